From an optimization exercise on the open Yosys and OpenROAD flow, aimed at small area; shortcuts taken in it are not production practice.
Where RTL was checked, it was by simulation tests only, not by an equivalence proof against the original.
Runs are listed by start time; runs that overlapped did not see each other's results, and the first one shown may already differ from the original design.
Some runs may be left out. An edit can pass the tests and still lose a function that they never use.
For runs 3 to 6, only the layout was checked, not whether the RTL still works.

==> design/flow/design.v <==
`timescale 1ns / 1ps
package lbed_pkg;
	localparam int STRIDE     = 16;
	localparam int MAX_GROUPS = 4096;
	localparam int SAMPLE_W = 16;
	localparam int TIME_W   = 48;
	localparam int LEVEL_W  = 20;
	localparam int IVL_W    = 16;
	localparam int CFG_W    = 20;
	localparam int CFG_IDX_W = 1;
	localparam int FILL_W = $clog2(STRIDE);
	localparam int SUM_W  = SAMPLE_W + FILL_W;
	localparam int CNT_W  = $clog2(MAX_GROUPS + 1);
	localparam int PROD_W = 2 * SUM_W - 1;
	localparam int ACC_W  = PROD_W + CNT_W - 1;
	localparam int SQ_W   = ACC_W + (ACC_W % 2);
	localparam int ROOT_W = SQ_W / 2;
	localparam int REM_W  = ROOT_W + 2;
	localparam int SUB_W  = (REM_W > CNT_W + 1) ? REM_W : CNT_W + 1;
	localparam int STEP_W = $clog2(SQ_W + 1);
	localparam logic [CFG_IDX_W-1:0] REG_RISE_THRESHOLD = 1'b0;
	localparam logic [CFG_IDX_W-1:0] REG_MIN_INTERVAL   = 1'b1;
	typedef struct packed {
		logic             start;
		logic [ACC_W-1:0] dividend;
		logic [CNT_W-1:0] divisor;
	} ds_req_t;
	typedef struct packed {
		logic              done;
		logic [ROOT_W-1:0] root;
	} ds_rsp_t;
endpackage
`timescale 1ns / 1ps
import lbed_pkg::*;
module lbed_divsqrt
(
	input  logic    clk,
	input  logic    arst_n,
	input  lbed_pkg::ds_req_t req,
	output lbed_pkg::ds_rsp_t rsp
);
	typedef enum logic [3:0] {
		PH_IDLE = 4'b0001,
		PH_DIV  = 4'b0010,
		PH_SQRT = 4'b0100,
		PH_DONE = 4'b1000
	} phase_t;
	phase_t             phase_q;
	logic [STEP_W-1:0]  step_q;
	logic [SQ_W-1:0]    num_q;
	logic [SUB_W-1:0]   rem_q;
	logic [ROOT_W-1:0]  root_q;
	logic [CNT_W-1:0]   divisor_q;
	logic [SUB_W-1:0] op_a;
	logic [SUB_W-1:0] op_b;
	logic [SUB_W:0]   diff;
	logic             ge;
	always_comb begin
		if (phase_q == PH_SQRT) begin
			op_a = SUB_W'({rem_q[REM_W-3:0], num_q[SQ_W-1 -: 2]});
			op_b = SUB_W'({root_q, 2'b01});
		end else begin
			op_a = SUB_W'({rem_q[CNT_W-1:0], num_q[SQ_W-1]});
			op_b = SUB_W'(divisor_q);
		end
		diff = {1'b0, op_a} - {1'b0, op_b};
		ge   = ~diff[SUB_W];
	end
	always_ff @(posedge clk or negedge arst_n) begin
		if (!arst_n) begin
			phase_q <= PH_IDLE;
			step_q  <= '0;
		end else begin
			unique case (phase_q)
				PH_IDLE: begin
					if (req.start) begin
						phase_q <= PH_DIV;
						step_q  <= '0;
					end
				end
				PH_DIV: begin
					if (step_q == STEP_W'(SQ_W - 1)) begin
						phase_q <= PH_SQRT;
						step_q  <= '0;
					end else begin
						step_q <= step_q + STEP_W'(1);
					end
				end
				PH_SQRT: begin
					if (step_q == STEP_W'(ROOT_W - 1)) begin
						phase_q <= PH_DONE;
					end else begin
						step_q <= step_q + STEP_W'(1);
					end
				end
				PH_DONE: phase_q <= PH_IDLE;
				default: phase_q <= PH_IDLE;
			endcase
		end
	end
	always_ff @(posedge clk) begin
		unique case (phase_q)
			PH_IDLE: begin
				num_q     <= SQ_W'(req.dividend);
				divisor_q <= req.divisor;
				rem_q     <= '0;
				root_q    <= '0;
			end
			PH_DIV: begin
				num_q <= {num_q[SQ_W-2:0], ge};
				if (step_q == STEP_W'(SQ_W - 1)) begin
					rem_q <= '0;
				end else begin
					rem_q <= ge ? diff[SUB_W-1:0] : op_a;
				end
			end
			PH_SQRT: begin
				num_q  <= {num_q[SQ_W-3:0], 2'b00};
				rem_q  <= ge ? diff[SUB_W-1:0] : op_a;
				root_q <= {root_q[ROOT_W-2:0], ge};
			end
			default: begin
				num_q <= num_q;
			end
		endcase
	end
	assign rsp.done = (phase_q == PH_DONE);
	assign rsp.root = root_q;
endmodule
`timescale 1ns / 1ps
import lbed_pkg::*;
module low_band_energy_beat_detector_core
(
	input  logic                 clk,
	input  logic                 arst_n,
	input  logic                 cfg_we,
	input  logic [lbed_pkg::CFG_IDX_W-1:0] cfg_index,
	input  logic [lbed_pkg::CFG_W-1:0]     cfg_wdata,
	input  logic                 s_tvalid,
	output logic                 s_tready,
	input  logic [63:0]          s_tdata,    
	input  logic                 s_tlast,    
	output logic                 m_tvalid,
	input  logic                 m_tready,
	output logic [23:0]          m_tdata,    
	output logic                 m_tuser     
);
	typedef enum logic [5:0] {
		ST_IDLE   = 6'b000001,
		ST_MUL    = 6'b000010,
		ST_ACC    = 6'b000100,
		ST_FINISH = 6'b001000,
		ST_ROOT   = 6'b010000,
		ST_DECIDE = 6'b100000
	} state_t;
	state_t state_q;
	logic [LEVEL_W-1:0] thr_q;
	logic [IVL_W-1:0]   min_ivl_q;
	logic signed [SUM_W-1:0] group_sum_q;
	logic [FILL_W-1:0]       fill_q;
	logic [ACC_W-1:0]        acc_q;
	logic [CNT_W-1:0]        count_q;
	logic [LEVEL_W-1:0] prev_q;
	logic               have_prev_q;
	logic [TIME_W-1:0]  last_beat_q;
	logic [SUM_W-1:0]   mag_q;
	logic [PROD_W-1:0]  prod_q;
	logic               last_q;
	logic [TIME_W-1:0]  time_q;
	logic [LEVEL_W-1:0] level_res_q;
	logic               valid_res_q;
	logic               m_tvalid_q;
	logic               beat_out_q;
	logic [LEVEL_W-1:0] level_out_q;
	logic               valid_out_q;
	lbed_pkg::ds_req_t ds_req;
	lbed_pkg::ds_rsp_t ds_rsp;
	logic signed [SAMPLE_W-1:0] in_sample;
	logic [TIME_W-1:0]          in_time;
	logic                       accept;
	logic                       take_sample;
	logic                       group_full;
	logic signed [SUM_W-1:0]    new_sum;
	logic [2*SUM_W-1:0]         square;
	logic                       out_free;
	logic                       rise;
	logic [TIME_W-1:0]          elapsed;
	logic                       beat_c;
	assign in_sample = s_tdata[15:0];
	assign in_time   = s_tdata[63:16];
	assign s_tready    = (state_q == ST_IDLE);
	assign accept      = s_tvalid && s_tready;
	assign take_sample = (count_q < CNT_W'(MAX_GROUPS));
	assign group_full  = (fill_q == FILL_W'(STRIDE - 1));
	assign new_sum     = group_sum_q + SUM_W'(in_sample);
	assign square      = mag_q * mag_q;
	assign out_free    = !m_tvalid_q || m_tready;
	assign rise    = (level_res_q > prev_q) && ((level_res_q - prev_q) > thr_q);
	assign elapsed = time_q - last_beat_q;
	assign beat_c  = valid_res_q && have_prev_q && rise && (elapsed > TIME_W'(min_ivl_q));
	assign ds_req.start    = (state_q == ST_FINISH) && (count_q != '0);
	assign ds_req.dividend = acc_q;
	assign ds_req.divisor  = count_q;
	lbed_divsqrt u_divsqrt (
		.clk    (clk),
		.arst_n (arst_n),
		.req    (ds_req),
		.rsp    (ds_rsp)
	);
	always_ff @(posedge clk or negedge arst_n) begin
		if (!arst_n) begin
			thr_q     <= '0;
			min_ivl_q <= '0;
		end else if (cfg_we) begin
			unique case (cfg_index)
				REG_RISE_THRESHOLD: thr_q     <= cfg_wdata[LEVEL_W-1:0];
				REG_MIN_INTERVAL:   min_ivl_q <= cfg_wdata[IVL_W-1:0];
				default:            thr_q     <= thr_q;
			endcase
		end
	end
	always_ff @(posedge clk or negedge arst_n) begin
		if (!arst_n) begin
			state_q     <= ST_IDLE;
			group_sum_q <= '0;
			fill_q      <= '0;
			acc_q       <= '0;
			count_q     <= '0;
			prev_q      <= '0;
			have_prev_q <= 1'b0;
			last_beat_q <= '0;
			m_tvalid_q  <= 1'b0;
		end else begin
			if (state_q == ST_DECIDE && out_free) begin
				m_tvalid_q <= 1'b1;
			end else if (m_tready) begin
				m_tvalid_q <= 1'b0;
			end
			unique case (state_q)
				ST_IDLE: begin
					if (accept) begin
						if (take_sample && group_full) begin
							group_sum_q <= '0;
							fill_q      <= '0;
							state_q     <= ST_MUL;
						end else begin
							if (take_sample) begin
								group_sum_q <= new_sum;
								fill_q      <= fill_q + FILL_W'(1);
							end
							state_q <= s_tlast ? ST_FINISH : ST_IDLE;
						end
					end
				end
				ST_MUL: state_q <= ST_ACC;
				ST_ACC: begin
					acc_q   <= acc_q + ACC_W'(prod_q);
					count_q <= count_q + CNT_W'(1);
					state_q <= last_q ? ST_FINISH : ST_IDLE;
				end
				ST_FINISH: state_q <= (count_q != '0) ? ST_ROOT : ST_DECIDE;
				ST_ROOT: begin
					if (ds_rsp.done) begin
						state_q <= ST_DECIDE;
					end
				end
				ST_DECIDE: begin
					if (out_free) begin
						if (valid_res_q) begin
							prev_q      <= level_res_q;
							have_prev_q <= 1'b1;
						end
						if (beat_c) begin
							last_beat_q <= time_q;
						end
						group_sum_q <= '0;
						fill_q      <= '0;
						acc_q       <= '0;
						count_q     <= '0;
						state_q     <= ST_IDLE;
					end
				end
				default: state_q <= ST_IDLE;
			endcase
		end
	end
	always_ff @(posedge clk) begin
		if (accept) begin
			last_q <= s_tlast;
			time_q <= in_time;
			mag_q  <= new_sum[SUM_W-1] ? (~new_sum + SUM_W'(1)) : new_sum;
		end
		if (state_q == ST_MUL) begin
			prod_q <= square[PROD_W-1:0];
		end
		if (state_q == ST_FINISH) begin
			level_res_q <= '0;
			valid_res_q <= 1'b0;
		end
		if (state_q == ST_ROOT && ds_rsp.done) begin
			level_res_q <= ds_rsp.root[LEVEL_W-1:0];
			valid_res_q <= 1'b1;
		end
		if (state_q == ST_DECIDE && out_free) begin
			beat_out_q  <= beat_c;
			level_out_q <= level_res_q;
			valid_out_q <= valid_res_q;
		end
	end
	assign m_tvalid = m_tvalid_q;
	assign m_tdata  = {3'b000, level_out_q, beat_out_q};
	assign m_tuser  = valid_out_q;
endmodule
==> design/flow/run.sh <==
#!/bin/bash
# synth_recipe.tcl (not shown) runs the flow's synth.tcl, then flattens the netlist and writes it again
# the make line also repeats each setting of config.mk as NAME=value (left out here)
make -C /OpenROAD-flow-scripts/flow DESIGN_CONFIG=/design/flow/config.mk WORK_HOME=/design/flow/orfs CLKGATE_MAP_FILE= SYNTH_SCRIPT=/design/flow/synth_recipe.tcl finish
==> design/flow/config.mk <==
export PLATFORM = sky130hd
export DESIGN_NAME = low_band_energy_beat_detector_core
export DESIGN_NICKNAME = low_band_energy_beat_detector_core
export VERILOG_FILES = /design/flow/design.v
export SDC_FILE = /design/flow/constraint.sdc
export NUM_CORES = 4
export LEC_CHECK = 0
export CAP_MARGIN = 20
export CORE_MARGIN = 2
export CORE_UTILIZATION = 40
export PLACE_DENSITY = 0.6
export SLEW_MARGIN = 20
==> design/flow/constraint.sdc <==
create_clock -name core_clock -period 9.0 [get_ports {clk}]
set_input_delay 1.8000 -clock core_clock [delete_from_list [all_inputs] [get_ports {clk}]]
set_output_delay 1.8000 -clock core_clock [all_outputs]
set_load 0.01 [all_outputs]
==> results of run 1 <==
==> metrics by stage <==
stage / cell area [µm²] / hold slack [ns]
after floorplan: 39000 / 0.426
after global placement: 41600 / 0.454
after detailed placement: 41600 / 0.464
after CTS: 43500 / 0.482
after global routing: 43500 / 0.513
final: 43500 / 0.481
==> state kept, by name, indices dropped and copies added, names as in the netlist, 4 cells and up <==
signal and count:
count_q 13, u_divsqrt.rem_q 26, acc_q 51, state_q 6
u_divsqrt.root_q 26, thr_q 20, u_divsqrt.phase_q 4, group_sum_q 20
last_beat_q 48, u_divsqrt.num_q 52, time_q 48, level_out_q 20
prev_q 20, prod_q 38, fill_q 4, u_divsqrt.divisor_q 13
mag_q 20, level_res_q 20, u_divsqrt.step_q 6, min_ivl_q 16
==> cell usage after synthesis, drive strengths merged (28+ instances only) <==
| library cell | count |
|---|---|
| inv | 548 |
| nand2 | 483 |
| ha | 345 |
| fa | 283 |
| edfxtp | 266 |
| a21oi | 216 |
| dfrtp | 208 |
| nor2 | 188 |
| o21ai | 169 |
| and2 | 143 |
| xnor2 | 118 |
| clkbuf | 103 |
| a21o | 90 |
| mux2 | 89 |
| xor2 | 78 |
| nand3 | 58 |
| a22oi | 52 |
| nor3 | 44 |
| nand4 | 35 |
| o21bai | 34 |
| nor2b | 30 |
| o21a | 28 |
==> worst min-delay path by stage <==
stage	endpoint	slack [ns]	cells after the start
floorplan	level_out_q[0]	0.43	0
global placement	have_prev_q	0.45	1
detailed placement	have_prev_q	0.46	1
CTS	have_prev_q	0.48	1
global route	group_sum_q[2]	0.51	2
finish	have_prev_q	0.48	1
==> cells in the final DEF, fill, tap and decap left out, types with 11 or more instances in the layout <==
master                            count
sky130_fd_sc_hd__inv_1              546
sky130_fd_sc_hd__nand2_1            482
sky130_fd_sc_hd__ha_1               345
sky130_fd_sc_hd__fa_1               283
sky130_fd_sc_hd__edfxtp_1           266
sky130_fd_sc_hd__a21oi_1            213
sky130_fd_sc_hd__dfrtp_1            208
sky130_fd_sc_hd__nor2_1             186
sky130_fd_sc_hd__o21ai_0            162
sky130_fd_sc_hd__and2_1             141
sky130_fd_sc_hd__xnor2_1            118
sky130_fd_sc_hd__clkdlybuf4s50_1    113
sky130_fd_sc_hd__a21o_1              90
sky130_fd_sc_hd__xor2_1              78
sky130_fd_sc_hd__mux2_2              69
sky130_fd_sc_hd__nand3_1             57
sky130_fd_sc_hd__clkbuf_16           55
sky130_fd_sc_hd__a22oi_1             52
sky130_fd_sc_hd__nor3_1              42
sky130_fd_sc_hd__nand4_1             35
sky130_fd_sc_hd__buf_4               35
sky130_fd_sc_hd__o21bai_1            33
sky130_fd_sc_hd__nor2b_1             29
sky130_fd_sc_hd__o21a_1              28
sky130_fd_sc_hd__nand2b_1            27
sky130_fd_sc_hd__and3_1              23
sky130_fd_sc_hd__mux2_4              20
sky130_fd_sc_hd__a211oi_1            18
sky130_fd_sc_hd__nor4_1              18
sky130_fd_sc_hd__a22o_1              17
sky130_fd_sc_hd__or3_1               16
sky130_fd_sc_hd__o31ai_1             16
sky130_fd_sc_hd__mux2i_1             16
sky130_fd_sc_hd__clkinv_2            15
sky130_fd_sc_hd__o211ai_1            13
sky130_fd_sc_hd__a31oi_1             13
sky130_fd_sc_hd__a21boi_0            12
sky130_fd_sc_hd__a31o_2              11
==> cells by family after synthesis <==
family,share of synthesized area
and+or+nand+nor,0.135
AOI/OAI and AO/OA,0.128
buffers and inverters,0.0658
adders and majority gates,0.256
DFF,0.340
muxes,0.0317
other,0.0000961
xor gates and xnor gates,0.0440
==> final cells by class <==
| cell class | count | area, µm² | share of cell area |
|---|---|---|---|
| clock inverter | 39 | 442 | 0.0102 |
| timing repair buffer | 150 | 1430 | 0.0329 |
| sequential | 477 | 13300 | 0.305 |
| multi-input combinational | 2816 | 23300 | 0.535 |
| tap | 1276 | 1600 | 0.0367 |
| clock buffer | 65 | 1410 | 0.0325 |
| inverter | 548 | 2060 | 0.0473 |
==> critical path: stages (launching register included) <==
cell                       delay, ns
sky130_fd_sc_hd__edfxtp_1       0.82
sky130_fd_sc_hd__inv_1          0.31
sky130_fd_sc_hd__ha_1           0.28
sky130_fd_sc_hd__or2_2          0.31
sky130_fd_sc_hd__fa_1           0.54
sky130_fd_sc_hd__inv_1          0.05
sky130_fd_sc_hd__fa_1           0.50
sky130_fd_sc_hd__inv_1          0.05
sky130_fd_sc_hd__fa_1           0.51
sky130_fd_sc_hd__fa_1           0.44
sky130_fd_sc_hd__fa_1           0.54
sky130_fd_sc_hd__inv_1          0.05
sky130_fd_sc_hd__fa_1           0.52
sky130_fd_sc_hd__inv_1          0.04
sky130_fd_sc_hd__ha_1           0.34
sky130_fd_sc_hd__a21oi_1        0.21
sky130_fd_sc_hd__nor2b_1        0.16
sky130_fd_sc_hd__a22oi_1        0.13
sky130_fd_sc_hd__nor2b_1        0.18
sky130_fd_sc_hd__o21ai_0        0.37
sky130_fd_sc_hd__a31oi_1        0.25
sky130_fd_sc_hd__o41ai_1        0.40
sky130_fd_sc_hd__o21ai_0        0.26
sky130_fd_sc_hd__a221o_1        0.40
sky130_fd_sc_hd__a21oi_1        0.18
sky130_fd_sc_hd__xnor2_1        0.09
==> routing by layer <==
layer | up-vias | track usage
met5 | - | 0
met4 | 2 | 0.0468
met3 | 109 | 0.0213
li1 | 13641 | -
met1 | 13670 | 0.241
met2 | 480 | 0.311
==> reports/results.txt, run 1 <==
The worst register-to-register path begins at mag_q[6]. The worst register-to-register path has a depth of 25. For this run, the leading register cell type out of synthesis is sky130_fd_sc_hd__edfxtp_1.

The part of the cycle the worst path needs was 0.906; the post-detailed-route DRC marker count was 0. The biggest area contributor in the post-synthesis netlist is sky130_fd_sc_hd__edfxtp_1. STA classifies the critical path startpoint as a flop.

By area the synthesized netlist is led by sky130_fd_sc_hd__edfxtp_1 (20%), sky130_fd_sc_hd__fa_1 (15%), sky130_fd_sc_hd__dfrtp_1 (13%), sky130_fd_sc_hd__ha_1 (11%), sky130_fd_sc_hd__inv_1 (5.3%). The number of routed nets with antenna violations is 0. The growth of design area from synthesis to finish was 11.4%. The end-of-flow core utilization was 0.450.

The die covers 0.100 mm². The sum of met2 wire segment lengths after detailed routing was 41900 µm; the cell count after synthesis was 3963. Fill cells in the final layout number 9255. The tools report the sequential element share of the synthesized area as 0.340. The capturing element of the worst setup path was prod_q[38]. For the setup clock skew after layout, the log shows 0.0651 ns.

After layout, the worst setup slack is 0.846 ns. Post-CTS repair changed the size of 0 cells. The weighted congestion at the end of routability-driven global placement came out at 0.865.

The clock transition time at the flip-flop clock pins of the worst setup and hold paths is 0.06 ns, and the count of flip-flops with a built-in enable after synthesis is 266. The run gives 477 as the clock sink total. Summed over all layers, the global routing overflow is 0. The clock latency on the worst-skew pair is 0.66 ns, and the setup violation total in the final timing report is 0. The share of layout cells above drive strength 1 was 0.0654. The achievable clock frequency was 0.123 GHz. CTS placed an instance of sky130_fd_sc_hd__clkbuf_16 at the clock tree root.

Port buffering added 114 buffers. Along the worst path, the maximum fanout reaches 17. Prior to clock tree synthesis, the placed netlist has a worst setup slack of 0.883 ns. For flop-to-flop paths, the worst setup slack is 0.85 ns.

The initial core utilization is 0.404, and the synthesis warning total is 2. After detailed routing, the average wire length per cell comes to 16.3 µm. Counting the buffers created by CTS gives 55. The tools report the core region area as 0.0967 mm². In this run the count of I/O pins placed on the die edge is 118. After detailed routing, the wire length on met1 is 40500 µm. The logs give 0 for the number of max-cap violations and 66800 µm for the HPWL reported at the end of detailed placement. The tools report the required time at the worst-slack endpoint as 9.39 ns. Setup repair after global routing left no endpoint under its margin. The flow ran to the end and the layout has no timing, DRC or antenna violations.

0 antenna diodes ended up in the layout. Entering global routing, the biggest net connects 120 pins. The run gives 0.290 as the headroom to the max-slew limit. The global routing usage summed across all routing layers was 0.180.

Hold path startpoint: have_prev_q. The mean area per synthesized cell is 9.85 µm². The worst setup path startpoint was mag_q[6]. At the pin with the least slew margin, the transition time is 1.06 ns. In this run the core area contains 114 standard-cell rows.

The worst hold path class was reg2reg. From left edge to right edge, the die measures 316 µm. The worst register-to-register path ends at prod_q[38]. The routed layout has 27902 vias. In this run the post-CTS setup repair buffer count came out at 0. The via density per instance works out to 5.19. The post-layout minimum cycle time works out to 8.15 ns. The highest layer touched by signal routing is met5. In this run, post-CTS hold repair placed 0 buffers.

The flop and latch count out of synthesis was 477; the initial antenna violation count was 2. The run gives 2 as the CTS H-tree depth. TritonCTS built the clock tree. The cell count after placement was 5267. The pre-antenna-repair detailed-routing pass consisted of 8 iterations.

The length of routed met3 wiring came out at 3190 µm. No sink is reached through more buffers than the 3 on the longest clock path. The fraction of post-synthesis cell area in the top cell type by area was 0.205.

Wire length of the first global-routing pass: 148000 µm. The max-slew violation count is 0, and the chip height is 316 µm. The detailed router finished its first iteration with 1473 violations. The endpoint class of the critical path is a flop. The async set-or-reset flop fraction in the synthesized netlist came out at 0.440.

The run gives 29014 as the via count of the first global-routing pass. The run gives 8.54 ns as the data arrival time of the critical path. Type of the worst setup path: reg2reg. The wire length reported by the detailed router is 87600 µm.

The tools report the number of non-filler instances in the completed layout as 5371. The run gives 0 as the count of final hold-check violations. For the number of nets in the layout, the log shows 4767. The synthesized netlist contains 97 unique library cells. Summed over all failing endpoints, the final setup total negative slack is 0 ns.

The netlist area before placement came out at 0.0390 mm².
Power of run 1 is not shown: default switching activity piles up to over one toggle a cycle in this logic, so the estimate is an artifact.
==> run 2: changes to the inputs <==
==> design/flow/design.v (replaced) <==
`timescale 1ns / 1ps
package lbed_pkg;
	localparam int STRIDE     = 16;
	localparam int MAX_GROUPS = 4096;
	localparam int SAMPLE_W  = 16;
	localparam int TIME_W    = 48;
	localparam int LEVEL_W   = 20;
	localparam int IVL_W     = 16;
	localparam int CFG_W     = 20;
	localparam int CFG_IDX_W = 1;
	localparam int ACC_L   = 52;                
	localparam int CNT_L   = 12;                
	localparam int RING_L  = ACC_L + CNT_L + TIME_W;
	localparam int B_W     = 21;                
	localparam logic [CFG_IDX_W-1:0] REG_RISE_THRESHOLD = 1'b0;
	localparam logic [CFG_IDX_W-1:0] REG_MIN_INTERVAL   = 1'b1;
endpackage
`timescale 1ns / 1ps
module lbed_divsqrt
(
	input  logic clk,
	input  logic init,      
	input  logic en,        
	input  logic a,
	input  logic b,
	input  logic t,
	output logic borrow_q,
	output logic gt_q
);
	logic d;
	assign d = a ^ b ^ borrow_q;
	always_ff @(posedge clk) begin
		if (init) begin
			borrow_q <= 1'b0;
			gt_q     <= 1'b0;
		end else if (en) begin
			borrow_q <= (~a & b) | (~(a ^ b) & borrow_q);
			if (d != t)
				gt_q <= d;
		end
	end
endmodule
`timescale 1ns / 1ps
import lbed_pkg::*;
module low_band_energy_beat_detector_core
(
	input  logic                 clk,
	input  logic                 arst_n,
	input  logic                 cfg_we,
	input  logic [lbed_pkg::CFG_IDX_W-1:0] cfg_index,
	input  logic [lbed_pkg::CFG_W-1:0]     cfg_wdata,
	input  logic                 s_tvalid,
	output logic                 s_tready,
	input  logic [63:0]          s_tdata,    
	input  logic                 s_tlast,    
	output logic                 m_tvalid,
	input  logic                 m_tready,
	output logic [23:0]          m_tdata,    
	output logic                 m_tuser     
);
	localparam logic [3:0]
		ST_INIT  = 4'd0,
		ST_IDLE  = 4'd1,
		ST_SADDW = 4'd2,
		ST_SADD  = 4'd3,
		ST_SQW   = 4'd4,
		ST_SQ    = 4'd5,
		ST_ACC   = 4'd6,
		ST_ROOTW = 4'd7,
		ST_ROOTI = 4'd8,
		ST_ROOT  = 4'd9,
		ST_DECW  = 4'd10,
		ST_DEC   = 4'd11,
		ST_LOAD  = 4'd12;
	localparam logic [6:0] P_LAST = 7'(RING_L - 1);
	localparam logic [6:0] P_ACCL = 7'(ACC_L - 1);      
	localparam logic [6:0] P_CNT0 = 7'(ACC_L);          
	localparam logic [6:0] P_CNTL = 7'(ACC_L + CNT_L - 1);
	localparam logic [6:0] P_TIM0 = 7'(ACC_L + CNT_L);  
	logic [3:0]  state_q, state_d;
	logic [6:0]  p_q;
	logic [LEVEL_W-1:0] thr_q;
	logic [IVL_W-1:0]   ivl_q;
	logic               thr_set_q, ivl_set_q;
	logic [RING_L-1:0]  ring_q;
	logic [B_W-1:0]     b_q;
	logic [LEVEL_W-1:0] prev_q;
	logic [3:0]         fill_q;
	logic               sat_q, any_q, have_prev_q;
	logic [4:0]         k_q;
	logic [3:0]         i_q;
	logic               c_q, c2_q, m_q, mn_q, sgn_q, upd_q;
	logic               m_tvalid_q, beat_out_q, valid_out_q;
	logic [4:0] w;
	logic       p_last, in_acc, win0, win2;
	assign w      = p_q[4:0];
	assign p_last = (p_q == P_LAST);
	assign in_acc = (p_q <= P_ACCL);
	assign win0   = (p_q[6:5] == 2'd0) && (w <= 5'd20);
	assign win2   = (p_q[6:5] == 2'd2) && (w <= 5'd20);
	logic r0, tap;
	assign r0  = ring_q[0];
	assign tap = b_q[0];
	logic [4:0] s_off;
	logic [6:0] q;
	logic       q_pos, q_le19, q_le20;
	assign s_off  = k_q + {1'b0, i_q};
	assign q      = p_q - {2'b00, s_off};
	assign q_pos  = ~q[6];
	assign q_le19 = q_pos && (q[5:0] <= 6'd19);
	assign q_le20 = q_pos && (q[5:0] <= 6'd20);
	logic st_sq, st_root;
	assign st_sq   = (state_q == ST_SQ);
	assign st_root = (state_q == ST_ROOT);
	logic stream, sub, y, sum, cout;
	always_comb begin
		stream = 1'b0;
		if (st_sq)
			stream = q_pos & tap;
		else if (st_root)
			stream = q_le20 & tap;
		sub = st_sq ? (k_q == 5'd19) : sgn_q;
		y   = (in_acc && (st_sq || st_root)) ? ((m_q & stream) ^ sub) : 1'b0;
	end
	assign sum  = r0 ^ y ^ c_q;
	assign cout = (r0 & y) | (r0 & c_q) | (y & c_q);
	logic [5:0] t_idx;
	logic       tbit;
	assign t_idx = p_q[5:0];
	assign tbit  = s_tdata[16 + t_idx];
	logic sbit;
	assign sbit = s_tdata[(w > 5'd15) ? 4'd15 : w[3:0]];
	logic r_in;
	always_comb begin
		if (state_q == ST_INIT)
			r_in = 1'b0;
		else if (state_q == ST_LOAD)
			r_in = (p_q < P_TIM0) ? 1'b0 : (beat_out_q ? tbit : r0);
		else
			r_in = sum;
	end
	logic b_en, b_in, urule;
	always_comb begin
		if (w == k_q)
			urule = 1'b1;
		else if (w == k_q + 5'd1)
			urule = ~sgn_q;
		else if (w == k_q + 5'd2)
			urule = sgn_q;
		else
			urule = tap;
	end
	always_comb begin
		b_en = 1'b0;
		b_in = tap;
		unique case (state_q)
			ST_INIT: begin b_en = win0; b_in = 1'b0; end
			ST_SADD: begin b_en = 1'b1; b_in = tap ^ sbit ^ c2_q; end
			ST_SQ: begin
				b_en = (in_acc && q_le19) || (p_q == P_CNT0);
				b_in = (k_q == 5'd0) ? 1'b0 : tap;
			end
			ST_ROOTI: begin b_en = win2; b_in = (w == 5'd19); end
			ST_ROOT: begin
				b_en = (in_acc && q_le20) || (upd_q && win2);
				b_in = (upd_q && win2) ? urule : tap;
			end
			ST_DEC: begin b_en = win0; b_in = 1'b0; end
			default: ;
		endcase
	end
	logic dec_init, lvl_en, tim_en;
	logic lvl_t, tim_t;
	logic br1, gt1, br2, gt2;
	logic [LEVEL_W:0] thr_ext;
	assign thr_ext  = {thr_q, 1'b0};
	assign dec_init = (state_q == ST_DEC) && (p_q == 7'd0);
	assign lvl_en   = (state_q == ST_DEC) && win0 && (w != 5'd0);
	assign tim_en   = (state_q == ST_DEC) && (p_q >= P_TIM0);
	assign lvl_t    = thr_ext[w] & thr_set_q;
	assign tim_t    = (t_idx < 6'd16) ? (ivl_q[t_idx[3:0]] & ivl_set_q) : 1'b0;
	lbed_divsqrt u_cmp_lvl (
		.clk(clk), .init(dec_init), .en(lvl_en),
		.a(tap), .b(prev_q[0]), .t(lvl_t),
		.borrow_q(br1), .gt_q(gt1)
	);
	lbed_divsqrt u_cmp_tim (
		.clk(clk), .init(dec_init), .en(tim_en),
		.a(tbit), .b(r0), .t(tim_t),
		.borrow_q(br2), .gt_q(gt2)
	);
	logic beat;
	assign beat = have_prev_q & any_q & ~br1 & gt1 & gt2;
	logic [3:0] st_fin;
	assign st_fin = any_q ? ST_ROOTW : ST_DECW;
	always_comb begin
		state_d = state_q;
		unique case (state_q)
			ST_INIT:  if (p_last) state_d = ST_IDLE;
			ST_IDLE: begin
				if (s_tvalid) begin
					if (sat_q)
						state_d = s_tlast ? st_fin : ST_ACC;
					else
						state_d = ST_SADDW;
				end
			end
			ST_SADDW: if (p_q == 7'd31 || p_q == 7'd63 || p_last) state_d = ST_SADD;
			ST_SADD: begin
				if (w == 5'd20) begin
					if (fill_q == 4'd15)
						state_d = ST_SQW;
					else
						state_d = s_tlast ? st_fin : ST_ACC;
				end
			end
			ST_SQW:   if (p_last) state_d = ST_SQ;
			ST_SQ:    if (p_last && k_q == 5'd31) state_d = s_tlast ? st_fin : ST_ACC;
			ST_ACC:   state_d = ST_IDLE;
			ST_ROOTW: if (p_last) state_d = ST_ROOTI;
			ST_ROOTI: if (p_last) state_d = ST_ROOT;
			ST_ROOT:  if (p_last && k_q == 5'd31) state_d = ST_DECW;
			ST_DECW:  if (p_last && !m_tvalid_q) state_d = ST_DEC;
			ST_DEC:   if (p_last) state_d = ST_LOAD;
			ST_LOAD:  if (p_last) state_d = ST_ACC;
			default:  state_d = ST_IDLE;
		endcase
	end
	assign s_tready = (state_q == ST_ACC);
	always_ff @(posedge clk or negedge arst_n) begin
		if (!arst_n) begin
			state_q     <= ST_INIT;
			p_q         <= '0;
			fill_q      <= '0;
			sat_q       <= 1'b0;
			any_q       <= 1'b0;
			have_prev_q <= 1'b0;
			thr_set_q   <= 1'b0;
			ivl_set_q   <= 1'b0;
			m_tvalid_q  <= 1'b0;
		end else begin
			state_q <= state_d;
			p_q     <= p_last ? 7'd0 : p_q + 7'd1;
			if (cfg_we) begin
				if (cfg_index == REG_RISE_THRESHOLD)
					thr_set_q <= 1'b1;
				else
					ivl_set_q <= 1'b1;
			end
			if (state_q == ST_SADD && w == 5'd20)
				fill_q <= fill_q + 4'd1;
			if (state_q == ST_SQW)
				any_q <= 1'b1;
			if (st_sq && p_q == P_CNTL && cout)
				sat_q <= 1'b1;
			if (state_q == ST_LOAD && p_q == 7'd0)
				have_prev_q <= have_prev_q | any_q;
			if (state_q == ST_ACC && s_tlast) begin
				fill_q     <= '0;
				sat_q      <= 1'b0;
				any_q      <= 1'b0;
				m_tvalid_q <= 1'b1;
			end else if (m_tready) begin
				m_tvalid_q <= 1'b0;
			end
		end
	end
	always_ff @(posedge clk) begin
		if (cfg_we) begin
			if (cfg_index == REG_RISE_THRESHOLD)
				thr_q <= cfg_wdata[LEVEL_W-1:0];
			else
				ivl_q <= cfg_wdata[IVL_W-1:0];
		end
	end
	always_ff @(posedge clk) begin
		ring_q <= {r_in, ring_q[RING_L-1:1]};
		if (b_en)
			b_q <= {b_in, b_q[B_W-1:1]};
		if (state_q == ST_DEC && lvl_en && any_q)
			prev_q <= {tap, prev_q[LEVEL_W-1:1]};
		if (p_last) begin
			unique case (state_q)
				ST_SQW:  c_q <= 1'b1;
				ST_ROOTI: c_q <= 1'b1;
				ST_ROOT: c_q <= (k_q != 5'd31) & sgn_q;
				default: c_q <= 1'b0;
			endcase
		end else if (p_q == P_ACCL) begin
			c_q <= st_sq && (k_q == 5'd19);
		end else if (p_q == P_CNTL) begin
			c_q <= 1'b0;
		end else begin
			c_q <= cout;
		end
		c2_q <= (state_q == ST_SADD && w != 5'd20) ? ((tap & sbit) | (tap & c2_q) | (sbit & c2_q)) : 1'b0;
		unique case (state_q)
			ST_SQW: begin
				k_q <= 5'd19;
				i_q <= 4'd0;
				m_q <= b_q[19];
			end
			ST_SQ: begin
				if (p_q == P_CNT0)
					k_q <= k_q - 5'd1;
				if (in_acc && q_pos && q == {2'b00, k_q} - 7'd1)
					mn_q <= tap;
				if (p_last)
					m_q <= mn_q;
			end
			ST_ROOTW: begin
				k_q   <= 5'd19;
				i_q   <= 4'd0;
				sgn_q <= 1'b1;
				upd_q <= 1'b0;
			end
			ST_ROOTI, ST_ROOT: begin
				if (st_root && p_q == P_ACCL) begin
					if (i_q == 4'd12) begin
						i_q   <= 4'd0;
						k_q   <= k_q - 5'd1;
						upd_q <= 1'b1;
						sgn_q <= ~sum;
					end else begin
						i_q <= i_q + 4'd1;
					end
				end
				if (p_last)
					upd_q <= 1'b0;
				if (p_q >= P_CNT0 && p_q <= P_CNTL && (p_q - P_CNT0) == {3'b000, i_q})
					m_q <= r0;
				if (i_q == 4'd12 && p_q == P_TIM0)
					m_q <= sat_q;
			end
			default: ;
		endcase
		if (state_q == ST_LOAD && p_q == 7'd0) begin
			beat_out_q  <= beat;
			valid_out_q <= any_q;
		end
	end
	assign m_tvalid = m_tvalid_q;
	assign m_tdata  = {3'b000, prev_q & {LEVEL_W{valid_out_q}}, beat_out_q};
	assign m_tuser  = valid_out_q;
endmodule
==> run 2 against run 1 <==
  * Largest cell class is now sequential cells
  * Critical path type unchanged
  * Critical path depth fell by 11
  * Via count fell by 79%
  * Sequential cell count fell by 246
  * Highest routed layer is now met4
  * Still clean on timing, DRC and antenna
  * Worst hold slack got worse by 0.16 ns
  * Routed wire length fell by 78%
  * Global-route usage fell by 1.9 points
  * Synthesized cell count fell by 82%
==> reports/results.txt, run 2 <==
The tightest min-delay check is of the reg2reg type. Worst hold path cell count: 0. The via density per instance came out at 5.20. Chip height: 156 µm. The tree is rooted in a sky130_fd_sc_hd__clkbuf_16.

The flip-flop count of the largest register, all copies and words added was 112. The tools report the initial antenna violation count as 0. The largest registers in the layout are ring_q x112, b_q x21. The total clock buffers created by CTS was 24.

The total of buffers placed on input and output ports was 114. The logs give 0 for the setup violation total in the final timing report and 5886 for the vias after detailed routing. Total negative setup slack: 0 ns. Timing would allow up to 0.218 GHz.

The first global-routing pass estimated 31700 µm of wire. The number of non-filler instances in the completed layout was 1131. After the last flow step, the layout net total stands at 950.

Ranked by total cell area, the synthesized netlist is headed by sky130_fd_sc_hd__edfxtp_1 (30%), sky130_fd_sc_hd__dfxtp_1 (26%), sky130_fd_sc_hd__dfrtp_1 (5.7%), sky130_fd_sc_hd__mux4_2 (3.7%), sky130_fd_sc_hd__ha_1 (3.4%). The worst register-to-register path has a depth of 14. Measured along the x axis, the die boundary spans 156 µm. The number of hold buffers added after CTS was 0. The run gives 1 as the CTS H-tree depth. The via count of the first global-routing pass was 6225; the share of layout cells above drive strength 1 was 0.0910.

Summing every instance area after synthesis gives 0.00919 mm². The max-slew violation count was 0. During synthesis, Yosys emitted a total of 2 warnings. The number of inserted diodes was 0; the part of the cycle the worst path needs was 0.509. The flow ran to the end and the layout has no timing, DRC or antenna violations.

The core region area came out at 0.0226 mm². For the cell count after placement, the log shows 1087. After technology mapping, the gate count stands at 720. The tools report the global-route congestion overflow total as 0. The required time at the worst-slack endpoint is 9.26 ns. TritonCTS built the clock tree. In this run the worst path has a maximum fanout of 8. Among all stages on the critical path, the largest delay is contributed by sky130_fd_sc_hd__edfxtp_1. The async set-or-reset flop fraction in the synthesized netlist was 0.0909.

The setup path with the least slack is of type reg2reg. The sequential element share of the synthesized area came out at 0.615. The worst setup path is launched from a flop.

No sink is reached through more buffers than the 3 on the longest clock path. The count of flip-flops with a built-in enable after synthesis came out at 92. For the pin with the worst max-slew slack, the measured transition is 0.877 ns.

Relative to the synthesized area, the layout overhead comes to 23.7%. In this run, synthesis produced a sequential element count of 231. The weighted congestion at the end of routability-driven global placement was 0.874. The floorplan has 55 rows.

Setup repair after global routing left no endpoint under its margin. Fill cells in the final layout number 1955. After detailed routing, the average wire length per cell comes to 17.0 µm.

The global routing usage summed across all routing layers was 0.162; the delay of the slowest cell on the worst path was 0.52 ns. The tools report the combined flip-flop and latch cell area as 0.00565 mm². Once detailed placement completed, the half-perimeter wirelength came to 13400 µm. Traced cell by cell, the critical path runs through ha_1 > fa_1 > a21o_1 > a21oi_1 > xor2_1 > ha_1 > inv_1 > a211oi_1 > nor3_1 > nand4b_1 > or3b_1 > a221oi_1 > fa_1 > or3_1. The initial DRC count was 325; the post-detailed-route DRC marker count was 0. STA classifies the critical path endpoint as a flop. The multi-input combinational cells in the finished layout cover a total of 0.00326 mm².

Count of final hold-check violations: 0. The tool flagged a number of max-cap violations equal to 0. Number of routed nets with antenna violations: 0. More flip-flops sit in one register than any other, and that register is ring_q. The mean area per synthesized cell came out at 12.8 µm². The post-layout minimum cycle time was 4.58 ns.

For the clock sink total, the log shows 231. The run gives 73 as the number of distinct library cells after synthesis. For this run, the leading register cell type out of synthesis is sky130_fd_sc_hd__dfxtp_1. For the worst setup path, the data arrival time is 4.83 ns.

The headroom to the max-slew limit was 0.415. The total setup buffers inserted after CTS was 0. The biggest area contributor in the post-synthesis netlist is sky130_fd_sc_hd__edfxtp_1. The most frequent standard cell in the layout excluding fill and tap cells is sky130_fd_sc_hd__dfxtp_1. Entering global routing, the biggest net connects 35 pins. Clock transition time at the flip-flop clock pins of the worst setup and hold paths: 0.06 ns. The fraction of post-synthesis cell area in the top cell type by area was 0.301; the clock latency on the worst-skew pair was 0.52 ns.

Yosys instantiated no cell more often than sky130_fd_sc_hd__dfxtp_1. The tools report the first-pass detailed-route iteration total as 4. Leaving out fill and tap cells, the most frequent cells in the layout are sky130_fd_sc_hd__dfxtp_1 (118), sky130_fd_sc_hd__clkdlybuf4s50_1 (113), sky130_fd_sc_hd__edfxtp_1 (92), sky130_fd_sc_hd__nor2_1 (54), sky130_fd_sc_hd__nand2_1 (40). After detailed routing, the total wire length is 19200 µm. Gates resized during post-CTS repair numbered 0. The initial core utilization is 0.407. By count the netlist is led by sky130_fd_sc_hd__dfxtp_1 (118), sky130_fd_sc_hd__edfxtp_1 (92), sky130_fd_sc_hd__nor2_1 (54), sky130_fd_sc_hd__nand2_1 (40), sky130_fd_sc_hd__a21oi_1 (27). On the final layout, the worst clock skew is 0.00940 ns. The logs give 0.0242 mm² for the floorplan die area and 118 for the I/O pin count.
## run 2: cell types whose count changed in the layout (fill, tap and decap cells not counted), sizes merged, moves of 174 or more
cell,previous run,this run
fa,283,6
ha,345,25
edfxtp,266,92
a21oi,216,28
nand2,483,40
inv,551,32
dfrtp,208,21
## run 2: routing by layer
| metal | GRT usage | part of all wire |
|---|---|---|
| met1 | 0.219 | 0.46 |
| met2 | 0.269 | 0.47 |
| met3 | 0.0244 | 0.043 |
| met4 | 0.0520 | 0.027 |
| met5 | 0 | 0 |
## run 2: worst max-delay path: cells and delay by family, from the launching register on
family | cells | cell delay, ns
adder cells (fa/ha/maj) | 4 | 1.54
AND/OR/NAND/NOR | 4 | 1.12
AO/OA/AOI/OAI | 4 | 0.96
flip-flops | 1 | 0.52
XOR/XNOR | 1 | 0.10
buffers and inverters | 1 | 0.07
## run 2: logic make-up after synthesis
group	share of synthesized area
AOI/OAI and AO/OA	0.0816
xor gates and xnor gates	0.0343
adders and majority gates	0.0471
buffers and inverters	0.0323
DFF	0.615
muxes	0.0752
other	0.000408
and+or+nand+nor	0.114
## run 2: area by class of cell
cell class,count,share of cell area
sequential,231,0.497
multi-input combinational,427,0.286
timing repair buffer,117,0.102
clock buffer,34,0.0681
tap,285,0.0314
inverter,27,0.00891
clock inverter,10,0.00616
## run 2: worst paths after layout
kind                       slack [ns]  startpoint          to
max                              4.42      k_q[0]       sgn_q
min                              0.32  ring_q[38]  ring_q[37]
max reg2reg                      4.42      k_q[0]       sgn_q
min reg2reg                      0.32  ring_q[38]  ring_q[37]
max in group asynchronous        7.37      arst_n      p_q[6]
min in group asynchronous        1.27      arst_n      p_q[4]
## run 2: through the flow
| stage | hold WS, ns | utilization | worst slack [ns] | instance area (µm²) |
|---|---|---|---|---|
| 2_1_floorplan | 0.310 | - | 4.47 | 9200 |
| 3_3_place_gp | 0.314 | 0.466 | 4.42 | 10500 |
| 3_5_place_dp | 0.312 | 0.466 | 4.38 | 10500 |
| 4_1_cts | 0.324 | 0.504 | 4.44 | 11400 |
| 5_1_grt | 0.331 | 0.504 | 4.12 | 11400 |
| 6_report | 0.324 | 0.504 | 4.42 | 11400 |
Power of run 2 is not shown: the default activity estimate is doubtful for this run.
==> run 3: changes to the inputs <==
--- a/design/flow/design.v
+++ b/design/flow/design.v
@@ -141,11 +141,12 @@
 	end
 	logic b_en, b_in, urule;
+	logic seen_q, just_q;
 	always_comb begin
-		if (w == k_q)
-			urule = 1'b1;
-		else if (w == k_q + 5'd1)
-			urule = ~sgn_q;
-		else if (w == k_q + 5'd2)
+		if (just_q)
 			urule = sgn_q;
+		else if (!seen_q && tap)
+			urule = ~sgn_q;
+		else if (!seen_q && b_q[1])
+			urule = 1'b1;
 		else
 			urule = tap;
@@ -328,5 +329,5 @@
 				if (p_last)
 					upd_q <= 1'b0;
-				if (p_q >= P_CNT0 && p_q <= P_CNTL && (p_q - P_CNT0) == {3'b000, i_q})
+				if (p_q[6:4] == 3'b011 && p_q[3:2] != 2'b00 && p_q[3:0] == i_q + 4'd4)
 					m_q <= r0;
 				if (i_q == 4'd12 && p_q == P_TIM0)
@@ -335,4 +336,11 @@
 			default: ;
 		endcase
+		if (p_q[6:5] != 2'd2) begin
+			seen_q <= 1'b0;
+			just_q <= 1'b0;
+		end else begin
+			just_q <= tap & ~seen_q;
+			seen_q <= seen_q | tap;
+		end
 		if (state_q == ST_LOAD && p_q == 7'd0) begin
 			beat_out_q  <= beat;
--- a/design/flow/config.mk
+++ b/design/flow/config.mk
@@ -8,5 +8,8 @@
 export CAP_MARGIN = 20
 export CORE_MARGIN = 2
-export CORE_UTILIZATION = 40
-export PLACE_DENSITY = 0.6
+export CORE_UTILIZATION = 55
+export CTS_BUF_LIST = sky130_fd_sc_hd__clkbuf_4 sky130_fd_sc_hd__clkbuf_8
+export CTS_CLUSTER_DIAMETER = 50
+export CTS_CLUSTER_SIZE = 20
+export PLACE_DENSITY = 0.7
 export SLEW_MARGIN = 20
==> run 3 against run 2 <==
  * Still clean
  * Routed wire length down 3.3%
  * Sequential share of layout area up 4.1 points
  * Non-clock buffer count unchanged
  * Register-to-register slack better by 0.15 ns
  * Critical endpoint is now s_tready
  * Highest routed layer unchanged
==> reports/results.txt, run 3 <==
In this run the cell area of the synthesized design comes to 0.00892 mm². Worst reg2reg path depth: 11. The tool flagged a number of max-cap violations equal to 0. The floorplan die area is 0.0173 mm², and the initial core utilization is 0.562. In this run, CTS created clock tree buffers numbering 19.

TritonCTS built the clock tree. Startpoint of the lowest-slack register-to-register path: p_q[0]. For the I/O pin count, the log shows 118.

The cell sitting at the root of the clock tree is a sky130_fd_sc_hd__clkbuf_8. The clock period could shrink to 4.59 ns. STA classifies the critical path endpoint as a primary output.

For the final routed database, the setup TNS stands at 0 ns. The synthesized design contains 233 register bits. The via density per instance works out to 5.52.

On the critical path, the stage with the largest delay is an instance of sky130_fd_sc_hd__dfrtp_1. The weighted congestion at the end of routability-driven global placement is 0.884, and the first-pass detailed-route iteration total is 6. Data arrives at the worst endpoint at 2.79 ns. The run gives 0.323 ns as the hold slack. Worst hold path class: reg2reg. Die width: 131 µm. Cell count after placement: 983. The initial antenna violation count came out at 0. The finished layout holds 1016 standard cells, fillers aside. Setup violations remaining at the end of the flow were counted as 0. Worst hold path cell count: 0. The register name with the most flops was ring_q. Share of layout cells above drive strength 1: 0.0738.

The tools report the maximum number of pins on one net before global-route repair as 38. Setup repair after global routing left no endpoint under its margin. Along the worst path, the maximum fanout reaches 22. After detailed routing, the number of remaining DRC violations is 0. After synthesis, the cell types taking the most area are sky130_fd_sc_hd__edfxtp_1 (31%), sky130_fd_sc_hd__dfxtp_1 (27%), sky130_fd_sc_hd__dfrtp_1 (5.9%), sky130_fd_sc_hd__mux4_2 (3.5%), sky130_fd_sc_hd__mux4_1 (2.6%). Wire length of the first global-routing pass: 30400 µm.

The largest registers in the layout are ring_q x112, b_q x21. Initial DRC count: 358. No sink is reached through more buffers than the 3 on the longest clock path. Cell count after synthesis: 683. The path with the worst hold slack has its endpoint at ring_q[6]. The core region area is 0.0159 mm².

The end-of-flow core utilization was 0.666. In this run the remaining antenna-violating nets after routing total 0. The via count of the first global-routing pass came out at 5760. The part of the cycle the worst path needs came out at 0.510.

The type of element launching the critical path was a flop. Traced cell by cell, the critical path runs through clkinv_1 > nor3_1 > clkdlybuf4s50_1. The library cell used most frequently in the layout, excluding fill and tap cells, is sky130_fd_sc_hd__dfxtp_1. The clock arrives with 0.0166 ns of skew. The type of the worst setup path is reg2out. The growth of design area from synthesis to finish is 18.6%, and the number of hold buffers added after CTS is 0. The critical register-to-register path endpoint was sgn_q. The CTS H-tree depth came out at 1. The startpoint identified for the worst hold timing path is ring_q[7]. For the HPWL reported at the end of detailed placement, the log shows 13300 µm. After synthesis, the most frequently instantiated cells are sky130_fd_sc_hd__dfxtp_1 (120), sky130_fd_sc_hd__edfxtp_1 (92), sky130_fd_sc_hd__nand2_1 (47), sky130_fd_sc_hd__nor2_1 (39), sky130_fd_sc_hd__a21oi_1 (28). The tools report the count of final hold-check violations as 0.

In this run the vertical extent of the chip is 131 µm. The clock latency on the worst-skew pair is 0.52 ns. The flip-flop count of the largest register, all copies and words added was 112; the post-cts repair resize count was 0.

CTS saw 233 sinks. Based on the critical path, the design can be clocked at up to 0.218 GHz. For the global routing usage summed across all routing layers, the log shows 0.218. The delay of the slowest cell on the worst path works out to 0.79 ns. The fraction of post-synthesis cell area in the top cell type by area works out to 0.310.

The mean area per synthesized cell was 13.1 µm². The tools report the global-route congestion overflow total as 0. In the layout the commonest cells are sky130_fd_sc_hd__dfxtp_1 (120), sky130_fd_sc_hd__clkdlybuf4s50_1 (113), sky130_fd_sc_hd__edfxtp_1 (92), sky130_fd_sc_hd__nand2_1 (47), sky130_fd_sc_hd__nor2_1 (39). After detailed routing, the average wire length per cell comes to 18.3 µm.

STA puts the critical path data required time at 7.20 ns. At the pin with the least slew margin, the transition time is 1.01 ns. 0 antenna diodes ended up in the layout. The count of flip-flops with a built-in enable after synthesis is 92, and the wire length reported by the detailed router is 18600 µm.

The biggest area contributor in the post-synthesis netlist is sky130_fd_sc_hd__edfxtp_1. The headroom to the max-slew limit is 0.322. Clock-pin slew was measured on the worst setup and hold paths at 0.12 ns.

In the final design database the tool counted 904 nets. The async set-or-reset flop fraction in the synthesized netlist works out to 0.0901. In this run the core area contains 46 standard-cell rows. The most common cell in the netlist was sky130_fd_sc_hd__dfxtp_1.

Number of distinct library cells after synthesis: 66. The run gives 0 as the max-slew violation count. The run gives 4.57 ns as the reg-to-reg setup timing slack. The predominant post-synthesis flop cell is sky130_fd_sc_hd__dfxtp_1. The total of buffers placed on input and output ports was 114; the total setup buffers inserted after CTS was 0. The run finished with no timing, DRC or antenna violations. The tools report the synthesis warning total as 2.

The vias after detailed routing came out at 5605. The sequential element share of the synthesized area was 0.638.
run 3: changes by cell type after synthesis, sizes merged, moves of 4 or more:
cell | previous run | this run
a211oi | 5 | 11
ha | 25 | 18
inv | 27 | 19
nand2 | 40 | 47
nand3 | 22 | 11
nor2 | 55 | 39
nor2b | 7 | 12
nor3 | 9 | 19
nor4 | 5 | 1
o21ai | 24 | 28
o22ai | 8 | 4
xnor2 | 20 | 10
xor2 | 16 | 12
run 3: layer usage:
| metal | vias to the layer above | global-route usage | routed length (µm) |
|---|---|---|---|
| li1 | 2679 | - | - |
| met1 | 2707 | 0.296 | 8040 |
| met2 | 176 | 0.361 | 9080 |
| met3 | 43 | 0.0355 | 909 |
| met4 | 0 | 0.0737 | 567 |
| met5 | - | 0 | 0 |
run 3: per-stage QoR:
stage,worst slack [ns],area [µm²]
floorplan,5.04,8930
global placement,4.44,10200
detailed placement,4.39,10200
CTS,4.43,10600
global route,4.15,10600
finish,4.41,10600
run 3: worst max-delay path, delay by kind of cell, from the launching register on:
family	cells	cell delay, ns
buffers and inverters	2	1.06
AND/OR/NAND/NOR	1	0.41
flip-flops	1	0.79
run 3: worst max path at each step:
stage,endpoint,depth (start not counted),from
2_1_floorplan,u_cmp_tim.gt_q,9,s_tdata[41]
3_3_place_gp,u_cmp_tim.gt_q,10,s_tdata[17]
3_5_place_dp,u_cmp_tim.gt_q,10,s_tdata[17]
4_1_cts,s_tready,3,state_q[1]
5_1_grt,sgn_q,11,p_q[0]
6_report,s_tready,3,state_q[1]
run 3: cell type report:
| cell class | count | area (µm²) |
|---|---|---|
| timing repair buffer | 117 | 1160 |
| sequential | 233 | 5690 |
| fill | 1220 | 5300 |
| inverter | 22 | 82.6 |
| multi-input combinational | 396 | 2990 |
| tap | 216 | 270 |
| clock buffer | 22 | 290 |
| clock inverter | 10 | 93.8 |
run 3: kinds of logic after synthesis:
logic type               Yosys count  synth area share
adder cells (fa/ha/maj)           24            0.0387
XOR/XNOR                          22            0.0216
multiplexers                      34            0.0744
flip-flops                       233             0.638
AND/OR/NAND/NOR                  198             0.114
other                              1          0.000420
buffers and inverters             56            0.0292
AO/OA/AOI/OAI                    115            0.0840
Power of run 3 is not shown: the default activity estimate is doubtful for this run.
==> run 4: changes to the inputs <==
==> design/flow/flow/run.sh (new file) <==
#!/bin/bash
# Standard layout, except that the port buffers are the smallest buffer cell.
set -euo pipefail
export BUFFER_PORTS_ARGS="-buffer_cell sky130_fd_sc_hd__buf_1"
bash standard.sh > standard_make.log 2>&1
==> design/flow/standard.sh (new file) <==
#!/bin/bash
# synth_recipe.tcl (not shown) runs the flow's synth.tcl, then flattens the netlist and writes it again
# the make line also repeats each setting of config.mk as NAME=value (left out here)
make -C /OpenROAD-flow-scripts/flow DESIGN_CONFIG=/design/flow/config.mk WORK_HOME=/design/flow/orfs CLKGATE_MAP_FILE= SYNTH_SCRIPT=/design/flow/synth_recipe.tcl "${@:-finish}"
removed: design/flow/run.sh
==> run 4 against run 3 <==
  * Via count increased by 0.61%
  * Synthesized area unchanged
  * Sequential cell count did not move
==> reports/results.txt, run 4 <==
The run gives 17500 µm as the wire length reported by the detailed router. The count of buffers added on input and output ports is 114. The placement-stage worst setup slack is 4.71 ns, and the share of layout cells above drive strength 1 is 0.0841. From bottom edge to top edge, the die measures 131 µm.

The number of placed instances, taps included, is 985. The floorplan has 46 rows. Max-cap violations in this run came to 0. The clock period could shrink to 4.20 ns. The cell area that synthesis handed to floorplanning was 0.00892 mm².

The initial core utilization is 0.562. The max-slew violation count was 0. The number of hold buffers added after CTS was 0; the synthesis warning total was 2. The logs give 5767 for the via count of the first global-routing pass and 1 for the CTS H-tree depth. The worst hold path belongs to the class reg2reg. The top cell types in the final layout, fill and taps aside, are sky130_fd_sc_hd__dfxtp_1 (120), sky130_fd_sc_hd__buf_1 (114), sky130_fd_sc_hd__edfxtp_1 (92), sky130_fd_sc_hd__nand2_1 (47), sky130_fd_sc_hd__nor2_1 (39). The number of inserted diodes was 0; the async set-or-reset flop fraction in the synthesized netlist was 0.0901. The most used flip-flop cell after synthesis is sky130_fd_sc_hd__dfxtp_1. After detailed routing, the average wire length per cell comes to 17.1 µm. The worst hold path begins at ring_q[58]. A synthesized cell averages 13.1 µm². The tools report the number of nets in the layout as 908.

The tools report the count of final hold-check violations as 0. The first TritonRoute pass finished after 7 iterations. The clock sink total came out at 233. Number of routed nets with antenna violations: 0.

The logs give 5639 for the vias after detailed routing and 9.30 ns for the required time at the worst-slack endpoint. The buffer depth of the longest clock path is 3. The run gives 0 as the setup violation total in the final timing report. The post-detailed-route DRC marker count is 0. The register with the most flip-flops in the layout has 112 of them. The global routing usage summed across all routing layers came out at 0.205. The flop and latch count out of synthesis is 233, and the post-cts repair resize count is 0. In the routed layout, each cell is associated on average with a via count of 5.50. The total clock buffers created by CTS was 22; the number of distinct library cells after synthesis was 66. The clock transition time at the flip-flop clock pins of the worst setup and hold paths works out to 0.10 ns.

The fraction of post-synthesis cell area in the top cell type by area was 0.310; the delay of the slowest cell on the worst path was 0.51 ns. The HPWL reported at the end of detailed placement is 12300 µm, and the slew of the pin with the lowest slew margin is 1.02 ns. The library cell used most frequently in the layout, excluding fill and tap cells, is sky130_fd_sc_hd__dfxtp_1.

In this run the critical register-to-register path is launched from k_q[0]. The register with the most flip-flops in the final layout is ring_q. The growth of design area from synthesis to finish was 13.1%; the part of the cycle the worst path needs was 0.467.

By area the synthesized netlist is led by sky130_fd_sc_hd__edfxtp_1 (31%), sky130_fd_sc_hd__dfxtp_1 (27%), sky130_fd_sc_hd__dfrtp_1 (5.9%), sky130_fd_sc_hd__mux4_2 (3.5%), sky130_fd_sc_hd__mux4_1 (2.6%). Endpoint class of the critical path: a flop. TritonCTS built the clock tree.

For the final database, setup skew stands at 0.0272 ns. Among all cell types in the netlist, the one instantiated most often is sky130_fd_sc_hd__dfxtp_1. Entering global routing, the biggest net connects 38 pins. The total overflow left after global routing is 0. The die width is 131 µm. The root buffer cell is sky130_fd_sc_hd__clkbuf_8.

The logs give 0.923 for the weighted congestion at the end of routability-driven global placement and 0 ns for the total negative setup slack. The flow ran to the end and the layout has no timing, DRC or antenna violations. The worst setup path is launched from a flop. The most area-hungry cell type in the Yosys netlist is sky130_fd_sc_hd__edfxtp_1. The count of flip-flops with a built-in enable after synthesis works out to 92.

Walking the worst path, the cells encountered are ha_1 > fa_1 > a21o_1 > a21oi_1 > xor2_1 > ha_1 > xnor2_1 > o21ai_0 > and4_1 > nor3_1 > fa_1 > or3_1. Clock latency on the worst-skew pair, taken at its later pin, is 0.55 ns. Along the worst path, the maximum fanout reaches 7.

The I/O pin count was 118. The largest registers in the layout are ring_q x112, b_q x21. Synthesis produced 683 cells.

For this design, the slowest cell found on the critical path is sky130_fd_sc_hd__edfxtp_1. Timing would allow up to 0.238 GHz. The run gives 28800 µm as the wire length of the first global-routing pass. Setup repair after global routing left no endpoint under its margin.

The total setup buffers inserted after CTS is 0. The tools report the worst setup path startpoint as k_q[0]. The worst path meets setup with 4.80 ns of slack. The region available for standard cell placement spans 0.0159 mm².

Ranked by instance count, the synthesized netlist is headed by sky130_fd_sc_hd__dfxtp_1 (120), sky130_fd_sc_hd__edfxtp_1 (92), sky130_fd_sc_hd__nand2_1 (47), sky130_fd_sc_hd__nor2_1 (39), sky130_fd_sc_hd__a21oi_1 (28). The finished layout holds 1025 standard cells, fillers aside. For the initial antenna violation count, the log shows 0.

By startpoint and endpoint, the worst setup path is classified as reg2reg. The die covers 0.0173 mm². For the data arrival time of the critical path, the log shows 4.51 ns.

The first routing iteration left 401 violations. The logs give 0.320 for the headroom to the max-slew limit and 0.638 for the sequential element share of the synthesized area.
[run 4: layout make-up]
class / count / area [µm²]
clock buffers: 23 / 310
clock inverters: 17 / 278
fillers: 1242 / 5790
inverters: 22 / 82.6
multi-input cells: 396 / 3000
flip-flops and latches: 233 / 5690
well taps: 216 / 270
repair buffers: 118 / 458
[run 4: path summary, 6_finish.rpt]
kind | endpoint | slack (ns) | depth (start not counted)
min in group asynchronous | fill_q[1] | 1.20 | 2
min reg2reg | ring_q[57] | 0.33 | 0
max in group asynchronous | state_q[0] | 7.55 | 2
max | sgn_q | 4.80 | 12
max reg2reg | sgn_q | 4.80 | 12
min | ring_q[57] | 0.33 | 0
[run 4: cell families after synthesis]
logic type,Yosys count,share of synthesized area
XOR/XNOR,22,0.0216
multiplexers,34,0.0744
buffers and inverters,56,0.0292
adder cells (fa/ha/maj),24,0.0387
AO/OA/AOI/OAI,115,0.0840
other,1,0.000420
flip-flops,233,0.638
AND/OR/NAND/NOR,198,0.114
[run 4: stage by stage]
stage	cell area (µm²)	hold WS, ns	utilization
2_1_floorplan	8930	0.310	-
3_3_place_gp	9490	0.311	0.598
3_5_place_dp	9490	0.312	0.598
4_1_cts	10100	0.333	0.635
5_1_grt	10100	0.337	0.635
6_report	10100	0.331	0.635
[run 4: critical path: cells and delay by family, from the launching register on]
family	cells	cell delay, ns
AOI/OAI and AO/OA	3	0.58
and+or+nand+nor	3	0.83
DFF	1	0.51
adders and majority gates	4	1.50
xor gates and xnor gates	2	0.54
[run 4: layer usage]
metal | wire [µm] | GRT usage | share of wire | up-vias
met2 | 8450 | 0.338 | 0.48 | 164
met3 | 916 | 0.0382 | 0.052 | 34
li1 | - | - | - | 2707
met4 | 399 | 0.0664 | 0.023 | 0
met5 | 0 | 0 | 0 | -
met1 | 7780 | 0.276 | 0.44 | 2734
Power of run 4 is not shown: the default activity estimate is doubtful for this run.
==> run 5: changes to the inputs <==
==> design/flow/flow/run.sh (replaced) <==
#!/bin/bash
set -euo pipefail
export BUFFER_PORTS_ARGS="-buffer_cell sky130_fd_sc_hd__buf_1"
export CTS_ARGS="-sink_clustering_enable -repair_clock_nets -dont_use_dummy_load -buf_list {sky130_fd_sc_hd__clkbuf_4 sky130_fd_sc_hd__clkbuf_8} -sink_clustering_size 20 -sink_clustering_max_diameter 50"
bash standard.sh > standard_make.log 2>&1
--- a/design/flow/config.mk
+++ b/design/flow/config.mk
@@ -9,7 +9,4 @@
 export CORE_MARGIN = 2
 export CORE_UTILIZATION = 55
-export CTS_BUF_LIST = sky130_fd_sc_hd__clkbuf_4 sky130_fd_sc_hd__clkbuf_8
-export CTS_CLUSTER_DIAMETER = 50
-export CTS_CLUSTER_SIZE = 20
 export PLACE_DENSITY = 0.7
 export SLEW_MARGIN = 20
==> run 5 against run 4 <==
  * Still clean
  * First-iteration DRC count decreased by 16%
  * Non-clock buffer count unchanged
  * Critical path depth stayed put
  * Global-route usage is 0.21 points lower
  * Clock-buffer cell count is 1 lower
  * Sequential cell count unchanged
  * Synthesized cell count is the same
  * Setup slack improved by 0.016 ns
  * Die area stayed put
  * Largest cell class unchanged
  * Highest routed layer unchanged
==> reports/results.txt, run 5 <==
The run gives 66 as the number of distinct library cells after synthesis. After the first detailed-routing iteration, the DRC count stood at 336. The largest registers in the layout are ring_q x112, b_q x21.

The async set-or-reset flop fraction in the synthesized netlist was 0.0901; the weighted congestion at the end of routability-driven global placement was 0.923. In this run the critical register-to-register path is launched from p_q[0]. The total number of placement rows was 46; the data arrival time of the critical path was 4.44 ns. The slew of the pin with the lowest slew margin is 1.00 ns. The multi-input combinational cells in the finished layout cover a total of 0.00300 mm². For this run, the leading register cell type out of synthesis is sky130_fd_sc_hd__dfxtp_1. The floorplan step defined a core boundary enclosing 0.0159 mm². Across all hold checks on the routed design, the worst slack comes to 0.287 ns. Derived from the worst setup path, the maximum achievable clock frequency is 0.239 GHz. For this run, the slowest stage of the critical path takes 0.51 ns. The worst hold path cell count was 0; the flip-flop count of the largest register, all copies and words added was 112. The count of flip-flops with a built-in enable after synthesis is 92, and the worst reg2reg path depth is 12.

Yosys instantiated no cell more often than sky130_fd_sc_hd__dfxtp_1. After detailed routing, the average wire length per cell comes to 17.3 µm. The worst setup path is launched from a flop.

The number of buffers and inverters on the critical path is 2. In the layout the commonest cells are sky130_fd_sc_hd__dfxtp_1 (120), sky130_fd_sc_hd__buf_1 (114), sky130_fd_sc_hd__edfxtp_1 (92), sky130_fd_sc_hd__nand2_1 (47), sky130_fd_sc_hd__nor2_1 (39). The commonest cells after synthesis are sky130_fd_sc_hd__dfxtp_1 (120), sky130_fd_sc_hd__edfxtp_1 (92), sky130_fd_sc_hd__nand2_1 (47), sky130_fd_sc_hd__nor2_1 (39), sky130_fd_sc_hd__a21oi_1 (28). The run gives 0.617 as the end-of-flow core utilization. On the final layout, the worst clock skew is 0.0570 ns.

I/O pin count: 118. Clock transition time at the flip-flop clock pins of the worst setup and hold paths: 0.10 ns. The clock passes through at most 3 buffers. In the final timing run, aggregate negative setup slack is 0 ns. The area growth from synthesis to layout is 9.88%. The final layout contains routed wiring with a total length of 17400 µm.

The initial core utilization was 0.562. After detailed routing, the number of remaining DRC violations is 0. Global routing finished with a remaining overflow of 0.

The run gives 0 as the max-slew violation count. The clock net in this run drives a total of 233 sinks. The synthesized design spends more area on one cell type than any other, namely sky130_fd_sc_hd__edfxtp_1. The CTS H-tree depth was 1.

The min-delay analysis places its worst path in the category reg2reg. The part of the cycle the worst path needs was 0.465; the number of routed nets with antenna violations was 0. The tools report the reg-to-reg setup timing slack as 4.81 ns. TritonCTS built the clock tree. The HPWL reported at the end of detailed placement is 12300 µm, and the headroom to the max-slew limit is 0.330.

Max-cap violations in this run came to 0. The post-layout minimum cycle time is 4.19 ns, and the global routing usage summed across all routing layers is 0.202. The share of layout cells above drive strength 1 is 0.0645, and the maximum number of pins on one net before global-route repair is 38.

Sequential element share of the synthesized area: 0.638. The highest net fanout along the worst path is 37, and the setup violation total in the final timing report is 0. The cell area that synthesis handed to floorplanning was 0.00892 mm². The root buffer cell chosen for the clock tree is sky130_fd_sc_hd__clkbuf_8. The setup path with the least slack is of type reg2reg. Yosys attributes the largest share of cell area to sky130_fd_sc_hd__edfxtp_1 (31%), sky130_fd_sc_hd__dfxtp_1 (27%), sky130_fd_sc_hd__dfrtp_1 (5.9%), sky130_fd_sc_hd__mux4_2 (3.5%), sky130_fd_sc_hd__mux4_1 (2.6%). Counting the fill cells in the layout gives 1261. The critical register-to-register path endpoint is sgn_q. The worst hold path terminates at ring_q[17].

The combined flip-flop and latch cell area is 0.00569 mm². The worst setup path is captured at a flop. Register name with the most flops: ring_q. The synthesized design contains 233 register bits.

Detailed routing inserted a total of 5662 vias. The total of buffers placed on input and output ports came out at 114. For the total setup buffers inserted after CTS, the log shows 0. Setup repair after global routing left no endpoint under its margin.

Among all stages on the critical path, the largest delay is contributed by sky130_fd_sc_hd__fa_1. The number of clock buffers added by TritonCTS is 22. Synthesis produced a netlist whose cell count is 683. In this run the horizontal extent of the chip is 131 µm. The repair_antennas step left the layout with diodes totalling 0.

The run finished with no timing, DRC or antenna violations. Excluding fillers, the count of instances in the completed layout stands at 1007. Dividing the detail-routed via count by the number of cells gives 5.62.

Dividing the synthesized area by the synthesized cell count gives 13.1 µm². The first global-routing pass estimated 28500 µm of wire. For the first-pass detailed-route iteration total, the log shows 5.

Floorplan die area: 0.0173 mm². The dominant delay contributor by cell family on the critical path was adder cells. The tools report the count of final hold-check violations as 0.

Data on the critical path is required at its endpoint by 9.25 ns. The later pin in the worst-skew pair is clocked with a latency of 0.54 ns. Yosys printed 2 warnings.

The most frequent standard cell in the layout excluding fill and tap cells was sky130_fd_sc_hd__dfxtp_1. The number of hold buffers added after CTS was 0; the fraction of post-synthesis cell area in the top cell type by area was 0.310. The initial antenna violation count was 0; the number of nets in the layout was 908.

In this run, placement finished with an instance count of 985. Walking the worst path, the cells encountered are buf_4 > inv_1 > ha_1 > fa_1 > nor2b_1 > o21ai_0 > xnor2_1 > o21ai_0 > and4_1 > nor3_1 > fa_1 > or3_1. In this run the most critical hold path is launched from ring_q[18]. The post-cts repair resize count is 0, and the chip height is 131 µm.

The via count of the first global-routing pass was 5709.
run 5: cell counts after synthesis:
No cell type changed its count.
run 5: layout make-up:
cell class / instances / share of cell area
Sequential cell: 233 / 0.580
Multi-Input combinational cell: 396 / 0.306
Timing Repair Buffer: 118 / 0.0467
Clock buffer: 22 / 0.0309
Tap cell: 216 / 0.0276
Inverter: 22 / 0.00842
run 5: logic make-up (layout without fill, tap and decap cells):
kind of cell / after synthesis / count (layout) / synth area share
adders and majority gates: 24 / 24 / 0.0387
AOI/OAI and AO/OA: 115 / 115 / 0.0840
other: 1 / 3 / 0.000420
muxes: 34 / 34 / 0.0744
and+or+nand+nor: 198 / 198 / 0.114
DFF: 233 / 233 / 0.638
buffers and inverters: 56 / 162 / 0.0292
xor gates and xnor gates: 22 / 22 / 0.0216
run 5: layer usage:
metal  share of wire  up-vias  global-route usage
met3           0.046       36              0.0351
met2            0.48      159               0.335
met5               0        -                   0
met1            0.45     2782               0.274
met4           0.025        0              0.0682
li1                -     2685                   -
run 5: worst max-delay path by stage:
stage                 from              to  slack, ns  depth (start not counted)
3_5_place_dp   s_tdata[17]  u_cmp_tim.gt_q       4.71                         10
5_1_grt             p_q[0]           sgn_q       4.52                         12
4_1_cts             p_q[0]           sgn_q       4.79                         12
2_1_floorplan  s_tdata[41]  u_cmp_tim.gt_q       5.04                          9
6_report            p_q[0]           sgn_q       4.81                         12
3_3_place_gp   s_tdata[17]  u_cmp_tim.gt_q       4.80                         10
run 5: per-stage QoR:
stage               area, µm²  setup WS [ns]
CTS                      9800           4.79
global route             9810           4.52
finish                   9810           4.81
detailed placement       9490           4.71
global placement         9490           4.80
floorplan                8930           5.04
Power of run 5 is not shown: the default activity estimate is doubtful for this run.
==> run 6: changes to the inputs <==
==> design/flow/flow/run.sh (replaced) <==
#!/bin/bash
set -euo pipefail
export BUFFER_PORTS_ARGS="-buffer_cell sky130_fd_sc_hd__buf_1"
export CTS_ARGS="-sink_clustering_enable -repair_clock_nets -dont_use_dummy_load -buf_list {sky130_fd_sc_hd__clkbuf_2 sky130_fd_sc_hd__clkbuf_4} -sink_clustering_size 12 -sink_clustering_max_diameter 50"
bash standard.sh > standard_make.log 2>&1
==> run 6 against run 5 <==
  * Clock skew decreased by 0.011 ns
  * First-iteration DRC count increased by 6.8%
  * Die area unchanged
  * Sequential cell count unchanged
  * Setup slack got worse by 0.095 ns
  * Routed wire length increased by 0.12%
  * Sequential share of layout area increased by 0.61 points
  * Synthesized area unchanged
  * Critical endpoint is now s_tready
==> reports/results.txt, run 6 <==
The run finished with no timing, DRC or antenna violations. TritonCTS built the clock tree. The vias after detailed routing was 5642. Chip height: 131 µm. The initial core utilization is 0.562. Worst hold path class: reg2reg.

The tools report the root buffer cell as sky130_fd_sc_hd__clkbuf_4. Total number of placement rows: 46. Setup violations remaining at the end of the flow were counted as 0. The library cell used most frequently in the layout, excluding fill and tap cells, is sky130_fd_sc_hd__dfxtp_1.

After synthesis the netlist holds a flip-flop and latch count of 233. For flop-to-flop paths, the worst setup slack is 4.80 ns. At the pin with the least slew margin, the transition time is 0.994 ns. The floorplan step set the die width to 131 µm. CTS H-tree depth: 1. The largest registers in the layout are ring_q x112, b_q x21. The total area inside the core boundary comes to 0.0159 mm². After clock tree synthesis, the clock-pin slew on the worst setup and hold paths is 0.12 ns.

The tools report the headroom to the max-slew limit as 0.334. The fraction of post-synthesis cell area in the top cell type by area was 0.310. The run gives 7.20 ns as the required time at the worst-slack endpoint. The combined flip-flop and latch cell area is 0.00569 mm². In this run, the number of DRC markers left after iteration 0 of detailed routing was 359. STA classifies the critical path startpoint as a flop. For this run the aggregate overflow at the end of global routing stands at 0. The layout has 1287 filler cells. The tools report the wire length reported by the detailed router as 17400 µm.

118 I/O pins were placed. The first global-routing pass estimated 28600 µm of wire. The average wire per cell in the routed design came out at 17.2 µm. The run gives 0 as the count of final hold-check violations. The flip-flop count of the largest register, all copies and words added is 112, and the cell count after synthesis is 683. The part of the cycle the worst path needs came out at 0.476. STA classifies the critical path endpoint as a primary output. Clock sink total: 233.

Count of flip-flops with a built-in enable after synthesis: 92. Mux cell area share after synthesis: 0.0744. For the sequential element share of the synthesized area, the log shows 0.638. After detailed routing, the number of vias per cell comes to 5.57. The predominant post-synthesis flop cell was sky130_fd_sc_hd__dfxtp_1.

The multi-input combinational cells in the finished layout cover a total of 0.00300 mm². The logs give 0 for the number of routed nets with antenna violations and 0.00892 mm² for the netlist area before placement. In the layout the commonest cells are sky130_fd_sc_hd__dfxtp_1 (120), sky130_fd_sc_hd__buf_1 (114), sky130_fd_sc_hd__edfxtp_1 (92), sky130_fd_sc_hd__nand2_1 (47), sky130_fd_sc_hd__nor2_1 (39).

The basic-gate share of the synthesized area counting and, or, nand and nor cells was 0.114; the data arrival time of the critical path was 2.48 ns. For this design, the CTS-stage hold fixing added 0 buffers. The share of layout cells above drive strength 1 came out at 0.0692. The logs give 0.203 for the global routing usage summed across all routing layers and 0.63 ns for the clock latency on the worst-skew pair.

Entering global routing, the biggest net connects 38 pins. Input and output buffers added on the ports amount to 114. The number of gates resized after CTS was 0. Total clock buffers created by CTS: 26.

The most area-hungry cell type in the Yosys netlist is sky130_fd_sc_hd__edfxtp_1. The mean area per synthesized cell is 13.1 µm², and the initial antenna violation count is 1. The max-slew violation count is 0, and the synthesized-area fraction occupied by ao, oa, aoi and oai cells is 0.0840.

The logs give 5 for the first-pass detailed-route iteration total and 5774 for the via count of the first global-routing pass. The post-detailed-route DRC marker count is 0. The largest family of logic cells by synthesized area is simple AND/OR/NAND/NOR gates. Floorplan die area: 0.0173 mm². The worst path needs 4.28 ns of the cycle, external delays included. The growth of design area from synthesis to finish is 8.73%. sky130_fd_sc_hd__dfxtp_1 is the most common cell in the netlist. Counting distinct cell types in the post-synthesis netlist gives 66.

Between clock sinks in the finished design, the worst skew comes to 0.0462 ns. Across the run, the number of max-cap violations was 0. The share of the synthesized netlist area taken by xor and xnor gates works out to 0.0216. Post-CTS timing repair inserted 0 buffers for setup.

HPWL reported at the end of detailed placement: 12300 µm. The register with the most flip-flops in the final layout is ring_q. In the final design database the tool counted 912 nets. Setup repair after global routing left no endpoint under its margin. In the post-synthesis netlist, the biggest area contributors are sky130_fd_sc_hd__edfxtp_1 (31%), sky130_fd_sc_hd__dfxtp_1 (27%), sky130_fd_sc_hd__dfrtp_1 (5.9%), sky130_fd_sc_hd__mux4_2 (3.5%), sky130_fd_sc_hd__mux4_1 (2.6%).

The total negative setup slack came out at 0 ns. The async set-or-reset flop fraction in the synthesized netlist works out to 0.0901. The synthesis warning total is 2, and the weighted congestion at the end of routability-driven global placement is 0.923.

The fraction of the mapped netlist area in adder cells is 0.0387, and the achievable clock frequency is 0.233 GHz. By count the netlist is led by sky130_fd_sc_hd__dfxtp_1 (120), sky130_fd_sc_hd__edfxtp_1 (92), sky130_fd_sc_hd__nand2_1 (47), sky130_fd_sc_hd__nor2_1 (39), sky130_fd_sc_hd__a21oi_1 (28). The clock passes through at most 3 buffers.

Type of the worst setup path: reg2out. In this run the worst path has a maximum fanout of 22.
==> run 6: cell families after synthesis <==
logic type	count (synthesis)
xor gates and xnor gates	22
and+or+nand+nor	198
AOI/OAI and AO/OA	115
buffers and inverters	56
other	1
DFF	233
adders and majority gates	24
muxes	34
==> run 6: area by class of cell <==
| class | count | share of cell area |
|---|---|---|
| diodes | 2 | 0.000516 |
| flip-flops and latches | 233 | 0.587 |
| repair buffers | 118 | 0.0472 |
| multi-input cells | 396 | 0.309 |
| clock buffers | 26 | 0.0201 |
| inverters | 22 | 0.00851 |
| well taps | 216 | 0.0278 |
==> run 6: critical path, cell delays in order, from the launching register on <==
cell and delay (ns):
sky130_fd_sc_hd__dfrtp_1 0.78, sky130_fd_sc_hd__clkinv_1 0.43, sky130_fd_sc_hd__nor3_1 0.44, sky130_fd_sc_hd__buf_1 0.21
==> run 6: final timing paths <==
| check | from | to | depth (start not counted) |
|---|---|---|---|
| max | state_q[1] | s_tready | 3 |
| min | ring_q[102] | ring_q[101] | 0 |
| max reg2reg | p_q[0] | sgn_q | 12 |
| min reg2reg | ring_q[102] | ring_q[101] | 0 |
| max in group asynchronous | arst_n | state_q[0] | 2 |
| min in group asynchronous | arst_n | p_q[4] | 2 |
==> run 6: metrics by stage <==
stage	hold slack (ns)	area, µm²	utilization	std cells	worst slack, ns
after floorplan	0.310	8930	-	685	5.04
after global placement	0.311	9490	0.598	985	4.80
after detailed placement	0.312	9490	0.598	985	4.71
after CTS	0.314	9690	0.610	1011	4.69
after global routing	0.313	9700	0.611	1013	4.48
final	0.307	9700	0.611	1013	4.72
==> run 6: per-layer routing <==
metal	part of all wire	up-vias	wire, µm	global-route usage
met1	0.45	2729	7790	0.276
met4	0.023	0	395	0.0676
met2	0.48	171	8390	0.334
li1	-	2707	-	-
met3	0.049	35	849	0.0351
met5	0	-	0	0
Power of run 6 is not shown: the default activity estimate is doubtful for this run.
==> run 7: changes to the inputs <==
==> design/flow/design.v (replaced) <==
`timescale 1ns / 1ps
package lbed_pkg;
	localparam int STRIDE     = 16;
	localparam int MAX_GROUPS = 4096;
	localparam int SAMPLE_W  = 16;
	localparam int TIME_W    = 48;
	localparam int LEVEL_W   = 20;
	localparam int IVL_W     = 16;
	localparam int CFG_W     = 20;
	localparam int CFG_IDX_W = 1;
	localparam int ACC_L   = 52;                
	localparam int CNT_L   = 12;                
	localparam int RING_L  = ACC_L + CNT_L + TIME_W + LEVEL_W;
	localparam int B_W     = 21;                
	localparam logic [CFG_IDX_W-1:0] REG_RISE_THRESHOLD = 1'b0;
	localparam logic [CFG_IDX_W-1:0] REG_MIN_INTERVAL   = 1'b1;
endpackage
`timescale 1ns / 1ps
module lbed_divsqrt
(
	input  logic clk,
	input  logic init,      
	input  logic en,        
	input  logic a,
	input  logic b,
	input  logic t,
	output logic borrow_q,
	output logic gt_q,
	output logic gt_d
);
	logic d;
	assign d    = a ^ b ^ borrow_q;
	assign gt_d = (en && (d != t)) ? d : gt_q;
	always_ff @(posedge clk) begin
		if (init) begin
			borrow_q <= 1'b0;
			gt_q     <= 1'b0;
		end else if (en) begin
			borrow_q <= (~a & b) | (~(a ^ b) & borrow_q);
			gt_q     <= gt_d;
		end
	end
endmodule
`timescale 1ns / 1ps
import lbed_pkg::*;
module low_band_energy_beat_detector_core
(
	input  logic                 clk,
	input  logic                 arst_n,
	input  logic                 cfg_we,
	input  logic [lbed_pkg::CFG_IDX_W-1:0] cfg_index,
	input  logic [lbed_pkg::CFG_W-1:0]     cfg_wdata,
	input  logic                 s_tvalid,
	output logic                 s_tready,
	input  logic [63:0]          s_tdata,    
	input  logic                 s_tlast,    
	output logic                 m_tvalid,
	input  logic                 m_tready,
	output logic [23:0]          m_tdata,    
	output logic                 m_tuser     
);
	localparam logic [3:0]
		ST_INIT  = 4'd0,
		ST_IDLE  = 4'd1,
		ST_SADDW = 4'd2,
		ST_SADD  = 4'd3,
		ST_SQW   = 4'd4,
		ST_SQ    = 4'd5,
		ST_ACC   = 4'd6,
		ST_ROOTW = 4'd7,
		ST_ROOTI = 4'd8,
		ST_ROOT  = 4'd9,
		ST_DECW  = 4'd10,
		ST_DEC   = 4'd11,
		ST_LOAD  = 4'd12;
	localparam logic [7:0] P_LAST = 8'(RING_L - 1);                  
	localparam logic [7:0] P_ACCL = 8'(ACC_L - 1);                   
	localparam logic [7:0] P_CNT0 = 8'(ACC_L);                       
	localparam logic [7:0] P_CNTL = 8'(ACC_L + CNT_L - 1);           
	localparam logic [7:0] P_TIM0 = 8'(ACC_L + CNT_L);               
	localparam logic [7:0] P_TIML = 8'(ACC_L + CNT_L + TIME_W - 1);  
	localparam logic [7:0] P_PRV0 = 8'(ACC_L + CNT_L + TIME_W);      
	logic [3:0]  state_q, state_d;
	logic [7:0]  p_q;
	logic [LEVEL_W-1:0] thr_q;
	logic [IVL_W-1:0]   ivl_q;
	logic               thr_set_q, ivl_set_q;
	logic [RING_L-1:0]  ring_q;
	logic [B_W-1:0]     b_q;
	logic [3:0]         fill_q;
	logic               sat_q, any_q, have_prev_q;
	logic [4:0]         s_q;        
	logic [3:0]         i_q;        
	logic               c_q, c2_q, m_q, mn_q, sgn_q, upd_q, tgt_q;
	logic               seen_q, just_q;
	logic               m_tvalid_q, beat_out_q, valid_out_q;
	logic [4:0] w;
	logic       p_last, in_acc, win2, in_tim, in_prv;
	assign w      = p_q[4:0];
	assign p_last = (p_q == P_LAST);
	assign in_acc = (p_q <= P_ACCL);
	assign win2   = (p_q[7:5] == 3'd2) && (w <= 5'd20);    
	assign in_tim = (p_q >= P_TIM0) && (p_q <= P_TIML);
	assign in_prv = (p_q >= P_PRV0);
	logic r0, tap;
	assign r0  = ring_q[0];
	assign tap = b_q[0];
	logic [6:0] q;
	logic       q_pos, q_le19, q_le20;
	assign q      = p_q[6:0] - {2'b00, s_q};
	assign q_pos  = ~q[6];
	assign q_le19 = q_pos && (q[5:0] <= 6'd19);
	assign q_le20 = q_pos && (q[5:0] <= 6'd20);
	logic st_sq, st_root, st_dec;
	assign st_sq   = (state_q == ST_SQ);
	assign st_root = (state_q == ST_ROOT);
	assign st_dec  = (state_q == ST_DEC);
	logic passes_done;
	assign passes_done = (s_q == 5'd31) && (i_q == 4'd0);
	logic stream, sub, y, sum, cout;
	always_comb begin
		stream = 1'b0;
		if (st_sq)
			stream = q_pos & tap;
		else if (st_root)
			stream = q_le20 & tap;
		sub = st_sq ? (s_q == 5'd19) : sgn_q;
		y   = (in_acc && (st_sq || st_root)) ? ((m_q & stream) ^ sub) : 1'b0;
	end
	assign sum  = r0 ^ y ^ c_q;
	assign cout = (r0 & y) | (r0 & c_q) | (y & c_q);
	logic [5:0]  t_idx;
	logic [63:0] tdat;
	logic        tbit;
	assign t_idx = p_q[5:0];
	assign tdat  = {16'd0, s_tdata[63:16]};
	assign tbit  = tdat[t_idx];
	logic sbit;
	assign sbit = w[4] ? s_tdata[15] : s_tdata[w[3:0]];
	logic gsum;
	assign gsum = (fill_q != 4'd0) & tap;
	logic r_in;
	always_comb begin
		if (state_q == ST_INIT)
			r_in = 1'b0;
		else if (state_q == ST_LOAD)
			r_in = (p_q < P_TIM0) ? 1'b0 : ((beat_out_q && in_tim) ? tbit : r0);
		else if (st_dec && in_prv && any_q)
			r_in = tap;
		else
			r_in = sum;
	end
	logic urule;
	always_comb begin
		if (just_q)
			urule = sgn_q;
		else if (!seen_q && tap)
			urule = ~sgn_q;
		else if (!seen_q && b_q[1])
			urule = 1'b1;
		else
			urule = tap;
	end
	logic b_en, b_in;
	always_comb begin
		b_en = 1'b0;
		b_in = tap;
		unique case (state_q)
			ST_SADD: begin b_en = 1'b1; b_in = gsum ^ sbit ^ c2_q; end
			ST_SQ:   b_en = (in_acc && q_le19) || (p_q == P_CNT0);
			ST_ROOTI: begin b_en = win2; b_in = (w == 5'd19); end
			ST_ROOT: begin
				b_en = (in_acc && q_le20) || (upd_q && win2);
				b_in = (upd_q && win2) ? urule : tap;
			end
			ST_DEC: begin b_en = (p_q >= P_TIML); b_in = any_q & tap; end
			default: ;
		endcase
	end
	logic [4:0] lidx;
	logic       cmp_init, cmp_en, cmp_a, cmp_t, br, gt, gt_d;
	assign lidx     = {~p_q[4], p_q[3:0]};
	assign cmp_init = st_dec && (p_q == P_CNTL || p_q == P_TIML);
	assign cmp_en   = st_dec && (in_tim || in_prv);
	assign cmp_a    = in_prv ? tap : tbit;
	assign cmp_t    = in_prv ? (thr_q[lidx] & thr_set_q)
	                         : ((t_idx < 6'd16) ? (ivl_q[t_idx[3:0]] & ivl_set_q) : 1'b0);
	lbed_divsqrt u_cmp (
		.clk(clk), .init(cmp_init), .en(cmp_en),
		.a(cmp_a), .b(r0), .t(cmp_t),
		.borrow_q(br), .gt_q(gt), .gt_d(gt_d)
	);
	logic beat;
	assign beat = have_prev_q & any_q & ~br & gt & tgt_q;
	logic [3:0] st_fin;
	assign st_fin = any_q ? ST_ROOTW : ST_DECW;
	always_comb begin
		state_d = state_q;
		unique case (state_q)
			ST_INIT:  if (p_last) state_d = ST_IDLE;
			ST_IDLE: begin
				if (s_tvalid && !m_tvalid_q) begin
					if (sat_q)
						state_d = s_tlast ? st_fin : ST_ACC;
					else
						state_d = ST_SADDW;
				end
			end
			ST_SADDW: if ((w == 5'd31 && p_q[7:5] != 3'd3) || p_last) state_d = ST_SADD;
			ST_SADD: begin
				if (w == 5'd20) begin
					if (fill_q == 4'd15)
						state_d = ST_SQW;
					else
						state_d = s_tlast ? st_fin : ST_ACC;
				end
			end
			ST_SQW:   if (p_last) state_d = ST_SQ;
			ST_SQ:    if (p_last && passes_done) state_d = s_tlast ? st_fin : ST_ACC;
			ST_ACC:   state_d = ST_IDLE;
			ST_ROOTW: if (p_last) state_d = ST_ROOTI;
			ST_ROOTI: if (p_last) state_d = ST_ROOT;
			ST_ROOT:  if (p_last && passes_done) state_d = ST_DECW;
			ST_DECW:  if (p_last) state_d = ST_DEC;
			ST_DEC:   if (p_last) state_d = ST_LOAD;
			ST_LOAD:  if (p_last) state_d = ST_ACC;
			default:  state_d = ST_IDLE;
		endcase
	end
	assign s_tready = (state_q == ST_ACC);
	always_ff @(posedge clk or negedge arst_n) begin
		if (!arst_n) begin
			state_q     <= ST_INIT;
			p_q         <= '0;
			fill_q      <= '0;
			sat_q       <= 1'b0;
			any_q       <= 1'b0;
			have_prev_q <= 1'b0;
			thr_set_q   <= 1'b0;
			ivl_set_q   <= 1'b0;
			m_tvalid_q  <= 1'b0;
		end else begin
			state_q <= state_d;
			p_q     <= p_last ? 8'd0 : p_q + 8'd1;
			if (cfg_we) begin
				if (cfg_index == REG_RISE_THRESHOLD)
					thr_set_q <= 1'b1;
				else
					ivl_set_q <= 1'b1;
			end
			if (state_q == ST_SADD && w == 5'd20)
				fill_q <= fill_q + 4'd1;
			if (state_q == ST_SQW)
				any_q <= 1'b1;
			if (st_sq && p_q == P_CNTL && cout)
				sat_q <= 1'b1;
			if (state_q == ST_LOAD && p_q == 8'd0)
				have_prev_q <= have_prev_q | any_q;
			if (state_q == ST_ACC && s_tlast) begin
				fill_q     <= '0;
				sat_q      <= 1'b0;
				any_q      <= 1'b0;
				m_tvalid_q <= 1'b1;
			end else if (m_tready) begin
				m_tvalid_q <= 1'b0;
			end
		end
	end
	always_ff @(posedge clk) begin
		if (cfg_we) begin
			if (cfg_index == REG_RISE_THRESHOLD)
				thr_q <= cfg_wdata[LEVEL_W-1:0];
			else
				ivl_q <= cfg_wdata[IVL_W-1:0];
		end
	end
	always_ff @(posedge clk) begin
		ring_q <= {r_in, ring_q[RING_L-1:1]};
		if (b_en)
			b_q <= {b_in, b_q[B_W-1:1]};
		if (p_last) begin
			unique case (state_q)
				ST_SQW:   c_q <= 1'b1;
				ST_ROOTI: c_q <= 1'b1;
				ST_ROOT:  c_q <= ~passes_done & sgn_q;
				default:  c_q <= 1'b0;
			endcase
		end else if (p_q == P_ACCL) begin
			c_q <= st_sq && (s_q == 5'd19);      
		end else if (p_q == P_CNTL) begin
			c_q <= 1'b0;
		end else begin
			c_q <= cout;
		end
		c2_q <= (state_q == ST_SADD && w != 5'd20) ? ((gsum & sbit) | (gsum & c2_q) | (sbit & c2_q)) : 1'b0;
		unique case (state_q)
			ST_SQW: begin
				s_q <= 5'd19;
				i_q <= 4'd0;
				m_q <= b_q[19];
			end
			ST_SQ: begin
				if (p_q == P_CNT0)
					s_q <= s_q - 5'd1;
				if (in_acc && q_pos && q == {2'b00, s_q} - 7'd1)
					mn_q <= tap;
				if (p_last)
					m_q <= mn_q;
			end
			ST_ROOTW: begin
				s_q   <= 5'd19;
				i_q   <= 4'd0;
				sgn_q <= 1'b1;
				upd_q <= 1'b0;
			end
			ST_ROOTI, ST_ROOT: begin
				if (st_root && p_q == P_ACCL) begin
					if (i_q == 4'd12) begin
						i_q   <= 4'd0;
						s_q   <= s_q - 5'd13;
						upd_q <= 1'b1;
						sgn_q <= ~sum;
					end else begin
						i_q <= i_q + 4'd1;
						s_q <= s_q + 5'd1;
					end
				end
				if (p_last)
					upd_q <= 1'b0;
				if (p_q[7:4] == 4'b0011 && p_q[3:2] != 2'b00 && p_q[3:0] == i_q + 4'd4)
					m_q <= r0;
				if (i_q == 4'd12 && p_q == P_TIM0)
					m_q <= sat_q;
			end
			default: ;
		endcase
		if (p_q[7:5] != 3'd2) begin
			seen_q <= 1'b0;
			just_q <= 1'b0;
		end else begin
			just_q <= tap & ~seen_q;
			seen_q <= seen_q | tap;
		end
		if (st_dec && p_q == P_TIML)
			tgt_q <= gt_d;
		if (state_q == ST_LOAD && p_q == 8'd0) begin
			beat_out_q  <= beat;
			valid_out_q <= any_q;
		end
	end
	assign m_tvalid = m_tvalid_q;
	assign m_tdata  = {3'b000, b_q[LEVEL_W:1], beat_out_q};
	assign m_tuser  = valid_out_q;
endmodule
--- a/design/flow/config.mk
+++ b/design/flow/config.mk
@@ -6,4 +6,5 @@
 export NUM_CORES = 4
 export LEC_CHECK = 0
+export ABC_AREA = 1
 export CAP_MARGIN = 20
 export CORE_MARGIN = 2
==> run 7 against run 6 <==
  * Utilization is 0.20 points lower
  * Sequential share of layout area is 1.3 points lower
  * Register-to-register slack better by 0.35 ns
  * Clock skew is 0.034 ns higher
  * Worst hold slack worse by 0.034 ns
  * First-iteration DRC count is 1.4% lower
  * Sequential cell count stayed put
  * Design area is 1.1% lower
  * Die area is 1.2% lower
==> reports/results.txt, run 7 <==
The mean area per synthesized cell is 9.93 µm², and the initial core utilization is 0.559. The max-slew violation count is 0. The post-cts repair resize count is 0, and the achievable clock frequency is 0.259 GHz. Final hold analysis gives a worst-case slack of 0.272 ns.

Sequential element share of the synthesized area: 0.624. In this run, synthesis produced a sequential element count of 233. Weighted congestion at the end of routability-driven global placement: 0.925.

TritonCTS built the clock tree. The logs give 12500 µm for the HPWL reported at the end of detailed placement and 0 for the number of hold buffers added after CTS. The share of layout cells above drive strength 1 is 0.0545, and the count of final hold-check violations is 0. The detailed router finished its first iteration with 354 violations. The tools report the setup violation total in the final timing report as 0. The tools report the root buffer cell as sky130_fd_sc_hd__clkbuf_4. Fill cells in the final layout number 1408.

Initial antenna violation count: 1. Of all cell types, the one taking the most synthesized area is sky130_fd_sc_hd__dfxtp_1. Counting instances in the post-synthesis netlist gives the leading cell types as sky130_fd_sc_hd__nand2_1 (154), sky130_fd_sc_hd__dfxtp_1 (138), sky130_fd_sc_hd__inv_1 (108), sky130_fd_sc_hd__nor2_1 (100), sky130_fd_sc_hd__edfxtp_1 (73).

Counting flops per register, the top entry is ring_q. The tools report the maximum number of pins on one net before global-route repair as 55. For this block, the via count after detailed routing is 6294.

After detailed routing, the number of remaining DRC violations is 0. Type of element launching the critical path: a flop. The via density per instance is 5.13, and the clock latency on the worst-skew pair is 0.65 ns.

The count of flip-flops with a built-in enable after synthesis works out to 73. Highest net fanout along the worst path: 54. First-pass detailed-route iteration total: 7.

The register with the most flip-flops in the layout has 132 of them. For the I/O pin count, the log shows 118. Summed over all layers, the routed wires come to 17800 µm. On the final layout, the worst clock skew is 0.0806 ns.

The die covers 0.0171 mm². STA classifies the critical path endpoint as a flop. For the netlist area before placement, the log shows 0.00882 mm².

The run gives 1 as the CTS H-tree depth. For the number of nets in the layout, the log shows 1126. The part of the cycle the worst path needs works out to 0.428. The number of routed nets with antenna violations is 0, and the clock sink total is 233.

The tools report the global routing usage summed across all routing layers as 0.213. The path class of the tightest hold or removal check is reg2reg. The tools report the cell count after synthesis as 888. The critical path is of the reg2reg type. The number of clock buffers added by TritonCTS is 26. Dividing the detail-routed wire length by the instance count gives 14.5 µm. The total number of placement rows is 46, and the total negative setup slack is 0 ns. Data arrives at the worst endpoint at 4.22 ns. Compared with the post-synthesis result, the final layout area differs by 8.90%. In this run the horizontal extent of the chip is 131 µm.

Setup repair after global routing left no endpoint under its margin. The via count of the first global-routing pass came out at 6035. After clock tree synthesis, the clock-pin slew on the worst setup and hold paths is 0.11 ns. Yosys printed 2 warnings. The library cell used most frequently in the layout, excluding fill and tap cells, is sky130_fd_sc_hd__nand2_1. In this run the post-CTS setup repair buffer count came out at 0. The most common cell in the netlist is sky130_fd_sc_hd__nand2_1. The chip height is 131 µm.

For the pin with the worst max-slew slack, the measured transition is 0.974 ns. The largest registers in the layout are ring_q x132, b_q x21, thr_q x20. The headroom to the max-slew limit came out at 0.347. For the core region area, the log shows 0.0158 mm².

The post-layout minimum cycle time was 3.85 ns. The predominant post-synthesis flop cell was sky130_fd_sc_hd__dfxtp_1. Async set-or-reset flop fraction in the synthesized netlist: 0.0944.

Max-cap violations in this run came to 0. The total of buffers placed on input and output ports is 114. Summed over all layers, the global routing overflow is 0. Fraction of post-synthesis cell area in the top cell type by area: 0.313. The run finished with no timing, DRC or antenna violations. Ranked by total cell area, the synthesized netlist is headed by sky130_fd_sc_hd__dfxtp_1 (31%), sky130_fd_sc_hd__edfxtp_1 (25%), sky130_fd_sc_hd__nand2_1 (6.6%), sky130_fd_sc_hd__dfrtp_1 (6.2%), sky130_fd_sc_hd__inv_1 (4.6%). Synthesis instantiated 46 different standard cells from the library. STA puts the critical path data required time at 9.36 ns. The first global-routing pass estimated 28800 µm of wire. Leaving out fill and tap cells, the most frequent cells in the layout are sky130_fd_sc_hd__nand2_1 (154), sky130_fd_sc_hd__dfxtp_1 (138), sky130_fd_sc_hd__buf_1 (114), sky130_fd_sc_hd__inv_1 (108), sky130_fd_sc_hd__nor2_1 (100). The clock passes through at most 3 buffers.
==> run 7: critical path: stages, from the launching register on <==
cell	delay, ns
sky130_fd_sc_hd__dfrtp_1	0.39
sky130_fd_sc_hd__inv_2	0.61
sky130_fd_sc_hd__ha_1	0.29
sky130_fd_sc_hd__inv_1	0.06
sky130_fd_sc_hd__fa_1	0.40
sky130_fd_sc_hd__nand3_1	0.10
sky130_fd_sc_hd__nand2_1	0.06
sky130_fd_sc_hd__or2_2	0.27
sky130_fd_sc_hd__nand2_1	0.09
sky130_fd_sc_hd__inv_1	0.05
sky130_fd_sc_hd__nand2_1	0.06
sky130_fd_sc_hd__nand2_1	0.06
sky130_fd_sc_hd__o21ai_0	0.21
sky130_fd_sc_hd__nand2_1	0.09
sky130_fd_sc_hd__nand2_1	0.06
sky130_fd_sc_hd__nand3_1	0.09
sky130_fd_sc_hd__fa_1	0.44
sky130_fd_sc_hd__or2_2	0.30
==> run 7: layer usage <==
layer | vias to the layer above | GRT usage | routed length (µm)
met2 | 179 | 0.348 | 8280
met3 | 47 | 0.0366 | 865
met5 | - | 0 | 0
met1 | 2916 | 0.287 | 8090
li1 | 3152 | - | -
met4 | 0 | 0.0782 | 539
==> run 7: cell families after synthesis <==
group	synth area share
buffers and inverters	0.0656
XOR/XNOR	0.0139
flip-flops	0.624
AO/OA/AOI/OAI	0.0880
other	0.000425
AND/OR/NAND/NOR	0.169
adder cells (fa/ha/maj)	0.0383
==> run 7: final cells by class <==
| cell class | count | area, µm² | share of cell area |
|---|---|---|---|
| multi-input combinational | 519 | 2740 | 0.286 |
| clock buffer | 26 | 195 | 0.0203 |
| tap | 216 | 270 | 0.0281 |
| inverter | 113 | 429 | 0.0447 |
| sequential | 233 | 5510 | 0.573 |
| antenna | 1 | 2.50 | 0.000261 |
| timing repair buffer | 118 | 458 | 0.0477 |
==> run 7: stage by stage <==
step | setup slack [ns] | instances | util | cell area [µm²]
final | 5.15 | 1226 | 0.609 | 9600
after CTS | 5.17 | 1225 | 0.609 | 9600
after global routing | 4.92 | 1226 | 0.609 | 9600
after detailed placement | 5.04 | 1199 | 0.596 | 9400
after floorplan | 5.37 | 890 | - | 8820
after global placement | 5.08 | 1199 | 0.596 | 9400
==> run 7: worst paths after layout <==
kind	from	slack (ns)	cells after the start	to
worst max-delay path	p_q[0]	5.15	17	sgn_q
min in group asynchronous	arst_n	1.11	2	fill_q[3]
worst min-delay path	ring_q[15]	0.27	0	ring_q[14]
worst min register to register	ring_q[15]	0.27	0	ring_q[14]
max in group asynchronous	arst_n	7.58	2	p_q[2]
worst max register to register	p_q[0]	5.15	17	sgn_q
Power of run 7 is not shown: the default activity estimate is doubtful for this run.
==> run 8: changes to the inputs <==
--- a/design/flow/config.mk
+++ b/design/flow/config.mk
@@ -6,5 +6,4 @@
 export NUM_CORES = 4
 export LEC_CHECK = 0
-export ABC_AREA = 1
 export CAP_MARGIN = 20
 export CORE_MARGIN = 2
==> run 8 against run 7 <==
  * Still clean
  * Clock-buffer cell count fell by 2
  * Worst hold slack lost 0.0053 ns
  * Non-clock buffer count is 1 lower
  * Synthesized area decreased by 0.60%
  * Die area fell by 0.58%
  * Sequential share of layout area up 0.64 points
  * Global-route usage decreased by 1.3 points
  * Register-to-register slack got worse by 0.07 ns
  * Maximum frequency is 9.2% lower
  * Cell count is 19% lower
  * Routed wire length fell by 6.8%
  * Critical endpoint is now b_q[20]
==> reports/results.txt, run 8 <==
The chip height came out at 130 µm. The tools report the cell count after synthesis as 669. Among all flip-flop cells after synthesis, the most frequent one is sky130_fd_sc_hd__dfxtp_1.

Setup repair after global routing left no endpoint under its margin. Sorting the synthesized cells by area gives the leading types as sky130_fd_sc_hd__dfxtp_1 (32%), sky130_fd_sc_hd__edfxtp_1 (25%), sky130_fd_sc_hd__dfrtp_1 (6.3%), sky130_fd_sc_hd__mux4_1 (3.3%), sky130_fd_sc_hd__mux4_2 (3.1%). The startpoint identified for the worst register-to-register timing path is p_q[1]. In the synthesized netlist, the cells that appear most often are sky130_fd_sc_hd__dfxtp_1 (138), sky130_fd_sc_hd__edfxtp_1 (73), sky130_fd_sc_hd__nor2_1 (45), sky130_fd_sc_hd__nand2_1 (33), sky130_fd_sc_hd__inv_1 (27).

The post-layout minimum cycle time was 4.24 ns. Register name with the most flops: ring_q. The share of layout cells above drive strength 1 works out to 0.0704.

The run gives 0.00876 mm² as the netlist area before placement. Leaving out fill and tap cells, the most frequent cell in the layout is sky130_fd_sc_hd__dfxtp_1. In the layout the commonest cells are sky130_fd_sc_hd__dfxtp_1 (138), sky130_fd_sc_hd__buf_1 (114), sky130_fd_sc_hd__edfxtp_1 (73), sky130_fd_sc_hd__nor2_1 (45), sky130_fd_sc_hd__nand2_1 (33). The global-route congestion overflow total came out at 0. Setup violations remaining at the end of the flow were counted as 0. The total area inside the core boundary comes to 0.0157 mm².

Adding up every negative setup slack in the final design gives 0 ns. The root buffer cell was sky130_fd_sc_hd__clkbuf_4. The growth of design area from synthesis to finish works out to 8.34%. After synthesis, the mean cell area works out to 13.1 µm². The I/O pin count came out at 118.

Buffers added to address setup during post-CTS repair amount to 0. The die covers 0.0170 mm². The clock sink total was 233; the die width was 130 µm. The initial DRC count came out at 371.

The hold path startpoint is ring_q[43]. The weighted congestion at the end of routability-driven global placement is 0.883, and the sequential element share of the synthesized area is 0.628. The first global-routing pass estimated 26800 µm of wire.

In the routed design, unresolved DRC markers number 0. The tool flagged a number of max-cap violations equal to 0. The worst hold path cell count was 0.

The CTS H-tree depth is 1, and the fraction of post-synthesis cell area in the top cell type by area is 0.315. The run gives 9.32 ns as the required time at the worst-slack endpoint. In this run the worst path has a maximum fanout of 2.

After the last flow step, the layout net total stands at 898. The reg-to-reg setup timing slack is 5.08 ns. In this run, distinct cell masters in the synthesized netlist total 74. The total clock buffers created by CTS is 24, and the post-cts repair resize count is 0. The logs give 0.327 for the headroom to the max-slew limit and 0.64 ns for the clock latency on the worst-skew pair. Detailed routing inserted a total of 5496 vias.

The count of final hold-check violations was 0. The wire-length estimate of the detail-placed layout is 11800 µm. Setup clock skew after layout: 0.106 ns.

The worst reg2reg path depth was 11; the via count of the first global-routing pass was 5446. The first-pass detailed-route iteration total was 7. The worst setup path is of the in2reg kind. The largest registers in the layout are ring_q x132, b_q x21, thr_q x20. The endpoint class of the critical path is a flop. Clock transition time at the flip-flop clock pins of the worst setup and hold paths: 0.11 ns. Summed over all layers, the routed wires come to 16600 µm. The total number of placement rows is 46, and the number of routed nets with antenna violations is 0.

The register with the most flip-flops in the layout has 132 of them. The count of buffers added on input and output ports is 114. The path with the worst hold slack has its endpoint at ring_q[42].

The flow ran to the end and the layout has no timing, DRC or antenna violations. In this run the deepest clock path goes through 3 buffers. Most common cell in the netlist: sky130_fd_sc_hd__dfxtp_1. The synthesis warning total is 2, and the number of inserted diodes is 0.

The via density per instance was 5.51; the initial antenna violation count was 0. The tools report the global routing usage summed across all routing layers as 0.200. Buffers inserted to repair hold after CTS numbered 0. The tools report the initial core utilization as 0.558. TritonCTS built the clock tree. Most area-hungry cell type in the Yosys netlist: sky130_fd_sc_hd__dfxtp_1. After detailed routing, the average wire length per cell comes to 16.6 µm.

Critical register-to-register path endpoint: b_q[20]. The achievable clock frequency is 0.236 GHz, and the flop and latch count out of synthesis is 233. Yosys mapped a number of flops with a built-in enable equal to 73. The max-slew violation count was 0; the async set-or-reset flop fraction in the synthesized netlist was 0.0944. Type of element launching the critical path: an input pin. Entering global routing, the biggest net connects 37 pins.

The part of the cycle the worst path needs came out at 0.471. The min-delay analysis places its worst path in the category reg2reg. The run gives 4.57 ns as the data arrival time of the critical path. At the pin with the least slew margin, the transition time is 1.01 ns.
==> run 8: cell types whose count changed in the layout (fill, tap and decap cells not counted), moves of 12 or more <==
cell	before	now
sky130_fd_sc_hd__nand2_1	154	33
sky130_fd_sc_hd__inv_1	108	27
sky130_fd_sc_hd__nor2_1	100	45
sky130_fd_sc_hd__o21ai_0	64	21
sky130_fd_sc_hd__nand3_1	51	17
sky130_fd_sc_hd__mux2i_1	0	12
sky130_fd_sc_hd__mux4_2	0	12
sky130_fd_sc_hd__xnor2_1	6	18
==> run 8: cell type report <==
cell class / count / area, µm²
multi-input cells: 378 / 2980
flip-flops and latches: 233 / 5510
inverters: 29 / 109
clock buffers: 24 / 180
repair buffers: 117 / 450
well taps: 216 / 270
fillers: 1301 / 6220
==> run 8: metrics by stage <==
| stage | utilization | hold WS, ns | area [µm²] | std cells | setup WS (ns) |
|---|---|---|---|---|---|
| after floorplan | - | 0.310 | 8770 | 671 | 4.45 |
| after global placement | 0.593 | 0.313 | 9320 | 973 | 4.21 |
| after detailed placement | 0.593 | 0.312 | 9320 | 973 | 4.19 |
| after CTS | 0.604 | 0.249 | 9500 | 997 | 4.80 |
| after global routing | 0.604 | 0.266 | 9500 | 997 | 4.63 |
| final | 0.604 | 0.267 | 9500 | 997 | 4.76 |
==> run 8: logic make-up after synthesis <==
family / after synthesis / share of synthesized area
AO/OA/AOI/OAI: 105 / 0.0814
XOR/XNOR: 31 / 0.0310
adder cells (fa/ha/maj): 24 / 0.0385
buffers and inverters: 60 / 0.0330
flip-flops: 233 / 0.628
multiplexers: 38 / 0.0814
other: 1 / 0.000428
AND/OR/NAND/NOR: 177 / 0.106
==> run 8: critical path, stage by stage <==
cell and delay (ns):
sky130_fd_sc_hd__buf_1 0.07, sky130_fd_sc_hd__mux4_2 0.46, sky130_fd_sc_hd__mux4_2 0.47, sky130_fd_sc_hd__mux2_2 0.31
sky130_fd_sc_hd__fa_1 0.43, sky130_fd_sc_hd__inv_1 0.06, sky130_fd_sc_hd__a21oi_1 0.06, sky130_fd_sc_hd__a2111o_1 0.42
sky130_fd_sc_hd__a41oi_1 0.22, sky130_fd_sc_hd__a211oi_1 0.08, sky130_fd_sc_hd__a21o_1 0.17
==> run 8: routing by layer <==
metal | wire, µm | part of all wire | GRT usage | up-vias
met3 | 925 | 0.056 | 0.0377 | 34
met4 | 349 | 0.021 | 0.0588 | 0
met5 | 0 | 0 | 0 | -
met2 | 8030 | 0.49 | 0.330 | 183
met1 | 7250 | 0.44 | 0.273 | 2637
li1 | - | - | - | 2642
==> run 8: worst max-delay path by stage <==
stage	startpoint	to	slack, ns	depth (start not counted)
after CTS	s_tdata[11]	b_q[20]	4.80	11
after detailed placement	s_tdata[15]	b_q[20]	4.19	11
after global placement	s_tdata[15]	b_q[20]	4.21	11
final	s_tdata[11]	b_q[20]	4.76	11
after floorplan	s_tdata[11]	b_q[20]	4.45	10
after global routing	s_tdata[15]	b_q[20]	4.63	11
Power of run 8 is not shown: the default activity estimate is doubtful for this run.
==> run 9: changes to the inputs <==
--- a/design/flow/design.v
+++ b/design/flow/design.v
@@ -92,5 +92,5 @@
 	logic [4:0]         s_q;        
 	logic [3:0]         i_q;        
-	logic               c_q, c2_q, m_q, mn_q, sgn_q, upd_q, tgt_q;
+	logic               c_q, c2_q, m_q, mn_q, sgn_q, tgt_q;
 	logic               seen_q, just_q;
 	logic               m_tvalid_q, beat_out_q, valid_out_q;
@@ -106,24 +106,23 @@
 	assign r0  = ring_q[0];
 	assign tap = b_q[0];
-	logic [6:0] q;
-	logic       q_pos, q_le19, q_le20;
-	assign q      = p_q[6:0] - {2'b00, s_q};
-	assign q_pos  = ~q[6];
-	assign q_le19 = q_pos && (q[5:0] <= 6'd19);
-	assign q_le20 = q_pos && (q[5:0] <= 6'd20);
-	logic st_sq, st_root, st_dec;
+	logic       q_pos, q_le20;
+	assign q_pos  = (p_q[5:0] >= {1'b0, s_q});
+	assign q_le20 = q_pos && (p_q[5:0] <= {1'b0, s_q} + 6'd20);
+	logic st_sq, st_root, st_dec, upd;
 	assign st_sq   = (state_q == ST_SQ);
 	assign st_root = (state_q == ST_ROOT);
 	assign st_dec  = (state_q == ST_DEC);
+	assign upd     = st_root && (i_q == 4'd4);    
+	logic [7:0] p_inc;
+	assign p_inc = p_q + 8'd1;
 	logic passes_done;
-	assign passes_done = (s_q == 5'd31) && (i_q == 4'd0);
+	assign passes_done = st_sq ? (s_q == 5'd20) : ((s_q == 5'd31) && (i_q == 4'd4));
 	logic stream, sub, y, sum, cout;
 	always_comb begin
-		stream = 1'b0;
-		if (st_sq)
-			stream = q_pos & tap;
-		else if (st_root)
-			stream = q_le20 & tap;
-		sub = st_sq ? (s_q == 5'd19) : sgn_q;
+		if (q_le20)
+			stream = tap;
+		else
+			stream = st_sq & q_pos & b_q[B_W-1];
+		sub = sgn_q;
 		y   = (in_acc && (st_sq || st_root)) ? ((m_q & stream) ^ sub) : 1'b0;
 	end
@@ -168,9 +167,9 @@
 		unique case (state_q)
 			ST_SADD: begin b_en = 1'b1; b_in = gsum ^ sbit ^ c2_q; end
-			ST_SQ:   b_en = (in_acc && q_le19) || (p_q == P_CNT0);
+			ST_SQ:   b_en = in_acc && q_le20;
 			ST_ROOTI: begin b_en = win2; b_in = (w == 5'd19); end
 			ST_ROOT: begin
-				b_en = (in_acc && q_le20) || (upd_q && win2);
-				b_in = (upd_q && win2) ? urule : tap;
+				b_en = (in_acc && q_le20) || (upd && win2);
+				b_in = (upd && win2) ? urule : tap;
 			end
 			ST_DEC: begin b_en = (p_q >= P_TIML); b_in = any_q & tap; end
@@ -242,5 +241,5 @@
 		end else begin
 			state_q <= state_d;
-			p_q     <= p_last ? 8'd0 : p_q + 8'd1;
+			p_q     <= p_last ? 8'd0 : p_inc;
 			if (cfg_we) begin
 				if (cfg_index == REG_RISE_THRESHOLD)
@@ -281,11 +280,10 @@
 		if (p_last) begin
 			unique case (state_q)
-				ST_SQW:   c_q <= 1'b1;
-				ST_ROOTI: c_q <= 1'b1;
-				ST_ROOT:  c_q <= ~passes_done & sgn_q;
-				default:  c_q <= 1'b0;
+				ST_ROOTI:       c_q <= 1'b1;
+				ST_SQ, ST_ROOT: c_q <= ~passes_done & sgn_q;
+				default:        c_q <= 1'b0;
 			endcase
 		end else if (p_q == P_ACCL) begin
-			c_q <= st_sq && (s_q == 5'd19);      
+			c_q <= st_sq && (s_q == 5'd0);      
 		end else if (p_q == P_CNTL) begin
 			c_q <= 1'b0;
@@ -296,12 +294,15 @@
 		unique case (state_q)
 			ST_SQW: begin
-				s_q <= 5'd19;
-				i_q <= 4'd0;
-				m_q <= b_q[19];
+				s_q   <= 5'd0;
+				i_q   <= 4'd4;
+				m_q   <= tap;
+				sgn_q <= 1'b0;
 			end
 			ST_SQ: begin
-				if (p_q == P_CNT0)
-					s_q <= s_q - 5'd1;
-				if (in_acc && q_pos && q == {2'b00, s_q} - 7'd1)
+				if (p_q == P_CNT0) begin
+					s_q   <= s_q + 5'd1;
+					sgn_q <= (s_q == 5'd18);   
+				end
+				if (p_q == {1'b0, s_q, 1'b1})
 					mn_q <= tap;
 				if (p_last)
@@ -310,14 +311,12 @@
 			ST_ROOTW: begin
 				s_q   <= 5'd19;
-				i_q   <= 4'd0;
+				i_q   <= 4'd4;
 				sgn_q <= 1'b1;
-				upd_q <= 1'b0;
 			end
 			ST_ROOTI, ST_ROOT: begin
 				if (st_root && p_q == P_ACCL) begin
-					if (i_q == 4'd12) begin
-						i_q   <= 4'd0;
+					if (i_q == 4'd0) begin
+						i_q   <= 4'd4;
 						s_q   <= s_q - 5'd13;
-						upd_q <= 1'b1;
 						sgn_q <= ~sum;
 					end else begin
@@ -326,9 +325,7 @@
 					end
 				end
-				if (p_last)
-					upd_q <= 1'b0;
-				if (p_q[7:4] == 4'b0011 && p_q[3:2] != 2'b00 && p_q[3:0] == i_q + 4'd4)
+				if (p_q[7:4] == 4'b0011 && p_q[3:2] != 2'b00 && p_q[3:0] == i_q)
 					m_q <= r0;
-				if (i_q == 4'd12 && p_q == P_TIM0)
+				if (i_q == 4'd0 && p_q == P_TIM0)
 					m_q <= sat_q;
 			end
==> design/flow/flow/run.sh (replaced) <==
#!/bin/bash
set -euo pipefail
export BUFFER_PORTS_ARGS="-buffer_cell sky130_fd_sc_hd__buf_1"
export CTS_ARGS="-sink_clustering_enable -repair_clock_nets -dont_use_dummy_load -buf_list {sky130_fd_sc_hd__clkbuf_4} -sink_clustering_size 11 -sink_clustering_max_diameter 40"
bash standard.sh > standard_make.log 2>&1
--- a/design/flow/config.mk
+++ b/design/flow/config.mk
@@ -8,5 +8,5 @@
 export CAP_MARGIN = 20
 export CORE_MARGIN = 2
-export CORE_UTILIZATION = 55
-export PLACE_DENSITY = 0.7
+export CORE_UTILIZATION = 65
+export PLACE_DENSITY = 0.8
 export SLEW_MARGIN = 20
==> run 9 against run 8 <==
  * Still clean
  * Routed wire length shrank 2.6%
  * Setup slack gained 0.21 ns
  * Non-clock buffer count grew 3
  * Sequential cell count shrank 1
  * Synthesized area shrank 3.3%
  * Clock skew shrank 0.064 ns
  * Synthesized cell count shrank 3.4%
  * Worst hold slack gained 0.041 ns
  * Die area shrank 18%
  * Critical endpoint is now ring_q[131]
==> reports/results.txt, run 9 <==
During placement, the flow inserted port buffers numbering 114. Setup repair after global routing left no endpoint under its margin. The clock latency on the worst-skew pair is 0.63 ns, and the netlist area before placement is 0.00848 mm². During synthesis, Yosys emitted a total of 2 warnings. Yosys attributes the largest share of cell area to sky130_fd_sc_hd__dfxtp_1 (33%), sky130_fd_sc_hd__edfxtp_1 (26%), sky130_fd_sc_hd__dfrtp_1 (6.5%), sky130_fd_sc_hd__ha_1 (3.5%), sky130_fd_sc_hd__mux2i_1 (3.3%). Max-cap violations in this run came to 0.

At the worst endpoint, the arrival time is 4.53 ns. By instance count, the leading cell after synthesis is sky130_fd_sc_hd__dfxtp_1. The flow ran to the end and the layout has no timing, DRC or antenna violations.

The run gives 0 as the total setup buffers inserted after CTS. I/O pin count: 118. The global routing usage summed across all routing layers was 0.237.

The most used flip-flop cell after synthesis is sky130_fd_sc_hd__dfxtp_1. The detailed router finished its first iteration with 380 violations. The tools report the total negative setup slack as 0 ns. The chip height came out at 118 µm. The run gives 0 as the number of routed nets with antenna violations. The via count of the first global-routing pass is 5506. Routability-driven placement finished with a final weighted congestion of 0.950. The tools report the clock sink total as 232. Relative to the synthesized area, the layout overhead comes to 8.83%. The number of different library cells used by synthesis comes to 66. The vias after detailed routing came out at 5349. For the buffer depth of the longest clock path, the log shows 3.

TritonCTS built the clock tree. The post-layout minimum cycle time works out to 4.03 ns. The first TritonRoute pass finished after 7 iterations. The highest net fanout along the worst path was 42; the number of hold buffers added after CTS was 0.

The max-slew violation count came out at 0. Wires add up to 16100 µm. The tools report the headroom to the max-slew limit as 0.344. Register name with the most flops: ring_q. The floorplan step defined a die boundary enclosing 0.0140 mm². Most frequent standard cell in the layout excluding fill and tap cells: sky130_fd_sc_hd__dfxtp_1. Via density per instance: 5.72.

The number of clock buffers added by TritonCTS is 29. After floorplanning, the core was divided into 41 placement rows. The number of inserted diodes is 0.

In the final layout, the registers with the most flip-flops are ring_q x132, b_q x21, thr_q x20. Worst hold path class: reg2reg. Entering global routing, the biggest net connects 43 pins.

In this run, synthesis produced a sequential element count of 232. In the synthesized netlist, the cells that appear most often are sky130_fd_sc_hd__dfxtp_1 (138), sky130_fd_sc_hd__edfxtp_1 (72), sky130_fd_sc_hd__nand2_1 (42), sky130_fd_sc_hd__nor2_1 (38), sky130_fd_sc_hd__mux2i_1 (28). The mean area per synthesized cell was 13.1 µm²; the clock transition time at the flip-flop clock pins of the worst setup and hold paths was 0.11 ns. The die is 118 µm wide. For this run, the post-layout net count is 883. The part of the cycle the worst path needs was 0.448. Setup violations remaining at the end of the flow were counted as 0. For the required time at the worst-slack endpoint, the log shows 9.50 ns.

The critical path is of the reg2reg type. The total overflow left after global routing is 0. The root buffer cell was sky130_fd_sc_hd__clkbuf_4. In the routed design, unresolved DRC markers number 0.

The wire length of the first global-routing pass came out at 27100 µm. For the final database, setup skew stands at 0.0417 ns. The initial core utilization is 0.669. Async set-or-reset flop fraction in the synthesized netlist: 0.0948. The worst setup path is launched from a flop. Of all cell types, the one taking the most synthesized area is sky130_fd_sc_hd__dfxtp_1.

The HPWL after detailed placement is 11400 µm. STA classifies the critical path endpoint as a flop. After detailed routing, the average wire length per cell comes to 17.2 µm. The count of final hold-check violations was 0. The share of layout cells above drive strength 1 came out at 0.0747. After clock tree synthesis, the repair step resized 0 gates. The fraction of post-synthesis cell area in the top cell type by area works out to 0.326.

For the CTS H-tree depth, the log shows 1. For this run, the top clock speed supported by timing is 0.248 GHz. After floorplanning, the core was sized to cover 0.0127 mm². The count of flip-flops with a built-in enable after synthesis was 72; the flip-flop count of the largest register, all copies and words added was 132.

The slew of the pin with the lowest slew margin came out at 0.984 ns. The tools report the initial antenna violation count as 0. The top cell types in the final layout, fill and taps aside, are sky130_fd_sc_hd__dfxtp_1 (138), sky130_fd_sc_hd__buf_1 (114), sky130_fd_sc_hd__edfxtp_1 (72), sky130_fd_sc_hd__nand2_1 (42), sky130_fd_sc_hd__nor2_1 (38).

The run gives 646 as the cell count after synthesis. The tools report the sequential element share of the synthesized area as 0.646.
-- run 9: changes by cell type after synthesis, moves of 5 or more --
cell / previous run / this run
sky130_fd_sc_hd__mux2i_1: 12 / 28
sky130_fd_sc_hd__nand2_1: 33 / 42
sky130_fd_sc_hd__clkbuf_1: 13 / 21
sky130_fd_sc_hd__a22oi_1: 3 / 10
sky130_fd_sc_hd__nor2_1: 45 / 38
sky130_fd_sc_hd__xor2_1: 13 / 7
sky130_fd_sc_hd__a21o_1: 7 / 2
sky130_fd_sc_hd__a21oi_1: 21 / 16
sky130_fd_sc_hd__ha_1: 19 / 24
sky130_fd_sc_hd__mux4_1: 11 / 6
sky130_fd_sc_hd__nor3b_1: 6 / 1
-- run 9: metal layers --
layer | global-route usage | vias up | wire length, µm
met1 | 0.323 | 2571 | 7050
met2 | 0.395 | 199 | 7880
met5 | 0 | - | 0
li1 | - | 2549 | -
met3 | 0.0458 | 30 | 934
met4 | 0.0610 | 0 | 257
-- run 9: area by class of cell --
| type | instances | area (µm²) |
|---|---|---|
| clock buffers | 29 | 218 |
| fillers | 885 | 3450 |
| inverters | 23 | 86.3 |
| multi-input cells | 359 | 2760 |
| flip-flops and latches | 232 | 5480 |
| well taps | 172 | 215 |
| repair buffers | 120 | 473 |
-- run 9: worst max-delay path, cell delays in order, from the launching register on --
cell	delay, ns
sky130_fd_sc_hd__dfrtp_2	1.02
sky130_fd_sc_hd__ha_1	0.41
sky130_fd_sc_hd__nor2b_1	0.14
sky130_fd_sc_hd__o21a_1	0.16
sky130_fd_sc_hd__o31ai_1	0.49
sky130_fd_sc_hd__mux2i_1	0.25
sky130_fd_sc_hd__nand3_1	0.10
sky130_fd_sc_hd__mux2i_1	0.20
sky130_fd_sc_hd__fa_1	0.48
sky130_fd_sc_hd__mux2i_1	0.20
sky130_fd_sc_hd__nor2_1	0.08
sky130_fd_sc_hd__a211oi_1	0.30
sky130_fd_sc_hd__a211oi_1	0.10
-- run 9: path summary, 6_finish.rpt --
kind / startpoint / endpoint / slack [ns] / cells past startpoint
max: p_q[1] / ring_q[131] / 4.97 / 12
min in group asynchronous: arst_n / have_prev_q / 1.14 / 2
min reg2reg: ring_q[8] / ring_q[7] / 0.31 / 0
max reg2reg: p_q[1] / ring_q[131] / 4.97 / 12
min: ring_q[8] / ring_q[7] / 0.31 / 0
max in group asynchronous: arst_n / p_q[1] / 7.58 / 2
-- run 9: cells by family (layout without fill, tap and decap cells) --
group           count (synthesis)  in the layout  synth area share
compound gates                 94             94            0.0774
xor+xnor                       22             22            0.0227
fa+ha+maj                      29             29            0.0449
buf+inv                        57            172            0.0298
flops                         232            232             0.646
mux                            46             46            0.0809
other cells                     1              3          0.000442
simple gates                  165            165            0.0979
-- run 9: stage by stage --
step / util / std cells / hold slack (ns) / area, µm² / setup slack (ns)
after floorplan: - / 648 / 0.310 / 8480 / 5.13
after global placement: 0.711 / 906 / 0.314 / 9010 / 4.84
after detailed placement: 0.711 / 906 / 0.312 / 9010 / 4.80
after CTS: 0.728 / 935 / 0.316 / 9220 / 5.08
after global routing: 0.728 / 935 / 0.309 / 9220 / 4.90
final: 0.728 / 935 / 0.308 / 9220 / 4.97
Power of run 9 is not shown: the default activity estimate is doubtful for this run.
==> run 10: changes to the inputs <==
==> design/flow/flow/run.sh (replaced) <==
#!/bin/bash
set -euo pipefail
export BUFFER_PORTS_ARGS="-buffer_cell sky130_fd_sc_hd__buf_1"
export CTS_ARGS="-sink_clustering_enable -repair_clock_nets -dont_use_dummy_load -buf_list {sky130_fd_sc_hd__clkbuf_4} -sink_clustering_size 10 -sink_clustering_max_diameter 40"
bash standard.sh > standard_make.log 2>&1
--- a/design/flow/config.mk
+++ b/design/flow/config.mk
@@ -8,5 +8,5 @@
 export CAP_MARGIN = 20
 export CORE_MARGIN = 2
-export CORE_UTILIZATION = 65
-export PLACE_DENSITY = 0.8
+export CORE_UTILIZATION = 70
+export PLACE_DENSITY = 0.85
 export SLEW_MARGIN = 20
==> run 10 against run 9 <==
  * Critical path depth grew 2
  * Setup slack lost 0.040 ns
  * Sequential share of layout area grew 0.25 points
  * Cell count shrank 2.8%
  * Utilization grew 4.3 points
  * Routed wire length grew 4.7%
  * Highest routed layer unchanged
  * Synthesized area is the same
  * Clock-buffer cell count is the same
  * Via count grew 2.1%
  * Non-clock buffer count shrank 1
  * Synthesized cell count is the same
==> reports/results.txt, run 10 <==
The tools report the total number of placement rows as 40. The maximum number of pins on one net before global-route repair is 43. The synthesized netlist occupies a cell area of 0.00848 mm². The number of nets in the layout was 882.

The largest registers in the layout are ring_q x132, b_q x21, thr_q x20. The initial core utilization is 0.712. Highest net fanout along the worst path: 9. The worst setup path startpoint was s_q[2]. The headroom to the max-slew limit is 0.341, and the mean area per synthesized cell is 13.1 µm². The achievable clock frequency is 0.246 GHz. The longest clock path from root to sink contains 3 buffers. The run gives 0 as the global-route congestion overflow total. After synthesis, the cell types taking the most area are sky130_fd_sc_hd__dfxtp_1 (33%), sky130_fd_sc_hd__edfxtp_1 (26%), sky130_fd_sc_hd__dfrtp_1 (6.5%), sky130_fd_sc_hd__ha_1 (3.5%), sky130_fd_sc_hd__mux2i_1 (3.3%). The share of layout cells above drive strength 1 was 0.0735. For the worst setup path, the data arrival time is 4.55 ns. The fraction of post-synthesis cell area in the top cell type by area came out at 0.326. The run gives 5570 as the via count of the first global-routing pass.

After clock tree synthesis, the clock-pin slew on the worst setup and hold paths is 0.10 ns. At the worst endpoint, the required time is 9.48 ns. The chip height came out at 114 µm. In this run the post-CTS setup repair buffer count came out at 0.

The flip-flop count of the largest register, all copies and words added came out at 132. For the number of hold buffers added after CTS, the log shows 0. The clock sink total is 232. Most frequent standard cell in the layout excluding fill and tap cells: sky130_fd_sc_hd__dfxtp_1. Setup violation total in the final timing report: 0.

The count of final hold-check violations is 0, and the placement-stage worst setup slack is 4.79 ns. Yosys mapped the design onto 66 distinct sky130hd cell types. The initial antenna violation count came out at 0.

The first detailed-routing pass ran for 5 iterations. For the clock latency on the worst-skew pair, the log shows 0.61 ns. The tools report the type of element launching the critical path as a flop.

The part of the cycle the worst path needs came out at 0.452. At the end of routability-driven placement, the weighted congestion stood at 0.980. The finished layout holds 909 standard cells, fillers aside. The run gives 29 as the total clock buffers created by CTS. Dividing the detail-routed via count by the number of cells gives 6.01. The tools report the sequential element share of the synthesized area as 0.646.

Setup repair after global routing left no endpoint under its margin. The worst path needs 4.07 ns of the cycle, external delays included. For this run, the number of Yosys warnings is 2.

The core region is 0.0119 mm². Setup slack on the critical path of the routed design comes to 4.93 ns. The capturing element of the worst setup path was ring_q[131].

Pin placement for this block handled 118 I/O pins. The number of max-cap violations came out at 0. The worst hold path belongs to the class reg2reg. The top cell types in the final layout, fill and taps aside, are sky130_fd_sc_hd__dfxtp_1 (138), sky130_fd_sc_hd__buf_1 (114), sky130_fd_sc_hd__edfxtp_1 (72), sky130_fd_sc_hd__nand2_1 (42), sky130_fd_sc_hd__nor2_1 (38). The setup path with the least slack is of type reg2reg. The growth of design area from synthesis to finish is 8.37%, and the average wire per cell in the routed design is 18.6 µm. By count the netlist is led by sky130_fd_sc_hd__dfxtp_1 (138), sky130_fd_sc_hd__edfxtp_1 (72), sky130_fd_sc_hd__nand2_1 (42), sky130_fd_sc_hd__nor2_1 (38), sky130_fd_sc_hd__mux2i_1 (28). The cell count after placement was 880.

After clock tree synthesis, the repair step resized 0 gates. The tools report the number of routed nets with antenna violations as 0. The die width is 114 µm.

The die covers 0.0130 mm². TritonCTS built the clock tree. The run finished with no timing, DRC or antenna violations. The first global-routing pass estimated 27400 µm of wire. Port buffering added 114 buffers.

Worst reg2reg path depth: 14. In the synthesized netlist the dominant register cell turns out to be sky130_fd_sc_hd__dfxtp_1. The max-slew violation count came out at 0. The vias after detailed routing came out at 5461.

The tools report the wire length reported by the detailed router as 16900 µm. The tools report the endpoint class of the critical path as a flop. Across the routed clock network, the largest skew measured is 0.0669 ns. ring_q holds more flip-flops than any other register. Summed over all nets, the half-perimeter wirelength after detailed placement is 12000 µm. For this run, design rule violations remaining after detail routing come to 0. The slew of the pin with the lowest slew margin is 0.989 ns, and the initial DRC count is 563. In this run the clock root is driven by a sky130_fd_sc_hd__clkbuf_4. The most common cell in the netlist was sky130_fd_sc_hd__dfxtp_1. The worst register-to-register path begins at s_q[2]. The async set-or-reset flop fraction in the synthesized netlist was 0.0948. The tools report the end-of-flow core utilization as 0.771.

Synthesis inferred 232 register bits. In this run the critical register-to-register path is captured at ring_q[131]. The run gives 0.266 as the global routing usage summed across all routing layers. The setup check on the worst reg-to-reg path leaves a slack of 4.93 ns. The tools report the total negative setup slack as 0 ns. The run gives 1 as the CTS H-tree depth.

The most area-hungry cell type in the Yosys netlist was sky130_fd_sc_hd__dfxtp_1. Synthesis produced a netlist whose cell count is 646. The count of flip-flops with a built-in enable after synthesis works out to 72.

0 antenna diodes ended up in the layout.
run 10: worst min path at each step:
stage,end,depth (start not counted),start
after global routing,ring_q[57],0,ring_q[58]
after global placement,ring_q[117],0,ring_q[118]
after floorplan,ring_q[0],0,ring_q[1]
after CTS,ring_q[60],0,ring_q[61]
final,ring_q[123],0,ring_q[124]
after detailed placement,ring_q[0],0,ring_q[1]
run 10: stage by stage:
| stage | hold WS [ns] | instance area, µm² |
|---|---|---|
| 2_1_floorplan | 0.310 | 8480 |
| 6_report | 0.312 | 9190 |
| 5_1_grt | 0.298 | 9190 |
| 4_1_cts | 0.295 | 9190 |
| 3_3_place_gp | 0.313 | 8970 |
| 3_5_place_dp | 0.312 | 8970 |
run 10: layout make-up:
| cell class | count | area, µm² |
|---|---|---|
| well taps | 147 | 184 |
| inverters | 23 | 86.3 |
| fillers | 733 | 2730 |
| flip-flops and latches | 232 | 5480 |
| clock buffers | 29 | 218 |
| repair buffers | 119 | 465 |
| multi-input cells | 359 | 2760 |
run 10: routing by layer:
layer | share of wire | track usage | vias to the layer above
met4 | 0.033 | 0.100 | 0
met3 | 0.066 | 0.0542 | 56
met1 | 0.40 | 0.343 | 2602
met2 | 0.50 | 0.448 | 254
li1 | - | - | 2549
met5 | 0 | 0 | -
run 10: cells by family (layout without fill, tap and decap cells):
logic type | Yosys count | count (layout) | synth area share
AO/OA/AOI/OAI | 94 | 94 | 0.0774
XOR/XNOR | 22 | 22 | 0.0227
adder cells (fa/ha/maj) | 29 | 29 | 0.0449
buffers and inverters | 57 | 171 | 0.0298
flip-flops | 232 | 232 | 0.646
multiplexers | 46 | 46 | 0.0809
other | 1 | 3 | 0.000442
AND/OR/NAND/NOR | 165 | 165 | 0.0979
run 10: worst max-delay path, cell delays in order, from the launching register on:
cell	delay, ns
sky130_fd_sc_hd__edfxtp_1	0.59
sky130_fd_sc_hd__ha_1	0.33
sky130_fd_sc_hd__xor2_1	0.18
sky130_fd_sc_hd__ha_1	0.30
sky130_fd_sc_hd__and4b_1	0.22
sky130_fd_sc_hd__o21a_1	0.11
sky130_fd_sc_hd__o31ai_1	0.44
sky130_fd_sc_hd__mux2i_1	0.24
sky130_fd_sc_hd__nand3_1	0.10
sky130_fd_sc_hd__mux2i_1	0.19
sky130_fd_sc_hd__fa_1	0.48
sky130_fd_sc_hd__mux2i_1	0.16
sky130_fd_sc_hd__nor2_1	0.09
sky130_fd_sc_hd__a211oi_1	0.41
sky130_fd_sc_hd__a211oi_1	0.12
Power of run 10 is not shown: the default activity estimate is doubtful for this run.
==> run 11: changes to the inputs <==
==> design/flow/flow/run.sh (replaced) <==
#!/bin/bash
# Layout flow: the standard flow, with three changes.
# 1. After the standard synthesis, the combinational gates are re-mapped for area by
#    reopt.tcl (yosys + ABC); every flip-flop keeps its instance, name and cell type.
# 2. Port buffers use the smallest buffer cell.
# 3. CTS uses clkbuf_4 only, small sink clusters and no dummy loads.
set -euo pipefail
export BUFFER_PORTS_ARGS="-buffer_cell sky130_fd_sc_hd__buf_1"
export CTS_ARGS="-sink_clustering_enable -repair_clock_nets -dont_use_dummy_load -buf_list {sky130_fd_sc_hd__clkbuf_4} -sink_clustering_size 10 -sink_clustering_max_diameter 40"
RES="$PWD/orfs/results/${FLOW_PLATFORM}/low_band_energy_beat_detector_core/base"
bash standard.sh "$RES/1_2_yosys.v" > standard_synth.log 2>&1
cp "$RES/1_2_yosys.v" "$RES/1_2_yosys_standard.v"
REOPT_NETLIST="$RES/1_2_yosys.v" REOPT_ABC="$PWD/flow/reopt.abc" \
  yosys -c flow/reopt.tcl > reopt_yosys.log 2>&1
bash standard.sh > standard_layout.log 2>&1
==> design/flow/flow/reopt.abc (new file) <==
strash
&get -n
&deepsyn -T 40
&put
dch -f
amap
==> design/flow/flow/reopt.tcl (new file) <==
# Re-map the combinational logic of the standard synthesis netlist for area.
# The flip-flops are kept as they are (same instances, names and cell types); only the
# gates between them are re-synthesized by ABC with an area-oriented script.
yosys -import
set lib  $::env(FLOW_HOME)/platforms/$::env(FLOW_PLATFORM)/lib/sky130_fd_sc_hd__tt_025C_1v80.lib
set net  $::env(REOPT_NETLIST)
set top  $::env(FLOW_TOP)
read_liberty -ignore_miss_func $lib
blackbox sky130_fd_sc_hd__df* sky130_fd_sc_hd__edf* sky130_fd_sc_hd__sdf* sky130_fd_sc_hd__dl*
read_verilog $net
hierarchy -top $top
flatten
# wires inside the flattened gates get names like cell.pin: make them internal
yosys rename -hide w:*.*
opt -purge
abc -liberty $lib -dont_use sky130_fd_sc_hd__probe_p_8 -dont_use sky130_fd_sc_hd__probec_p_8 \
  -dont_use sky130_fd_sc_hd__lpflow_* -dont_use sky130_fd_sc_hd__clkdly* -dont_use sky130_fd_sc_hd__dlygate* \
  -dont_use sky130_fd_sc_hd__dlymetal* -script $::env(REOPT_ABC)
opt_clean -purge
hierarchy -top $top
read_liberty -lib -overwrite $lib
hilomap -hicell sky130_fd_sc_hd__conb_1 HI -locell sky130_fd_sc_hd__conb_1 LO
insbuf -buf sky130_fd_sc_hd__buf_1 A X
opt_clean -purge
check -assert -mapped
stat -liberty $lib
write_verilog -noattr -nohex -nodec $net
==> run 11 against run 10 <==
  * Worst hold slack better by 0.015 ns
  * Register-to-register slack worse by 0.04 ns
  * Still clean on timing, DRC and antenna
  * Critical path type unchanged
  * Routed wire length is 19% higher
==> reports/results.txt, run 11 <==
For the clock sink total, the log shows 232. The part of the cycle the worst path needs is 0.457, and the post-detailed-route DRC marker count is 0. The logs give 0.0747 for the met3 layer usage reported by global route and 1007 for the initial DRC count. 0 antenna diodes ended up in the layout. The clock latency on the worst-skew pair came out at 0.63 ns. The post-layout minimum cycle time works out to 4.12 ns. The most frequent standard cell in the layout excluding fill and tap cells is sky130_fd_sc_hd__dfxtp_1. The slew of the pin with the lowest slew margin came out at 1.08 ns. During synthesis, Yosys emitted a total of 2 warnings. The headroom to the max-slew limit came out at 0.280. Setup violations remaining at the end of the flow were counted as 0. In the final layout, flip-flops and latches occupy 0.00548 mm². In the post-route analysis, the smallest setup slack over all paths is 4.88 ns. The via count of the first global-routing pass was 5924; the clock transition time at the flip-flop clock pins of the worst setup and hold paths was 0.10 ns. In the routed layout, each cell is associated on average with a via count of 6.42. The mapped netlist covers 0.00762 mm². Leaving out fill and tap cells, the most frequent cells in the layout are sky130_fd_sc_hd__dfxtp_1 (138), sky130_fd_sc_hd__buf_1 (114), sky130_fd_sc_hd__nor2_1 (96), sky130_fd_sc_hd__edfxtp_1 (72), sky130_fd_sc_hd__clkinv_1 (62). The first global-routing pass estimated 31100 µm of wire.

TritonCTS built the clock tree. The number of hold buffers added after CTS was 0. After floorplanning, the core was divided into 38 placement rows. The maximum number of pins on one net before global-route repair was 23. The die covers 0.0117 mm². The growth of design area from synthesis to finish is 11.3%, and the buffer depth of the longest clock path is 3.

The tools report the weighted congestion at the end of routability-driven global placement as 1.02. The flow ran to the end and the layout has no timing, DRC or antenna violations. The mean area per synthesized cell came out at 11.8 µm². Global routing usage summed across all routing layers: 0.350. The path class of the tightest hold or removal check is reg2reg. The tools report the routing usage on met2 as 0.574.

Summed over all failing endpoints, the final setup total negative slack is 0 ns. Dividing the detail-routed wire length by the instance count gives 21.7 µm. Max-slew violation count: 0.

The HPWL reported at the end of detailed placement was 14200 µm. In this run the count of I/O pins placed on the die edge is 118. Counting the buffers created by CTS gives 30. Ranked by flip-flop count, first place goes to ring_q. The run gives 0 as the count of final hold-check violations. The region available for standard cell placement spans 0.0107 mm². The total setup buffers inserted after CTS is 0, and the total of buffers placed on input and output ports is 114. The worst setup path is launched from a flop. The number of nets in the layout came out at 883. The initial core utilization was 0.709. The tools report the initial antenna violation count as 0.

Global routing finished with a remaining overflow of 0. Derived from the worst setup path, the maximum achievable clock frequency is 0.243 GHz. Share of layout cells above drive strength 1: 0.0443. At the placement stage, the worst setup path has a slack of 5.14 ns.

The register with the most flip-flops in the layout has 132 of them. The tool flagged a number of max-cap violations equal to 0. The setup clock skew after layout is 0.0595 ns, and the die width is 108 µm. The tools report the post-cts repair resize count as 0. The first detailed-routing pass ran for 13 iterations. The data arrival time of the critical path came out at 4.68 ns.

STA classifies the critical path endpoint as a flop. In this run the clock root is driven by a sky130_fd_sc_hd__clkbuf_4. The worst setup path is of the reg2reg kind. In the final layout, the multi-input gates occupy 0.00191 mm². The tools report the final-layout fill cell count as 655. For the met1 track demand over resource, the log shows 0.445.

After global routing, the most crowded layer is met2. In this run the vertical extent of the chip is 108 µm. The run gives 0 as the number of routed nets with antenna violations.

Along the worst path, the maximum fanout reaches 15. The tools report the cell count after synthesis as 646. The largest registers in the layout are ring_q x132, b_q x21, thr_q x20. STA puts the critical path data required time at 9.57 ns.

The logs give 5972 for the vias after detailed routing and 1 for the CTS H-tree depth. The routed design has 20200 µm of wire. Setup repair after global routing left no endpoint under its margin.
run 11: final cells by class:
cell class,count,area share
Clock buffer,30,0.0266
Inverter,62,0.0274
Multi-Input combinational cell,348,0.226
Sequential cell,232,0.646
Tap cell,140,0.0207
Timing Repair Buffer,118,0.0540
run 11: final timing paths:
kind | start | endpoint | slack, ns | depth (start not counted)
max in group asynchronous | arst_n | state_q[3] | 7.55 | 2
hold / removal | ring_q[108] | ring_q[107] | 0.33 | 0
min in group asynchronous | arst_n | p_q[6] | 1.14 | 2
setup / recovery | p_q[0] | u_cmp.gt_q | 4.88 | 13
setup reg to reg | p_q[0] | u_cmp.gt_q | 4.88 | 13
hold reg to reg | ring_q[108] | ring_q[107] | 0.33 | 0
run 11: worst max-delay path, cell delays in order, from the launching register on:
cell and delay, ns:
sky130_fd_sc_hd__dfrtp_1 0.43, sky130_fd_sc_hd__clkinv_1 0.19, sky130_fd_sc_hd__nor2_1 0.85, sky130_fd_sc_hd__clkinv_1 0.72, sky130_fd_sc_hd__o22ai_1 0.34, sky130_fd_sc_hd__nor3_1 0.08, sky130_fd_sc_hd__nor4_1 0.35, sky130_fd_sc_hd__a311oi_1 0.09
sky130_fd_sc_hd__o21ai_0 0.16, sky130_fd_sc_hd__o21ai_0 0.23, sky130_fd_sc_hd__nor2_1 0.20, sky130_fd_sc_hd__a211oi_1 0.08, sky130_fd_sc_hd__a21oi_1 0.20, sky130_fd_sc_hd__nor2b_1 0.17
run 11: metal layers:
layer / vias up / wire length (µm) / part of all wire
met1: 2719 / 7250 / 0.36
met3: 137 / 2110 / 0.10
met2: 510 / 9630 / 0.48
met5: - / 0 / 0
met4: 0 / 1170 / 0.058
li1: 2606 / - / -
run 11: through the flow:
| stage | hold slack, ns | util | instances | instance area [µm²] |
|---|---|---|---|---|
| final | 0.328 | 0.789 | 930 | 8480 |
| after global routing | 0.327 | 0.789 | 930 | 8480 |
| after CTS | 0.323 | 0.788 | 930 | 8470 |
| after detailed placement | 0.312 | 0.767 | 900 | 8240 |
| after global placement | 0.310 | 0.767 | 900 | 8240 |
| after floorplan | 0.310 | - | 646 | 7620 |
Power of run 11 is not shown: the default activity estimate is doubtful for this run.
==> run 12: changes to the inputs <==
--- a/design/flow/flow/run.sh
+++ b/design/flow/flow/run.sh
@@ -7,5 +7,5 @@
 set -euo pipefail
 export BUFFER_PORTS_ARGS="-buffer_cell sky130_fd_sc_hd__buf_1"
-export CTS_ARGS="-sink_clustering_enable -repair_clock_nets -dont_use_dummy_load -buf_list {sky130_fd_sc_hd__clkbuf_4} -sink_clustering_size 10 -sink_clustering_max_diameter 40"
+export CTS_ARGS="-sink_clustering_enable -repair_clock_nets -dont_use_dummy_load -buf_list {sky130_fd_sc_hd__clkbuf_2} -sink_clustering_size 6 -sink_clustering_max_diameter 30"
 RES="$PWD/orfs/results/${FLOW_PLATFORM}/low_band_energy_beat_detector_core/base"
 bash standard.sh "$RES/1_2_yosys.v" > standard_synth.log 2>&1
==> run 12 against run 11 <==
  * Clock-buffer cell count rose by 16
  * Die area fell by 0.40%
  * Clock skew rose by 0.033 ns
==> reports/results.txt, run 12 <==
The run gives 0 as the count of final hold-check violations. The wire length of the first global-routing pass was 30000 µm; the core region area was 0.0107 mm². The tools report the total negative setup slack as 0 ns. Register name with the most flops: ring_q. Entering global routing, the biggest net connects 23 pins. The logs give 0.709 for the initial core utilization and 118 for the I/O pin count. For the floorplan die area, the log shows 0.0117 mm². The tools report the total setup buffers inserted after CTS as 0.

The largest registers in the layout are ring_q x132, b_q x21, thr_q x20. Worst hold path class: reg2reg. The floorplan step set the die width to 108 µm. The mean area per synthesized cell is 11.7 µm².

The max-slew violation count was 0. The setup clock skew after layout came out at 0.0922 ns. TritonCTS built the clock tree. The average wire per cell in the routed design works out to 20.2 µm. The number of antenna diodes in the final layout is 0.

The part of the cycle the worst path needs works out to 0.516. The tools report the endpoint class of the critical path as a flop. The wire length reported by the detailed router is 19200 µm, and the number of nets in the layout is 903. The tools report the headroom to the max-slew limit as 0.283. Routability-driven placement finished with a final weighted congestion of 1.01.

The tools report the met3 layer usage reported by global route as 0.0657. Setup violations remaining at the end of the flow were counted as 0. Share of layout cells above drive strength 1: 0.0691. Post-CTS repair changed the size of 0 cells. Leaving out fill and tap cells, the most frequent cell in the layout is sky130_fd_sc_hd__dfxtp_1. The flip-flop count of the largest register, all copies and words added was 132; the via density per instance was 6.23.

The type of the worst setup path is reg2reg. For the via count of the first global-routing pass, the log shows 5923. The run finished with no timing, DRC or antenna violations. The type of element launching the critical path was a flop. The total of buffers placed on input and output ports is 114, and the netlist area before placement is 0.00759 mm². Setup repair after global routing left no endpoint under its margin. The clock sink total is 232, and the total clock buffers created by CTS is 46. The logs give 0.433 for the met1 track demand over resource and 647 for the cell count after synthesis. The first detailed-routing pass took 6 iterations. The count of nets left with antenna violations once routing finished came out at 0.

The initial DRC count came out at 661. Derived from the worst setup path, the maximum achievable clock frequency is 0.215 GHz. The top cell types in the final layout, fill and taps aside, are sky130_fd_sc_hd__dfxtp_1 (138), sky130_fd_sc_hd__buf_1 (114), sky130_fd_sc_hd__nor2_1 (107), sky130_fd_sc_hd__edfxtp_1 (72), sky130_fd_sc_hd__clkinv_1 (58). The tree is rooted in a sky130_fd_sc_hd__clkbuf_2.

STA puts the critical path data required time at 9.59 ns. The logs give 2 for the synthesis warning total and 13800 µm for the HPWL reported at the end of detailed placement. The logs give 0 for the post-detailed-route DRC marker count and 0.338 for the global routing usage summed across all routing layers. Counting I/O delays and the setup requirement, the final critical path takes 4.65 ns.

For this run the aggregate overflow at the end of global routing stands at 0. Data arrives at the worst endpoint at 5.24 ns. Counting along the longest clock path gives a buffer depth of 3. The number of max-cap violations was 0; the clock transition time at the flip-flop clock pins of the worst setup and hold paths was 0.11 ns. Row generation in the floorplan step produced 38 rows. Clock latency on the worst-skew pair, taken at its later pin, is 0.69 ns. The growth of design area from synthesis to finish came out at 11.8%.

The routed layout has 5914 vias. The routing usage on met2 came out at 0.559. The slew of the pin with the lowest slew margin works out to 1.07 ns. The initial antenna violation count was 0; the number of hold buffers added after CTS was 0.

In this run the most used layer during global routing was met2. The run gives 2 as the CTS H-tree depth. In this run the vertical extent of the chip is 108 µm. Along the worst path, the maximum fanout reaches 15.
[run 12: metrics by stage]
step	worst slack, ns	std cells	hold slack, ns	utilization	instance area, µm²
after CTS	4.60	950	0.244	0.792	8470
after global routing	4.06	950	0.189	0.793	8480
after floorplan	5.30	647	0.310	-	7590
after detailed placement	4.60	904	0.312	0.770	8240
after global placement	5.01	904	0.313	0.770	8240
final	4.35	950	0.270	0.793	8480
[run 12: cell type report]
cell class,count,area [µm²]
Sequential cell,232,5480
Fill cell,597,2210
Multi-Input combinational cell,353,1900
Timing Repair Buffer,121,480
Clock buffer,46,230
Inverter,58,218
Tap cell,140,175
[run 12: per-layer routing]
metal | vias up | routed length [µm]
met5 | - | 0
met4 | 0 | 1030
met3 | 117 | 1690
met2 | 404 | 9200
met1 | 2743 | 7240
li1 | 2650 | -
[run 12: critical path: stages, from the launching register on]
cell                       delay, ns
sky130_fd_sc_hd__dfrtp_1        0.41
sky130_fd_sc_hd__clkinv_1       0.16
sky130_fd_sc_hd__nor2_1         0.85
sky130_fd_sc_hd__clkinv_1       0.69
sky130_fd_sc_hd__o21ai_0        0.43
sky130_fd_sc_hd__nor3_1         0.10
sky130_fd_sc_hd__nor4_1         0.48
sky130_fd_sc_hd__a2111o_1       0.23
sky130_fd_sc_hd__o21a_1         0.15
sky130_fd_sc_hd__or2_0          0.15
sky130_fd_sc_hd__nand2_1        0.08
sky130_fd_sc_hd__a211oi_1       0.44
sky130_fd_sc_hd__a22o_1         0.21
sky130_fd_sc_hd__o21ai_0        0.12
sky130_fd_sc_hd__nor2_1         0.12
[run 12: worst paths after layout]
check	startpoint	end	slack [ns]	depth (start not counted)
min	ring_q[23]	ring_q[22]	0.27	0
max reg2reg	p_q[1]	u_cmp.gt_q	4.35	14
max	p_q[1]	u_cmp.gt_q	4.35	14
min reg2reg	ring_q[23]	ring_q[22]	0.27	0
max in group asynchronous	arst_n	state_q[1]	7.59	2
min in group asynchronous	arst_n	p_q[5]	1.08	2
Power of run 12 is not shown: the default activity estimate is doubtful for this run.
==> run 13: changes to the inputs <==
--- a/design/flow/flow/run.sh
+++ b/design/flow/flow/run.sh
@@ -7,5 +7,5 @@
 set -euo pipefail
 export BUFFER_PORTS_ARGS="-buffer_cell sky130_fd_sc_hd__buf_1"
-export CTS_ARGS="-sink_clustering_enable -repair_clock_nets -dont_use_dummy_load -buf_list {sky130_fd_sc_hd__clkbuf_2} -sink_clustering_size 6 -sink_clustering_max_diameter 30"
+export CTS_ARGS="-sink_clustering_enable -repair_clock_nets -dont_use_dummy_load -buf_list {sky130_fd_sc_hd__clkbuf_8} -sink_clustering_size 20 -sink_clustering_max_diameter 30"
 RES="$PWD/orfs/results/${FLOW_PLATFORM}/low_band_energy_beat_detector_core/base"
 bash standard.sh "$RES/1_2_yosys.v" > standard_synth.log 2>&1
==> run 13 against run 12 <==
  * Synthesized cell count stayed put
  * Critical path depth did not move
  * Worst hold slack better by 0.022 ns
  * Sequential share of layout area down 1.3 points
  * Clock skew shrank 0.024 ns
  * Routed wire length up 1.5%
  * Sequential cell count stayed put
  * Clock-buffer cell count is 17 lower
  * Cell count fell by 1.8%
  * Via count shrank 0.32%
  * Setup slack got worse by 0.056 ns
  * Critical path type unchanged
  * Critical endpoint unchanged
==> reports/results.txt, run 13 <==
The flow ran to the end and the layout has no timing, DRC or antenna violations. The dominant delay contributor by cell family on the critical path was simple AND/OR/NAND/NOR gates. TritonCTS built the clock tree. The top cell types in the final layout, fill and taps aside, are sky130_fd_sc_hd__dfxtp_1 (138), sky130_fd_sc_hd__buf_1 (114), sky130_fd_sc_hd__nor2_1 (107), sky130_fd_sc_hd__edfxtp_1 (72), sky130_fd_sc_hd__clkinv_1 (58).

The longest clock path from root to sink contains 3 buffers. The total overflow left after global routing is 0. For the worst flop-to-flop path, the logic depth is 14. The synthesis warning total is 2, and the number of hold buffers added after CTS is 0.

The register name with the most flops was ring_q. Post-cts repair resize count: 0. The largest registers in the layout are ring_q x132, b_q x21, thr_q x20. The mean area per synthesized cell was 11.7 µm²; the max-slew violation count was 0. The tools report the startpoint of the lowest-slack register-to-register path as p_q[1]. The tools report the wire length of the first global-routing pass as 30400 µm.

Dividing the detail-routed wire length by the instance count gives 20.8 µm. Using the TritonRoute via totals, the vias-per-cell ratio works out to 6.32. The core region is 0.0107 mm². The library cell used most frequently in the layout, excluding fill and tap cells, is sky130_fd_sc_hd__dfxtp_1. The min-delay analysis places its worst path in the category reg2reg.

The tools report the number of max-cap violations as 0. The data arrival time of the critical path came out at 5.15 ns. The type of element launching the critical path is a flop.

Counting buffers and inverters, the worst setup path is 14 cells deep. The achievable clock frequency is 0.213 GHz. The total clock buffers created by CTS was 29; the CTS H-tree depth was 1. After clock tree synthesis, the clock-pin slew on the worst setup and hold paths is 0.09 ns.

The flip-flop count of the largest register, all copies and words added was 132. The logs give 0 for the count of final hold-check violations and 886 for the number of nets in the layout. The area growth from synthesis to layout is 14.1%. The run gives 0 as the post-detailed-route DRC marker count. The tree is rooted in a sky130_fd_sc_hd__clkbuf_8.

0 antenna diodes ended up in the layout. From bottom edge to top edge, the die measures 108 µm. 118 I/O pins were placed.

The worst setup path is captured at a flop. The post-layout minimum cycle time is 4.70 ns. The via count of the first global-routing pass was 5832. For this run, the slowest stage of the critical path takes 0.85 ns. Part of the cycle the worst path needs: 0.522. Buffers added to address setup during post-CTS repair amount to 0. Worst setup path startpoint: p_q[1]. The critical path goes through clkinv_1 > nor2_1 > clkinv_1 > o21ai_0 > nor3_1 > nor4_1 > a2111o_1 > o21a_1 > or2_0 > nand2_1 > a211oi_1 > a22o_1 > o21ai_0 > nor2_1. The logs give 0.709 for the initial core utilization and 9.45 ns for the required time at the worst-slack endpoint. The routed layout has 5895 vias. Setup clock skew after layout: 0.0686 ns.

The worst hold path cell count works out to 0. Number of routed nets with antenna violations: 0. Setup repair after global routing left no endpoint under its margin. Summed over all failing endpoints, the final setup total negative slack is 0 ns. The logs give 571 for the final-layout fill cell count and 38 for the total number of placement rows. The floorplan step defined a die boundary enclosing 0.0117 mm². For this block, the initial DRC count from the detailed router was 708.

For this design, the slowest cell found on the critical path is sky130_fd_sc_hd__nor2_1. The tools report the clock sink total as 232. The critical path is of the reg2reg type. The routed design has 19400 µm of wire.

Setup violations remaining at the end of the flow were counted as 0. Clock latency on the worst-skew pair, taken at its later pin, is 0.55 ns. The combined buffer and inverter count along the critical path works out to 2. The pre-antenna-repair detailed-routing pass consisted of 8 iterations. Routability-driven placement finished with a final weighted congestion of 1.01. Synthesis produced a netlist whose cell count is 647.

The initial antenna violation count is 0. The netlist area before placement was 0.00759 mm². The global routing usage summed across all routing layers was 0.345. The HPWL reported at the end of detailed placement was 13800 µm.

At the pin with the least slew margin, the transition time is 1.07 ns. Hold path startpoint: ring_q[112]. The headroom to the max-slew limit is 0.282, and the die width is 108 µm. The total of buffers placed on input and output ports is 114, and the highest net fanout along the worst path is 15. The share of layout cells above drive strength 1 works out to 0.0492. Entering global routing, the biggest net connects 23 pins.
==> run 13: final timing paths <==
path	slack [ns]	end
max	4.30	u_cmp.gt_q
min	0.29	ring_q[111]
max reg2reg	4.30	u_cmp.gt_q
max in group asynchronous	7.47	p_q[4]
min reg2reg	0.29	ring_q[111]
min in group asynchronous	1.23	state_q[0]
==> run 13: layout make-up <==
class                   instances  area, µm²  share of cell area
repair buffers                121        480              0.0555
multi-input cells             353       1900               0.220
well taps                     140        175              0.0202
clock buffers                  29        399              0.0461
flip-flops and latches        232       5480               0.633
inverters                      58        218              0.0252
==> run 13: per-stage QoR <==
stage          instance area (µm²)  utilization  instances  setup WS [ns]  hold slack (ns)
5_1_grt                       8650        0.809        933           3.84            0.271
3_5_place_dp                  8240        0.770        904           4.60            0.312
6_report                      8650        0.809        933           4.30            0.293
3_3_place_gp                  8240        0.770        904           5.01            0.313
2_1_floorplan                 7590            -        647           5.30            0.310
4_1_cts                       8640        0.808        933           4.46            0.284
==> run 13: routing by layer <==
| layer | share of wire | GRT usage | up-vias |
|---|---|---|---|
| li1 | - | - | 2613 |
| met1 | 0.37 | 0.436 | 2757 |
| met2 | 0.49 | 0.575 | 429 |
| met3 | 0.091 | 0.0657 | 96 |
| met4 | 0.048 | 0.168 | 0 |
| met5 | 0 | 0 | - |
==> run 13: worst reg2reg max path, cell delays in order, from the launching register on <==
cell and delay (ns):
sky130_fd_sc_hd__dfrtp_1 0.39, sky130_fd_sc_hd__clkinv_1 0.16, sky130_fd_sc_hd__nor2_1 0.85, sky130_fd_sc_hd__clkinv_1 0.70
sky130_fd_sc_hd__o21ai_0 0.41, sky130_fd_sc_hd__nor3_1 0.09, sky130_fd_sc_hd__nor4_1 0.46, sky130_fd_sc_hd__a2111o_1 0.23
sky130_fd_sc_hd__o21a_1 0.15, sky130_fd_sc_hd__or2_0 0.18, sky130_fd_sc_hd__nand2_1 0.10, sky130_fd_sc_hd__a211oi_1 0.47
sky130_fd_sc_hd__a22o_1 0.22, sky130_fd_sc_hd__o21ai_0 0.13, sky130_fd_sc_hd__nor2_1 0.13
Power of run 13 is not shown: the default activity estimate is doubtful for this run.
==> run 14: changes to the inputs <==
--- a/design/flow/flow/run.sh
+++ b/design/flow/flow/run.sh
@@ -7,5 +7,5 @@
 set -euo pipefail
 export BUFFER_PORTS_ARGS="-buffer_cell sky130_fd_sc_hd__buf_1"
-export CTS_ARGS="-sink_clustering_enable -repair_clock_nets -dont_use_dummy_load -buf_list {sky130_fd_sc_hd__clkbuf_8} -sink_clustering_size 20 -sink_clustering_max_diameter 30"
+export CTS_ARGS="-sink_clustering_enable -repair_clock_nets -dont_use_dummy_load -buf_list {sky130_fd_sc_hd__clkbuf_16} -sink_clustering_size 30 -sink_clustering_max_diameter 40"
 RES="$PWD/orfs/results/${FLOW_PLATFORM}/low_band_energy_beat_detector_core/base"
 bash standard.sh "$RES/1_2_yosys.v" > standard_synth.log 2>&1
==> run 14 against run 13 <==
  * Still clean on timing, DRC and antenna
  * Maximum frequency grew 2.1%
  * Sequential share of layout area shrank 1.3 points
  * Routed wire length grew 14%
  * Utilization grew 1.6 points
  * Cell count shrank 0.64%
  * Synthesized cell count is the same
  * Non-clock buffer count is the same
  * Synthesized area is the same
  * First-iteration DRC count grew 66%
  * Critical endpoint is now state_q[3]
  * Largest cell class unchanged
  * Highest routed layer is now met5
==> reports/results.txt, run 14 <==
The flow ran to the end and the layout has no timing, DRC or antenna violations. After layout, the minimum clock period comes to 4.61 ns. The netlist area before placement came out at 0.00759 mm². Type of element launching the critical path: a flop. The highest net fanout along the worst path is 13. Counting the buffers created by CTS gives 23. For the number of max-cap violations, the log shows 0. The met3 layer usage reported by global route was 0.0808; the cell count after placement was 904.

Synthesis produced 647 cells. STA classifies the critical path endpoint as a flop. The CTS H-tree depth was 1; the final-layout fill cell count was 516. The library cells used most frequently in the layout, excluding fill and tap cells, are sky130_fd_sc_hd__dfxtp_1 (138), sky130_fd_sc_hd__buf_1 (114), sky130_fd_sc_hd__nor2_1 (107), sky130_fd_sc_hd__edfxtp_1 (72), sky130_fd_sc_hd__clkinv_1 (58). The die is 108 µm wide. The total area inside the core boundary comes to 0.0107 mm².

The congestion estimate from routability-driven global placement came to 1.01. The library cell contributing the largest single delay on the critical path is sky130_fd_sc_hd__dfrtp_1. The part of the cycle the worst path needs is 0.512.

The run gives 0 as the post-detailed-route DRC marker count. The clock transition time at the flip-flop clock pins of the worst setup and hold paths was 0.08 ns; the achievable clock frequency was 0.217 GHz. From bottom edge to top edge, the die measures 108 µm.

At the pin with the least slew margin, the transition time is 1.13 ns. The first detailed-routing pass took 30 iterations. The tools report the max-slew violation count as 0. Setup slack on the critical path of the routed design comes to 4.39 ns. For the final routed database, the setup TNS stands at 0 ns. The tools report the number of hold buffers added after CTS as 0. The vias after detailed routing was 6222.

The tools report the data arrival time of the critical path as 4.93 ns. Entering global routing, the biggest net connects 23 pins. Across all hold checks on the routed design, the worst slack comes to 0.305 ns.

In this design, the stage delay of the slowest critical-path cell is 0.42 ns. Setup repair after global routing left no endpoint under its margin. The run gives 0 as the global-route congestion overflow total. The number of antenna diodes in the final layout is 0. Port buffering added 114 buffers. The die covers 0.0117 mm². Relative to the synthesized area, the layout overhead comes to 16.4%. The run gives 0.478 as the met1 track demand over resource.

The mean area per synthesized cell came out at 11.7 µm². For the worst-skew pair, the clock arrives at the later sink with an insertion delay of 0.53 ns. The logs give 0.709 for the initial core utilization and 927 for the number of non-filler instances in the completed layout. The tools report the root buffer cell as sky130_fd_sc_hd__clkbuf_16. The logs give 13800 µm for the HPWL reported at the end of detailed placement and 9.33 ns for the required time at the worst-slack endpoint. The critical path goes through clkinv_1 > nor2_1 > nand2_1 > nor2_1 > o22ai_1 > nor3_1 > nor2_1 > a21oi_1 > a21oi_1 > a31oi_1 > a22oi_1 > o21bai_1 > a41oi_1 > o21ai_0 > o21ai_0 > o21ai_0. The global routing usage summed across all routing layers was 0.392; the synthesis warning total was 2. The share of layout cells above drive strength 1 was 0.0419. The layer flagged by global routing as most heavily used is met2. The tools report the number of routed nets with antenna violations as 0. For the via count of the first global-routing pass, the log shows 6175. The via density per instance came out at 6.71. For the I/O pin count, the log shows 118.

Number of nets in the layout: 880. The routing usage on met2 is 0.658, and the footprint of the multi-input gates is 0.00190 mm². Leaving out fill and tap cells, the most frequent cell in the layout is sky130_fd_sc_hd__dfxtp_1.

For the total number of placement rows, the log shows 38. On the critical path the largest part of the delay comes from compound AO/OA/AOI/OAI gates. The wire length of the first global-routing pass came out at 34000 µm. The register with the most flip-flops in the layout has 132 of them. After the first detailed-routing iteration, the DRC count stood at 1173. Counting every sink on the clock net gives 232.

The run gives 3 as the buffer depth of the longest clock path. In this run the worst hold path is classified as reg2reg. Between clock sinks in the finished design, the worst skew comes to 0.0911 ns. The tools report the headroom to the max-slew limit as 0.245. The worst setup path is of the reg2reg kind. Combined buffer and inverter count along the critical path: 1. For the initial antenna violation count, the log shows 0.

Total setup buffers inserted after CTS: 0. Setup slack on the worst reg-to-reg path comes out at 4.39 ns. The count of final hold-check violations is 0. In the final layout, flip-flops and latches occupy 0.00548 mm².

Dividing the detail-routed wire length by the instance count gives 24.0 µm. The setup violation total in the final timing report was 0. The largest registers in the layout are ring_q x132, b_q x21, thr_q x20. TritonCTS built the clock tree.

The wire length reported by the detailed router is 22300 µm, and the post-cts repair resize count is 0. Prior to clock tree synthesis, the placed netlist has a worst setup slack of 4.60 ns. Ranked by flip-flop count, first place goes to ring_q.
## run 14: changes by cell type in the layout (fill, tap and decap cells not counted)
cell / previous run / this run
sky130_fd_sc_hd__clkbuf_16: 0 / 23
sky130_fd_sc_hd__clkbuf_8: 29 / 0
## run 14: final timing paths
kind	start	to	cells after the start
max	state_q[3]	state_q[3]	16
min	ring_q[15]	ring_q[14]	0
max reg2reg	state_q[3]	state_q[3]	16
min reg2reg	ring_q[15]	ring_q[14]	0
max in group asynchronous	arst_n	state_q[1]	2
min in group asynchronous	arst_n	p_q[7]	2
## run 14: final cells by class
type                    count  area share
repair buffers            121      0.0544
flip-flops and latches    232       0.620
clock buffers              23      0.0652
well taps                 140      0.0198
multi-input cells         353       0.216
inverters                  58      0.0247
## run 14: metal layers
layer | vias up | wire length (µm)
li1 | 2600 | -
met1 | 2848 | 7660
met2 | 597 | 10600
met3 | 175 | 2370
met4 | 2 | 1590
met5 | - | 23
## run 14: metrics by stage
| stage | area, µm² | util |
|---|---|---|
| after floorplan | 7590 | - |
| after global routing | 8830 | 0.825 |
| after global placement | 8240 | 0.770 |
| final | 8830 | 0.825 |
| after detailed placement | 8240 | 0.770 |
| after CTS | 8820 | 0.824 |
Power of run 14 is not shown: the default activity estimate is doubtful for this run.
==> run 15: changes to the inputs <==
==> design/flow/flow/run.sh (replaced) <==
#!/bin/bash
# Layout flow: the standard flow, with three changes.
# 1. After the standard synthesis, the combinational gates are re-mapped for area by
#    reopt.tcl (yosys + ABC, four seeds, the smallest result is kept); every flip-flop
#    keeps its instance, name and cell type.
# 2. Port buffers use the smallest buffer cell.
# 3. CTS uses clkbuf_4 only, small sink clusters and no dummy loads.
set -euo pipefail
export BUFFER_PORTS_ARGS="-buffer_cell sky130_fd_sc_hd__buf_1"
export CTS_ARGS="-sink_clustering_enable -repair_clock_nets -dont_use_dummy_load -buf_list {sky130_fd_sc_hd__clkbuf_4} -sink_clustering_size 10 -sink_clustering_max_diameter 40"
RES="$PWD/orfs/results/${FLOW_PLATFORM}/low_band_energy_beat_detector_core/base"
bash standard.sh "$RES/1_2_yosys.v" > standard_synth.log 2>&1
cp "$RES/1_2_yosys.v" "$RES/1_2_yosys_standard.v"
for S in 1 2 3 4; do
  cp "$RES/1_2_yosys_standard.v" "$RES/reopt_$S.v"
  sed "s/@SEED@/$S/" flow/reopt.abc > "reopt_$S.abc"
  REOPT_NETLIST="$RES/reopt_$S.v" REOPT_ABC="$PWD/reopt_$S.abc" \
    yosys -c flow/reopt.tcl > "reopt_yosys_$S.log" 2>&1 &
done
wait
best=$(grep -H "Chip area" reopt_yosys_*.log | sed 's/^reopt_yosys_\([0-9]*\)\.log:.* \([0-9.]*\)$/\2 \1/' | sort -g | head -n 1 | cut -d' ' -f2)
echo "kept seed $best" > reopt_choice.log
cp "$RES/reopt_$best.v" "$RES/1_2_yosys.v"
bash standard.sh > standard_layout.log 2>&1
==> design/flow/flow/reopt.abc (replaced) <==
strash
&get -n
&deepsyn -T 40 -S @SEED@
&put
dch -f
amap
--- a/design/flow/config.mk
+++ b/design/flow/config.mk
@@ -9,4 +9,5 @@
 export CORE_MARGIN = 2
 export CORE_UTILIZATION = 70
+export GPL_TIMING_DRIVEN = 0
 export PLACE_DENSITY = 0.85
 export SLEW_MARGIN = 20
==> run 15 against run 14 <==
  * Still clean
  * Die area grew 0.16%
  * First-iteration DRC count fell by 40%
  * Via count decreased by 7.5%
  * Sequential share of layout area increased by 2.7 points
  * Sequential cell count stayed put
  * Non-clock buffer count rose by 1
  * Global-route usage is 8.0 points lower
  * Clock skew down 0.014 ns
  * Maximum frequency down 2.0%
  * Setup slack got worse by 0.095 ns
  * Synthesized area rose by 0.16%
  * Critical path depth decreased by 3
  * Critical path type unchanged
  * Largest cell class unchanged
  * Highest routed layer is now met4
==> reports/results.txt, run 15 <==
The first TritonRoute pass finished after 7 iterations. The wire length reported by the detailed router is 17700 µm, and the highest net fanout along the worst path is 14. The signal on the critical path passes through clkinv_1 > nor2_1 > clkinv_1 > o21ai_0 > nor3_1 > nor4_1 > nor2_1 > o31ai_1 > o21ai_0 > a21oi_1 > nor2_1 > nor2b_1 > clkinv_1. The synthesis warning total is 2, and the growth of design area from synthesis to finish is 11.4%. The dominant delay contributor by cell family on the critical path was simple AND/OR/NAND/NOR gates. The worst hold path class is reg2reg. The clock arrives with 0.0772 ns of skew.

The run gives 12700 µm as the HPWL reported at the end of detailed placement. The floorplan die area is 0.0117 mm². The share of layout cells above drive strength 1 works out to 0.0482. The tools report the global routing usage summed across all routing layers as 0.312. Tracing the worst setup path back leads to its startpoint at p_q[0]. For this run, the top clock speed supported by timing is 0.213 GHz. The logs give 0 for the post-cts repair resize count and 0.933 for the weighted congestion at the end of routability-driven global placement. The via density per instance is 6.19, and the initial DRC count is 705. The library cell contributing the largest single delay on the critical path was sky130_fd_sc_hd__nor2_1. For the number of max-cap violations, the log shows 0.

The clock sink total was 232. The logs give 0 for the max-slew violation count and 9.41 ns for the required time at the worst-slack endpoint. For the worst setup path, the data arrival time is 5.11 ns. Clock latency on the worst-skew pair, taken at its later pin, is 0.65 ns. Across all layers, the routed design uses 5753 vias. The worst hold path begins at ring_q[71].

I/O pin count: 118. The most frequent standard cell in the layout excluding fill and tap cells was sky130_fd_sc_hd__dfxtp_1. For the post-detailed-route DRC marker count, the log shows 0.

The top cell types in the final layout, fill and taps aside, are sky130_fd_sc_hd__dfxtp_1 (138), sky130_fd_sc_hd__buf_1 (117), sky130_fd_sc_hd__nor2_1 (88), sky130_fd_sc_hd__edfxtp_1 (72), sky130_fd_sc_hd__clkinv_1 (66). The die width works out to 108 µm. The run gives 0 as the global-route congestion overflow total. For the buffer depth of the longest clock path, the log shows 3. The total clock buffers created by CTS is 27, and the initial core utilization is 0.710. For hold timing, the worst endpoint is ring_q[70]. STA classifies the critical path endpoint as a flop. The critical path in this run is classified as reg2reg. The headroom to the max-slew limit came out at 0.231. The largest single stage delay on the critical path is 0.91 ns.

The run gives 0 as the initial antenna violation count. TritonCTS built the clock tree. The count of buffers added on input and output ports is 114.

Each instance of the synthesized netlist takes up on average 11.8 µm². Setup repair after global routing left no endpoint under its margin. Setup slack on the worst reg-to-reg path comes out at 4.30 ns.

The number of hold buffers added after CTS came out at 0. The startpoint of the lowest-slack register-to-register path is p_q[0]. In this run the clock root is driven by a sky130_fd_sc_hd__clkbuf_4.

The total number of placement rows is 38, and the worst hold path cell count is 0. The count of final hold-check violations is 0, and the chip height is 108 µm. At the pin with the least slew margin, the transition time is 1.15 ns. The tools report the type of element launching the critical path as a flop. The flow ran to the end and the layout has no timing, DRC or antenna violations. Setup violations remaining at the end of the flow were counted as 0. The number of cells on the worst reg-to-reg path is 13.

The part of the cycle the worst path needs was 0.522. The tools report the number of routed nets with antenna violations as 0. In this run the post-CTS setup repair buffer count came out at 0. The combined buffer and inverter count along the critical path is 3, and the number of inserted diodes is 0.

Critical register-to-register path endpoint: tgt_q. The clock transition time at the flip-flop clock pins of the worst setup and hold paths works out to 0.11 ns. After detailed routing, the average wire length per cell comes to 19.1 µm.

The post-layout minimum cycle time is 4.70 ns. The CTS H-tree depth was 1; the number of nets in the layout was 882. Fill cells in the final layout number 656. The cell area that synthesis handed to floorplanning was 0.00760 mm². The register with the most flip-flops in the layout has 132 of them. The wire length of the first global-routing pass was 28000 µm. For the via count of the first global-routing pass, the log shows 5563. Register name with the most flops: ring_q. Maximum number of pins on one net before global-route repair: 23. The logs give 644 for the cell count after synthesis and 0.0107 mm² for the core region area.

For the total negative setup slack, the log shows 0 ns. The largest registers in the layout are ring_q x132, b_q x21, thr_q x20.
[run 15: cell types whose count changed in the layout (fill, tap and decap cells not counted), sizes merged, moves of 3 or more]
cell    previous run  this run
a211oi            11         5
and3               4         0
clkbuf            23        27
clkinv            58        66
nand2             36        42
nand3              9        18
nor2             108        92
nor4              15        10
o21ai             36        28
o221ai             1         8
o311ai             1         4
[run 15: worst max path at each step]
stage | to | slack, ns | cells past startpoint
6_report | tgt_q | 4.30 | 13
2_1_floorplan | b_q[0] | 4.56 | 6
5_1_grt | tgt_q | 4.12 | 13
3_5_place_dp | tgt_q | 4.49 | 13
4_1_cts | tgt_q | 4.46 | 13
3_3_place_gp | b_q[13] | 3.51 | 6
[run 15: stage by stage]
| step | hold WS [ns] | cells | cell area (µm²) | utilization | setup WS (ns) |
|---|---|---|---|---|---|
| after detailed placement | 0.312 | 902 | 8260 | 0.772 | 4.49 |
| after floorplan | 0.310 | 644 | 7600 | - | 4.56 |
| after global routing | 0.275 | 929 | 8460 | 0.791 | 4.12 |
| after CTS | 0.284 | 929 | 8460 | 0.791 | 4.46 |
| final | 0.272 | 929 | 8460 | 0.791 | 4.30 |
| after global placement | 0.314 | 898 | 8200 | 0.767 | 3.51 |
[run 15: cell type report]
cell class / instances / area [µm²] / area share
Timing Repair Buffer: 118 / 463 / 0.0547
Inverter: 66 / 248 / 0.0293
Sequential cell: 232 / 5480 / 0.647
Clock buffer: 27 / 203 / 0.0240
Buffer: 4 / 15.0 / 0.00177
Multi-Input combinational cell: 342 / 1880 / 0.223
Tap cell: 140 / 175 / 0.0207
[run 15: worst register-to-register path: cells and delay by family, from the launching register on]
kind | cells | cell delay, ns
buffers and inverters | 3 | 0.94
AND/OR/NAND/NOR | 6 | 1.86
flip-flops | 1 | 0.44
AO/OA/AOI/OAI | 4 | 1.22
[run 15: layer usage]
layer,part of all wire,track usage
met1,0.39,0.424
met2,0.48,0.510
met4,0.036,0.120
met3,0.098,0.0530
met5,0,0
Power of run 15 is not shown: the default activity estimate is doubtful for this run.
==> run 16: changes to the inputs <==
--- a/design/flow/design.v
+++ b/design/flow/design.v
@@ -19,26 +19,16 @@
 module lbed_divsqrt
 (
-	input  logic clk,
-	input  logic init,      
-	input  logic en,        
 	input  logic a,
 	input  logic b,
 	input  logic t,
-	output logic borrow_q,
-	output logic gt_q,
+	input  logic borrow,
+	input  logic gt,
+	output logic borrow_d,
 	output logic gt_d
 );
 	logic d;
-	assign d    = a ^ b ^ borrow_q;
-	assign gt_d = (en && (d != t)) ? d : gt_q;
-	always_ff @(posedge clk) begin
-		if (init) begin
-			borrow_q <= 1'b0;
-			gt_q     <= 1'b0;
-		end else if (en) begin
-			borrow_q <= (~a & b) | (~(a ^ b) & borrow_q);
-			gt_q     <= gt_d;
-		end
-	end
+	assign d        = a ^ b ^ borrow;
+	assign borrow_d = (~a & b) | (~(a ^ b) & borrow);
+	assign gt_d     = (d != t) ? d : gt;
 endmodule
 `timescale 1ns / 1ps
@@ -88,11 +78,10 @@
 	logic [RING_L-1:0]  ring_q;
 	logic [B_W-1:0]     b_q;
-	logic [3:0]         fill_q;
 	logic               sat_q, any_q, have_prev_q;
-	logic [4:0]         s_q;        
-	logic [3:0]         i_q;        
-	logic               c_q, c2_q, m_q, mn_q, sgn_q, tgt_q;
+	logic [4:0]         s_q;
+	logic [3:0]         i_q;
+	logic               c_q, m_q, mn_q, sgn_q;
 	logic               seen_q, just_q;
-	logic               m_tvalid_q, beat_out_q, valid_out_q;
+	logic               m_tvalid_q;
 	logic [4:0] w;
 	logic       p_last, in_acc, win2, in_tim, in_prv;
@@ -138,5 +127,5 @@
 	assign sbit = w[4] ? s_tdata[15] : s_tdata[w[3:0]];
 	logic gsum;
-	assign gsum = (fill_q != 4'd0) & tap;
+	assign gsum = (i_q != 4'd0) & tap;
 	logic r_in;
 	always_comb begin
@@ -144,5 +133,5 @@
 			r_in = 1'b0;
 		else if (state_q == ST_LOAD)
-			r_in = (p_q < P_TIM0) ? 1'b0 : ((beat_out_q && in_tim) ? tbit : r0);
+			r_in = (p_q < P_TIM0) ? 1'b0 : ((s_q[0] && in_tim) ? tbit : r0);
 		else if (st_dec && in_prv && any_q)
 			r_in = tap;
@@ -166,5 +155,5 @@
 		b_in = tap;
 		unique case (state_q)
-			ST_SADD: begin b_en = 1'b1; b_in = gsum ^ sbit ^ c2_q; end
+			ST_SADD: begin b_en = 1'b1; b_in = gsum ^ sbit ^ sgn_q; end
 			ST_SQ:   b_en = in_acc && q_le20;
 			ST_ROOTI: begin b_en = win2; b_in = (w == 5'd19); end
@@ -178,5 +167,5 @@
 	end
 	logic [4:0] lidx;
-	logic       cmp_init, cmp_en, cmp_a, cmp_t, br, gt, gt_d;
+	logic       cmp_init, cmp_en, cmp_a, cmp_t, br_d, gt_d;
 	assign lidx     = {~p_q[4], p_q[3:0]};
 	assign cmp_init = st_dec && (p_q == P_CNTL || p_q == P_TIML);
@@ -186,10 +175,9 @@
 	                         : ((t_idx < 6'd16) ? (ivl_q[t_idx[3:0]] & ivl_set_q) : 1'b0);
 	lbed_divsqrt u_cmp (
-		.clk(clk), .init(cmp_init), .en(cmp_en),
-		.a(cmp_a), .b(r0), .t(cmp_t),
-		.borrow_q(br), .gt_q(gt), .gt_d(gt_d)
+		.a(cmp_a), .b(r0), .t(cmp_t), .borrow(m_q), .gt(sgn_q),
+		.borrow_d(br_d), .gt_d(gt_d)
 	);
 	logic beat;
-	assign beat = have_prev_q & any_q & ~br & gt & tgt_q;
+	assign beat = have_prev_q & any_q & ~m_q & sgn_q & mn_q;
 	logic [3:0] st_fin;
 	assign st_fin = any_q ? ST_ROOTW : ST_DECW;
@@ -209,5 +197,5 @@
 			ST_SADD: begin
 				if (w == 5'd20) begin
-					if (fill_q == 4'd15)
+					if (i_q == 4'd15)
 						state_d = ST_SQW;
 					else
@@ -232,5 +220,4 @@
 			state_q     <= ST_INIT;
 			p_q         <= '0;
-			fill_q      <= '0;
 			sat_q       <= 1'b0;
 			any_q       <= 1'b0;
@@ -248,6 +235,4 @@
 					ivl_set_q <= 1'b1;
 			end
-			if (state_q == ST_SADD && w == 5'd20)
-				fill_q <= fill_q + 4'd1;
 			if (state_q == ST_SQW)
 				any_q <= 1'b1;
@@ -257,5 +242,4 @@
 				have_prev_q <= have_prev_q | any_q;
 			if (state_q == ST_ACC && s_tlast) begin
-				fill_q     <= '0;
 				sat_q      <= 1'b0;
 				any_q      <= 1'b0;
@@ -291,9 +275,14 @@
 			c_q <= cout;
 		end
-		c2_q <= (state_q == ST_SADD && w != 5'd20) ? ((gsum & sbit) | (gsum & c2_q) | (sbit & c2_q)) : 1'b0;
 		unique case (state_q)
+			ST_INIT: i_q <= 4'd0;
+			ST_SADDW: sgn_q <= 1'b0;
+			ST_SADD: begin
+				sgn_q <= (gsum & sbit) | (gsum & sgn_q) | (sbit & sgn_q);
+				if (w == 5'd20)
+					i_q <= i_q + 4'd1;
+			end
 			ST_SQW: begin
 				s_q   <= 5'd0;
-				i_q   <= 4'd4;
 				m_q   <= tap;
 				sgn_q <= 1'b0;
@@ -330,4 +319,22 @@
 					m_q <= sat_q;
 			end
+			ST_DEC: begin
+				if (cmp_init) begin
+					m_q   <= 1'b0;
+					sgn_q <= 1'b0;
+				end else if (cmp_en) begin
+					m_q   <= br_d;
+					sgn_q <= gt_d;
+				end
+				if (p_q == P_TIML)
+					mn_q <= gt_d;
+			end
+			ST_LOAD: begin
+				if (p_q == 8'd0) begin
+					s_q[0] <= beat;
+					s_q[1] <= any_q;
+				end
+			end
+			ST_ACC: if (s_tlast) i_q <= 4'd0;
 			default: ;
 		endcase
@@ -339,13 +346,7 @@
 			seen_q <= seen_q | tap;
 		end
-		if (st_dec && p_q == P_TIML)
-			tgt_q <= gt_d;
-		if (state_q == ST_LOAD && p_q == 8'd0) begin
-			beat_out_q  <= beat;
-			valid_out_q <= any_q;
-		end
 	end
 	assign m_tvalid = m_tvalid_q;
-	assign m_tdata  = {3'b000, b_q[LEVEL_W:1], beat_out_q};
-	assign m_tuser  = valid_out_q;
+	assign m_tdata  = {3'b000, b_q[LEVEL_W:1], s_q[0]};
+	assign m_tuser  = s_q[1];
 endmodule
==> run 16 against run 15 <==
  * First-iteration DRC count up 13%
  * Die area down 3.5%
  * Cell count down 1.3%
  * Register-to-register slack better by 0.24 ns
  * Utilization up 0.72 points
  * Worst hold slack better by 0.052 ns
  * Design area down 3.5%
  * Critical path depth up 1
  * Via count up 0.78%
==> reports/results.txt, run 16 <==
The setup violation total in the final timing report was 0; the global-route congestion overflow total was 0. The highest net fanout along the worst path was 20; the share of layout cells above drive strength 1 was 0.0423. The via count of the first global-routing pass was 5777; the buffer depth of the longest clock path was 3. The run gives 0.312 as the headroom to the max-slew limit.

The clock transition time at the flip-flop clock pins of the worst setup and hold paths came out at 0.10 ns. Compared with the post-synthesis result, the final layout area differs by 11.6%. The weighted congestion at the end of routability-driven global placement is 0.969.

The routed design could run at a clock period as short as 4.46 ns. TritonCTS created 27 clock buffers. The part of the cycle the worst path needs is 0.496. The slew of the pin with the lowest slew margin is 1.03 ns, and the die width is 106 µm. Entering global routing, the biggest net connects 21 pins. The worst hold path class was reg2reg. The logs give 1 for the synthesis warning total and 222 for the clock sink total.

The run gives 0.61 ns as the clock latency on the worst-skew pair. Max-cap violations in this run came to 0. 0 antenna diodes ended up in the layout. After synthesis the cells add up to 0.00732 mm².

STA classifies the critical path startpoint as a flop. The initial antenna violation count was 1; the setup clock skew after layout was 0.0634 ns. STA puts the critical path data required time at 9.43 ns. After detailed routing, the average wire length per cell comes to 20.5 µm. The library cell contributing the largest single delay on the critical path is sky130_fd_sc_hd__clkinv_1. The tools report the cell count after synthesis as 638. The endpoint class of the critical path was a flop. The number of nets in the layout was 874. The HPWL after detailed placement is 13700 µm. The largest single stage delay on the critical path is 0.80 ns.

After detailed routing, the total wire length is 18800 µm. The critical path contains buffers and inverters numbering 2 combined. In the layout the commonest cells are sky130_fd_sc_hd__dfxtp_1 (135), sky130_fd_sc_hd__buf_1 (117), sky130_fd_sc_hd__nor2_1 (98), sky130_fd_sc_hd__edfxtp_1 (69), sky130_fd_sc_hd__clkinv_1 (59). The critical path is of the reg2reg type.

Derived from the worst setup path, the maximum achievable clock frequency is 0.224 GHz. The count of buffers added on input and output ports is 114. Pin placement for this block handled 118 I/O pins. In this run the clock root is driven by a sky130_fd_sc_hd__clkbuf_4.

For the initial DRC count, the log shows 796. Worst hold path cell count: 0. The number of routed nets with antenna violations was 0. The global routing usage summed across all routing layers came out at 0.340. The total setup buffers inserted after CTS is 0, and the flip-flop count of the largest register, all copies and words added is 132. TritonCTS built the clock tree. In the routed layout, each cell is associated on average with a via count of 6.32.

The count of final hold-check violations was 0. The total area inside the core boundary comes to 0.0102 mm². Post-detailed-route DRC marker count: 0. The number of gates resized after CTS was 0. Total negative setup slack: 0 ns. The logs give 0.00817 mm² for the final instance area and 29500 µm for the wire length of the first global-routing pass. The CTS H-tree depth was 1; the max-slew violation count was 0. For the vias after detailed routing, the log shows 5798.

The floorplan step defined a die boundary enclosing 0.0113 mm². The total stage count of the critical path came out at 14. The largest registers in the layout are ring_q x132, b_q x21, thr_q x20. The run finished with no timing, DRC or antenna violations. Row generation in the floorplan step produced 37 rows. The chip height is 106 µm, and the first-pass detailed-route iteration total is 8. In this design, the largest share of critical-path delay is due to compound AO/OA/AOI/OAI gates. Averaged over all synthesized cells, the footprint is 11.5 µm². The register with the most flip-flops in the final layout is ring_q. The data arrival time of the critical path came out at 4.89 ns. The number of hold buffers added after CTS was 0; the post-detailed-placement cell area was 0.00796 mm². The library cell used most frequently in the layout, excluding fill and tap cells, is sky130_fd_sc_hd__dfxtp_1.

Setup repair after global routing left no endpoint under its margin. The most numerous cell type found on the critical path is sky130_fd_sc_hd__nor2_1. The initial core utilization is 0.716.

The signal on the critical path passes through clkinv_1 > nor2_1 > clkinv_1 > o22ai_1 > nor3_1 > nor4_1 > nor2_1 > a221oi_1 > o22ai_1 > and2_0 > nor2_1 > a21oi_1 > o21bai_1 > o21ai_0. The worst register-to-register path has a depth of 14.
==> run 16: per-layer routing <==
layer | GRT usage | up-vias | wire length [µm]
li1 | - | 2570 | -
met1 | 0.454 | 2668 | 7060
met2 | 0.544 | 446 | 8800
met3 | 0.0632 | 112 | 1840
met4 | 0.164 | 2 | 1060
met5 | 0 | - | 13
==> run 16: final cells by class <==
class | instances | area (µm²)
Inverter | 59 | 221
Sequential cell | 222 | 5230
Clock buffer | 27 | 203
Buffer | 4 | 15.0
Timing Repair Buffer | 116 | 455
Fill cell | 615 | 2060
Tap cell | 136 | 170
Multi-Input combinational cell | 353 | 1880
==> run 16: metrics by stage <==
stage	std cells	hold slack, ns	setup WS, ns	utilization
after floorplan	638	0.310	5.56	-
after global placement	888	0.314	4.64	0.774
after detailed placement	890	0.312	4.76	0.778
after CTS	917	0.294	4.77	0.798
after global routing	917	0.327	4.33	0.798
final	917	0.324	4.54	0.798
==> run 16: final timing paths <==
kind / start / to / slack [ns]
setup reg to reg: p_q[0] / sgn_q / 4.54
setup / recovery: p_q[0] / sgn_q / 4.54
hold reg to reg: ring_q[5] / ring_q[4] / 0.32
hold / removal: ring_q[5] / ring_q[4] / 0.32
max in group asynchronous: arst_n / p_q[2] / 7.43
min in group asynchronous: arst_n / thr_set_q / 1.14
Power of run 16 is not shown: the default activity estimate is doubtful for this run.
==> run 17: changes to the inputs <==
--- a/design/flow/design.v
+++ b/design/flow/design.v
@@ -82,6 +82,8 @@
 	logic [3:0]         i_q;
 	logic               c_q, m_q, mn_q, sgn_q;
-	logic               seen_q, just_q;
 	logic               m_tvalid_q;
+	logic               seen_q, just_q;
+	assign seen_q = c_q;
+	assign just_q = mn_q;
 	logic [4:0] w;
 	logic       p_last, in_acc, win2, in_tim, in_prv;
@@ -136,4 +138,6 @@
 		else if (st_dec && in_prv && any_q)
 			r_in = tap;
+		else if (p_q >= P_TIM0)
+			r_in = r0;
 		else
 			r_in = sum;
@@ -272,4 +276,6 @@
 		end else if (p_q == P_CNTL) begin
 			c_q <= 1'b0;
+		end else if (p_q[7:5] == 3'd2) begin
+			c_q <= seen_q | tap;        
 		end else begin
 			c_q <= cout;
@@ -304,4 +310,8 @@
 			end
 			ST_ROOTI, ST_ROOT: begin
+				if (p_q[7:5] == 3'd2)
+					mn_q <= tap & ~seen_q;
+				else
+					mn_q <= 1'b0;
 				if (st_root && p_q == P_ACCL) begin
 					if (i_q == 4'd0) begin
@@ -339,11 +349,4 @@
 			default: ;
 		endcase
-		if (p_q[7:5] != 3'd2) begin
-			seen_q <= 1'b0;
-			just_q <= 1'b0;
-		end else begin
-			just_q <= tap & ~seen_q;
-			seen_q <= seen_q | tap;
-		end
 	end
 	assign m_tvalid = m_tvalid_q;
==> run 17 against run 16 <==
  * Non-clock buffer count increased by 1
  * Routed wire length increased by 2.5%
  * Highest routed layer is now met4
  * Still clean on timing, DRC and antenna
  * Synthesized cell count increased by 0.63%
  * Clock skew decreased by 0.0073 ns
  * Sequential cell count decreased by 2
  * Critical path depth increased by 1
  * Sequential share of layout area decreased by 0.69 points
  * First-iteration DRC count increased by 21%
  * Synthesized area increased by 0.14%
  * Maximum frequency decreased by 5.3%
  * Utilization increased by 0.26 points
  * Via count increased by 0.86%
==> reports/results.txt, run 17 <==
On the final layout, the worst clock skew is 0.0561 ns. For the initial core utilization, the log shows 0.717. The maximum number of pins on one net before global-route repair is 19. Type of element launching the critical path: a flop. The clock transition time at the flip-flop clock pins of the worst setup and hold paths was 0.10 ns; the I/O pin count was 118. After detailed routing, the average wire length per cell comes to 20.8 µm. CTS saw 220 sinks. The routed design has 19200 µm of wire. The count of nets left with antenna violations once routing finished came out at 0. The headroom to the max-slew limit was 0.190. The startpoint of the lowest-slack register-to-register path is p_q[1]. The initial antenna violation count was 0. For the synthesis warning total, the log shows 1. In this design, the stage delay of the slowest critical-path cell is 0.68 ns. The required time at the worst-slack endpoint was 9.49 ns. The dominant delay contributor by cell family on the critical path was simple AND/OR/NAND/NOR gates. The chip height is 106 µm.

Relative to the synthesized area, the layout overhead comes to 11.8%. Data arrival time of the critical path: 5.21 ns. For the count of final hold-check violations, the log shows 0.

The library cell used most frequently in the layout, excluding fill and tap cells, is sky130_fd_sc_hd__dfxtp_1. After the first detailed-routing iteration, the DRC count stood at 962. The tools report the post-detailed-route DRC marker count as 0. Summed over all nets, the half-perimeter wirelength after detailed placement is 13900 µm. Counting every instance in the synthesized netlist gives 642. For the wire length of the first global-routing pass, the log shows 30300 µm. Max-cap violations in this run came to 0. The slew of the pin with the lowest slew margin is 1.20 ns.

The die covers 0.0113 mm². The global routing usage summed across all routing layers came out at 0.349. From left edge to right edge, the die measures 106 µm.

The CTS H-tree depth was 1. Of all nets on the critical path, the largest fanout is 16. The worst setup path is of the reg2reg kind. The logs give 880 for the number of nets in the layout and 0.00733 mm² for the netlist area before placement. The max-slew violation count was 0; the total clock buffers created by CTS was 28. Row generation in the floorplan step produced 37 rows. Setup violations remaining at the end of the flow were counted as 0. Setup repair after global routing left no endpoint under its margin. The tools report the hold path startpoint as ring_q[105]. The later pin in the worst-skew pair is clocked with a latency of 0.59 ns.

The total of buffers placed on input and output ports is 114, and the post-layout minimum cycle time is 4.71 ns. The run gives 4.29 ns as the reg-to-reg setup timing slack. The core region area is 0.0102 mm². Worst setup path startpoint: p_q[1]. OpenSTA, run right after detailed placement, puts the worst setup slack at 4.08 ns.

TritonCTS built the clock tree. The achievable clock frequency is 0.212 GHz, and the number of hold buffers added after CTS is 0. The min-delay analysis places its worst path in the category reg2reg.

The root buffer cell was sky130_fd_sc_hd__clkbuf_4. Dividing the detail-routed via count by the number of cells gives 6.34. STA classifies the critical path endpoint as a flop. Before antenna repair, the detailed router went through 10 iterations. The logs give 0.00518 mm² for the combined flip-flop and latch cell area and 0 for the number of inserted diodes.

The weighted congestion at the end of routability-driven global placement is 0.979. The largest registers in the layout are ring_q x132, b_q x21, thr_q x20. The total setup buffers inserted after CTS was 0. The share of layout cells above drive strength 1 was 0.0483; the part of the cycle the worst path needs was 0.524. The signal on the critical path passes through clkinv_1 > nor2_2 > clkinv_1 > nor2_1 > clkinv_1 > nor2_1 > clkinv_1 > o21a_1 > a2111oi_0 > o21ai_0 > nor2_1 > clkinv_1 > nor2_1 > nor2_1 > o22ai_1. Summed over all failing endpoints, the final setup total negative slack is 0 ns. The layout has 597 filler cells.

The minimum setup slack in the final design was 4.29 ns. The combined buffer and inverter count along the critical path is 5. The run gives 0 as the global-route congestion overflow total.

Buffer depth of the longest clock path: 3. Flip-flop count of the largest register, all copies and words added: 132. The register name with the most flops is ring_q. The run finished with no timing, DRC or antenna violations. For the post-cts repair resize count, the log shows 0. The via count of the first global-routing pass is 5928, and the mean area per synthesized cell is 11.4 µm². The vias after detailed routing came out at 5848. Leaving out fill and tap cells, the most frequent cells in the layout are sky130_fd_sc_hd__dfxtp_1 (133), sky130_fd_sc_hd__buf_1 (117), sky130_fd_sc_hd__nor2_1 (108), sky130_fd_sc_hd__edfxtp_1 (69), sky130_fd_sc_hd__clkinv_1 (59). Footprint of the multi-input gates: 0.00193 mm². The largest individual stage delay along the critical path comes from the cell sky130_fd_sc_hd__nor2_2.
-- run 17: cell type report --
type,instances,share of cell area
Buffer,4,0.00183
Clock buffer,28,0.0257
Inverter,59,0.0270
Multi-Input combinational cell,359,0.236
Sequential cell,220,0.633
Tap cell,136,0.0208
Timing Repair Buffer,117,0.0560
-- run 17: through the flow --
stage	std cells	utilization	instance area [µm²]	hold slack, ns
after global placement	892	0.775	7930	0.314
final	923	0.801	8190	0.334
after floorplan	642	-	7330	0.310
after CTS	923	0.800	8190	0.328
after global routing	923	0.801	8190	0.329
after detailed placement	895	0.780	7980	0.312
-- run 17: final timing paths --
| kind | endpoint | cells after the start |
|---|---|---|
| worst min register to register | ring_q[104] | 0 |
| max in group asynchronous | p_q[0] | 1 |
| min in group asynchronous | p_q[1] | 1 |
| worst min-delay path | ring_q[104] | 0 |
| worst max-delay path | state_q[3] | 15 |
| worst max register to register | state_q[3] | 15 |
-- run 17: worst register-to-register path: stages (launching register included) --
cell and delay, ns:
sky130_fd_sc_hd__dfrtp_1 0.42, sky130_fd_sc_hd__clkinv_1 0.21, sky130_fd_sc_hd__nor2_2 0.68, sky130_fd_sc_hd__clkinv_1 0.56, sky130_fd_sc_hd__nor2_1 0.41, sky130_fd_sc_hd__clkinv_1 0.15
sky130_fd_sc_hd__nor2_1 0.15, sky130_fd_sc_hd__clkinv_1 0.18, sky130_fd_sc_hd__o21a_1 0.23, sky130_fd_sc_hd__a2111oi_0 0.36, sky130_fd_sc_hd__o21ai_0 0.29, sky130_fd_sc_hd__nor2_1 0.32
sky130_fd_sc_hd__clkinv_1 0.21, sky130_fd_sc_hd__nor2_1 0.16, sky130_fd_sc_hd__nor2_1 0.07, sky130_fd_sc_hd__o22ai_1 0.21
-- run 17: layer usage --
layer	track usage	share of wire	wire length (µm)	up-vias
met5	0	0	0	-
met4	0.176	0.045	867	0
met3	0.0871	0.12	2240	94
met2	0.554	0.47	9010	510
met1	0.450	0.37	7120	2641
li1	-	-	-	2603
Power of run 17 is not shown: the default activity estimate is doubtful for this run.
==> run 18: changes to the inputs <==
--- a/design/flow/flow/run.sh
+++ b/design/flow/flow/run.sh
@@ -2,5 +2,5 @@
 # Layout flow: the standard flow, with three changes.
 # 1. After the standard synthesis, the combinational gates are re-mapped for area by
-#    reopt.tcl (yosys + ABC, four seeds, the smallest result is kept); every flip-flop
+#    reopt.tcl (yosys + ABC, eight runs, the smallest result is kept); every flip-flop
 #    keeps its instance, name and cell type.
 # 2. Port buffers use the smallest buffer cell.
@@ -12,11 +12,15 @@
 bash standard.sh "$RES/1_2_yosys.v" > standard_synth.log 2>&1
 cp "$RES/1_2_yosys.v" "$RES/1_2_yosys_standard.v"
-for S in 1 2 3 4; do
-  cp "$RES/1_2_yosys_standard.v" "$RES/reopt_$S.v"
-  sed "s/@SEED@/$S/" flow/reopt.abc > "reopt_$S.abc"
-  REOPT_NETLIST="$RES/reopt_$S.v" REOPT_ABC="$PWD/reopt_$S.abc" \
-    yosys -c flow/reopt.tcl > "reopt_yosys_$S.log" 2>&1 &
+for batch in "1 2 3 4" "5 6 7 8"; do
+  for S in $batch; do
+    tmpl=flow/reopt.abc
+    if [ "$S" -gt 4 ]; then tmpl=flow/reopt_mfs.abc; fi
+    cp "$RES/1_2_yosys_standard.v" "$RES/reopt_$S.v"
+    sed "s/@SEED@/$S/" "$tmpl" > "reopt_$S.abc"
+    REOPT_NETLIST="$RES/reopt_$S.v" REOPT_ABC="$PWD/reopt_$S.abc" \
+      yosys -c flow/reopt.tcl > "reopt_yosys_$S.log" 2>&1 &
+  done
+  wait
 done
-wait
 best=$(grep -H "Chip area" reopt_yosys_*.log | sed 's/^reopt_yosys_\([0-9]*\)\.log:.* \([0-9.]*\)$/\2 \1/' | sort -g | head -n 1 | cut -d' ' -f2)
 echo "kept seed $best" > reopt_choice.log
==> design/flow/flow/reopt_mfs.abc (new file) <==
strash
&get -n
&deepsyn -T 40 -S @SEED@
&put
dch -f
amap
mfs3 -a
==> run 18 against run 17 <==
  * Synthesized cell count fell by 1.4%
  * Sequential share of layout area rose by 0.097 points
  * First-iteration DRC count fell by 29%
  * Cell count fell by 0.98%
  * Design area fell by 0.15%
  * Clock skew rose by 0.076 ns
  * Still clean
  * Clock-buffer cell count did not move
  * Utilization fell by 0.12 points
  * Critical path depth fell by 1
  * Sequential cell count did not move
  * Die area fell by 0.15%
==> reports/results.txt, run 18 <==
Via count of the first global-routing pass: 5901. At the pin with the least slew margin, the transition time is 1.15 ns. Total negative setup slack: 0 ns. For the finished layout, the period the worst path requires is 4.78 ns. The achievable clock frequency is 0.209 GHz, and the total of buffers placed on input and output ports is 114. The highest net fanout along the worst path was 8.

After floorplanning, the core was sized to cover 0.0102 mm². For the initial DRC count, the log shows 682. The tools report the hold path startpoint as ring_q[35]. The endpoint class of the critical path is a flop.

Data on the critical path arrives at its endpoint at 5.33 ns. The register name with the most flops was ring_q. TritonCTS built the clock tree. Setup violations remaining at the end of the flow were counted as 0.

In the final layout, the registers with the most flip-flops are ring_q x132, b_q x21, thr_q x20. Initial core utilization: 0.715. The floorplan step defined a die boundary enclosing 0.0113 mm².

Before antenna repair, the detailed router went through 8 iterations. In this run the horizontal extent of the chip is 106 µm. Max-cap violations in this run came to 0.

The register with the most flip-flops in the layout has 132 of them. The worst register-to-register path ends at state_q[0]. The total clock buffers created by CTS is 28. Entering global routing, the biggest net connects 19 pins. After clock tree synthesis, the repair step resized 0 gates. Leaving out fill and tap cells, the most frequent cell in the layout is sky130_fd_sc_hd__dfxtp_1.

The chip height is 106 µm. The growth of design area from synthesis to finish was 11.8%; the count of final hold-check violations was 0. With fillers left out, the area of the finished cells amounts to 0.00818 mm². The max-slew violation count is 0, and the average wire per cell in the routed design is 20.8 µm. The total overflow left after global routing is 0. Once detailed placement completed, the half-perimeter wirelength came to 13900 µm. In this run the worst hold path is classified as reg2reg.

In this run, post-CTS hold repair placed 0 buffers. The type of the worst setup path was reg2reg. Counting along the longest clock path gives a buffer depth of 3. The cell area that synthesis handed to floorplanning was 0.00732 mm². The share of layout cells above drive strength 1 is 0.0488.

The net count of the finished layout is 871. The wire length of the first global-routing pass is 30300 µm, and the wire length reported by the detailed router is 19000 µm. For the worst setup path, the data required time is 9.55 ns. CTS saw 220 sinks. For this run, design rule violations remaining after detail routing come to 0. For the minimum setup slack in the final design, the log shows 4.22 ns.

The worst reg2reg path depth was 14. The tools report the cell count after synthesis as 633. End point of the most critical hold path: ring_q[34].

In this run the remaining antenna-violating nets after routing total 0. The post-detailed-placement cell area is 0.00797 mm². In the layout the commonest cells are sky130_fd_sc_hd__dfxtp_1 (133), sky130_fd_sc_hd__buf_1 (117), sky130_fd_sc_hd__nor2_1 (98), sky130_fd_sc_hd__edfxtp_1 (69), sky130_fd_sc_hd__clkinv_1 (57). The tools report the global routing usage summed across all routing layers as 0.348.

The startpoint of the lowest-slack register-to-register path was state_q[3]. Clock transition time at the flip-flop clock pins of the worst setup and hold paths: 0.10 ns. The tree is rooted in a sky130_fd_sc_hd__clkbuf_4.

The tools report the vias after detailed routing as 5890. At the later pin of the worst-skew pair, clock insertion delay measures 0.66 ns. The reg-to-reg setup timing slack was 4.22 ns; the I/O pin count was 118. The mean area per synthesized cell was 11.6 µm²; the number of inserted diodes was 0. Setup repair after global routing left no endpoint under its margin. The worst hold path passes through 0 cells. For the total number of placement rows, the log shows 37. STA classifies the critical path startpoint as a flop. Between clock sinks in the finished design, the worst skew comes to 0.132 ns.

The placement-stage worst setup slack was 4.59 ns. In this run the post-CTS setup repair buffer count came out at 0. The synthesis warning total is 1. The run finished with no timing, DRC or antenna violations.

The CTS H-tree depth came out at 1. After detailed routing, the number of vias per cell comes to 6.44. The headroom to the max-slew limit is 0.233, and the part of the cycle the worst path needs is 0.531. The initial antenna violation count was 0; the weighted congestion at the end of routability-driven global placement was 0.988.
-- run 18: changes by cell type in the layout (fill, tap and decap cells not counted), sizes merged, moves of 4 or more --
cell    before  now
nor2       112  102
nor3        25   20
o21ai       37   27
a31oi        6   10
and3         4    0
o21a         7    3
nand2       38   42
o221ai       1    5
-- run 18: final cells by class --
class	count	area [µm²]
Sequential cell	220	5180
Fill cell	600	2050
Multi-Input combinational cell	352	1930
Timing Repair Buffer	117	459
Inverter	57	214
Clock buffer	28	210
Tap cell	136	170
Buffer	4	15.0
-- run 18: how the worst max path moves through the flow --
stage | from | end | slack [ns] | cells after the start
final | state_q[3] | state_q[0] | 4.22 | 14
after global routing | state_q[3] | state_q[0] | 4.07 | 14
after CTS | state_q[3] | state_q[0] | 4.55 | 14
after detailed placement | state_q[3] | state_q[0] | 4.59 | 14
after global placement | state_q[2] | b_q[16] | 3.32 | 8
after floorplan | state_q[2] | b_q[0] | 4.51 | 8
-- run 18: metrics by stage --
step | cells | hold WS, ns | util
6_report | 914 | 0.235 | 0.800
5_1_grt | 914 | 0.219 | 0.800
4_1_cts | 914 | 0.219 | 0.799
3_5_place_dp | 886 | 0.312 | 0.779
3_3_place_gp | 883 | 0.313 | 0.774
2_1_floorplan | 633 | 0.310 | -
-- run 18: worst max-delay path, stage by stage (launching register included) --
cell	delay [ns]
sky130_fd_sc_hd__dfrtp_1	0.53
sky130_fd_sc_hd__clkinv_1	0.29
sky130_fd_sc_hd__nor2_1	0.32
sky130_fd_sc_hd__nand2_1	0.25
sky130_fd_sc_hd__o22ai_1	0.60
sky130_fd_sc_hd__clkinv_1	0.35
sky130_fd_sc_hd__o22ai_1	0.23
sky130_fd_sc_hd__nand2_1	0.11
sky130_fd_sc_hd__nor2_1	0.33
sky130_fd_sc_hd__a311oi_1	0.14
sky130_fd_sc_hd__o21ai_0	0.40
sky130_fd_sc_hd__a31oi_1	0.23
sky130_fd_sc_hd__a31oi_1	0.51
sky130_fd_sc_hd__nor3_1	0.10
sky130_fd_sc_hd__nor3_1	0.27
-- run 18: metal layers --
metal | vias up | wire length (µm) | part of all wire | global-route usage
li1 | 2594 | - | - | -
met3 | 96 | 2000 | 0.11 | 0.0717
met1 | 2728 | 7030 | 0.37 | 0.448
met4 | 0 | 811 | 0.043 | 0.140
met2 | 472 | 9130 | 0.48 | 0.580
met5 | - | 0 | 0 | 0
Power of run 18 is not shown: the default activity estimate is doubtful for this run.

[separate check: timing with driven ports]
The results above use ideal ports. As a check the final layouts listed here were re-extracted and re-timed, cells and wires unchanged.
Step 1 sets driving cells, clkbuf_16 on the clock port and buf_2 on the other inputs (assumed; they add their load-dependent delay and slew).
Step 2 moves the port delays by t, midway between the first and last clock arrival at a register: inputs arrive t later, outputs are due t later. That takes back most of the time a late clock gives input paths.
Slacks: ideal / step 1 / step 2; pairs: ideal / step 1.
| run | t (ns) | setup WS [ns] | hold WS [ns] |
|---|---|---|---|
| run 1 | 0.693 | 0.846 / 0.846 / 0.846 | 0.481 / 0.481 / 0.481 |
| run 2 | 0.558 | 4.423 / 4.423 / 4.367 | 0.324 / 0.324 / 0.324 |
| run 3 | 0.554 | 4.414 / 4.375 / 4.370 | 0.323 / 0.323 / 0.323 |
| run 4 | 0.581 | 4.796 / 4.765 / 4.681 | 0.331 / 0.331 / 0.331 |
| run 5 | 0.546 | 4.812 / 4.779 / 4.679 | 0.287 / 0.287 / 0.287 |
| run 6 | 0.644 | 4.717 / 4.683 / 4.702 | 0.307 / 0.307 / 0.307 |
| run 7 | 0.641 | 5.146 / 5.146 / 5.013 | 0.272 / 0.272 / 0.272 |
| run 8 | 0.623 | 4.758 / 4.769 / 4.146 | 0.267 / 0.267 / 0.267 |
| run 9 | 0.634 | 4.969 / 4.969 / 4.755 | 0.308 / 0.308 / 0.308 |
| run 10 | 0.612 | 4.929 / 4.929 / 4.729 | 0.312 / 0.312 / 0.312 |
| run 11 | 0.633 | 4.884 / 4.884 / 4.884 | 0.328 / 0.328 / 0.328 |
| run 12 | 0.681 | 4.354 / 4.354 / 4.354 | 0.270 / 0.270 / 0.270 |
| run 13 | 0.554 | 4.298 / 4.298 / 4.298 | 0.293 / 0.293 / 0.293 |
| run 14 | 0.532 | 4.394 / 4.394 / 4.394 | 0.305 / 0.305 / 0.305 |
| run 15 | 0.648 | 4.300 / 4.300 / 4.300 | 0.272 / 0.272 / 0.272 |
| run 16 | 0.615 | 4.538 / 4.538 / 4.538 | 0.324 / 0.324 / 0.324 |
| run 17 | 0.591 | 4.287 / 4.287 / 4.287 | 0.334 / 0.334 / 0.334 |
| run 18 | 0.622 | 4.221 / 4.221 / 4.221 | 0.235 / 0.235 / 0.235 |
After both steps every run listed still meets setup and hold. The setup slack of run 8, which loses most, moves by +0.011 ns with the drivers and by -0.612 ns with both steps.
